Source: an optimization exercise on an open RTL-to-GDS flow (aim: small area). Production flows keep margins and buffers that such runs may drop. The RTL was checked by simulation tests, not by an equivalence proof against the original design. Order is by start time. A run may have started before the one above it ended, and the first run may already hold edits. Not every run is shown, and edits may drop behaviour that the tests do not exercise. Power and IR drop assume default switching activity.

<file path="design/flow/design.v">
module multi_timer_unit_four_channel #(
  parameter int NUM_TIMERS = 4
) (
  input  logic                      clk,
  input  logic                      rst,
  input  logic                      req_valid,
  output logic                      req_ready,
  input  logic [1:0]                req_cmd,
  input  logic [4:0]                req_reg_word,
  input  logic [31:0]               req_write_data,
  output logic                      rsp_valid,
  input  logic                      rsp_ready,
  output logic [31:0]               rsp_read_data,
  output logic [3:0]                rsp_irq_lines
);
  localparam int MAX_TIMERS = 4;
  localparam int CMD_W      = 2;
  localparam int WORD_W     = 5;
  localparam int DATA_W     = 32;
  localparam int CTL_W      = 8;
  localparam int PRE_W      = 8;
  localparam int HALF_W     = 16;
  typedef logic [CMD_W-1:0]      cmd_t;
  typedef logic [WORD_W-1:0]     word_t;
  typedef logic [DATA_W-1:0]     data_t;
  typedef logic [CTL_W-1:0]      ctl_t;
  typedef logic [PRE_W-1:0]      pre_t;
  typedef logic [MAX_TIMERS-1:0] tmask_t;
  typedef logic [2:0]            slot_t;
  typedef logic [1:0]            sub_t;
  typedef logic [1:0]            prescale_t;
  localparam cmd_t CMD_TICK  = 2'd0;
  localparam cmd_t CMD_READ  = 2'd1;
  localparam cmd_t CMD_WRITE = 2'd2;
  localparam word_t REG_MASK   = 5'd0;
  localparam word_t REG_RAW    = 5'd1;
  localparam word_t REG_MASKED = 5'd2;
  localparam word_t REG_CLEAR  = 5'd3;
  localparam sub_t SUB_LOAD    = 2'd0;
  localparam sub_t SUB_VALUE   = 2'd1;
  localparam sub_t SUB_CONTROL = 2'd2;
  localparam sub_t SUB_BGLOAD  = 2'd3;
  localparam int CTL_ENABLE_BIT   = 7;
  localparam int CTL_PERIODIC_BIT = 6;
  localparam int CTL_PRESCALE_HI  = 3;
  localparam int CTL_PRESCALE_LO  = 2;
  localparam int CTL_WIDE_BIT     = 1;
  localparam int CTL_ONESHOT_BIT  = 0;
  localparam prescale_t PRE_DIV1  = 2'd0;
  localparam prescale_t PRE_DIV16 = 2'd1;
  localparam pre_t PRE_LIMIT1   = 8'd0;
  localparam pre_t PRE_LIMIT16  = 8'd15;
  localparam pre_t PRE_LIMIT256 = 8'd255;
  localparam data_t MASK_WIDE = 32'hFFFF_FFFF;
  localparam data_t MASK_HALF = 32'h0000_FFFF;
  localparam logic [MAX_TIMERS-1:0] TIMER_BITS = MAX_TIMERS'((1 << NUM_TIMERS) - 1);
  tmask_t irq_mask, irq_mask_next;
  tmask_t raw_status, raw_status_next;
  data_t  reload_value   [NUM_TIMERS];
  data_t  reload_value_next [NUM_TIMERS];
  data_t  count_value    [NUM_TIMERS];
  data_t  count_value_next  [NUM_TIMERS];
  ctl_t   control_word   [NUM_TIMERS];
  ctl_t   control_word_next [NUM_TIMERS];
  pre_t   prescale_count [NUM_TIMERS];
  pre_t   prescale_count_next [NUM_TIMERS];
  logic   out_valid;
  data_t  out_read_data;
  tmask_t out_irq_lines;
  data_t  read_data_next;
  logic   accept, is_tick, is_read, is_write;
  slot_t  slot;
  sub_t   sub;
  data_t  wmask     [NUM_TIMERS];
  data_t  cur_count [NUM_TIMERS];
  pre_t   pre_limit [NUM_TIMERS];
  logic   slot_hit  [NUM_TIMERS];
  assign accept   = req_valid && req_ready;
  assign is_tick  = accept && (req_cmd == CMD_TICK);
  assign is_read  = accept && (req_cmd == CMD_READ);
  assign is_write = accept && (req_cmd == CMD_WRITE);
  assign slot     = req_reg_word[WORD_W-1:2];
  assign sub      = req_reg_word[1:0];
  assign req_ready     = !rst && (!out_valid || rsp_ready);
  assign rsp_valid     = out_valid;
  assign rsp_read_data = out_read_data;
  assign rsp_irq_lines = out_irq_lines;
  for (genvar g = 0; g < NUM_TIMERS; g++) begin : g_view
    assign wmask[g]     = control_word[g][CTL_WIDE_BIT] ? MASK_WIDE : MASK_HALF;
    assign cur_count[g] = count_value[g] & wmask[g];
    assign slot_hit[g]  = (slot == slot_t'(g + 1));
    assign pre_limit[g] =
        (control_word[g][CTL_PRESCALE_HI:CTL_PRESCALE_LO] == PRE_DIV1)  ? PRE_LIMIT1 :
        (control_word[g][CTL_PRESCALE_HI:CTL_PRESCALE_LO] == PRE_DIV16) ? PRE_LIMIT16 :
                                                                          PRE_LIMIT256;
  end
  always_comb begin
    irq_mask_next   = irq_mask;
    raw_status_next = raw_status;
    read_data_next  = '0;
    if (is_write && (req_reg_word == REG_MASK)) begin
      irq_mask_next = req_write_data[MAX_TIMERS-1:0] & TIMER_BITS;
    end
    if (is_write && (req_reg_word == REG_CLEAR)) begin
      raw_status_next = raw_status & ~req_write_data[MAX_TIMERS-1:0];
    end
    if (is_read) begin
      unique case (req_reg_word)
        REG_MASK:   read_data_next = data_t'(irq_mask);
        REG_RAW:    read_data_next = data_t'(raw_status);
        REG_MASKED: read_data_next = data_t'(raw_status & irq_mask);
        default:    read_data_next = '0;
      endcase
    end
    for (int t = 0; t < NUM_TIMERS; t++) begin
      reload_value_next[t]   = reload_value[t];
      count_value_next[t]    = count_value[t];
      control_word_next[t]   = control_word[t];
      prescale_count_next[t] = prescale_count[t];
      if (is_tick && control_word[t][CTL_ENABLE_BIT]) begin
        if (prescale_count[t] >= pre_limit[t]) begin
          prescale_count_next[t] = '0;
          if (cur_count[t] <= data_t'(1)) begin
            raw_status_next[t] = 1'b1;
            if (control_word[t][CTL_ONESHOT_BIT]) begin
              count_value_next[t] = '0;
              control_word_next[t][CTL_ENABLE_BIT] = 1'b0;
            end else if (control_word[t][CTL_PERIODIC_BIT]) begin
              count_value_next[t] = reload_value[t] & wmask[t];
            end else begin
              count_value_next[t] = wmask[t];
            end
          end else begin
            count_value_next[t] = (cur_count[t] - data_t'(1)) & wmask[t];
          end
        end else begin
          prescale_count_next[t] = prescale_count[t] + pre_t'(1);
        end
      end
      if (is_write && slot_hit[t]) begin
        case (sub)
          SUB_LOAD: begin
            reload_value_next[t]   = req_write_data;
            count_value_next[t]    = req_write_data;
            prescale_count_next[t] = '0;
          end
          SUB_CONTROL: begin
            control_word_next[t]   = req_write_data[CTL_W-1:0];
            prescale_count_next[t] = '0;
          end
          SUB_BGLOAD: reload_value_next[t] = req_write_data;
          default: ;
        endcase
      end
      if (is_read && slot_hit[t]) begin
        case (sub)
          SUB_VALUE:   read_data_next = count_value[t];
          SUB_CONTROL: read_data_next = data_t'(control_word[t]);
          default:     read_data_next = reload_value[t];
        endcase
      end
    end
  end
  always_ff @(posedge clk) begin
    if (rst) begin
      irq_mask   <= '0;
      raw_status <= '0;
      out_valid  <= 1'b0;
      for (int t = 0; t < NUM_TIMERS; t++) begin
        reload_value[t]   <= '0;
        count_value[t]    <= MASK_WIDE;
        control_word[t]   <= '0;
        prescale_count[t] <= '0;
      end
    end else begin
      irq_mask   <= irq_mask_next;
      raw_status <= raw_status_next;
      out_valid  <= accept || (out_valid && !rsp_ready);
      for (int t = 0; t < NUM_TIMERS; t++) begin
        reload_value[t]   <= reload_value_next[t];
        count_value[t]    <= count_value_next[t];
        control_word[t]   <= control_word_next[t];
        prescale_count[t] <= prescale_count_next[t];
      end
    end
  end
  always_ff @(posedge clk) begin
    if (accept) begin
      out_read_data <= read_data_next;
      out_irq_lines <= raw_status_next & irq_mask_next;
    end
  end
endmodule
</file>
<file path="design/flow/run.sh">
#!/bin/bash
# synth_recipe.tcl (not shown) runs the flow's synth.tcl, then flattens the netlist and writes it again
# the make line also repeats each setting of config.mk as NAME=value (left out here)
make -C /OpenROAD-flow-scripts/flow DESIGN_CONFIG=/design/flow/config.mk WORK_HOME=/design/flow/orfs CLKGATE_MAP_FILE= SYNTH_SCRIPT=/design/flow/synth_recipe.tcl finish
</file>
<file path="design/flow/config.mk">
export PLATFORM = sky130hd
export DESIGN_NAME = multi_timer_unit_four_channel
export DESIGN_NICKNAME = multi_timer_unit_four_channel
export VERILOG_FILES = /design/flow/design.v
export SDC_FILE = /design/flow/constraint.sdc
export NUM_CORES = 4
export LEC_CHECK = 0
export CAP_MARGIN = 20
export CORE_MARGIN = 2
export CORE_UTILIZATION = 40
export SLEW_MARGIN = 20
</file>
<file path="design/flow/constraint.sdc">
create_clock -name core_clock -period 7.0 [get_ports {clk}]
set_input_delay 1.4000 -clock core_clock [delete_from_list [all_inputs] [get_ports {clk}]]
set_output_delay 1.4000 -clock core_clock [all_outputs]
set_load 0.01 [all_outputs]
</file>
==> metrics.md, run 1 <==
| Metric | Value |
|---|---|
| Status | timing/DRC/antenna clean |
| Power density over the cells | 199 nW/um2 |
| Ys flop type | dfxtp_1 |
| Clk sinks | 365 |
| GR Util All Layers | 31.5% |
| DRT iter0 DRCs | 2660 |
| Die W | 237 um |
| Final Critical Period | 4.23 ns |
| Clock transition at the registers of the reported paths | 0.06 ns |
| GR Overflow Total | 0 |
| Worst EP required | 7.51 ns |
| Clock Latency Late Sink | 0.60 ns |
| WL/cell | 25.4 um |
| Top cells by area, synth | dfxtp_1 (30%), nand2_1 (8.0%), a21oi_1 (7.7%), o21ai_0 (6.5%), edfxtp_1 (5.0%) |
| Synth Area per Inst | 7.36 um2 |
| CTS tree | built |
| Largest area contributor in the netlist | dfxtp_1 |
| Pin count of the biggest net entering global routing | 111 |
| Pleak | 0.00796 uW |
| PortBufs | 80 |
| DR vias | 23219 |
| # DRC | 0 |
| First-pass GRT wire length | 136 mm |
| Final setup TNS | 0 ns |
| Worst path arrival time | 4.74 ns |
| Htree depth | 2 |
| Resized Gates After CTS | 0 |
| CP endpoint kind | flop |
| Die Area | 56100 um2 |
| FFs w/ async S/R, synth | 0% |
| Final Max Slew Viols | 0 |
| Num ports | 81 |
| FMAX | 0.237 GHz |
| CP max stage delay | 0.98 ns |
| Skew final | 0.0175 ns |
| Vias/cell | 6.46 |
| Slew @ Worst Pin | 1.11 ns |
| Crit path setup slack, layout | 2.77 ns |
| Clk buf depth | 3 |
| Chip height | 237 um |
| Post-synth top cells | nand2_1 (463), a21oi_1 (332), dfxtp_1 (329), o21ai_0 (283), nor2_1 (236) |
| Crit-path cells | clkdlybuf4s50_1 > nor2b_1 > nand4b_1 > nor2_1 > and3_1 > or3_1 > o21ai_0 > a21oi_1 |
| Root Buffer | clkbuf_16 |
| Initial antenna violation count | 3 |
| CP Class | input port to flop |
| Layout cell share with drive strength beyond 1 | 5.66% |
| Post-synth EDFFs | 36 |
| Relative slew slack | 25.9% |
| Vias in the first global route | 21236 |
| Pre-CTS WS | 2.22 ns |
| CTS Hold Buffers Added | 0 |
| #FFs+latches synth | 365 |
| Gpl congestion | 0.988 |
| Final Hold Vio Count | 0 |
| Antenna diodes | 0 |
| Ys Warns | 13 |
| Fillers | 5396 |
| Seq/Total Area, Yosys | 35.4% |
| CP max-delay cell | and3_1 |
| Synth Instances | 2948 |
| Layout area overhead | 12.3% |
| Core Region | 53700 um2 |
| Final setup fails | 0 |
| Post-Route WL | 91.2 mm |
| Num rows | 85 |
| Initial Util | 40.4% |
| Final HPWL DP | 62.2 mm |
| Finished Core Util | 45.4% |
| Mapped cell area | 21700 um2 |
| Tightest Hold Check Type | flop to flop |
| Layout net count | 2954 |
| IR Drop Worst-Case VDD | 0.000178 V |
| Routed Antenna Nets | 0 |
| Max cap viols | 0 |
| Syn_nets | 3039 |
| Crit-path max FO | 25 |
| First-pass DRT Iterations | 6 |
| Worst setup SP type | input port |
| Num CTS Buffers | 45 |
| Yosys top cell area share | 30.4% |
| Post CTS Setup Buffer Count | 0 |
| Hold slack final | 0.459 ns |
| Tcrit/Tclk final | 60.4% |
| Design Power | 4850 uW |
| RSZ-0062 raised after global routing | no |
| Top-count cell post-synth | nand2_1 |
| Netlist cell types | 73 |
-- layer usage --
layer / up-vias / track usage [%] / routed length [um]
met2: 1319 / 48.5 / 39900
li1: 10535 / - / -
met3: 233 / 5.64 / 8790
met4: 4 / 15.7 / 4690
met5: - / 0 / 30
met1: 11128 / 42.4 / 37800
-- placed cells by master (no fill, tap or decap), types with 13 or more instances in the layout --
cell type	n
nor4_1	34
a22oi_1	99
nand3_1	92
a211oi_1	24
or3_1	29
o21ai_0	283
xor2_1	46
clkbuf_1	13
buf_4	50
nor3_1	55
nor2b_1	31
nand4_1	32
o211ai_1	52
or4_1	21
o221ai_1	25
a31oi_1	60
and3_1	18
clkbuf_16	45
nand2_1	463
edfxtp_1	36
nand2b_1	18
ha_1	45
a21oi_1	331
xnor2_1	35
o22a_1	16
dfxtp_1	329
mux2i_1	20
inv_1	45
nor2_1	231
clkdlybuf4s50_1	79
o22ai_1	26
-- layout make-up --
type / instances / area (um2) / area share [%]
inverter: 46 / 173 / 0.709
multi-input combinational: 2272 / 12900 / 53.1
clock buffer: 63 / 1240 / 5.10
clock inverter: 20 / 214 / 0.878
tap: 696 / 871 / 3.57
sequential: 365 / 7670 / 31.5
timing repair buffer: 133 / 1250 / 5.12
-- worst max-delay path, delay by kind of cell --
kind	cells	cell delay, ns
and+or+nand+nor	5	2.53
buffers and inverters	1	0.51
AOI/OAI and AO/OA	2	0.27
-- cell families (layout without fill, tap and decap cells) --
group	count (synthesis)	count (layout)	share of synthesized area, %
AO/OA/AOI/OAI	1033	1033	28.9
buffers and inverters	311	262	5.57
adder cells (fa/ha/maj)	48	48	2.77
AND/OR/NAND/NOR	1089	1089	23.1
XOR/XNOR	81	81	3.27
flip-flops	365	365	35.4
multiplexers	21	21	0.975
-- path summary, 6_finish.rpt --
kind                       start                  end  slack, ns  cells after the start
max reg2reg   count_value[1][19]   count_value[1][17]       3.51                      7
max                    req_valid   count_value[3][29]       2.77                      8
min          reload_value[3][29]  reload_value[3][29]       0.46                      2
min reg2reg  reload_value[3][29]  reload_value[3][29]       0.46                      2
-- where the power goes --
part | total (uW) | leakage [uW] | internal, uW | switching, uW
Combinational | 338 | 0.00423 | 90.8 | 247
Clock | 2380 | 0.000724 | 1390 | 988
Sequential | 2140 | 0.00300 | 2120 | 14.4
Total | 4850 | 0.00796 | 3600 | 1250
-- metrics by stage --
stage / area, um2 / instances
floorplan: 21700 / 2948
global placement: 22900 / 3511
detailed placement: 22900 / 3511
CTS: 24300 / 3594
global route: 24400 / 3595
finish: 24400 / 3595
==> run 2, diff against run 1 <==
==> design/flow/design.v (replaced) <==
module multi_timer_unit_four_channel #(
  parameter int NUM_TIMERS = 4
) (
  input  logic                      clk,
  input  logic                      rst,
  input  logic                      req_valid,
  output logic                      req_ready,
  input  logic [1:0]                req_cmd,
  input  logic [4:0]                req_reg_word,
  input  logic [31:0]               req_write_data,
  output logic                      rsp_valid,
  input  logic                      rsp_ready,
  output logic [31:0]               rsp_read_data,
  output logic [3:0]                rsp_irq_lines
);
  logic [3:0]  irq_mask, raw_status;
  logic [31:0] reload_value   [4];
  logic [31:0] count_value    [4];
  logic [7:0]  control_word   [4];
  logic [7:0]  prescale_count [4];
  logic        out_valid;
  logic        rd_pending;
  logic [4:0]  rd_word;
  logic        accept, is_tick, is_write;
  logic [31:0] load_data, reload_data;
  logic [3:0]  expire;
  assign accept   = req_valid && req_ready;
  assign is_tick  = accept && (req_cmd == 2'd0);
  assign is_write = accept && (req_cmd == 2'd2);
  assign req_ready = !rst && (!out_valid || rsp_ready);
  assign rsp_valid = out_valid;
  assign load_data   = req_write_data | {32{rst}};
  assign reload_data = req_write_data & {32{!rst}};
  always_ff @(posedge clk) begin
    if (rst) out_valid <= 1'b0;
    else     out_valid <= accept || (out_valid && !rsp_ready);
  end
  always_ff @(posedge clk) begin
    if (!out_valid || rsp_ready) begin
      rd_pending <= (req_cmd == 2'd1);
      rd_word    <= req_reg_word;
    end
  end
  always_ff @(posedge clk) begin
    if (rst)
      irq_mask <= 4'd0;
    else if (is_write && req_reg_word == 5'd0)
      irq_mask <= req_write_data[3:0];
  end
  always_ff @(posedge clk) begin
    if (rst)
      raw_status <= 4'd0;
    else if (is_write && req_reg_word == 5'd3)
      raw_status <= raw_status & ~req_write_data[3:0];
    else
      raw_status <= raw_status | expire;
  end
  for (genvar t = 0; t < 4; t++) begin : g_t
    logic        en, wide, step, le1, wr_load, wr_ctl, wr_bg;
    logic [31:0] wmask, cur;
    logic [1:0]  code;
    logic        pdone;
    assign en      = control_word[t][7];
    assign wide    = control_word[t][1];
    assign code    = control_word[t][3:2];
    assign wmask   = wide ? 32'hFFFF_FFFF : 32'h0000_FFFF;
    assign cur     = count_value[t] & wmask;
    assign pdone   = (code == 2'd0) ||
                     (code == 2'd1 && prescale_count[t][3:0] == 4'hF) ||
                     (code[1] && prescale_count[t] == 8'hFF);
    assign step    = is_tick && en && pdone;
    assign le1     = (cur[31:1] == 31'd0);
    assign expire[t] = step && le1;
    assign wr_load = is_write && (req_reg_word == 5'(4 + 4*t));
    assign wr_ctl  = is_write && (req_reg_word == 5'(6 + 4*t));
    assign wr_bg   = is_write && (req_reg_word == 5'(7 + 4*t));
    always_ff @(posedge clk) begin
      if (rst || wr_load || wr_bg)
        reload_value[t] <= reload_data;
    end
    logic        oneshot, periodic, free, g, gw, clr_hi, rel;
    logic [31:0] c, tog, nxt, z;
    assign c        = count_value[t];
    assign oneshot  = control_word[t][0];
    assign periodic = control_word[t][6];
    assign free     = !oneshot && !periodic;
    assign g        = step && (le1 ? free : !c[0]);
    assign gw       = g && wide;
    assign clr_hi   = step && !wide;
    assign rel      = step && le1 && periodic && !oneshot;
    assign tog[0]   = step && (le1 ? (free != c[0]) : 1'b1);
    assign z[0] = 1'b1;
    assign z[1] = 1'b1;
    for (genvar i = 2; i < 32; i++) begin : g_z
      assign z[i] = z[i-1] && !c[i-1];
    end
    for (genvar i = 1; i < 32; i++) begin : g_bit
      if (i < 16) begin : g_lo
        assign tog[i] = g && z[i];
        assign nxt[i] = c[i] ^ tog[i];
      end else begin : g_hi
        assign tog[i] = gw && z[i];
        assign nxt[i] = (c[i] && !clr_hi) ^ tog[i];
      end
    end
    assign nxt[0] = c[0] ^ tog[0];
    always_ff @(posedge clk) begin
      if (rst || wr_load)
        count_value[t] <= load_data;
      else if (rel)
        count_value[t] <= reload_value[t] & wmask;
      else
        count_value[t] <= nxt;
    end
    always_ff @(posedge clk) begin
      if (rst || wr_ctl)
        control_word[t] <= reload_data[7:0];
      else if (step && le1 && control_word[t][0])
        control_word[t][7] <= 1'b0;
    end
    logic [7:0] ptog;
    for (genvar i = 0; i < 8; i++) begin : g_pbit
      if (i == 0) begin : g_p0
        assign ptog[i] = is_tick && en;
      end else begin : g_pn
        assign ptog[i] = is_tick && en && (&prescale_count[t][i-1:0]);
      end
    end
    always_ff @(posedge clk) begin
      if (rst || wr_load || wr_ctl || step)
        prescale_count[t] <= 8'd0;
      else
        prescale_count[t] <= prescale_count[t] ^ ptog;
    end
  end
  always_comb begin
    rsp_read_data = 32'd0;
    if (rd_pending) begin
      case (rd_word)
        5'd0: rsp_read_data = {28'd0, irq_mask};
        5'd1: rsp_read_data = {28'd0, raw_status};
        5'd2: rsp_read_data = {28'd0, raw_status & irq_mask};
        default: ;
      endcase
      for (int t = 0; t < 4; t++) begin
        if (rd_word[4:2] == 3'(t + 1)) begin
          case (rd_word[1:0])
            2'd1:    rsp_read_data = count_value[t];
            2'd2:    rsp_read_data = {24'd0, control_word[t]};
            default: rsp_read_data = reload_value[t];
          endcase
        end
      end
    end
  end
  assign rsp_irq_lines = raw_status & irq_mask;
endmodule
==> metrics.md, run 2 <==
| Metric | Value |
|---|---|
| Status | timing/DRC/antenna clean |
| Clock transition at the registers of the reported paths | 0.06 ns (about the same) |
| Synth Instances | 1960 (-34%) |
| Clk buf depth | 3 (unchanged) |
| Gr busiest metal | met2 |
| Crit path setup slack, layout | 1.30 ns (-1.47 ns) |
| First-pass DRT Iterations | 8 (+2) |
| Pre-CTS WS | 1.65 ns (-0.573 ns) |
| DR vias | 16943 (-27%) |
| Syn_nets | 2014 (-34%) |
| Largest family of logic cells by synthesized area | simple AND/OR/NAND/NOR gates |
| Power density over the cells | 241 nW/um2 (+21%) |
| Post-synthesis compound-gate area fraction | 22.3% (-6.7 points) |
| Commonest non-fill, non-tap cell in the layout | nor2_1 |
| Met2 Usage GRT | 44.6% (-3.8 points) |
| Skew final | 0.0230 ns (+0.00546 ns) |
| Relative slew slack | 16.0% (-9.9 points) |
| Netlist cell types | 82 (+12%) |
| GR Overflow Total | 0 (unchanged) |
| Initial antenna violation count | 1 (-2) |
| Clock Latency Late Sink | 0.58 ns (-0.02 ns) |
| Adder-cell share of the synthesized area | 0.767% (-2.0 points) |
| Chip height | 216 um (-8.9%) |
| Worst path arrival time | 4.30 ns (-0.44 ns) |
| Final setup TNS | 0 ns (unchanged) |
| RSZ-0062 raised after global routing | no |
| Die W | 216 um (-8.9%) |
| Synth Area per Inst | 9.16 um2 (+24%) |
| Post CTS Setup Buffer Count | 0 (unchanged) |
| FFs w/ async S/R, synth | 0% (unchanged) |
| Xor and xnor area share after synthesis | 2.29% (-0.98 points) |
| M3 GR Usage | 6.92% (+1.3 points) |
| Vias in the first global route | 15851 (-25%) |
| Design Power | 5010 uW (+3.4%) |
| Seq/Total Area, Yosys | 46.6% (+11 points) |
| Pin count of the biggest net entering global routing | 61 (-45%) |
| Clock network fraction of total power | 44.1% (-4.9 points) |
| Core Region | 44200 um2 (-18%) |
| DRT iter0 DRCs | 2562 (-3.7%) |
| Final Critical Period | 5.70 ns (+1.47 ns) |
| FMAX | 0.175 GHz (-26%) |
| Pint | 3680 uW (+2.1%) |
| IR Drop Worst-Case VDD | 0.000125 V (-30%) |
| #FFs+latches synth | 335 (-8.2%) |
| Worst setup SP type | flop |
| CP max-delay cell | ha_4 |
| # DRC | 0 (unchanged) |
| Initial Util | 40.6% (+0.20 points) |
| Ys Warns | 5 (-8) |
| Multiplexer area fraction after synthesis | 1.98% (+1.0 points) |
| Mapped cell area | 17900 um2 (-17%) |
| Die Area | 46600 um2 (-17%) |
| PortBufs | 80 (unchanged) |
| Post-synth top cells | nor2_1 (209), dfxtp_1 (169), edfxtp_1 (166), a21oi_1 (144), nand2_1 (131) |
| Resized Gates After CTS | 0 (unchanged) |
| Final Hold Vio Count | 0 (unchanged) |
| Num ports | 81 (unchanged) |
| Post-synthesis simple-gate area fraction | 22.7% (-0.40 points) |
| Crit-path cells | inv_1 > ha_4 > inv_2 > buf_4 > a211oi_1 > o22ai_1 > o311ai_0 > o21ai_0 > and2_1 > clkdlybuf4s50_1 |
| Post-Route WL | 70.2 mm (-23%) |
| First-pass GRT wire length | 104 mm (-23%) |
| Root Buffer | clkbuf_16 |
| Comb power frac | 11.3% (+4.3 points) |
| Routed Antenna Nets | 0 (unchanged) |
| WL/cell | 26.8 um (+5.6%) |
| Top-count cell post-synth | nor2_1 |
| CP Class | flop to primary output |
| Hold slack final | 0.466 ns (+0.00660 ns) |
| Htree depth | 2 (unchanged) |
| Crit-path max FO | 52 (+110%) |
| Slew @ Worst Pin | 1.25 ns (+0.137 ns) |
| Final HPWL DP | 49.8 mm (-20%) |
| Worst EP required | 5.60 ns (-1.91 ns) |
| Most frequent cells in the layout | nor2_1 (209), dfxtp_1 (169), edfxtp_1 (166) |
| Vias/cell | 6.47 (+0.20%) |
| GR Util All Layers | 29.4% (-2.1 points) |
| Gpl congestion | 0.923 (-6.5%) |
| Max cap viols | 0 (unchanged) |
| Top cells by area, synth | edfxtp_1 (28%), dfxtp_1 (19%), nor2_1 (4.4%), a21oi_1 (4.0%), nand2_1 (2.7%) |
| Final setup fails | 0 (unchanged) |
| Num rows | 77 (-9.4%) |
| CTS tree | built |
| Clk sinks | 335 (-8.2%) |
| Largest area contributor in the netlist | edfxtp_1 |
| CP max stage delay | 0.72 ns (-0.26 ns) |
| NetSw | 1340 uW (+7.1%) |
| Pleak | 0.00719 uW (-9.7%) |
| Layout cell share with drive strength beyond 1 | 8.19% (+2.5 points) |
| Layout net count | 2050 (-31%) |
| Tightest Hold Check Type | flop to flop |
| Yosys top cell area share | 27.8% (-2.6 points) |
| Final Max Slew Viols | 0 (unchanged) |
| CP endpoint kind | primary output |
| Tcrit/Tclk final | 81.4% (+21 points) |
| Antenna diodes | 0 (unchanged) |
| R2r setup slk | 3.08 ns (-0.43 ns) |
| Layout area overhead | 15.8% |
| Flop pwr share | 44.7% (+0.7 points) |
| Num CTS Buffers | 40 (-11%) |
| Met1 usage | 41.5% (-0.92 points) |
| Net Sw Frac | 26.7% (+0.92 points) |
| Ys flop type | dfxtp_1 |
| CTS Hold Buffers Added | 0 (unchanged) |
| Finished Core Util | 47.0% (+1.6 points) |
| Post-synth EDFFs | 166 (+360%) |
==> run 2: cell count changes in the layout (fill, tap and decap cells not counted), moves of 25 or more <==
cell	previous run	this run
a22oi_1	99	29
o21ai_0	283	91
nand3_1	92	54
o211ai_1	52	26
a221oi_1	4	34
and2_1	6	57
dfxtp_1	329	169
edfxtp_1	36	166
o311ai_0	5	30
a21oi_1	331	144
nand2_1	463	131
xor2_1	46	21
ha_1	45	9
==> run 2: area by class of cell <==
class | instances | area, um2
Fill cell | 4160 | 23400
Clock inverter | 14 | 201
Clock buffer | 58 | 1160
Timing Repair Buffer | 118 | 1100
Tap cell | 592 | 741
Inverter | 30 | 113
Sequential cell | 335 | 8370
Multi-Input combinational cell | 1471 | 9100
==> run 2: stage by stage <==
| step | instances | cell area, um2 |
|---|---|---|
| floorplan | 1960 | 17900 |
| global placement | 2544 | 19400 |
| detailed placement | 2546 | 19400 |
| CTS | 2618 | 20800 |
| global route | 2618 | 20800 |
| finish | 2618 | 20800 |
==> run 2: cell families after synthesis <==
family,Yosys count
and+or+nand+nor,779
muxes,35
buffers and inverters,154
xor gates and xnor gates,47
adders and majority gates,11
DFF,335
AOI/OAI and AO/OA,599
==> run 2: per-layer routing <==
metal / vias up / wire [um]
li1: 7546 / -
met1: 8290 / 29800
met2: 962 / 30400
met3: 143 / 7810
met4: 2 / 2090
met5: - / 13
==> run 2: worst paths after layout <==
path / to / cells after the start / startpoint
worst max register to register: count_value[0][19] / 8 / out_valid
worst min register to register: prescale_count[1][7] / 2 / prescale_count[1][7]
worst min-delay path: prescale_count[1][7] / 2 / prescale_count[1][7]
worst max-delay path: rsp_read_data[12] / 10 / rd_word[0]
==> run 2: worst max-delay path, delay by kind of cell, from the launching register on <==
kind	cells	cell delay (ns)
fa+ha+maj	1	0.72
simple gates	1	0.24
buf+inv	4	1.38
compound gates	4	0.98
flops	1	0.36
==> run 2: power by group through the flow <==
stage	sequential [uW]	combinational [uW]	clock [uW]
after global routing	2250	593	2300
after detailed placement	2280	545	0
final	2240	564	2210
after CTS	2240	548	2230
after floorplan	2240	314	0
after global placement	2280	540	0
==> run 3, diff against run 2 <==
--- a/design/flow/design.v
+++ b/design/flow/design.v
@@ -135,22 +135,17 @@
   end
-  always_comb begin
-    rsp_read_data = 32'd0;
-    if (rd_pending) begin
-      case (rd_word)
-        5'd0: rsp_read_data = {28'd0, irq_mask};
-        5'd1: rsp_read_data = {28'd0, raw_status};
-        5'd2: rsp_read_data = {28'd0, raw_status & irq_mask};
-        default: ;
-      endcase
-      for (int t = 0; t < 4; t++) begin
-        if (rd_word[4:2] == 3'(t + 1)) begin
-          case (rd_word[1:0])
-            2'd1:    rsp_read_data = count_value[t];
-            2'd2:    rsp_read_data = {24'd0, control_word[t]};
-            default: rsp_read_data = reload_value[t];
-          endcase
-        end
-      end
-    end
+  logic [3:0] sel_t;
+  logic       sel_shared;
+  logic [31:0] rd_or [5];
+  assign sel_shared = rd_pending && (rd_word[4:2] == 3'd0);
+  assign rd_or[4] = {28'd0,
+                     ({4{sel_shared && rd_word[1:0] == 2'd0}} & irq_mask) |
+                     ({4{sel_shared && rd_word[1:0] == 2'd1}} & raw_status) |
+                     ({4{sel_shared && rd_word[1:0] == 2'd2}} & raw_status & irq_mask)};
+  for (genvar t = 0; t < 4; t++) begin : g_rd
+    assign sel_t[t] = rd_pending && (rd_word[4:2] == 3'(t + 1));
+    assign rd_or[t] = ({32{sel_t[t] && rd_word[1:0] == 2'd1}} & count_value[t]) |
+                      ({32{sel_t[t] && rd_word[1:0] == 2'd2}} & {24'd0, control_word[t]}) |
+                      ({32{sel_t[t] && (rd_word[1:0] == 2'd0 || rd_word[1:0] == 2'd3)}} & reload_value[t]);
   end
+  assign rsp_read_data = rd_or[0] | rd_or[1] | rd_or[2] | rd_or[3] | rd_or[4];
   assign rsp_irq_lines = raw_status & irq_mask;
--- a/design/flow/config.mk
+++ b/design/flow/config.mk
@@ -10,2 +10,3 @@
 export CORE_UTILIZATION = 40
+export CTS_BUF_LIST = sky130_fd_sc_hd__clkbuf_4
 export SLEW_MARGIN = 20
==> metrics.md, run 3 <==
| Metric | Value |
|---|---|
| Final HPWL DP | 50.5 mm (+1.6%) |
| Reg2reg path depth | 7 (-1) |
| First-pass DRT Iterations | 8 (unchanged) |
| Power density over the cells | 225 nW/um2 (-6.6%) |
| Post-synth EDFFs | 166 (unchanged) |
| GR Overflow Total | 0 (unchanged) |
| Num ports | 81 (unchanged) |
| Layout net count | 1964 (-4.2%) |
| Htree depth | 3 (+1) |
| Commonest non-fill, non-tap cell in the layout | nor2_1 |
| Syn_nets | 1846 (-8.3%) |
| Final Critical Period | 5.58 ns (-0.121 ns) |
| Pre-CTS WS | 1.93 ns (+0.281 ns) |
| Hold Crit Endpoint | prescale_count[0][7] |
| Gpl congestion | 1.01 (+9.4%) |
| Core Region | 42000 um2 (-4.9%) |
| Routed Antenna Nets | 0 (unchanged) |
| Crit-path max FO | 25 (-52%) |
| DR vias | 16752 (-1.1%) |
| Ys Warns | 6 (+1) |
| CTS tree | built |
| Slew @ Worst Pin | 1.08 ns (-0.165 ns) |
| Final setup TNS | 0 ns (unchanged) |
| Clk buf depth | 3 (unchanged) |
| FFs w/ async S/R, synth | 0% (unchanged) |
| GR Util All Layers | 32.1% (+2.7 points) |
| DRT iter0 DRCs | 2392 (-6.6%) |
| Largest area contributor in the netlist | edfxtp_1 |
| Pleak | 0.00693 uW (-3.7%) |
| WL/cell | 28.4 um (+5.9%) |
| Die Area | 44300 um2 (-5.0%) |
| Layout cell share with drive strength beyond 1 | 12.5% (+4.3 points) |
| Root Buffer | clkbuf_4 |
| Layout area overhead | 16.1% |
| #FFs+latches synth | 335 (unchanged) |
| Vias/cell | 6.63 (+2.4%) |
| Max cap viols | 0 (unchanged) |
| Fillers | 4042 (-2.8%) |
| Netlist cell types | 76 (-7.3%) |
| Tightest Hold Check Type | flop to flop |
| FF-to-FF End | count_value[0][23] |
| Top-count cell post-synth | nor2_1 |
| Final setup fails | 0 (unchanged) |
| Worst path arrival time | 4.18 ns (-0.12 ns) |
| CTS Hold Buffers Added | 0 (unchanged) |
| Final Hold Vio Count | 0 (unchanged) |
| Initial antenna violation count | 1 (unchanged) |
| Clock Latency Late Sink | 0.84 ns (+0.26 ns) |
| Chip height | 210 um (-2.5%) |
| # DRC | 0 (unchanged) |
| Hold Path Depth | 2 (unchanged) |
| Most frequent cells in the layout | nor2_1 (193), dfxtp_1 (169), edfxtp_1 (166) |
| Worst hold start | prescale_count[0][7] |
| Synth Instances | 1792 (-8.6%) |
| CP Class | flop to primary output |
| Tcrit/Tclk final | 79.7% (-1.7 points) |
| Worst setup SP type | flop |
| Skew final | 0.0465 ns (+0.0235 ns) |
| Synth Area per Inst | 9.51 um2 (+3.8%) |
| PortBufs | 80 (unchanged) |
| Mapped cell area | 17000 um2 (-5.1%) |
| Crit path setup slack, layout | 1.42 ns (+0.121 ns) |
| Die W | 210 um (-2.5%) |
| Resized Gates After CTS | 0 (unchanged) |
| Reg-to-reg critical path startpoint | count_value[0][22] |
| FMAX | 0.179 GHz (+2.2%) |
| Post CTS Setup Buffer Count | 0 (unchanged) |
| Post-Route WL | 71.8 mm (+2.3%) |
| Clk sinks | 335 (unchanged) |
| First-pass GRT wire length | 105 mm (+0.91%) |
| IR Drop Worst-Case VDD | 0.0000978 V (-22%) |
| Initial Util | 40.5% (-0.061 points) |
| CP endpoint kind | primary output |
| Vias in the first global route | 15872 (+0.13%) |
| R2r setup slk | 2.94 ns (-0.14 ns) |
| Num CTS Buffers | 93 (+130%) |
| Seq/Total Area, Yosys | 49.1% (+2.5 points) |
| Post-synth top cells | nor2_1 (197), dfxtp_1 (169), edfxtp_1 (166), nand2_1 (127), a22oi_1 (122) |
| Worst EP required | 5.60 ns (about the same) |
| Ys flop type | dfxtp_1 |
| Final Max Slew Viols | 0 (unchanged) |
| Num rows | 75 (-2.6%) |
| Status | timing/DRC/antenna clean |
| Pin count of the biggest net entering global routing | 53 (-13%) |
| Relative slew slack | 27.1% (+11 points) |
| Hold slack final | 0.475 ns (+0.00960 ns) |
| RSZ-0062 raised after global routing | no |
| Top cells by area, synth | edfxtp_1 (29%), dfxtp_1 (20%), a22oi_1 (5.4%), nor2_1 (4.3%), a21oi_1 (3.4%) |
| Yosys top cell area share | 29.3% (+1.5 points) |
| Clock transition at the registers of the reported paths | 0.06 ns (about the same) |
[run 3: changes by cell type after synthesis, moves of 25 or more]
cell,change
o21ai_0,-57
a22oi_1,+93
a21oi_1,-28
and2_1,-44
nand4_1,+27
o311ai_0,-28
a31oi_1,-27
o22ai_1,-25
[run 3: layout make-up]
cell class	count	area, um2	area share [%]
clock buffers	138	1040	5.24
repair buffers	118	1080	5.48
inverters	24	90.1	0.455
clock inverters	35	208	1.05
multi-input cells	1338	8320	42.0
diodes	1	2.50	0.0127
flip-flops and latches	335	8370	42.3
well taps	539	674	3.41
[run 3: routing by layer]
layer	vias to the layer above	GRT usage, %	part of all wire (%)
li1	7203	-	-
met1	8083	44.7	40
met2	1281	45.4	41
met3	185	10.1	15
met4	0	15.1	4.4
met5	-	0	0
[run 3: how the worst max path moves through the flow]
| stage | from | to | slack [ns] | cells past startpoint |
|---|---|---|---|---|
| 2_1_floorplan | req_cmd[0] | count_value[2][17] | 3.00 | 9 |
| 3_3_place_gp | req_cmd[1] | count_value[2][19] | 1.97 | 8 |
| 3_5_place_dp | req_cmd[1] | count_value[2][19] | 1.93 | 8 |
| 4_1_cts | rd_word[0] | rsp_read_data[3] | 1.52 | 9 |
| 5_1_grt | rd_word[0] | rsp_read_data[3] | 1.35 | 9 |
| 6_report | rd_word[0] | rsp_read_data[3] | 1.42 | 9 |
[run 3: logic make-up (layout without fill, tap and decap cells)]
logic type | after synthesis | after routing | synth area share [%]
other | 0 | 1 | 0
flip-flops | 335 | 335 | 49.1
adder cells (fa/ha/maj) | 11 | 11 | 0.808
multiplexers | 17 | 17 | 1.01
AND/OR/NAND/NOR | 746 | 746 | 22.5
XOR/XNOR | 59 | 59 | 3.03
buffers and inverters | 119 | 315 | 2.62
AO/OA/AOI/OAI | 505 | 505 | 20.9
[run 3: power breakdown]
group	switching, uW	internal, uW	total (uW)
sequential	102	2160	2260
clock	904	982	1890
combinational	209	103	312
[run 3: worst max-delay path, cell delays in order (launching register included)]
cell             delay [ns]
edfxtp_1               0.35
inv_1                  0.07
ha_1                   0.37
nor3_2                 0.84
buf_4                  0.56
a222oi_1               0.19
nand3_1                0.21
a21oi_1                0.09
nand4_1                0.12
clkdlybuf4s50_1        0.55
[run 3: per-stage QoR]
step | total power (uW) | instances | util, % | area [um2]
floorplan | 2380 | 1792 | - | 17000
global placement | 2590 | 2354 | 44.0 | 18500
detailed placement | 2590 | 2354 | 44.1 | 18500
CTS | 4460 | 2527 | 47.0 | 19800
global route | 4600 | 2528 | 47.0 | 19800
finish | 4460 | 2528 | 47.0 | 19800
==> run 4, diff against run 3 <==
--- a/design/flow/config.mk
+++ b/design/flow/config.mk
@@ -9,4 +9,4 @@
 export CORE_MARGIN = 2
-export CORE_UTILIZATION = 40
-export CTS_BUF_LIST = sky130_fd_sc_hd__clkbuf_4
+export CORE_UTILIZATION = 60
+export CTS_BUF_LIST = sky130_fd_sc_hd__clkbuf_2 sky130_fd_sc_hd__clkbuf_4 sky130_fd_sc_hd__clkbuf_8
 export SLEW_MARGIN = 20
==> metrics.md, run 4 <==
| Metric | Value |
|---|---|
| Post-Route WL | 67.1 mm (-6.5%) |
| Clock network fraction of total power | 42.3% (about the same) |
| Crit-path max FO | 18 (-28%) |
| First-pass GRT wire length | 97.6 mm (-6.7%) |
| Post CTS Setup Buffer Count | 0 (unchanged) |
| FFs w/ async S/R, synth | 0% (unchanged) |
| Ys flop type | dfxtp_1 |
| Ys Warns | 6 (unchanged) |
| FMAX | 0.194 GHz (+8.0%) |
| Register area | 8370 um2 (unchanged) |
| Flop pwr share | 50.8% (about the same) |
| Layout area overhead | 14.5% |
| Fillers | 2141 (-47%) |
| Final Critical Period | 5.17 ns (-0.412 ns) |
| CTS Hold Buffers Added | 0 (unchanged) |
| Clock Latency Late Sink | 0.63 ns (-0.21 ns) |
| Design Power | 4460 uW (about the same) |
| Commonest non-fill, non-tap cell in the layout | nor2_1 |
| Initial antenna violation count | 3 (+2) |
| Clk sinks | 335 (unchanged) |
| Num ports | 81 (unchanged) |
| Final setup TNS | 0 ns (unchanged) |
| WL/cell | 29.2 um (+3.0%) |
| Pleak | 0.00681 uW (-1.7%) |
| Initial Util | 61.2% (+21 points) |
| Skew final | 0.0304 ns (-0.0161 ns) |
| Reg2reg path depth | 7 (unchanged) |
| Worst setup SP type | flop |
| Final HPWL DP | 47.4 mm (-6.3%) |
| #FFs+latches synth | 335 (unchanged) |
| Final cell count without fillers | 2295 (-9.2%) |
| Netlist cell types | 76 (unchanged) |
| Final Max Slew Viols | 0 (unchanged) |
| Num CTS Buffers | 56 (-40%) |
| Crit-path cells | inv_1 > ha_1 > nand3b_1 > nor2_2 > buf_4 > a222oi_1 > nand3_1 > a21oi_1 > nand4_1 > clkdlybuf4s50_1 |
| Final setup fails | 0 (unchanged) |
| Post-synth EDFFs | 166 (unchanged) |
| Power density over the cells | 229 nW/um2 (+1.4%) |
| Layout cell share with drive strength beyond 1 | 10.1% (-2.4 points) |
| Tightest Hold Check Type | flop to flop |
| Num rows | 61 (-19%) |
| Clock transition at the registers of the reported paths | 0.05 ns (about the same) |
| Worst EP required | 5.60 ns (about the same) |
| Slew @ Worst Pin | 1.25 ns (+0.168 ns) |
| Layout net count | 1924 (-2.0%) |
| Worst path arrival time | 3.77 ns (-0.41 ns) |
| Top-count cell post-synth | nor2_1 |
| GR Util All Layers | 43.9% (+12 points) |
| Synth Instances | 1792 (unchanged) |
| RSZ-0062 raised after global routing | no |
| Antenna diodes | 0 (-1) |
| Gpl congestion | 1.02 (+1.3%) |
| Die W | 173 um (-18%) |
| CP bufs+invs | 3 (unchanged) |
| Relative slew slack | 15.7% (-11 points) |
| PortBufs | 80 (unchanged) |
| Chip height | 173 um (-18%) |
| Seq/Total Area, Yosys | 49.1% (unchanged) |
| CP max stage delay | 0.78 ns (-0.06 ns) |
| NetSw | 1150 uW (-5.0%) |
| Syn_nets | 1846 (unchanged) |
| Finished Core Util | 70.0% (+23 points) |
| CP endpoint kind | primary output |
| Core Region | 27900 um2 (-34%) |
| Status | timing/DRC/antenna clean |
| GR Overflow Total | 0 (unchanged) |
| Max cap viols | 0 (unchanged) |
| # DRC | 0 (unchanged) |
| DR vias | 16728 (-0.14%) |
| Comb power frac | 6.8% (-0.2 points) |
| Pint | 3310 uW (+1.9%) |
| Net Sw Frac | 25.9% (-1.4 points) |
| CP max-delay cell | nor2_2 |
| Mapped cell area | 17000 um2 (unchanged) |
| CTS tree | built |
| Htree depth | 2 (-1) |
| Synth Area per Inst | 9.51 um2 (unchanged) |
| Die Area | 29800 um2 (-33%) |
| First-pass DRT Iterations | 7 (-1) |
| Placed insts | 2188 (-7.1%) |
| Largest area contributor in the netlist | edfxtp_1 |
| DRT iter0 DRCs | 3113 (+30%) |
| Vias/cell | 7.29 (+10%) |
| CP Class | flop to primary output |
| IR Drop Worst-Case VDD | 0.000192 V (+96%) |
| Yosys top cell area share | 29.3% (unchanged) |
| Post-synth top cells | nor2_1 (197), dfxtp_1 (169), edfxtp_1 (166), nand2_1 (127), a22oi_1 (122) |
| CP Depth | 10 (+1) |
| Top cells by area, synth | edfxtp_1 (29%), dfxtp_1 (20%), a22oi_1 (5.4%), nor2_1 (4.3%), a21oi_1 (3.4%) |
| Resized Gates After CTS | 0 (unchanged) |
| Clk buf depth | 3 (unchanged) |
| Pin count of the biggest net entering global routing | 51 (-3.8%) |
| Root Buffer | clkbuf_8 |
| Most frequent cells in the layout | nor2_1 (193), dfxtp_1 (169), edfxtp_1 (166) |
| Routed Antenna Nets | 0 (unchanged) |
| CP delay by family, top | simple AND/OR/NAND/NOR gates |
| Tcrit/Tclk final | 73.8% (-5.9 points) |
| Final Hold Vio Count | 0 (unchanged) |
| Footprint of the multi-input gates | 8300 um2 (-0.20%) |
| Vias in the first global route | 14953 (-5.8%) |
| Hold Path Depth | 2 (unchanged) |
[run 4: per-stage QoR]
step	hold slack [ns]	setup slack [ns]	area [um2]
floorplan	0.437	3.00	17000
global placement	0.452	2.09	18300
detailed placement	0.467	1.97	18300
CTS	0.486	1.94	19500
global route	0.506	1.79	19500
finish	0.477	1.83	19500
[run 4: area by class of cell]
class / count / share of cell area [%]
timing repair buffer: 115 / 5.48
clock inverter: 27 / 1.21
multi-input combinational: 1338 / 42.6
sequential: 335 / 42.9
clock buffer: 78 / 4.96
tap: 378 / 2.43
inverter: 24 / 0.462
[run 4: power groups by stage]
stage                     combinational (uW)  sequential, uW  clock, uW
final                                    304            2270       1890
after global routing                     314            2260       1970
after CTS                                290            2250       1880
after detailed placement                 288            2290          0
after global placement                   286            2290          0
after floorplan                          144            2240          0
[run 4: final timing paths]
path / startpoint / endpoint / slack [ns]
setup / recovery: rd_word[1] / rsp_read_data[1] / 1.83
hold reg to reg: prescale_count[0][7] / prescale_count[0][7] / 0.48
hold / removal: prescale_count[0][7] / prescale_count[0][7] / 0.48
setup reg to reg: count_value[0][22] / count_value[0][25] / 2.73
[run 4: logic make-up (layout without fill, tap and decap cells)]
kind of cell | count (synthesis) | after routing | share of synthesized area (%)
AOI/OAI and AO/OA | 505 | 505 | 20.9
DFF | 335 | 335 | 49.1
muxes | 17 | 17 | 1.01
and+or+nand+nor | 746 | 746 | 22.5
xor gates and xnor gates | 59 | 59 | 3.03
adders and majority gates | 11 | 11 | 0.808
buffers and inverters | 119 | 244 | 2.62
[run 4: worst reg2reg max path: cells and delay by family, from the launching register on]
kind | cells | cell delay [ns]
compound gates | 3 | 1.29
simple gates | 4 | 2.48
flops | 1 | 0.36
[run 4: routing by layer]
layer	vias to the layer above	track usage, %	routed length, um
met5	-	0	46
met4	6	13.1	2290
met3	222	19.1	12900
met2	1570	59.7	26600
met1	7862	62.8	25200
li1	7068	-	-
==> run 5, diff against run 4 <==
--- a/design/flow/config.mk
+++ b/design/flow/config.mk
@@ -9,4 +9,6 @@
 export CORE_MARGIN = 2
-export CORE_UTILIZATION = 60
-export CTS_BUF_LIST = sky130_fd_sc_hd__clkbuf_2 sky130_fd_sc_hd__clkbuf_4 sky130_fd_sc_hd__clkbuf_8
+export CORE_UTILIZATION = 40
+export CTS_BUF_LIST = sky130_fd_sc_hd__clkbuf_8
+export CTS_CLUSTER_DIAMETER = 50
+export CTS_CLUSTER_SIZE = 16
 export SLEW_MARGIN = 20
==> metrics.md, run 5 <==
| Metric | Value |
|---|---|
| Worst Setup SP | rd_word[0] |
| DRT iter0 DRCs | 2240 (-28%) |
| Most frequent cells in the layout | nor2_1 (193), dfxtp_1 (169), edfxtp_1 (166) |
| Relative slew slack | 23.2% (+7.4 points) |
| FFs w/ async S/R, synth | 0% (unchanged) |
| Crit-path max FO | 25 (+7) |
| Final Max Slew Viols | 0 (unchanged) |
| CP endpoint kind | primary output |
| Top-count cell post-synth | nor2_1 |
| Num CTS Buffers | 39 (-30%) |
| Max cap viols | 0 (unchanged) |
| Worst path arrival time | 4.02 ns (+0.25 ns) |
| Routed Antenna Nets | 0 (unchanged) |
| Final setup TNS | 0 ns (unchanged) |
| Hold Path Depth | 2 (unchanged) |
| Slew @ Worst Pin | 1.15 ns (-0.102 ns) |
| Pleak | 0.00663 uW (-2.7%) |
| FF-to-FF End | count_value[0][23] |
| DR vias | 16368 (-2.2%) |
| CP max-delay cell | nor3_2 |
| Ys flop type | dfxtp_1 |
| Tcrit/Tclk final | 77.5% (+3.7 points) |
| Clk buf depth | 3 (unchanged) |
| First-pass GRT wire length | 103 mm (+5.9%) |
| Worst setup SP type | flop |
| Post-synth EDFFs | 166 (unchanged) |
| Post-Route WL | 70.9 mm (+5.7%) |
| IR Drop Worst-Case VDD | 0.0000979 V (-49%) |
| Die W | 210 um (+22%) |
| Netlist cell types | 76 (unchanged) |
| Pin count of the biggest net entering global routing | 53 (+3.9%) |
| GR Overflow Total | 0 (unchanged) |
| CTS tree | built |
| Num rows | 75 (+23%) |
| Htree depth | 2 (unchanged) |
| Layout cell share with drive strength beyond 1 | 8.85% (-1.2 points) |
| Initial Util | 40.5% (-21 points) |
| FMAX | 0.184 GHz (-4.7%) |
| #FFs+latches synth | 335 (unchanged) |
| Synth Area per Inst | 9.51 um2 (unchanged) |
| Reg-to-reg critical path startpoint | count_value[0][22] |
| Num ports | 81 (unchanged) |
| Clk sinks | 335 (unchanged) |
| Gpl congestion | 1.01 (-1.3%) |
| Post-synth top cells | nor2_1 (197), dfxtp_1 (169), edfxtp_1 (166), nand2_1 (127), a22oi_1 (122) |
| WL/cell | 29.2 um (about the same) |
| CP bufs+invs | 3 (unchanged) |
| Final HPWL DP | 50.5 mm (+6.7%) |
| Core Region | 42000 um2 (+51%) |
| Root Buffer | clkbuf_8 |
| Ys Warns | 6 (unchanged) |
| Die Area | 44300 um2 (+49%) |
| Synth Instances | 1792 (unchanged) |
| Status | timing/DRC/antenna clean |
| Initial antenna violation count | 2 (-1) |
| Largest area contributor in the netlist | edfxtp_1 |
| Finished Core Util | 46.2% (-24 points) |
| Reg2reg path depth | 7 (unchanged) |
| First-pass DRT Iterations | 6 (-1) |
| Final Critical Period | 5.42 ns (+0.257 ns) |
| Resized Gates After CTS | 0 (unchanged) |
| Worst hold start | prescale_count[0][7] |
| CP Depth | 9 (-1) |
| Hold Crit Endpoint | prescale_count[0][7] |
| Skew final | 0.0375 ns (+0.00716 ns) |
| CP delay by family, top | buffers and inverters |
| Xor and xnor area share after synthesis | 3.03% (unchanged) |
| Clock Latency Late Sink | 0.66 ns (+0.03 ns) |
| PortBufs | 80 (unchanged) |
| Syn_nets | 1846 (unchanged) |
| Mapped cell area | 17000 um2 (unchanged) |
| Crit-path cells | inv_1 > ha_1 > nor3_2 > buf_4 > a222oi_1 > nand3_1 > a21oi_1 > nand4_1 > clkdlybuf4s50_1 |
| Power density over the cells | 214 nW/um2 (-6.3%) |
| Chip height | 210 um (+22%) |
| Adder-cell share of the synthesized area | 0.808% (unchanged) |
| Vias in the first global route | 15362 (+2.7%) |
| Commonest non-fill, non-tap cell in the layout | nor2_1 |
| Final Hold Vio Count | 0 (unchanged) |
| Post CTS Setup Buffer Count | 0 (unchanged) |
| RSZ-0062 raised after global routing | no |
| Largest family of logic cells by synthesized area | simple AND/OR/NAND/NOR gates |
| Post-synthesis compound-gate area fraction | 20.9% (unchanged) |
| Layout area overhead | 14.0% |
| # DRC | 0 (unchanged) |
| Clock transition at the registers of the reported paths | 0.08 ns (+0.03 ns) |
| Tightest Hold Check Type | flop to flop |
| Layout net count | 1910 (-0.73%) |
| CP max stage delay | 0.84 ns (+0.06 ns) |
| Top cells by area, synth | edfxtp_1 (29%), dfxtp_1 (20%), a22oi_1 (5.4%), nor2_1 (4.3%), a21oi_1 (3.4%) |
| R2r setup slk | 2.93 ns (+0.20 ns) |
| Multiplexer area fraction after synthesis | 1.01% (unchanged) |
| Yosys top cell area share | 29.3% (unchanged) |
| Vias/cell | 6.74 (-7.5%) |
| CP Class | flop to primary output |
| Post-synthesis simple-gate area fraction | 22.5% (unchanged) |
| Seq/Total Area, Yosys | 49.1% (unchanged) |
| GR Util All Layers | 31.7% (-12 points) |
| Worst EP required | 5.60 ns (about the same) |
| CTS Hold Buffers Added | 0 (unchanged) |
| Final setup fails | 0 (unchanged) |
-- run 5: cell count changes in the layout (fill, tap and decap cells not counted), sizes merged --
cell      previous run  this run
clkinv              19         7
buf                 36        39
clkinvlp             4         9
diode                0         1
clkbuf              78        41
inv                 24        35
-- run 5: layer usage --
layer / GRT usage (%) / part of all wire [%]
met4: 12.6 / 3.9
met2: 45.6 / 42
met1: 45.2 / 40
met5: 0 / 0
met3: 8.57 / 14
-- run 5: worst max-delay path by stage --
stage / to / slack [ns]
2_1_floorplan: count_value[2][17] / 3.00
3_3_place_gp: count_value[2][19] / 1.97
3_5_place_dp: count_value[2][19] / 1.93
5_1_grt: rsp_read_data[3] / 1.54
4_1_cts: rsp_read_data[3] / 1.71
6_report: rsp_read_data[3] / 1.58
-- run 5: report_power, final --
group / internal, uW / switching (uW)
clock: 737 / 858
sequential: 2160 / 102
combinational: 103 / 208
-- run 5: per-stage QoR --
step                      area [um2]  hold slack (ns)  setup slack (ns)  instances  power, uW
after global routing           19400            0.512              1.54       2427       4260
after global placement         18500            0.452              1.97       2354       2590
final                          19400            0.482              1.58       2427       4160
after floorplan                17000            0.437              3.00       1792       2380
after CTS                      19400            0.483              1.71       2426       4150
after detailed placement       18500            0.462              1.93       2354       2590
-- run 5: cell families after synthesis --
logic type / Yosys count
simple gates: 746
fa+ha+maj: 11
flops: 335
compound gates: 505
xor+xnor: 59
buf+inv: 119
mux: 17
-- run 5: area by class of cell --
type                            count  area (um2)
Antenna cell                        1        2.50
Clock buffer                       41         564
Clock inverter                     31         335
Fill cell                        4009       22600
Inverter                           24        90.1
Multi-Input combinational cell   1338        8310
Sequential cell                   335        8370
Tap cell                          539         674
Timing Repair Buffer              118        1080
-- run 5: tightest hold or removal path: stages, from the launching register on --
cell     delay [ns]
dfxtp_1        0.34
a21oi_1        0.04
nor2_1         0.07
==> run 6, diff against run 5 <==
==> design/flow/flow/run.sh (new file) <==
#!/bin/bash
# Standard ORFS flow; only the clock-tree options and the port buffer cell differ.
set -euo pipefail
CTS="-sink_clustering_enable -repair_clock_nets -buf_list sky130_fd_sc_hd__clkbuf_8 -sink_clustering_size 16 -sink_clustering_max_diameter 50 -dont_use_dummy_load"
bash standard.sh finish "CTS_ARGS=$CTS" "BUFFER_PORTS_ARGS=-buffer_cell sky130_fd_sc_hd__buf_1" > standard.log 2>&1
==> design/flow/standard.sh (new file) <==
#!/bin/bash
# synth_recipe.tcl (not shown) runs the flow's synth.tcl, then flattens the netlist and writes it again
# the make line also repeats each setting of config.mk as NAME=value (left out here)
make -C /OpenROAD-flow-scripts/flow DESIGN_CONFIG=/design/flow/config.mk WORK_HOME=/design/flow/orfs CLKGATE_MAP_FILE= SYNTH_SCRIPT=/design/flow/synth_recipe.tcl "${@:-finish}"
--- a/design/flow/config.mk
+++ b/design/flow/config.mk
@@ -10,5 +10,2 @@
 export CORE_UTILIZATION = 40
-export CTS_BUF_LIST = sky130_fd_sc_hd__clkbuf_8
-export CTS_CLUSTER_DIAMETER = 50
-export CTS_CLUSTER_SIZE = 16
 export SLEW_MARGIN = 20
removed: design/flow/run.sh
==> metrics.md, run 6 <==
| Metric | Value |
|---|---|
| Clock Latency Late Sink | 0.60 ns (-0.06 ns) |
| FFs w/ async S/R, synth | 0% (unchanged) |
| Crit-path max FO | 17 (-32%) |
| Routed Antenna Nets | 0 (unchanged) |
| Post-synth top cells | nor2_1 (197), dfxtp_1 (169), edfxtp_1 (166), nand2_1 (127), a22oi_1 (122) |
| Worst EP required | 5.60 ns (about the same) |
| Reg-to-reg critical path startpoint | count_value[0][22] |
| Pin count of the biggest net entering global routing | 49 (-7.5%) |
| Commonest non-fill, non-tap cell in the layout | nor2_1 |
| # DRC | 0 (unchanged) |
| CP endpoint kind | primary output |
| FF-to-FF End | count_value[0][25] |
| CP Class | flop to primary output |
| Tightest Hold Check Type | flop to flop |
| Ys flop type | dfxtp_1 |
| FMAX | 0.211 GHz (+14%) |
| Final setup TNS | 0 ns (unchanged) |
| Fillers | 4058 (+1.2%) |
| Die Area | 44300 um2 (unchanged) |
| Status | timing/DRC/antenna clean |
| Reg2reg path depth | 7 (unchanged) |
| Hold Path Depth | 2 (unchanged) |
| Top-count cell post-synth | nor2_1 |
| Top cells by area, synth | edfxtp_1 (29%), dfxtp_1 (20%), a22oi_1 (5.4%), nor2_1 (4.3%), a21oi_1 (3.4%) |
| Final HPWL DP | 50.0 mm (-1.0%) |
| Tcrit/Tclk final | 67.8% (-9.7 points) |
| Num CTS Buffers | 37 (-5.1%) |
| Clk sinks | 335 (unchanged) |
| Layout area overhead | 8.83% |
| Max cap viols | 0 (unchanged) |
| Post CTS Setup Buffer Count | 0 (unchanged) |
| First-pass DRT Iterations | 8 (+2) |
| Final Max Slew Viols | 0 (unchanged) |
| Synth Instances | 1792 (unchanged) |
| Hold Crit Endpoint | prescale_count[0][7] |
| Gpl congestion | 0.972 (-3.8%) |
| Initial Util | 40.5% (unchanged) |
| Synth Area per Inst | 9.51 um2 (unchanged) |
| Vias in the first global route | 14777 (-3.8%) |
| Seq/Total Area, Yosys | 49.1% (unchanged) |
| DR vias | 16138 (-1.4%) |
| Worst hold start | prescale_count[0][7] |
| Placed insts | 2353 (-0.042%) |
| Final Hold Vio Count | 0 (unchanged) |
| Vias/cell | 6.75 (about the same) |
| Post-synth EDFFs | 166 (unchanged) |
| Clock transition at the registers of the reported paths | 0.07 ns (about the same) |
| Die W | 210 um (unchanged) |
| DRT iter0 DRCs | 2200 (-1.8%) |
| IR Drop Worst-Case VDD | 0.000117 V (+19%) |
| Mapped cell area | 17000 um2 (unchanged) |
| Layout cell share with drive strength beyond 1 | 7.35% (-1.5 points) |
| Slew @ Worst Pin | 1.11 ns (-0.0439 ns) |
| GR Util All Layers | 31.0% (-0.76 points) |
| Layout net count | 1907 (-0.16%) |
| Clk buf depth | 3 (unchanged) |
| Syn_nets | 1846 (unchanged) |
| Post-Route WL | 70.1 mm (-1.1%) |
| Resized Gates After CTS | 0 (unchanged) |
| First-pass GRT wire length | 101 mm (-2.3%) |
| Worst setup SP type | flop |
| Final Critical Period | 4.75 ns (-0.677 ns) |
| Pleak | 0.00625 uW (-5.7%) |
| Num ports | 81 (unchanged) |
| Final setup fails | 0 (unchanged) |
| Netlist cell types | 76 (unchanged) |
| CTS tree | built |
| RSZ-0062 raised after global routing | no |
| GR Overflow Total | 0 (unchanged) |
| WL/cell | 29.3 um (+0.36%) |
| CTS Hold Buffers Added | 0 (unchanged) |
| Worst path arrival time | 3.35 ns (-0.67 ns) |
| Most frequent cells in the layout | nor2_1 (193), dfxtp_1 (169), edfxtp_1 (166) |
| Crit path setup slack, layout | 2.25 ns (+0.677 ns) |
| Relative slew slack | 26.2% (+3.0 points) |
| Final cell count without fillers | 2391 (-1.5%) |
| Htree depth | 2 (unchanged) |
| Chip height | 210 um (unchanged) |
| Core Region | 42000 um2 (unchanged) |
| PortBufs | 80 (unchanged) |
| #FFs+latches synth | 335 (unchanged) |
| Ys Warns | 6 (unchanged) |
| Skew final | 0.0454 ns (+0.00783 ns) |
| Initial antenna violation count | 0 (-2) |
| Power density over the cells | 199 nW/um2 (-7.1%) |
| Num rows | 75 (unchanged) |
| Yosys top cell area share | 29.3% (unchanged) |
| Root Buffer | clkbuf_8 |
| R2r setup slk | 3.13 ns (+0.20 ns) |
| Pre-CTS WS | 2.14 ns (+0.216 ns) |
| Largest area contributor in the netlist | edfxtp_1 |
-- run 6: cell types whose count changed in the layout (fill, tap and decap cells not counted), moves of 2 or more --
cell	change
clkdlybuf4s50_1	-79
buf_4	-2
clkinv_2	-2
clkbuf_8	-4
buf_1	+79
inv_1	-2
inv_6	-5
clkinvlp_4	-9
clkinv_1	-2
bufinv_16	-4
inv_8	-4
clkinv_4	-2
-- run 6: per-stage QoR --
step / total power (uW) / cell area (um2) / hold slack, ns / util (%)
after floorplan: 2380 / 17000 / 0.437 / -
after global placement: 2560 / 18000 / 0.452 / 42.8
after detailed placement: 2560 / 18000 / 0.463 / 42.9
after CTS: 3680 / 18500 / 0.477 / 44.1
after global routing: 3780 / 18500 / 0.505 / 44.1
final: 3690 / 18500 / 0.476 / 44.1
-- run 6: layout make-up --
class	instances	area, um2	share of cell area [%]
clock buffers	37	509	2.75
diodes	1	2.50	0.0135
well taps	539	674	3.64
flip-flops and latches	335	8370	45.1
repair buffers	117	582	3.14
inverters	24	90.1	0.486
multi-input cells	1338	8320	44.9
-- run 6: worst max-delay path by stage --
stage / startpoint / endpoint / slack [ns] / depth (start not counted)
3_3_place_gp: rst / count_value[2][19] / 2.18 / 7
5_1_grt: rd_word[1] / rsp_read_data[8] / 2.19 / 8
3_5_place_dp: rst / count_value[2][19] / 2.14 / 7
4_1_cts: rd_word[1] / rsp_read_data[8] / 2.32 / 8
6_report: rd_word[1] / rsp_read_data[8] / 2.25 / 8
2_1_floorplan: req_cmd[0] / count_value[2][17] / 3.00 / 9
-- run 6: logic make-up after synthesis --
family          share of synthesized area (%)
compound gates                           20.9
xor+xnor                                 3.03
fa+ha+maj                               0.808
buf+inv                                  2.62
flops                                    49.1
mux                                      1.01
simple gates                             22.5
-- run 6: critical path, stage by stage (launching register included) --
cell	delay (ns)
edfxtp_1	0.39
inv_1	0.09
ha_1	0.19
nand3b_1	0.16
nor2_2	0.86
buf_4	0.49
a22oi_1	0.15
nand4_1	0.27
buf_1	0.19
-- run 6: per-layer routing --
metal / GRT usage (%) / share of wire [%]
met2: 44.5 / 41
met4: 11.9 / 4.0
met1: 43.8 / 41
met3: 8.97 / 14
met5: 1.00 / 0
-- run 6: report_power, final --
| part | internal (uW) | total (uW) | leakage [uW] | switching [uW] |
|---|---|---|---|---|
| Combinational | 70.2 | 278 | 0.00300 | 207 |
| Clock | 472 | 1160 | 0.000266 | 686 |
| Sequential | 2160 | 2260 | 0.00298 | 100 |
| Total | 2700 | 3690 | 0.00625 | 993 |
==> run 7, diff against run 6 <==
--- a/design/flow/config.mk
+++ b/design/flow/config.mk
@@ -7,5 +7,5 @@
 export LEC_CHECK = 0
-export CAP_MARGIN = 20
+export CAP_MARGIN = 0
 export CORE_MARGIN = 2
-export CORE_UTILIZATION = 40
-export SLEW_MARGIN = 20
+export CORE_UTILIZATION = 60
+export SLEW_MARGIN = 0
==> metrics.md, run 7 <==
| Metric | Value |
|---|---|
| Status | timing/DRC/antenna clean |
| Core Region | 27900 um2 (-34%) |
| Vias in the first global route | 15022 (+1.7%) |
| Reg2reg path depth | 7 (unchanged) |
| Initial antenna violation count | 3 (+3) |
| DRT iter0 DRCs | 3338 (+52%) |
| Final setup fails | 0 (unchanged) |
| GR Overflow Total | 0 (unchanged) |
| Slew @ Worst Pin | 1.22 ns (+0.112 ns) |
| Skew final | 0.0497 ns (+0.00436 ns) |
| Clk buf depth | 3 (unchanged) |
| Resized Gates After CTS | 0 (unchanged) |
| Num CTS Buffers | 38 (+2.7%) |
| Pin count of the biggest net entering global routing | 51 (+4.1%) |
| Final Max Slew Viols | 0 (unchanged) |
| Num ports | 81 (unchanged) |
| Top-count cell post-synth | nor2_1 |
| Routed Antenna Nets | 0 (unchanged) |
| # DRC | 0 (unchanged) |
| Clk sinks | 335 (unchanged) |
| CP endpoint kind | primary output |
| FMAX | 0.209 GHz (-0.77%) |
| Power density over the cells | 202 nW/um2 (+1.3%) |
| Tightest Hold Check Type | flop to flop |
| Netlist cell types | 76 (unchanged) |
| R2r setup slk | 2.88 ns (-0.25 ns) |
| Relative slew slack | 18.0% (-8.2 points) |
| FFs w/ async S/R, synth | 0% (unchanged) |
| GR Util All Layers | 43.6% (+13 points) |
| Hold slack final | 0.476 ns (+0.000194 ns) |
| Mapped cell area | 17000 um2 (unchanged) |
| DR vias | 16348 (+1.3%) |
| Ys flop type | dfxtp_1 |
| Final setup TNS | 0 ns (unchanged) |
| Reg-to-reg critical path startpoint | count_value[2][4] |
| Pleak | 0.00624 uW (-0.21%) |
| Post CTS Setup Buffer Count | 0 (unchanged) |
| Commonest non-fill, non-tap cell in the layout | nor2_1 |
| Post-Route WL | 66.2 mm (-5.5%) |
| Post-synth top cells | nor2_1 (197), dfxtp_1 (169), edfxtp_1 (166), nand2_1 (127), a22oi_1 (122) |
| Htree depth | 2 (unchanged) |
| RSZ-0062 raised after global routing | no |
| Chip height | 173 um (-18%) |
| Worst setup SP type | flop |
| CTS Hold Buffers Added | 0 (unchanged) |
| FF-to-FF End | count_value[2][19] |
| Worst EP required | 5.60 ns (about the same) |
| Ys Warns | 6 (unchanged) |
| Clock Latency Late Sink | 0.58 ns (-0.02 ns) |
| Post-synthesis compound-gate area fraction | 20.9% (unchanged) |
| Seq/Total Area, Yosys | 49.1% (unchanged) |
| CP Capture Point | rsp_read_data[30] |
| Most frequent cells in the layout | nor2_1 (193), dfxtp_1 (169), edfxtp_1 (166) |
| IR Drop Worst-Case VDD | 0.000164 V (+41%) |
| Initial Util | 61.2% (+21 points) |
| Root Buffer | clkbuf_8 |
| Final Hold Vio Count | 0 (unchanged) |
| Layout area overhead | 7.41% |
| Multiplexer area fraction after synthesis | 1.01% (unchanged) |
| Post-synthesis simple-gate area fraction | 22.5% (unchanged) |
| Layout cell share with drive strength beyond 1 | 7.14% (-0.20 points) |
| Adder-cell share of the synthesized area | 0.808% (unchanged) |
| First-pass GRT wire length | 97.2 mm (-3.8%) |
| CTS tree | built |
| Synth Instances | 1792 (unchanged) |
| Largest family of logic cells by synthesized area | simple AND/OR/NAND/NOR gates |
| Layout net count | 1904 (-0.16%) |
| Clock transition at the registers of the reported paths | 0.08 ns (about the same) |
| Design Power | 3690 uW (about the same) |
| Syn_nets | 1846 (unchanged) |
| Yosys top cell area share | 29.3% (unchanged) |
| Antenna diodes | 0 (-1) |
| Post-synth EDFFs | 166 (unchanged) |
| Worst Setup SP | rd_word[0] |
| Die W | 173 um (-18%) |
| CP Class | flop to primary output |
| Vias/cell | 7.34 (+8.8%) |
| Crit-path max FO | 21 (+4) |
| Gpl congestion | 1.03 (+5.7%) |
| Hold Path Depth | 2 (unchanged) |
| First-pass DRT Iterations | 10 (+2) |
| WL/cell | 29.8 um (+1.5%) |
| Tcrit/Tclk final | 68.3% (+0.52 points) |
| PortBufs | 80 (unchanged) |
| Worst path arrival time | 3.38 ns (+0.03 ns) |
| Xor and xnor area share after synthesis | 3.03% (unchanged) |
| Die Area | 29800 um2 (-33%) |
| Final Critical Period | 4.78 ns (+0.0367 ns) |
| Max cap viols | 0 (unchanged) |
| Final HPWL DP | 46.7 mm (-6.6%) |
| #FFs+latches synth | 335 (unchanged) |
| Top cells by area, synth | edfxtp_1 (29%), dfxtp_1 (20%), a22oi_1 (5.4%), nor2_1 (4.3%), a21oi_1 (3.4%) |
| Synth Area per Inst | 9.51 um2 (unchanged) |
| Num rows | 61 (-19%) |
| Largest area contributor in the netlist | edfxtp_1 |
[run 7: worst min-delay path by stage]
stage / to / slack [ns] / from
4_1_cts: prescale_count[0][7] / 0.48 / prescale_count[0][7]
3_3_place_gp: prescale_count[1][7] / 0.45 / prescale_count[1][7]
6_report: prescale_count[1][7] / 0.48 / prescale_count[1][7]
5_1_grt: prescale_count[0][7] / 0.51 / prescale_count[0][7]
3_5_place_dp: prescale_count[0][7] / 0.46 / prescale_count[0][7]
2_1_floorplan: prescale_count[0][7] / 0.44 / prescale_count[0][7]
[run 7: stage by stage]
stage | cells | utilization (%) | worst slack [ns] | area, um2
after detailed placement | 2188 | 63.8 | 2.15 | 17800
final | 2226 | 65.7 | 2.22 | 18300
after floorplan | 1792 | - | 3.00 | 17000
after CTS | 2226 | 65.7 | 2.25 | 18300
after global placement | 2188 | 63.8 | 2.32 | 17800
after global routing | 2226 | 65.7 | 2.16 | 18300
[run 7: logic make-up after synthesis]
group | count (synthesis)
compound gates | 505
xor+xnor | 59
fa+ha+maj | 11
buf+inv | 119
flops | 335
mux | 17
simple gates | 746
[run 7: routing by layer]
layer	vias to the layer above	part of all wire (%)	global-route usage, %
li1	6975	-	-
met1	7717	38	62.7
met4	6	4.3	16.2
met5	-	0.066	0
met3	245	19	17.0
met2	1405	39	59.0
[run 7: cell type report]
| type | instances | area (um2) |
|---|---|---|
| clock buffers | 38 | 523 |
| fillers | 2353 | 9560 |
| inverters | 24 | 90.1 |
| multi-input cells | 1338 | 8290 |
| flip-flops and latches | 335 | 8370 |
| well taps | 378 | 473 |
| repair buffers | 113 | 552 |
[run 7: power by group]
| group | switching (uW) | internal, uW | leakage, uW |
|---|---|---|---|
| Combinational | 200 | 69.0 | 0.00298 |
| Sequential | 107 | 2160 | 0.00298 |
| Clock | 674 | 484 | 0.000273 |
| Total | 981 | 2710 | 0.00624 |
[run 7: critical path: stages, from the launching register on]
cell and delay (ns):
edfxtp_1 0.35, inv_1 0.06, ha_1 0.37, nor3_2 0.97
buf_4 0.49, a22oi_1 0.12, nand4_1 0.18, buf_1 0.24
==> run 8, diff against run 7 <==
==> design/flow/flow/run.sh (replaced) <==
#!/bin/bash
# Standard ORFS flow; only the clock-tree options and the port buffer cell differ.
set -euo pipefail
CTS="-sink_clustering_enable -repair_clock_nets -buf_list sky130_fd_sc_hd__clkbuf_8 -sink_clustering_size 22 -sink_clustering_max_diameter 45 -dont_use_dummy_load"
bash standard.sh finish "CTS_ARGS=$CTS" "BUFFER_PORTS_ARGS=-buffer_cell sky130_fd_sc_hd__buf_1" > standard.log 2>&1
--- a/design/flow/config.mk
+++ b/design/flow/config.mk
@@ -7,5 +7,5 @@
 export LEC_CHECK = 0
-export CAP_MARGIN = 0
+export CAP_MARGIN = 20
 export CORE_MARGIN = 2
 export CORE_UTILIZATION = 60
-export SLEW_MARGIN = 0
+export SLEW_MARGIN = 20
==> metrics.md, run 8 <==
| Metric | Value |
|---|---|
| CP max stage delay | 0.65 ns (-0.32 ns) |
| Final setup TNS | 0 ns (unchanged) |
| Post-synth EDFFs | 166 (unchanged) |
| Seq/Total Area, Yosys | 49.1% (unchanged) |
| Gpl congestion | 1.03 (unchanged) |
| PortBufs | 80 (unchanged) |
| Top cells by area, synth | edfxtp_1 (29%), dfxtp_1 (20%), a22oi_1 (5.4%), nor2_1 (4.3%), a21oi_1 (3.4%) |
| Clk sinks | 335 (unchanged) |
| DR vias | 16341 (-0.043%) |
| Core Region | 27900 um2 (unchanged) |
| Crit-path cells | inv_1 > ha_1 > nand3_1 > nor2_2 > buf_4 > a22oi_1 > nand4_1 > buf_1 |
| Pleak | 0.00628 uW (+0.67%) |
| Num ports | 81 (unchanged) |
| GR Overflow Total | 0 (unchanged) |
| Htree depth | 2 (unchanged) |
| Crit-path max FO | 25 (+19%) |
| Worst Setup SP | rd_word[1] |
| Routed Antenna Nets | 0 (unchanged) |
| Commonest non-fill, non-tap cell in the layout | nor2_1 |
| Num rows | 61 (unchanged) |
| CP endpoint kind | primary output |
| Layout net count | 1909 (+0.26%) |
| Largest area contributor in the netlist | edfxtp_1 |
| Crit path setup slack, layout | 2.43 ns (+0.209 ns) |
| Chip height | 173 um (unchanged) |
| Die Area | 29800 um2 (unchanged) |
| Clock transition at the registers of the reported paths | 0.08 ns (about the same) |
| IR Drop Worst-Case VDD | 0.000175 V (+6.5%) |
| Tightest Hold Check Type | flop to flop |
| Met1 WL | 25.1 mm (-0.25%) |
| Initial Util | 61.2% (unchanged) |
| Post-synth top cells | nor2_1 (197), dfxtp_1 (169), edfxtp_1 (166), nand2_1 (127), a22oi_1 (122) |
| CP Class | flop to primary output |
| Synth Instances | 1792 (unchanged) |
| Layout area overhead | 7.92% |
| FFs w/ async S/R, synth | 0% (unchanged) |
| R2r setup slk | 2.86 ns (-0.02 ns) |
| Pin count of the biggest net entering global routing | 51 (unchanged) |
| Vias in the first global route | 15039 (+0.11%) |
| Clock Latency Late Sink | 0.60 ns (+0.02 ns) |
| WL/cell | 29.7 um (-0.32%) |
| Fillers | 2355 (+0.085%) |
| Layout cell share with drive strength beyond 1 | 7.50% (+0.36 points) |
| Reg2reg path depth | 7 (unchanged) |
| Initial antenna violation count | 2 (-1) |
| Num CTS Buffers | 43 (+13%) |
| Reg-to-reg critical path startpoint | count_value[0][22] |
| Antenna diodes | 0 (unchanged) |
| Max cap viols | 0 (unchanged) |
| Post CTS Setup Buffer Count | 0 (unchanged) |
| Worst setup SP type | flop |
| Root Buffer | clkbuf_8 |
| Syn_nets | 1846 (unchanged) |
| CP max-delay cell | nor2_2 |
| DR WL met2 | 26.2 mm (+1.4%) |
| Worst hold start | prescale_count[1][7] |
| Synth Area per Inst | 9.51 um2 (unchanged) |
| RSZ-0062 raised after global routing | no |
| Max layer used | met5 |
| CTS tree | built |
| Die W | 173 um (unchanged) |
| Tcrit/Tclk final | 65.3% (-3.0 points) |
| Hold Path Depth | 2 (unchanged) |
| Final Critical Period | 4.57 ns (-0.209 ns) |
| First-pass DRT Iterations | 7 (-3) |
| Met3 WL post-DR | 12.3 mm (about the same) |
| Power density over the cells | 204 nW/um2 (+1.4%) |
| Mapped cell area | 17000 um2 (unchanged) |
| Vias/cell | 7.32 (-0.27%) |
| Top-count cell post-synth | nor2_1 |
| Netlist cell types | 76 (unchanged) |
| Hold Crit Endpoint | prescale_count[1][7] |
| Slew @ Worst Pin | 1.16 ns (-0.0563 ns) |
| Pre-CTS WS | 2.15 ns (unchanged) |
| Final HPWL DP | 46.7 mm (unchanged) |
| Clk buf depth | 3 (unchanged) |
| Ys flop type | dfxtp_1 |
| Most frequent cells in the layout | nor2_1 (193), dfxtp_1 (169), edfxtp_1 (166) |
| Yosys top cell area share | 29.3% (unchanged) |
| Skew final | 0.0641 ns (+0.0144 ns) |
| Relative slew slack | 22.5% (+4.5 points) |
| Worst EP required | 5.60 ns (about the same) |
| First-pass GRT wire length | 97.1 mm (about the same) |
| GR Util All Layers | 43.5% (-0.050 points) |
| Resized Gates After CTS | 0 (unchanged) |
| Ys Warns | 6 (unchanged) |
| #FFs+latches synth | 335 (unchanged) |
| Post-Route WL | 66.2 mm (about the same) |
| CTS Hold Buffers Added | 0 (unchanged) |
| FF-to-FF End | count_value[0][23] |
| FMAX | 0.219 GHz (+4.6%) |
| Final setup fails | 0 (unchanged) |
| Final Hold Vio Count | 0 (unchanged) |
| Finished Core Util | 66.0% (+0.31 points) |
| Status | timing/DRC/antenna clean |
| DRT iter0 DRCs | 3261 (-2.3%) |
| Worst path arrival time | 3.17 ns (-0.21 ns) |
| Final Max Slew Viols | 0 (unchanged) |
| # DRC | 0 (unchanged) |
run 8: cell counts after synthesis:
Identical to the previous run, type by type.
run 8: how the worst max path moves through the flow:
stage,end,cells past startpoint
after floorplan,count_value[2][17],9
after global placement,count_value[2][19],8
after detailed placement,count_value[2][19],8
after CTS,rsp_read_data[30],7
after global routing,rsp_read_data[31],8
final,rsp_read_data[31],8
run 8: layout make-up:
cell class,instances,area [um2],area share (%)
Clock buffer,43,592,3.22
Inverter,24,90.1,0.490
Multi-Input combinational cell,1338,8310,45.2
Sequential cell,335,8370,45.5
Tap cell,378,473,2.57
Timing Repair Buffer,113,552,3.00
run 8: worst max-delay path: cells and delay by family (launching register included):
family / cells / cell delay, ns
simple gates: 3 / 0.99
compound gates: 1 / 0.21
buf+inv: 3 / 0.80
flops: 1 / 0.39
fa+ha+maj: 1 / 0.17
run 8: cell families after synthesis:
kind of cell,after synthesis,share of synthesized area (%)
multiplexers,17,1.01
XOR/XNOR,59,3.03
adder cells (fa/ha/maj),11,0.808
AO/OA/AOI/OAI,505,20.9
AND/OR/NAND/NOR,746,22.5
buffers and inverters,119,2.62
flip-flops,335,49.1
run 8: power by group:
group          switching, uW  internal (uW)  leakage, uW  total (uW)
registers                108           2160      0.00298        2270
clock network            680            544     0.000309        1220
logic                    201           69.1      0.00299         270
run 8: metal layers:
metal | vias up | global-route usage [%]
met5 | - | 0
met4 | 4 | 15.2
met3 | 214 | 17.2
met2 | 1404 | 59.6
met1 | 7743 | 62.2
li1 | 6976 | -
run 8: stage by stage:
stage	hold WS [ns]	instance area, um2	total power, uW	cells
after floorplan	0.437	17000	2380	1792
after global placement	0.450	17800	2550	2188
after detailed placement	0.460	17800	2550	2188
after CTS	0.479	18400	3730	2231
after global routing	0.513	18400	3840	2231
final	0.474	18400	3760	2231
==> run 9, diff against run 8 <==
==> design/flow/design.v (replaced) <==
module mtu_timer (
  input  logic        clk,
  input  logic        rst,
  input  logic        tick,          
  input  logic        wr_load,       
  input  logic        wr_ctl,        
  input  logic        wr_bg,         
  input  logic [31:0] load_data,     
  input  logic [31:0] zero_data,     
  output logic [31:0] count_value,
  output logic [31:0] reload_value,
  output logic [7:0]  control_word,
  output logic        expire
);
  logic [7:0]  prescale_count;
  logic        en, wide, oneshot, periodic, free;
  logic        pdone, step, le1, g, gw, clr_hi, rel;
  logic [1:0]  code;
  logic [31:0] c, tog, nxt, z;
  logic [7:0]  ptog;
  assign c        = count_value;
  assign en       = control_word[7];
  assign periodic = control_word[6];
  assign code     = control_word[3:2];
  assign wide     = control_word[1];
  assign oneshot  = control_word[0];
  assign free     = !oneshot && !periodic;
  assign pdone = (code == 2'd0) ||
                 (code == 2'd1 && prescale_count[3:0] == 4'hF) ||
                 (code[1] && prescale_count == 8'hFF);
  assign step  = tick && en && pdone;
  assign le1   = (c[15:1] == 15'd0) && (!wide || c[31:16] == 16'd0);
  assign expire = step && le1;
  assign g      = step && (le1 ? free : !c[0]);
  assign gw     = g && wide;
  assign clr_hi = step && !wide;
  assign rel    = step && le1 && periodic && !oneshot;
  assign tog[0] = step && (le1 ? (free != c[0]) : 1'b1);
  assign z[0] = 1'b1;
  assign z[1] = 1'b1;
  for (genvar i = 2; i < 32; i++) begin : g_z
    assign z[i] = z[i-1] && !c[i-1];
  end
  for (genvar i = 1; i < 32; i++) begin : g_bit
    if (i < 16) begin : g_lo
      assign tog[i] = g && z[i];
      assign nxt[i] = c[i] ^ tog[i];
    end else begin : g_hi
      assign tog[i] = gw && z[i];
      assign nxt[i] = (c[i] && !clr_hi) ^ tog[i];
    end
  end
  assign nxt[0] = c[0] ^ tog[0];
  always_ff @(posedge clk) begin
    if (rst || wr_load)
      count_value <= load_data;
    else if (rel)
      count_value <= reload_value & (wide ? 32'hFFFF_FFFF : 32'h0000_FFFF);
    else
      count_value <= nxt;
  end
  always_ff @(posedge clk) begin
    if (rst || wr_load || wr_bg)
      reload_value <= zero_data;
  end
  always_ff @(posedge clk) begin
    if (rst || wr_ctl)
      control_word <= zero_data[7:0];
    else if (expire && oneshot)
      control_word[7] <= 1'b0;
  end
  assign ptog[0] = tick && en;
  for (genvar i = 1; i < 8; i++) begin : g_pbit
    assign ptog[i] = ptog[i-1] && prescale_count[i-1];
  end
  always_ff @(posedge clk) begin
    if (rst || wr_load || wr_ctl || step)
      prescale_count <= 8'd0;
    else
      prescale_count <= prescale_count ^ ptog;
  end
endmodule
module multi_timer_unit_four_channel #(
  parameter int NUM_TIMERS = 4
) (
  input  logic                      clk,
  input  logic                      rst,
  input  logic                      req_valid,
  output logic                      req_ready,
  input  logic [1:0]                req_cmd,
  input  logic [4:0]                req_reg_word,
  input  logic [31:0]               req_write_data,
  output logic                      rsp_valid,
  input  logic                      rsp_ready,
  output logic [31:0]               rsp_read_data,
  output logic [3:0]                rsp_irq_lines
);
  logic [3:0]  irq_mask, raw_status;
  logic [31:0] reload_value [4];
  logic [31:0] count_value  [4];
  logic [7:0]  control_word [4];
  logic        out_valid;
  logic        rd_pending;
  logic [4:0]  rd_word;
  logic        accept, is_tick, is_write;
  logic [31:0] load_data, zero_data;
  logic [3:0]  expire;
  assign accept   = req_valid && req_ready;
  assign is_tick  = accept && (req_cmd == 2'd0);
  assign is_write = accept && (req_cmd == 2'd2);
  assign req_ready = !rst && (!out_valid || rsp_ready);
  assign rsp_valid = out_valid;
  assign load_data = req_write_data | {32{rst}};
  assign zero_data = req_write_data & {32{!rst}};
  always_ff @(posedge clk) begin
    if (rst) out_valid <= 1'b0;
    else     out_valid <= accept || (out_valid && !rsp_ready);
  end
  always_ff @(posedge clk) begin
    if (!out_valid || rsp_ready) begin
      rd_pending <= (req_cmd == 2'd1);
      rd_word    <= req_reg_word;
    end
  end
  always_ff @(posedge clk) begin
    if (rst || (is_write && req_reg_word == 5'd0))
      irq_mask <= zero_data[3:0];
  end
  always_ff @(posedge clk) begin
    if (rst)
      raw_status <= 4'd0;
    else if (is_write && req_reg_word == 5'd3)
      raw_status <= raw_status & ~req_write_data[3:0];
    else
      raw_status <= raw_status | expire;
  end
  for (genvar t = 0; t < 4; t++) begin : g_t
    mtu_timer u_timer (
      .clk         (clk),
      .rst         (rst),
      .tick        (is_tick),
      .wr_load     (is_write && req_reg_word == 5'(4 + 4*t)),
      .wr_ctl      (is_write && req_reg_word == 5'(6 + 4*t)),
      .wr_bg       (is_write && req_reg_word == 5'(7 + 4*t)),
      .load_data   (load_data),
      .zero_data   (zero_data),
      .count_value (count_value[t]),
      .reload_value(reload_value[t]),
      .control_word(control_word[t]),
      .expire      (expire[t])
    );
  end
  logic [3:0]  sel_t;
  logic        sel_shared;
  logic [31:0] rd_or [5];
  assign sel_shared = rd_pending && (rd_word[4:2] == 3'd0);
  assign rd_or[4] = {28'd0,
                     ({4{sel_shared && rd_word[1:0] == 2'd0}} & irq_mask) |
                     ({4{sel_shared && rd_word[1:0] == 2'd1}} & raw_status) |
                     ({4{sel_shared && rd_word[1:0] == 2'd2}} & raw_status & irq_mask)};
  for (genvar t = 0; t < 4; t++) begin : g_rd
    assign sel_t[t] = rd_pending && (rd_word[4:2] == 3'(t + 1));
    assign rd_or[t] = ({32{sel_t[t] && rd_word[1:0] == 2'd1}} & count_value[t]) |
                      ({32{sel_t[t] && rd_word[1:0] == 2'd2}} & {24'd0, control_word[t]}) |
                      ({32{sel_t[t] && (rd_word[1:0] == 2'd0 || rd_word[1:0] == 2'd3)}} & reload_value[t]);
  end
  assign rsp_read_data = rd_or[0] | rd_or[1] | rd_or[2] | rd_or[3] | rd_or[4];
  assign rsp_irq_lines = raw_status & irq_mask;
endmodule
==> design/flow/flow/run.sh (replaced) <==
#!/bin/bash
# Standard ORFS flow with three changes:
#  * after floorplan, the synthesized logic is restructured for area by
#    OpenROAD's restructure (registers are not touched);
#  * clock-tree options: clkbuf_8 clusters, no dummy loads;
#  * port buffers are buf_1.
# Each tool writes its full output to a log file of its own here.
set -euo pipefail
HERE=$(pwd)
bash standard.sh floorplan > standard_floorplan.log 2>&1
RES=$HERE/orfs/results/$FLOW_PLATFORM/multi_timer_unit_four_channel/base
LIB=$FLOW_HOME/platforms/$FLOW_PLATFORM/lib/sky130_fd_sc_hd__tt_025C_1v80.lib
mkdir -p $HERE/restructure_work
# restructure reads its own copy of the library without the platform's
# dont-use cells.
python3 $HERE/flow/filter_lib.py $LIB $HERE/restructure_lib.lib "*lpflow* *probe*" > filter_lib.log 2>&1
cat > $HERE/restructure.tcl <<EOT
read_liberty $LIB
read_db $RES/2_floorplan.odb
read_sdc $RES/2_floorplan.sdc
source $FLOW_HOME/platforms/$FLOW_PLATFORM/setRC.tcl
report_design_area
remove_buffers
report_design_area
set_dont_use [get_lib_cells {*lpflow* *probe*}]
restructure -target area -liberty_file $HERE/restructure_lib.lib -tielo_port sky130_fd_sc_hd__conb_1/LO -tiehi_port sky130_fd_sc_hd__conb_1/HI -work_dir $HERE/restructure_work -abc_logfile $HERE/restructure_abc.log
report_design_area
restructure -target area -liberty_file $HERE/restructure_lib.lib -tielo_port sky130_fd_sc_hd__conb_1/LO -tiehi_port sky130_fd_sc_hd__conb_1/HI -work_dir $HERE/restructure_work -abc_logfile $HERE/restructure_abc2.log
report_design_area
report_wns
report_tns
write_db $RES/2_floorplan.odb
EOT
openroad -exit $HERE/restructure.tcl > restructure.log 2>&1
CTS="-sink_clustering_enable -repair_clock_nets -buf_list sky130_fd_sc_hd__clkbuf_8 -sink_clustering_size 16 -sink_clustering_max_diameter 50 -dont_use_dummy_load"
bash standard.sh finish "CTS_ARGS=$CTS" "BUFFER_PORTS_ARGS=-buffer_cell sky130_fd_sc_hd__buf_1" > standard.log 2>&1
==> design/flow/flow/filter_lib.py (new file) <==
# Copy a liberty file without the cells whose names match the given patterns
# (the platform's DONT_USE_CELLS), for restructure's own library.
import fnmatch, re, sys
src, dst, pats = sys.argv[1], sys.argv[2], sys.argv[3].split()
out = []
skip = 0
depth = 0
for line in open(src):
    if skip:
        depth += line.count('{') - line.count('}')
        if depth <= 0:
            skip = 0
        continue
    m = re.match(r'\s*cell\s*\(\s*"?([\w]+)"?\s*\)', line)
    if m and any(fnmatch.fnmatch(m.group(1), p) for p in pats):
        depth = line.count('{') - line.count('}')
        skip = 1 if depth > 0 else 0
        continue
    out.append(line)
open(dst, 'w').writelines(out)
--- a/design/flow/config.mk
+++ b/design/flow/config.mk
@@ -9,3 +9,3 @@
 export CORE_MARGIN = 2
-export CORE_UTILIZATION = 60
+export CORE_UTILIZATION = 40
 export SLEW_MARGIN = 20
==> metrics.md, run 9 <==
| Metric | Value |
|---|---|
| Post-route cell area | 17000 um2 (-7.4%) |
| PortBufs | 80 (unchanged) |
| CP max-delay cell | or4b_1 |
| Vias in the first global route | 13727 (-8.7%) |
| Top-count cell post-synth | edfxtp_1 |
| Syn_nets | 1737 (-5.9%) |
| Crit-path cells | clkbuf_2 > nor2_1 > nand3_1 > or2_0 > nor2b_1 > o21ai_0 > or4b_1 > or2_0 > or3_1 > nor2_1 > o21ai_0 > nor2_1 > clkinv_1 > nor3_1 > clkinv_1 > or3_1 > or3_1 > nor2_1 > o21ai_0 > a21oi_1 > a21oi_1 > a22oi_1 |
| Final setup fails | 0 (unchanged) |
| #FFs+latches synth | 335 (unchanged) |
| Netlist cell types | 78 (+2.6%) |
| Crit-path max FO | 5 (-80%) |
| FMAX | 0.160 GHz (-27%) |
| # DRC | 0 (unchanged) |
| Pint | 2690 uW (-3.0%) |
| Clock transition at the registers of the reported paths | 0.09 ns (about the same) |
| Final Hold Vio Count | 0 (unchanged) |
| DR vias | 14570 (-11%) |
| Layout cell share with drive strength beyond 1 | 5.73% (-1.8 points) |
| Comb power frac | 6.9% (-0.3 points) |
| Num CTS Buffers | 37 (-14%) |
| Ys Warns | 7 (+1) |
| WL/cell | 28.3 um (-4.6%) |
| Chip height | 207 um (+20%) |
| Vias/cell | 6.65 (-9.2%) |
| Gpl congestion | 0.960 (-6.5%) |
| Power density over the cells | 213 nW/um2 (+4.2%) |
| CTS Hold Buffers Added | 0 (unchanged) |
| Final HPWL DP | 42.1 mm (-9.9%) |
| Post-synth EDFFs | 170 (+2.4%) |
| Pin count of the biggest net entering global routing | 34 (-33%) |
| Final setup TNS | 0 ns (unchanged) |
| Pre-CTS WS | 0.395 ns (-1.75 ns) |
| Flop pwr share | 61.4% (+1.1 points) |
| Clock network fraction of total power | 31.7% (-0.8 points) |
| Initial antenna violation count | 0 (-2) |
| Yosys top cell area share | 31.0% (+1.7 points) |
| Clk sinks | 335 (unchanged) |
| Num ports | 81 (unchanged) |
| Seq/Total Area, Yosys | 51.1% (+1.9 points) |
| Top cell by count, worst path | nor2_1 |
| Layout net count | 1704 (-11%) |
| Net Sw Frac | 25.9% (-0.41 points) |
| Layout area overhead | 3.41% |
| Mapped cell area | 16500 um2 (-3.3%) |
| First-pass GRT wire length | 89.7 mm (-7.6%) |
| Initial Util | 40.4% (-21 points) |
| Die W | 207 um (+20%) |
| Post-Route WL | 62.0 mm (-6.3%) |
| Antenna diodes | 0 (unchanged) |
| Worst setup SP type | input port |
| CTS tree | built |
| Resized Gates After CTS | 0 (unchanged) |
| Synth Instances | 1659 (-7.4%) |
| Synth Area per Inst | 9.93 um2 (+4.4%) |
| Num rows | 74 (+21%) |
| Fillers | 3968 (+68%) |
| Clk buf depth | 3 (unchanged) |
| RSZ-0062 raised after global routing | no |
| Post CTS Setup Buffer Count | 0 (unchanged) |
| Status | timing/DRC/antenna clean |
| Relative slew slack | 20.5% (-2.1 points) |
| CP Class | input port to flop |
| Ys flop type | edfxtp_1 |
| Final Max Slew Viols | 0 (unchanged) |
| CP max stage delay | 0.55 ns (-0.10 ns) |
| Root Buffer | clkbuf_8 |
| First-pass DRT Iterations | 11 (+4) |
| Worst EP required | 7.52 ns (+1.92 ns) |
| IR Drop Worst-Case VDD | 0.0000971 V (-44%) |
| Post-DP Area | 16500 um2 (-7.1%) |
| Die Area | 42800 um2 (+44%) |
| Finished Core Util | 41.8% (-24 points) |
| Pleak | 0.00532 uW (-15%) |
| Htree depth | 2 (unchanged) |
| Clock Latency Late Sink | 0.62 ns (+0.02 ns) |
| CP endpoint kind | flop |
| DRT iter0 DRCs | 2600 (-20%) |
| Commonest non-fill, non-tap cell in the layout | clkinv_1 |
| Skew final | 0.0812 ns (+0.0171 ns) |
| Tcrit/Tclk final | 89.3% (+24 points) |
| Crit path setup slack, layout | 0.747 ns (-1.68 ns) |
| Largest area contributor in the netlist | edfxtp_1 |
| FFs w/ async S/R, synth | 0% (unchanged) |
| Core Region | 40700 um2 (+46%) |
| GR Overflow Total | 0 (unchanged) |
| Post-synth top cells | edfxtp_1 (170), dfxtp_1 (165), nor2_1 (156), a22oi_1 (122), nand2_1 (122) |
| Tightest Hold Check Type | flop to flop |
| Max cap viols | 0 (unchanged) |
| Final Critical Period | 6.25 ns (+1.68 ns) |
| Routed Antenna Nets | 0 (unchanged) |
| Worst path arrival time | 6.77 ns (+3.60 ns) |
| NetSw | 938 uW (-5.0%) |
| Most frequent cells in the layout | clkinv_1 (186), nor2_1 (172), edfxtp_1 (170) |
| GR Util All Layers | 28.5% (-15 points) |
| Slew @ Worst Pin | 1.19 ns (+0.0236 ns) |
| Top cells by area, synth | edfxtp_1 (31%), dfxtp_1 (20%), a22oi_1 (5.6%), nor2_1 (3.6%), a21oi_1 (3.5%) |
==> run 9: cell types whose count changed after synthesis, moves of 8 or more <==
cell / delta
nand2b_1: -13
nor2_1: -41
nand4_1: -13
mux2i_1: -13
nor4_1: -13
a211oi_1: +10
nor3b_1: +8
or2_2: -22
or4_1: -9
and2_1: +36
ha_1: +24
nor3_1: -23
or3_1: -20
nand3_1: -9
==> run 9: cells by family (layout without fill, tap and decap cells) <==
family	count (synthesis)	count (layout)	share of synthesized area (%)
compound gates	485	498	20.5
simple gates	630	477	19.9
flops	335	335	51.1
xor+xnor	54	3	2.87
mux	5	2	0.319
buf+inv	115	344	2.62
fa+ha+maj	35	0	2.66
==> run 9: worst paths after layout <==
kind / startpoint / end / slack, ns / depth (start not counted)
min: g_t[3].u_timer.prescale_count[7] / g_t[3].u_timer.prescale_count[7] / 0.45 / 2
min reg2reg: g_t[3].u_timer.prescale_count[7] / g_t[3].u_timer.prescale_count[7] / 0.45 / 2
max reg2reg: g_t[0].u_timer.count_value[28] / g_t[0].u_timer.count_value[31] / 1.00 / 20
max: rst / g_t[0].u_timer.count_value[31] / 0.75 / 22
==> run 9: area by class of cell <==
type	instances	area [um2]	area share, %
flip-flops and latches	335	8410	49.4
multi-input cells	980	6140	36.1
inverters	186	698	4.10
well taps	532	666	3.91
repair buffers	121	609	3.58
clock buffers	37	509	2.99
==> run 9: worst max-delay path, delay by kind of cell <==
| family | cells | cell delay (ns) |
|---|---|---|
| buffers and inverters | 3 | 0.48 |
| AND/OR/NAND/NOR | 13 | 4.01 |
| AO/OA/AOI/OAI | 6 | 0.87 |
==> run 9: per-layer routing <==
layer	track usage (%)	wire (um)	part of all wire, %	up-vias
met3	5.73	7390	12	214
met2	44.5	27600	44	1133
met1	37.5	23600	38	6997
met5	0	0	0	-
met4	14.7	3440	5.5	0
li1	-	-	-	6226
==> run 9: power groups by stage <==
| stage | logic [uW] | clock network, uW | registers, uW |
|---|---|---|---|
| after floorplan | 131 | 0 | 2240 |
| after global placement | 243 | 0 | 2270 |
| after detailed placement | 244 | 0 | 2270 |
| after CTS | 245 | 1160 | 2220 |
| after global routing | 265 | 1230 | 2230 |
| final | 251 | 1150 | 2230 |
==> run 9: per-stage QoR <==
stage	std cells	hold slack [ns]	total power [uW]
after global routing	2191	0.487	3730
after floorplan	1659	0.431	2370
after detailed placement	2154	0.441	2510
after CTS	2191	0.453	3630
final	2191	0.451	3630
after global placement	2154	0.432	2510
==> run 10, diff against run 9 <==
==> design/flow/flow/run.sh (replaced) <==
#!/bin/bash
# Standard ORFS flow with three changes:
#  * after the standard synthesis, the combinational logic between the
#    registers is re-mapped for area by ABC (flow/resynth.ys); the registers
#    keep their instances, names and cells;
#  * clock-tree options: clkbuf_8 clusters, no dummy loads;
#  * port buffers are buf_1.
# Each tool writes its full output to a log file of its own here.
set -euo pipefail
HERE=$(pwd)
RES=$HERE/orfs/results/$FLOW_PLATFORM/multi_timer_unit_four_channel/base
LIB=$FLOW_HOME/platforms/$FLOW_PLATFORM/lib/sky130_fd_sc_hd__tt_025C_1v80.lib
bash standard.sh synth > standard_synth.log 2>&1
# ABC maps onto a copy of the library without the platform's dont-use cells.
python3 $HERE/flow/filter_lib.py $LIB $HERE/restructure_lib.lib "*lpflow* *probe*" > filter_lib.log 2>&1
cp $RES/1_2_yosys.v $HERE/std_1_2_yosys.v
yosys -l $HERE/resynth.log -q -s $HERE/flow/resynth.ys > resynth_stdout.log 2>&1
cp $HERE/resynth.v $RES/1_2_yosys.v
rm -f $RES/1_synth.odb $RES/1_synth.sdc
CTS="-sink_clustering_enable -repair_clock_nets -buf_list sky130_fd_sc_hd__clkbuf_8 -sink_clustering_size 16 -sink_clustering_max_diameter 50 -dont_use_dummy_load"
bash standard.sh finish "CTS_ARGS=$CTS" "BUFFER_PORTS_ARGS=-buffer_cell sky130_fd_sc_hd__buf_1" > standard.log 2>&1
==> design/flow/flow/area.abc (new file) <==
&get -n
&st
&dch -f
&nf -R 1000 -p -a
&st
&syn2
&if -g -K 6
&synch2
&nf -R 1000 -p
&st
&syn2
&if -g -K 6
&synch2
&nf -R 1000 -p
&st
&dch -f
&nf -R 1000 -p -a
&put
==> design/flow/flow/resynth.ys (new file) <==
# Re-map the combinational logic of the standard synthesis netlist for area.
# The flip-flops are kept as they are (same instances, names and cells);
# only the gates between them are re-mapped by ABC with an area-oriented script.
read_liberty -ignore_miss_func restructure_lib.lib
blackbox sky130_fd_sc_hd__dfxtp_1 sky130_fd_sc_hd__edfxtp_1
read_verilog std_1_2_yosys.v
hierarchy -top multi_timer_unit_four_channel
flatten
opt -purge
abc -liberty restructure_lib.lib -script flow/area.abc
setundef -zero
splitnets
opt_clean -purge
hilomap -singleton -hicell sky130_fd_sc_hd__conb_1 HI -locell sky130_fd_sc_hd__conb_1 LO
insbuf -buf sky130_fd_sc_hd__buf_4 A X
opt_clean -purge
rename -enumerate
stat -liberty restructure_lib.lib
write_verilog -noattr -noexpr -nohex -nodec resynth.v
==> metrics.md, run 10 <==
| Metric | Value |
|---|---|
| Status | timing/DRC/antenna clean |
| CP bufs+invs | 3 (unchanged) |
| Worst EP required | 5.60 ns (-1.92 ns) |
| Num ports | 81 (unchanged) |
| Htree depth | 2 (unchanged) |
| Final Hold Vio Count | 0 (unchanged) |
| Skew final | 0.0439 ns (-0.0372 ns) |
| PortBufs | 80 (unchanged) |
| Synth Instances | 1543 (-7.0%) |
| M3 GR Usage | 7.12% (+1.4 points) |
| Initial antenna violation count | 1 (+1) |
| Post-Route WL | 61.5 mm (-0.81%) |
| Chip height | 200 um (-3.3%) |
| Antenna diodes | 0 (unchanged) |
| Final HPWL DP | 40.6 mm (-3.5%) |
| Die W | 200 um (-3.3%) |
| Final Max Slew Viols | 0 (unchanged) |
| Num CTS Buffers | 38 (+2.7%) |
| DRT iter0 DRCs | 2266 (-13%) |
| CP max stage delay | 0.73 ns (+0.18 ns) |
| Pleak | 0.00575 uW (+8.0%) |
| Pre-CTS WS | 1.27 ns (+0.877 ns) |
| CP max-delay cell | nor2_2 |
| Post CTS Setup Buffer Count | 0 (unchanged) |
| WL/cell | 27.9 um (-1.4%) |
| Max cap viols | 0 (unchanged) |
| Layout net count | 1738 (+2.0%) |
| Met1 usage | 41.7% (+4.2 points) |
| Root Buffer | clkbuf_8 |
| CP endpoint kind | primary output |
| Die Area | 40000 um2 (-6.6%) |
| Tcrit/Tclk final | 83.0% (-6.3 points) |
| Worst path arrival time | 4.41 ns (-2.36 ns) |
| CTS Hold Buffers Added | 0 (unchanged) |
| Commonest non-fill, non-tap cell in the layout | nor2_1 |
| Ys Warns | 7 (unchanged) |
| IR Drop Worst-Case VDD | 0.000130 V (+34%) |
| Clock Latency Late Sink | 0.62 ns (about the same) |
| RSZ-0062 raised after global routing | no |
| Gpl congestion | 0.938 (-2.3%) |
| Vias in the first global route | 13759 (+0.23%) |
| Clock transition at the registers of the reported paths | 0.07 ns (-0.02 ns) |
| Clk buf depth | 3 (unchanged) |
| First-pass GRT wire length | 89.3 mm (-0.51%) |
| GR Util All Layers | 30.7% (+2.2 points) |
| Pin count of the biggest net entering global routing | 81 (+140%) |
| Layout cell share with drive strength beyond 1 | 4.96% (-0.76 points) |
| GR Overflow Total | 0 (unchanged) |
| Final setup TNS | 0 ns (unchanged) |
| Resized Gates After CTS | 0 (unchanged) |
| Crit-path cells | clkinv_1 > nor2_1 > nand2_1 > nor2_2 > buf_4 > a222oi_1 > nand4_1 > a221o_1 > buf_1 |
| First-pass DRT Iterations | 6 (-5) |
| Final setup fails | 0 (unchanged) |
| CP Class | flop to primary output |
| Layout area overhead | 11.6% |
| Clk sinks | 335 (unchanged) |
| FMAX | 0.172 GHz (+7.6%) |
| # DRC | 0 (unchanged) |
| Power density over the cells | 213 nW/um2 (about the same) |
| Mapped cell area | 15400 um2 (-6.7%) |
| Met2 Usage GRT | 45.7% (+1.1 points) |
| Syn_nets | 1586 (-8.7%) |
| CP delay by family, top | simple AND/OR/NAND/NOR gates |
| Tightest Hold Check Type | flop to flop |
| Routed Antenna Nets | 0 (unchanged) |
| Core Region | 37800 um2 (-7.3%) |
| Finished Core Util | 45.4% (+3.6 points) |
| Worst setup SP type | flop |
| Crit path setup slack, layout | 1.19 ns (+0.441 ns) |
| Crit-path max FO | 14 (+9) |
| DR vias | 14642 (+0.49%) |
| Relative slew slack | 21.7% (+1.2 points) |
| Design Power | 3650 uW (+0.67%) |
| Most frequent cells in the layout | nor2_1 (203), edfxtp_1 (170), dfxtp_1 (165) |
| CTS tree | built |
| Slew @ Worst Pin | 1.17 ns (-0.0109 ns) |
| Vias/cell | 6.64 (about the same) |
| Synth Area per Inst | 9.96 um2 (+0.32%) |
| Initial Util | 40.7% (+0.28 points) |
| Num rows | 71 (-4.1%) |
| Gr busiest metal | met2 |
| Final Critical Period | 5.81 ns (-0.441 ns) |
-- run 10: layer usage --
layer  up-vias  wire length, um  share of wire (%)
met5         -               12              0.020
met4         2             3010                4.9
met3       195             7800                 13
met2      1081            26300                 43
met1      7015            24300                 40
li1       6349                -                  -
-- run 10: per-stage QoR --
stage | area [um2] | std cells | hold WS [ns]
finish | 17200 | 2204 | 0.474
global route | 17200 | 2204 | 0.495
CTS | 17100 | 2204 | 0.476
detailed placement | 16600 | 2166 | 0.458
global placement | 16600 | 2166 | 0.451
floorplan | 15400 | 1543 | 0.436
-- run 10: worst reg2reg max path, cell delays in order, from the launching register on --
cell and delay [ns]:
dfxtp_1 0.36, or3_1 0.46, or3_1 0.36, nor4_1 0.80, nor2b_1 0.35, o21ai_0 0.30
or4_1 0.53, or2_0 0.32, nor4_1 0.21, buf_4 0.20, nor2b_1 0.22, nand2_1 0.16
nor3_1 0.36, xnor2_1 0.17, nor2_1 0.06, nor3_1 0.19
-- run 10: worst paths after layout --
kind	start	end	slack (ns)	cells past startpoint
worst max-delay path	rd_word[0]	rsp_read_data[6]	1.19	9
worst min-delay path	g_t[1].u_timer.prescale_count[7]	g_t[1].u_timer.prescale_count[7]	0.47	2
worst max register to register	g_t[2].u_timer.count_value[2]	g_t[2].u_timer.count_value[30]	1.89	15
worst min register to register	g_t[1].u_timer.prescale_count[7]	g_t[1].u_timer.prescale_count[7]	0.47	2
-- run 10: layout make-up --
type                       instances  area, um2
fill                            3681      20600
sequential                       335       8410
multi-input combinational       1197       6990
tap                              511        639
timing repair buffer             112        557
clock buffer                      38        523
inverter                          11       41.3
-- run 10: power breakdown --
group	internal, uW	switching, uW	leakage (uW)
clock	485	691	0.000273
combinational	62.9	183	0.00249
sequential	2160	74.3	0.00299
==> run 11, diff against run 10 <==
==> design/flow/flow/run.sh (replaced) <==
#!/bin/bash
# Standard ORFS flow with three changes:
#  * after floorplan, the synthesized logic is restructured for area by
#    OpenROAD's restructure (registers are not touched);
#  * clock-tree options: clkbuf_4 clusters, no dummy loads;
#  * port buffers are buf_1.
# Each tool writes its full output to a log file of its own here.
set -euo pipefail
HERE=$(pwd)
bash standard.sh floorplan > standard_floorplan.log 2>&1
RES=$HERE/orfs/results/$FLOW_PLATFORM/multi_timer_unit_four_channel/base
LIB=$FLOW_HOME/platforms/$FLOW_PLATFORM/lib/sky130_fd_sc_hd__tt_025C_1v80.lib
mkdir -p $HERE/restructure_work
# restructure reads its own copy of the library without the platform's
# dont-use cells.
python3 $HERE/flow/filter_lib.py $LIB $HERE/restructure_lib.lib "*lpflow* *probe*" > filter_lib.log 2>&1
cat > $HERE/restructure.tcl <<EOT
read_liberty $LIB
read_db $RES/2_floorplan.odb
read_sdc $RES/2_floorplan.sdc
source $FLOW_HOME/platforms/$FLOW_PLATFORM/setRC.tcl
report_design_area
remove_buffers
report_design_area
set_dont_use [get_lib_cells {*lpflow* *probe*}]
restructure -target area -liberty_file $HERE/restructure_lib.lib -tielo_port sky130_fd_sc_hd__conb_1/LO -tiehi_port sky130_fd_sc_hd__conb_1/HI -work_dir $HERE/restructure_work -abc_logfile $HERE/restructure_abc.log
report_design_area
restructure -target area -liberty_file $HERE/restructure_lib.lib -tielo_port sky130_fd_sc_hd__conb_1/LO -tiehi_port sky130_fd_sc_hd__conb_1/HI -work_dir $HERE/restructure_work -abc_logfile $HERE/restructure_abc2.log
report_design_area
report_wns
report_tns
write_db $RES/2_floorplan.odb
EOT
openroad -exit $HERE/restructure.tcl > restructure.log 2>&1
CTS="-sink_clustering_enable -repair_clock_nets -buf_list sky130_fd_sc_hd__clkbuf_4 -sink_clustering_size 8 -sink_clustering_max_diameter 35 -dont_use_dummy_load"
bash standard.sh finish "CTS_ARGS=$CTS" "BUFFER_PORTS_ARGS=-buffer_cell sky130_fd_sc_hd__buf_1" > standard.log 2>&1
removed: design/flow/flow/area.abc
removed: design/flow/flow/resynth.ys
==> metrics.md, run 11 <==
| Metric | Value |
|---|---|
| Initial antenna violation count | 1 (unchanged) |
| CTS tree | built |
| Relative slew slack | 21.7% (+0.048 points) |
| Root Buffer | clkbuf_4 |
| Met3 WL post-DR | 7.85 mm (+0.67%) |
| CP endpoint kind | flop |
| # DRC | 0 (unchanged) |
| Vias/cell | 6.60 (-0.69%) |
| Post CTS Setup Buffer Count | 0 (unchanged) |
| Layout net count | 1733 (-0.29%) |
| Core Region | 40700 um2 (+7.9%) |
| R2r setup slk | 1.00 ns (-0.89 ns) |
| Final setup fails | 0 (unchanged) |
| Slew @ Worst Pin | 1.17 ns (-0.00793 ns) |
| Syn_nets | 1737 (+9.5%) |
| Initial Util | 40.4% (-0.28 points) |
| Clk sinks | 335 (unchanged) |
| Fillers | 3995 (+8.5%) |
| Vias in the first global route | 13997 (+1.7%) |
| Synth Instances | 1659 (+7.5%) |
| Clock Latency Late Sink | 0.77 ns (+0.15 ns) |
| Seq/Total Area, Yosys | 51.1% |
| IR Drop Worst-Case VDD | 0.000111 V (-15%) |
| Most frequent cells in the layout | clkinv_1 (186), nor2_1 (172), edfxtp_1 (170) |
| Tcrit/Tclk final | 86.6% (+3.6 points) |
| Layout cell share with drive strength beyond 1 | 7.35% (+2.4 points) |
| CP delay by family, top | simple AND/OR/NAND/NOR gates |
| Netlist cell types | 78 |
| Hold slack final | 0.450 ns (-0.0242 ns) |
| Worst hold start | g_t[3].u_timer.prescale_count[7] |
| Reg2reg path depth | 20 (+5) |
| Layout area overhead | 3.36% |
| DRT iter0 DRCs | 2576 (+14%) |
| Max cap viols | 0 (unchanged) |
| Commonest non-fill, non-tap cell in the layout | clkinv_1 |
| Final Max Slew Viols | 0 (unchanged) |
| Worst path arrival time | 6.69 ns (+2.28 ns) |
| Power density over the cells | 212 nW/um2 (-0.38%) |
| Ys flop type | edfxtp_1 |
| WL/cell | 27.9 um (about the same) |
| Resized Gates After CTS | 0 (unchanged) |
| Met1 WL | 23.3 mm (-4.4%) |
| Gpl congestion | 0.960 (+2.4%) |
| Reg-to-reg critical path startpoint | g_t[0].u_timer.count_value[28] |
| #FFs+latches synth | 335 |
| Largest area contributor in the netlist | edfxtp_1 |
| RSZ-0062 raised after global routing | no |
| Skew final | 0.0921 ns (+0.0482 ns) |
| Top-count cell post-synth | edfxtp_1 |
| Final Critical Period | 6.06 ns (+0.252 ns) |
| Mapped cell area | 16500 um2 (+7.2%) |
| Crit-path max FO | 5 (-9) |
| Hold Path Depth | 2 (unchanged) |
| GR Overflow Total | 0 (unchanged) |
| Clock transition at the registers of the reported paths | 0.08 ns (about the same) |
| Num ports | 81 (unchanged) |
| Post-Route WL | 62.0 mm (+0.90%) |
| Yosys top cell area share | 31.0% |
| Clk buf depth | 3 (unchanged) |
| First-pass GRT wire length | 90.2 mm (+1.0%) |
| Synth Area per Inst | 9.93 um2 (-0.32%) |
| Post-synth top cells | edfxtp_1 (170), dfxtp_1 (165), nor2_1 (156), a22oi_1 (122), nand2_1 (122) |
| Placed insts | 2154 (-0.55%) |
| Footprint of the multi-input gates | 6140 um2 (-12%) |
| PortBufs | 80 (unchanged) |
| Die Area | 42800 um2 (+7.0%) |
| First-pass DRT Iterations | 9 (+3) |
| Chip height | 207 um (+3.5%) |
| GR Util All Layers | 28.8% (-1.9 points) |
| Final Hold Vio Count | 0 (unchanged) |
| Num CTS Buffers | 66 (+74%) |
| Post-synth EDFFs | 170 |
| Num rows | 74 (+4.2%) |
| CP bufs+invs | 3 (unchanged) |
| CP max-delay cell | or4b_1 |
| CP Class | input port to flop |
| Max layer used | met4 |
| Worst setup SP type | input port |
| Pin count of the biggest net entering global routing | 34 (-58%) |
| Tightest Hold Check Type | flop to flop |
| CP max stage delay | 0.55 ns (-0.18 ns) |
| Finished Core Util | 41.8% (-3.7 points) |
| Final HPWL DP | 42.1 mm (+3.6%) |
| FFs w/ async S/R, synth | 0% |
| Htree depth | 3 (+1) |
| DR WL met2 | 27.7 mm (+5.0%) |
| FF-to-FF End | g_t[0].u_timer.count_value[31] |
| Status | timing/DRC/antenna clean |
| DR vias | 14660 (+0.12%) |
| FMAX | 0.165 GHz (-4.2%) |
| Register area | 8410 um2 (unchanged) |
| Design Power | 3610 uW (-1.2%) |
| Ys Warns | 7 (unchanged) |
| Final cell count without fillers | 2222 (+0.82%) |
| Hold Crit Endpoint | g_t[3].u_timer.prescale_count[7] |
| Top cell by count, worst path | nor2_1 |
| Crit-path cells | clkbuf_2 > nor2_1 > nand3_1 > or2_0 > nor2b_1 > o21ai_0 > or4b_1 > or2_0 > or3_1 > nor2_1 > o21ai_0 > nor2_1 > clkinv_1 > nor3_1 > clkinv_1 > or3_1 > or3_1 > nor2_1 > o21ai_0 > a21oi_1 > a21oi_1 > a22oi_1 |
| Worst EP required | 7.62 ns (+2.02 ns) |
| Die W | 207 um (+3.5%) |
| Top cells by area, synth | edfxtp_1 (31%), dfxtp_1 (20%), a22oi_1 (5.6%), nor2_1 (3.6%), a21oi_1 (3.5%) |
| CTS Hold Buffers Added | 0 (unchanged) |
| Routed Antenna Nets | 0 (unchanged) |
| Pleak | 0.00536 uW (-6.8%) |
| Final setup TNS | 0 ns (unchanged) |
run 11: cell families (layout without fill, tap and decap cells):
| group | Yosys count | after routing | share of synthesized area, % |
|---|---|---|---|
| and+or+nand+nor | 630 | 477 | 19.9 |
| AOI/OAI and AO/OA | 485 | 498 | 20.5 |
| DFF | 335 | 335 | 51.1 |
| buffers and inverters | 115 | 373 | 2.62 |
| xor gates and xnor gates | 54 | 3 | 2.87 |
| adders and majority gates | 35 | 0 | 2.66 |
| muxes | 5 | 2 | 0.319 |
| other | 0 | 2 | 0 |
run 11: worst min-delay path, delay by kind of cell (launching register included):
family / cells / cell delay [ns]
buffers and inverters: 1 / 0.04
AO/OA/AOI/OAI: 1 / 0.05
flip-flops: 1 / 0.31
run 11: worst max path at each step:
stage | start | endpoint | depth (start not counted)
6_report | rst | g_t[0].u_timer.count_value[31] | 22
5_1_grt | rst | g_t[0].u_timer.count_value[31] | 22
4_1_cts | rst | g_t[0].u_timer.count_value[31] | 22
3_5_place_dp | rst | g_t[0].u_timer.count_value[31] | 22
3_3_place_gp | rst | g_t[0].u_timer.count_value[31] | 22
2_1_floorplan | rsp_ready | g_t[3].u_timer.reload_value[0] | 4
run 11: power by group:
group / total, uW / internal [uW] / switching, uW / leakage [uW]
clock network: 1130 / 432 / 700 / 0.000304
registers: 2230 / 2160 / 71.1 / 0.00298
logic: 251 / 62.3 / 189 / 0.00207
run 11: area by class of cell:
| type | instances | area share (%) |
|---|---|---|
| Inverter | 186 | 4.10 |
| Clock buffer | 66 | 2.91 |
| Multi-Input combinational cell | 980 | 36.1 |
| Sequential cell | 335 | 49.4 |
| Antenna cell | 2 | 0.0294 |
| Tap cell | 532 | 3.91 |
| Timing Repair Buffer | 121 | 3.58 |
run 11: metal layers:
| metal | GRT usage, % | up-vias |
|---|---|---|
| met5 | 0 | - |
| li1 | - | 6322 |
| met1 | 37.2 | 6930 |
| met4 | 15.4 | 0 |
| met2 | 44.6 | 1191 |
| met3 | 6.88 | 217 |
run 11: through the flow:
| stage | worst slack (ns) | area (um2) |
|---|---|---|
| after detailed placement | 0.395 | 16500 |
| after CTS | 1.11 | 17000 |
| after floorplan | 1.20 | 16500 |
| final | 0.936 | 17000 |
| after global routing | 0.589 | 17000 |
| after global placement | 0.495 | 16500 |
==> run 12, diff against run 11 <==
--- a/design/flow/flow/run.sh
+++ b/design/flow/flow/run.sh
@@ -2,5 +2,8 @@
 # Standard ORFS flow with three changes:
-#  * after floorplan, the synthesized logic is restructured for area by
-#    OpenROAD's restructure (registers are not touched);
-#  * clock-tree options: clkbuf_4 clusters, no dummy loads;
+#  * after the standard synthesis, the combinational logic between the
+#    registers is re-mapped for area by ABC (flow/resynth.ys); the registers
+#    keep their instances, names and cells;
+#  * after floorplan, OpenROAD's restructure re-maps the logic once more
+#    for area (registers are not touched);
+#  * clock-tree options: clkbuf_8 clusters, no dummy loads;
 #  * port buffers are buf_1.
@@ -9,9 +12,13 @@
 HERE=$(pwd)
-bash standard.sh floorplan > standard_floorplan.log 2>&1
 RES=$HERE/orfs/results/$FLOW_PLATFORM/multi_timer_unit_four_channel/base
 LIB=$FLOW_HOME/platforms/$FLOW_PLATFORM/lib/sky130_fd_sc_hd__tt_025C_1v80.lib
+bash standard.sh synth > standard_synth.log 2>&1
+# ABC maps onto a copy of the library without the platform's dont-use cells.
+python3 $HERE/flow/filter_lib.py $LIB $HERE/restructure_lib.lib "*lpflow* *probe*" > filter_lib.log 2>&1
+cp $RES/1_2_yosys.v $HERE/std_1_2_yosys.v
+yosys -l $HERE/resynth.log -q -s $HERE/flow/resynth.ys > resynth_stdout.log 2>&1
+cp $HERE/resynth.v $RES/1_2_yosys.v
+rm -f $RES/1_synth.odb $RES/1_synth.sdc
+bash standard.sh floorplan > standard_floorplan.log 2>&1
 mkdir -p $HERE/restructure_work
-# restructure reads its own copy of the library without the platform's
-# dont-use cells.
-python3 $HERE/flow/filter_lib.py $LIB $HERE/restructure_lib.lib "*lpflow* *probe*" > filter_lib.log 2>&1
 cat > $HERE/restructure.tcl <<EOT
@@ -34,3 +41,3 @@
 openroad -exit $HERE/restructure.tcl > restructure.log 2>&1
-CTS="-sink_clustering_enable -repair_clock_nets -buf_list sky130_fd_sc_hd__clkbuf_4 -sink_clustering_size 8 -sink_clustering_max_diameter 35 -dont_use_dummy_load"
+CTS="-sink_clustering_enable -repair_clock_nets -buf_list sky130_fd_sc_hd__clkbuf_8 -sink_clustering_size 16 -sink_clustering_max_diameter 50 -dont_use_dummy_load"
 bash standard.sh finish "CTS_ARGS=$CTS" "BUFFER_PORTS_ARGS=-buffer_cell sky130_fd_sc_hd__buf_1" > standard.log 2>&1
==> design/flow/flow/area.abc (new file) <==
&get -n
&st
&dch -f
&nf -R 1000 -p -a
&st
&syn2
&if -g -K 6
&synch2
&nf -R 1000 -p
&st
&syn2
&if -g -K 6
&synch2
&nf -R 1000 -p
&st
&dch -f
&nf -R 1000 -p -a
&put
==> design/flow/flow/resynth.ys (new file) <==
# Re-map the combinational logic of the standard synthesis netlist for area.
# The flip-flops are kept as they are (same instances, names and cells);
# only the gates between them are re-mapped by ABC with an area-oriented script.
read_liberty -ignore_miss_func restructure_lib.lib
blackbox sky130_fd_sc_hd__dfxtp_1 sky130_fd_sc_hd__edfxtp_1
read_verilog std_1_2_yosys.v
hierarchy -top multi_timer_unit_four_channel
flatten
opt -purge
abc -liberty restructure_lib.lib -script flow/area.abc
setundef -zero
splitnets
opt_clean -purge
hilomap -singleton -hicell sky130_fd_sc_hd__conb_1 HI -locell sky130_fd_sc_hd__conb_1 LO
insbuf -buf sky130_fd_sc_hd__buf_4 A X
opt_clean -purge
rename -enumerate
stat -liberty restructure_lib.lib
write_verilog -noattr -noexpr -nohex -nodec resynth.v
==> metrics.md, run 12 <==
| Metric | Value |
|---|---|
| Status | timing/DRC/antenna clean |
| PortBufs | 80 (unchanged) |
| FF-to-FF End | g_t[2].u_timer.count_value[31] |
| Vias/cell | 6.63 (+0.42%) |
| CP endpoint kind | flop |
| Tightest Hold Check Type | flop to flop |
| Pleak | 0.00524 uW (-2.3%) |
| Clock Latency Late Sink | 0.60 ns (-0.17 ns) |
| Synth Instances | 1543 (-7.0%) |
| Worst path arrival time | 6.82 ns (+0.13 ns) |
| Synth Area per Inst | 9.96 um2 (+0.32%) |
| Max cap viols | 0 (unchanged) |
| Initial Util | 40.7% (+0.28 points) |
| Gpl congestion | 0.964 (+0.39%) |
| Worst Setup SP | rst |
| Final setup fails | 0 (unchanged) |
| Layout net count | 1710 (-1.3%) |
| First-pass GRT wire length | 88.7 mm (-1.7%) |
| Crit path setup slack, layout | 0.607 ns (-0.328 ns) |
| CP Class | input port to flop |
| CTS Hold Buffers Added | 0 (unchanged) |
| Routed Antenna Nets | 0 (unchanged) |
| Mapped cell area | 15400 um2 (-6.7%) |
| Worst EP required | 7.43 ns (-0.19 ns) |
| Layout cell share with drive strength beyond 1 | 5.59% (-1.8 points) |
| Clk buf depth | 3 (unchanged) |
| Htree depth | 2 (-1) |
| Reg-to-reg critical path startpoint | out_valid |
| WL/cell | 28.3 um (+1.3%) |
| Finished Core Util | 44.9% (+3.1 points) |
| CTS tree | built |
| Layout area overhead | 10.2% |
| DRT iter0 DRCs | 2136 (-17%) |
| Num ports | 81 (unchanged) |
| Clock transition at the registers of the reported paths | 0.07 ns (about the same) |
| Num rows | 71 (-4.1%) |
| Hold Crit Endpoint | g_t[2].u_timer.prescale_count[7] |
| GR Util All Layers | 30.5% (+1.8 points) |
| R2r setup slk | 1.25 ns (+0.25 ns) |
| FMAX | 0.156 GHz (-5.1%) |
| Relative slew slack | 15.0% (-6.7 points) |
| Final setup TNS | 0 ns (unchanged) |
| Tcrit/Tclk final | 91.3% (+4.7 points) |
| Ys Warns | 7 (unchanged) |
| Crit-path max FO | 5 (unchanged) |
| Final Hold Vio Count | 0 (unchanged) |
| Skew final | 0.0640 ns (-0.0281 ns) |
| Die Area | 40000 um2 (-6.6%) |
| Clk sinks | 335 (unchanged) |
| Vias in the first global route | 13535 (-3.3%) |
| Final Max Slew Viols | 0 (unchanged) |
| Pin count of the biggest net entering global routing | 33 (-2.9%) |
| RSZ-0062 raised after global routing | no |
| IR Drop Worst-Case VDD | 0.000113 V (+1.9%) |
| Worst hold start | g_t[2].u_timer.prescale_count[7] |
| Core Region | 37800 um2 (-7.3%) |
| Worst setup SP type | input port |
| GR Overflow Total | 0 (unchanged) |
| Num CTS Buffers | 36 (-45%) |
| Most frequent cells in the layout | clkinv_1 (189), edfxtp_1 (170), nor2_1 (170) |
| Chip height | 200 um (-3.3%) |
| Reg2reg path depth | 24 (+20%) |
| Root Buffer | clkbuf_8 |
| Syn_nets | 1586 (-8.7%) |
| DR vias | 14423 (-1.6%) |
| # DRC | 0 (unchanged) |
| Pre-CTS WS | 0.214 ns (-0.181 ns) |
| Power density over the cells | 214 nW/um2 (+0.85%) |
| Hold Path Depth | 2 (unchanged) |
| Final HPWL DP | 42.5 mm (+1.1%) |
| Initial antenna violation count | 2 (+1) |
| First-pass DRT Iterations | 8 (-1) |
| Post CTS Setup Buffer Count | 0 (unchanged) |
| Post-Route WL | 61.6 mm (-0.76%) |
| Slew @ Worst Pin | 1.27 ns (+0.103 ns) |
| Die W | 200 um (-3.3%) |
| Resized Gates After CTS | 0 (unchanged) |
| Final Critical Period | 6.39 ns (+0.328 ns) |
| Commonest non-fill, non-tap cell in the layout | clkinv_1 |
## run 12: worst max path at each step
stage / end / slack, ns / cells past startpoint
global placement: g_t[2].u_timer.count_value[31] / 0.40 / 24
CTS: g_t[2].u_timer.count_value[31] / 0.75 / 24
global route: g_t[2].u_timer.count_value[31] / 0.25 / 24
detailed placement: g_t[2].u_timer.count_value[31] / 0.21 / 24
floorplan: g_t[2].u_timer.count_value[30] / 1.62 / 17
finish: g_t[2].u_timer.count_value[31] / 0.61 / 24
## run 12: power by group
group	internal [uW]	switching, uW
clock network	460	678
logic	62.8	192
registers	2160	74.3
total	2680	944
## run 12: layer usage
layer  global-route usage, %  share of wire (%)  vias up
met4                    14.8                5.1        2
met3                    6.54                 12      189
li1                        -                  -     6251
met1                    40.3                 39     6938
met5                       0              0.021        -
met2                    47.9                 44     1043
## run 12: layout make-up
cell class | count | area [um2]
Fill cell | 3619 | 20800
Sequential cell | 335 | 8410
Multi-Input combinational cell | 987 | 6100
Inverter | 189 | 709
Tap cell | 511 | 639
Timing Repair Buffer | 118 | 587
Clock buffer | 36 | 495
Antenna cell | 1 | 2.50
## run 12: worst max-delay path, stage by stage
cell and delay (ns):
clkbuf_2 0.20, nor2_1 0.18, nand3_1 0.15, or2_0 0.33, nor2b_1 0.24, o21ai_0 0.32
nor2_1 0.23, o21ai_0 0.17, nor2_1 0.16, clkinv_1 0.11, or3_1 0.40, nor2_1 0.17
clkinv_1 0.11, or3_1 0.41, nor2_1 0.22, clkinv_1 0.17, or3_1 0.43, or3_1 0.41
a21o_1 0.20, or2_0 0.25, nor2_1 0.17, o21ai_0 0.15, nand3_1 0.11, a32oi_1 0.11
## run 12: metrics by stage
| stage | cells | power (uW) | hold slack (ns) | cell area (um2) |
|---|---|---|---|---|
| after floorplan | 1543 | 2350 | 0.436 | 15400 |
| after global placement | 2140 | 2520 | 0.433 | 16400 |
| after detailed placement | 2140 | 2520 | 0.439 | 16400 |
| after CTS | 2176 | 3630 | 0.450 | 16900 |
| after global routing | 2176 | 3730 | 0.473 | 16900 |
| final | 2177 | 3620 | 0.451 | 16900 |
==> run 13, diff against run 12 <==
--- a/design/flow/design.v
+++ b/design/flow/design.v
@@ -7,6 +7,6 @@
   input  logic        wr_bg,         
-  input  logic [31:0] load_data,     
-  input  logic [31:0] zero_data,     
+  input  logic [31:0] write_data,
+  input  logic [7:0]  zero_data,     
   output logic [31:0] count_value,
-  output logic [31:0] reload_value,
+  output logic [31:0] reload_value,  
   output logic [7:0]  control_word,
@@ -15,2 +15,4 @@
   logic [7:0]  prescale_count;
+  logic [31:0] reload_reg, reload_next, load_val;
+  logic        reload_zero, wr_reload, load, hi_keep;
   logic        en, wide, oneshot, periodic, free;
@@ -36,3 +38,3 @@
   assign clr_hi = step && !wide;
-  assign rel    = step && le1 && periodic && !oneshot;
+  assign rel    = step && le1 && periodic && !oneshot && !reload_zero;
   assign tog[0] = step && (le1 ? (free != c[0]) : 1'b1);
@@ -53,7 +55,18 @@
   assign nxt[0] = c[0] ^ tog[0];
+  assign wr_reload   = wr_load || wr_bg;
+  assign reload_next = ({32{wr_reload}} & write_data) | ({32{!wr_reload}} & reload_reg);
+  assign reload_value = reload_reg & {32{!reload_zero}};
   always_ff @(posedge clk) begin
-    if (rst || wr_load)
-      count_value <= load_data;
-    else if (rel)
-      count_value <= reload_value & (wide ? 32'hFFFF_FFFF : 32'h0000_FFFF);
+    reload_reg <= reload_next;
+  end
+  always_ff @(posedge clk) begin
+    if (rst)            reload_zero <= 1'b1;
+    else if (wr_reload) reload_zero <= 1'b0;
+  end
+  assign load    = rst || wr_load || rel;
+  assign hi_keep = wr_load || wide;
+  assign load_val = {32{rst}} | (reload_next & {{16{hi_keep}}, 16'hFFFF});
+  always_ff @(posedge clk) begin
+    if (load)
+      count_value <= load_val;
     else
@@ -62,8 +75,4 @@
   always_ff @(posedge clk) begin
-    if (rst || wr_load || wr_bg)
-      reload_value <= zero_data;
-  end
-  always_ff @(posedge clk) begin
     if (rst || wr_ctl)
-      control_word <= zero_data[7:0];
+      control_word <= zero_data;
     else if (expire && oneshot)
@@ -105,3 +114,3 @@
   logic        accept, is_tick, is_write;
-  logic [31:0] load_data, zero_data;
+  logic [7:0]  zero_data;
   logic [3:0]  expire;
@@ -112,4 +121,3 @@
   assign rsp_valid = out_valid;
-  assign load_data = req_write_data | {32{rst}};
-  assign zero_data = req_write_data & {32{!rst}};
+  assign zero_data = req_write_data[7:0] & {8{!rst}};
   always_ff @(posedge clk) begin
@@ -144,3 +152,3 @@
       .wr_bg       (is_write && req_reg_word == 5'(7 + 4*t)),
-      .load_data   (load_data),
+      .write_data  (req_write_data),
       .zero_data   (zero_data),
--- a/design/flow/flow/run.sh
+++ b/design/flow/flow/run.sh
@@ -2,7 +2,4 @@
 # Standard ORFS flow with three changes:
-#  * after the standard synthesis, the combinational logic between the
-#    registers is re-mapped for area by ABC (flow/resynth.ys); the registers
-#    keep their instances, names and cells;
-#  * after floorplan, OpenROAD's restructure re-maps the logic once more
-#    for area (registers are not touched);
+#  * after floorplan, the synthesized logic is restructured for area by
+#    OpenROAD's restructure (registers are not touched);
 #  * clock-tree options: clkbuf_8 clusters, no dummy loads;
@@ -12,13 +9,9 @@
 HERE=$(pwd)
+bash standard.sh floorplan > standard_floorplan.log 2>&1
 RES=$HERE/orfs/results/$FLOW_PLATFORM/multi_timer_unit_four_channel/base
 LIB=$FLOW_HOME/platforms/$FLOW_PLATFORM/lib/sky130_fd_sc_hd__tt_025C_1v80.lib
-bash standard.sh synth > standard_synth.log 2>&1
-# ABC maps onto a copy of the library without the platform's dont-use cells.
+mkdir -p $HERE/restructure_work
+# restructure reads its own copy of the library without the platform's
+# dont-use cells.
 python3 $HERE/flow/filter_lib.py $LIB $HERE/restructure_lib.lib "*lpflow* *probe*" > filter_lib.log 2>&1
-cp $RES/1_2_yosys.v $HERE/std_1_2_yosys.v
-yosys -l $HERE/resynth.log -q -s $HERE/flow/resynth.ys > resynth_stdout.log 2>&1
-cp $HERE/resynth.v $RES/1_2_yosys.v
-rm -f $RES/1_synth.odb $RES/1_synth.sdc
-bash standard.sh floorplan > standard_floorplan.log 2>&1
-mkdir -p $HERE/restructure_work
 cat > $HERE/restructure.tcl <<EOT
removed: design/flow/flow/area.abc
removed: design/flow/flow/resynth.ys
==> metrics.md, run 13 <==
| Metric | Value |
|---|---|
| Worst hold start | g_t[3].u_timer.prescale_count[2] |
| WL/cell | 24.7 um (-13%) |
| Pin count of the biggest net entering global routing | 46 (+39%) |
| Post-synthesis simple-gate area fraction | 18.2% |
| Final Max Slew Viols | 0 (unchanged) |
| Final Hold Vio Count | 0 (unchanged) |
| Tcrit/Tclk final | 76.4% (-15 points) |
| CP Class | flop to primary output |
| Slew @ Worst Pin | 1.21 ns (-0.0576 ns) |
| CP endpoint kind | primary output |
| # DRC | 0 (unchanged) |
| Post-synthesis compound-gate area fraction | 20.9% |
| CTS tree | built |
| Top cells by area, synth | dfxtp_1 (37%), mux2_2 (9.3%), edfxtp_1 (7.8%), a22oi_1 (3.6%), ha_1 (2.7%) |
| Clk sinks | 339 (+1.2%) |
| CP max stage delay | 0.91 ns (+0.48 ns) |
| Initial antenna violation count | 0 (-2) |
| Tightest Hold Check Type | flop to flop |
| Pre-CTS WS | 1.56 ns (+1.35 ns) |
| Seq/Total Area, Yosys | 44.4% |
| Hold slack final | 0.472 ns (+0.0210 ns) |
| Syn_nets | 1747 (+10%) |
| Post-DP Area | 16000 um2 (-2.9%) |
| Gpl congestion | 0.919 (-4.6%) |
| First-pass GRT wire length | 86.0 mm (-3.0%) |
| Hold Crit Endpoint | g_t[3].u_timer.prescale_count[2] |
| Max cap viols | 0 (unchanged) |
| Post-Route WL | 58.1 mm (-5.7%) |
| Die W | 205 um (+2.7%) |
| Htree depth | 2 (unchanged) |
| Reg-to-reg critical path startpoint | g_t[2].u_timer.count_value[1] |
| FF-to-FF End | g_t[2].u_timer.count_value[29] |
| Ys flop type | dfxtp_1 |
| Clock transition at the registers of the reported paths | 0.09 ns (+0.02 ns) |
| Crit path setup slack, layout | 1.66 ns (+1.05 ns) |
| Largest family of logic cells by synthesized area | compound AO/OA/AOI/OAI gates |
| Post-route cell area | 16500 um2 (-2.7%) |
| Power density over the cells | 227 nW/um2 (+6.0%) |
| Vias/cell | 6.21 (-6.3%) |
| Num rows | 73 (+2.8%) |
| Multiplexer area fraction after synthesis | 9.55% |
| Most frequent cells in the layout | dfxtp_1 (297), clkinv_1 (272), nor2_1 (183) |
| Core Region | 39900 um2 (+5.7%) |
| Netlist cell types | 79 |
| FFs w/ async S/R, synth | 0% |
| Largest area contributor in the netlist | dfxtp_1 |
| Finished Core Util | 41.3% (-3.6 points) |
| Commonest non-fill, non-tap cell in the layout | dfxtp_1 |
| Synth Area per Inst | 9.73 um2 (-2.3%) |
| DR vias | 14613 (+1.3%) |
| Final HPWL DP | 39.7 mm (-6.8%) |
| Final Critical Period | 5.34 ns (-1.05 ns) |
| Final setup fails | 0 (unchanged) |
| IR Drop Worst-Case VDD | 0.000136 V (+20%) |
| PortBufs | 80 (unchanged) |
| Post-synth EDFFs | 42 |
| Pleak | 0.00561 uW (+7.0%) |
| Reg2reg path depth | 17 (-29%) |
| CP delay by family, top | buffers and inverters |
| Layout area overhead | 1.56% |
| RSZ-0062 raised after global routing | no |
| Crit-path max FO | 17 (+12) |
| Layout net count | 1874 (+9.6%) |
| CP max-delay cell | clkinv_1 |
| Yosys top cell area share | 36.6% |
| #FFs+latches synth | 339 |
| Num ports | 81 (unchanged) |
| Final setup TNS | 0 ns (unchanged) |
| Antenna diodes | 0 (-1) |
| Worst EP required | 5.60 ns (-1.83 ns) |
| GR Util All Layers | 27.3% (-3.2 points) |
| Worst path arrival time | 3.94 ns (-2.88 ns) |
| Crit-path cells | clkinv_1 > o22ai_1 > nand3_1 > nor2_1 > nand3_1 > buf_4 > clkinv_1 > a222oi_1 > o2111ai_1 > buf_1 |
| Xor and xnor area share after synthesis | 1.35% |
| Vias in the first global route | 13723 (+1.4%) |
| Post-synth top cells | dfxtp_1 (297), mux2_2 (134), clkbuf_1 (93), nor3_1 (83), nand2_1 (81) |
| DRT iter0 DRCs | 1888 (-12%) |
| R2r setup slk | 2.11 ns (+0.86 ns) |
| Routed Antenna Nets | 0 (unchanged) |
| Clock Latency Late Sink | 0.59 ns (about the same) |
| Mapped cell area | 16200 um2 (+5.7%) |
| Adder-cell share of the synthesized area | 2.70% |
| Status | timing/DRC/antenna clean |
| Relative slew slack | 18.6% (+3.5 points) |
| FMAX | 0.187 GHz (+20%) |
| Die Area | 42200 um2 (+5.5%) |
| GR Overflow Total | 0 (unchanged) |
| Resized Gates After CTS | 0 (unchanged) |
| Skew final | 0.0643 ns (+0.000299 ns) |
| Chip height | 205 um (+2.7%) |
| Worst Setup SP | rd_word[0] |
| Root Buffer | clkbuf_8 |
| Ys Warns | 7 (unchanged) |
| Synth Instances | 1669 (+8.2%) |
| Num CTS Buffers | 36 (unchanged) |
| Initial Util | 40.7% (about the same) |
| Worst setup SP type | flop |
| CP bufs+invs | 4 (unchanged) |
| First-pass DRT Iterations | 8 (unchanged) |
| Post CTS Setup Buffer Count | 0 (unchanged) |
| CTS Hold Buffers Added | 0 (unchanged) |
| Clk buf depth | 3 (unchanged) |
| Top-count cell post-synth | dfxtp_1 |
| Layout cell share with drive strength beyond 1 | 4.70% (-0.88 points) |
| Hold Path Depth | 2 (unchanged) |
-- run 13: cells by family (layout without fill, tap and decap cells) --
kind of cell	after synthesis	after routing
flip-flops	339	339
adder cells (fa/ha/maj)	35	0
buffers and inverters	127	422
AND/OR/NAND/NOR	538	480
multiplexers	138	0
AO/OA/AOI/OAI	467	586
XOR/XNOR	25	2
-- run 13: where the power goes --
part / total (uW) / internal, uW / switching, uW
Clock: 1130 / 460 / 669
Combinational: 396 / 144 / 252
Sequential: 2210 / 2120 / 97.6
Total: 3740 / 2720 / 1020
-- run 13: cell type report --
class	instances	area (um2)
fill	4030	23400
tap	525	657
multi-input combinational	1068	6510
sequential	339	7210
clock buffer	36	495
inverter	272	1020
timing repair buffer	114	594
-- run 13: worst max-delay path by stage --
stage | endpoint | cells past startpoint
final | rsp_read_data[27] | 10
after global routing | rsp_read_data[27] | 10
after CTS | rsp_read_data[27] | 10
after detailed placement | g_t[0].u_timer.count_value[15] | 23
after global placement | g_t[2].u_timer.count_value[29] | 16
after floorplan | req_ready | 4
-- run 13: worst register-to-register path: cells and delay by family (launching register included) --
family,cells,cell delay [ns]
simple gates,15,4.05
flops,1,0.37
buf+inv,1,0.31
compound gates,1,0.07
-- run 13: metrics by stage --
step / total power (uW) / cells
2_1_floorplan: 2480 / 1669
3_3_place_gp: 2630 / 2316
3_5_place_dp: 2640 / 2317
4_1_cts: 3740 / 2353
5_1_grt: 3870 / 2354
6_report: 3740 / 2354
-- run 13: per-layer routing --
layer	share of wire (%)	GRT usage, %
met3	10	4.24
met1	41	37.2
met2	44	42.8
met4	4.4	12.1
met5	0	0
==> run 14, diff against run 13 <==
--- a/design/flow/design.v
+++ b/design/flow/design.v
@@ -7,3 +7,3 @@
   input  logic        wr_bg,         
-  input  logic [31:0] write_data,
+  input  logic [31:0] load_data,     
   input  logic [7:0]  zero_data,     
@@ -55,4 +55,4 @@
   assign nxt[0] = c[0] ^ tog[0];
-  assign wr_reload   = wr_load || wr_bg;
-  assign reload_next = ({32{wr_reload}} & write_data) | ({32{!wr_reload}} & reload_reg);
+  assign wr_reload   = rst || wr_load || wr_bg;
+  assign reload_next = ({32{wr_reload}} & load_data) | ({32{!wr_reload}} & reload_reg);
   assign reload_value = reload_reg & {32{!reload_zero}};
@@ -62,8 +62,8 @@
   always_ff @(posedge clk) begin
-    if (rst)            reload_zero <= 1'b1;
-    else if (wr_reload) reload_zero <= 1'b0;
+    if (rst)                    reload_zero <= 1'b1;
+    else if (wr_load || wr_bg)  reload_zero <= 1'b0;
   end
   assign load    = rst || wr_load || rel;
-  assign hi_keep = wr_load || wide;
-  assign load_val = {32{rst}} | (reload_next & {{16{hi_keep}}, 16'hFFFF});
+  assign hi_keep = rst || wr_load || wide;
+  assign load_val = reload_next & {{16{hi_keep}}, 16'hFFFF};
   always_ff @(posedge clk) begin
@@ -114,2 +114,3 @@
   logic        accept, is_tick, is_write;
+  logic [31:0] load_data;
   logic [7:0]  zero_data;
@@ -121,2 +122,3 @@
   assign rsp_valid = out_valid;
+  assign load_data = req_write_data | {32{rst}};
   assign zero_data = req_write_data[7:0] & {8{!rst}};
@@ -152,3 +154,3 @@
       .wr_bg       (is_write && req_reg_word == 5'(7 + 4*t)),
-      .write_data  (req_write_data),
+      .load_data   (load_data),
       .zero_data   (zero_data),
==> metrics.md, run 14 <==
| Metric | Value |
|---|---|
| Clock Latency Late Sink | 0.61 ns (+0.02 ns) |
| Seq/Total Area, Yosys | 44.3% (-0.11 points) |
| Synth Area per Inst | 8.80 um2 (-9.6%) |
| CTS Hold Buffers Added | 0 (unchanged) |
| M3 GR Usage | 5.64% (+1.4 points) |
| Met2 Usage GRT | 42.4% (-0.37 points) |
| Num ports | 81 (unchanged) |
| Root Buffer | clkbuf_8 |
| FMAX | 0.189 GHz (+0.84%) |
| Top-count cell post-synth | dfxtp_1 |
| Resized Gates After CTS | 0 (unchanged) |
| Post-Route WL | 55.8 mm (-3.9%) |
| Worst EP required | 7.42 ns (+1.82 ns) |
| Worst path arrival time | 5.72 ns (+1.78 ns) |
| Num CTS Buffers | 36 (unchanged) |
| Chip height | 206 um (+0.12%) |
| Initial antenna violation count | 0 (unchanged) |
| Gr busiest metal | met2 |
| Register area | 7210 um2 (unchanged) |
| CP max stage delay | 0.33 ns (-0.58 ns) |
| Htree depth | 2 (unchanged) |
| Post-synth EDFFs | 42 (unchanged) |
| Slew @ Worst Pin | 1.08 ns (-0.135 ns) |
| Routed Antenna Nets | 0 (unchanged) |
| Gpl congestion | 0.922 (+0.34%) |
| DRT iter0 DRCs | 2039 (+8.0%) |
| PortBufs | 80 (unchanged) |
| # DRC | 0 (unchanged) |
| Layout cell share with drive strength beyond 1 | 4.59% (-0.12 points) |
| Num rows | 73 (unchanged) |
| Max cap viols | 0 (unchanged) |
| Fillers | 4037 (+0.17%) |
| Pin count of the biggest net entering global routing | 46 (unchanged) |
| Post-synth top cells | dfxtp_1 (297), nor2_1 (211), a21oi_1 (158), nand2_1 (129), clkbuf_1 (88) |
| Mapped cell area | 16300 um2 (+0.25%) |
| Footprint of the multi-input gates | 6350 um2 (-2.5%) |
| CP bufs+invs | 8 (+4) |
| #FFs+latches synth | 339 (unchanged) |
| Die W | 206 um (+0.12%) |
| Hold slack final | 0.468 ns (-0.00425 ns) |
| Top cell by count, worst path | nor2_1 |
| Final setup fails | 0 (unchanged) |
| Clk sinks | 339 (unchanged) |
| R2r setup slk | 1.94 ns (-0.17 ns) |
| Synth Instances | 1850 (+11%) |
| Netlist cell types | 77 (-2.5%) |
| Most frequent cells in the layout | dfxtp_1 (297), clkinv_1 (268), o22ai_1 (202) |
| CP Class | input port to flop |
| DR vias | 14457 (-1.1%) |
| Design Power | 3830 uW (+2.6%) |
| Final Critical Period | 5.30 ns (-0.0445 ns) |
| First-pass DRT Iterations | 8 (unchanged) |
| Power density over the cells | 236 nW/um2 (+4.0%) |
| Clk buf depth | 3 (unchanged) |
| Skew final | 0.0827 ns (+0.0184 ns) |
| Final Hold Vio Count | 0 (unchanged) |
| Commonest non-fill, non-tap cell in the layout | dfxtp_1 |
| Reg-to-reg critical path startpoint | g_t[0].u_timer.count_value[24] |
| GR Util All Layers | 26.2% (-1.2 points) |
| Antenna diodes | 0 (unchanged) |
| CP endpoint kind | flop |
| CP max-delay cell | or3_1 |
| WL/cell | 23.9 um (-3.1%) |
| Final Max Slew Viols | 0 (unchanged) |
| Final HPWL DP | 38.1 mm (-4.0%) |
| Layout net count | 1855 (-1.0%) |
| Vias in the first global route | 13681 (-0.31%) |
| Top cells by area, synth | dfxtp_1 (37%), edfxtp_1 (7.7%), nor2_1 (4.9%), a21oi_1 (4.9%), a22oi_1 (3.0%) |
| Reg2reg path depth | 28 (+11) |
| Relative slew slack | 27.7% (+9.1 points) |
| IR Drop Worst-Case VDD | 0.0000981 V (-28%) |
| Clock transition at the registers of the reported paths | 0.08 ns (about the same) |
| Die Area | 42300 um2 (+0.25%) |
| Core Region | 39900 um2 (unchanged) |
| GR Overflow Total | 0 (unchanged) |
| Ys flop type | dfxtp_1 |
| CP Capture Point | g_t[3].u_timer.count_value[27] |
| FFs w/ async S/R, synth | 0% (unchanged) |
| CP Depth | 26 (+16) |
| FF-to-FF End | g_t[0].u_timer.count_value[15] |
| Yosys top cell area share | 36.5% (-0.093 points) |
| Layout area overhead | -0.100% |
| Tcrit/Tclk final | 75.7% (-0.64 points) |
| Final setup TNS | 0 ns (unchanged) |
| First-pass GRT wire length | 82.9 mm (-3.7%) |
| Syn_nets | 1928 (+10%) |
| Tightest Hold Check Type | flop to flop |
| Post CTS Setup Buffer Count | 0 (unchanged) |
| Worst Setup SP | rst |
| CTS tree | built |
| RSZ-0062 raised after global routing | no |
| Initial Util | 40.8% (+0.10 points) |
| Status | timing/DRC/antenna clean |
| Pleak | 0.00559 uW (-0.31%) |
| CP delay by family, top | simple AND/OR/NAND/NOR gates |
| Vias/cell | 6.19 (-0.26%) |
| Finished Core Util | 40.7% (-0.57 points) |
| Worst setup SP type | input port |
| Ys Warns | 7 (unchanged) |
| Met1 usage | 33.9% (-3.3 points) |
| Crit-path max FO | 5 (-12) |
| Largest area contributor in the netlist | dfxtp_1 |
-- run 14: area by class of cell --
type                    instances  share of cell area [%]
clock buffers                  36                    3.05
well taps                     525                    4.04
flip-flops and latches        339                    44.3
inverters                     269                    6.21
repair buffers                112                    3.33
multi-input cells            1054                    39.0
-- run 14: metrics by stage --
stage	instances	instance area, um2	worst slack, ns
floorplan	1850	16300	2.93
global placement	2299	15800	1.36
detailed placement	2299	15800	1.23
CTS	2335	16300	1.84
global route	2335	16300	1.10
finish	2335	16300	1.70
-- run 14: worst register-to-register path: cells and delay by family, from the launching register on --
kind	cells	cell delay [ns]
and+or+nand+nor	18	3.17
AOI/OAI and AO/OA	4	0.78
buffers and inverters	6	0.60
DFF	1	0.35
-- run 14: kinds of logic after synthesis --
group / count (synthesis) / share of synthesized area (%)
adder cells (fa/ha/maj): 35 / 2.69
buffers and inverters: 149 / 3.53
AND/OR/NAND/NOR: 694 / 21.7
flip-flops: 339 / 44.3
XOR/XNOR: 55 / 2.96
multiplexers: 31 / 2.03
AO/OA/AOI/OAI: 547 / 22.8
-- run 14: worst min path at each step --
stage | from | end | slack, ns | cells past startpoint
after detailed placement | g_t[0].u_timer.prescale_count[7] | g_t[0].u_timer.prescale_count[7] | 0.45 | 1
after global placement | g_t[0].u_timer.prescale_count[7] | g_t[0].u_timer.prescale_count[7] | 0.45 | 1
after global routing | g_t[1].u_timer.prescale_count[7] | g_t[1].u_timer.prescale_count[7] | 0.49 | 1
after CTS | g_t[0].u_timer.prescale_count[7] | g_t[0].u_timer.prescale_count[7] | 0.47 | 1
after floorplan | g_t[0].u_timer.reload_reg[4] | g_t[0].u_timer.reload_reg[4] | 0.44 | 2
final | g_t[0].u_timer.prescale_count[7] | g_t[0].u_timer.prescale_count[7] | 0.47 | 1
-- run 14: where the power goes --
part / internal (uW) / total, uW / switching (uW)
sequential: 2130 / 2270 / 137
combinational: 159 / 445 / 285
clock: 460 / 1120 / 662
-- run 14: metal layers --
layer,wire length [um],up-vias
li1,-,6516
met1,22800,7004
met2,25400,772
met3,5460,165
met4,2190,0
met5,0,-
==> run 15, diff against run 14 <==
--- a/design/flow/design.v
+++ b/design/flow/design.v
@@ -15,4 +15,4 @@
   logic [7:0]  prescale_count;
-  logic [31:0] reload_reg, reload_next, load_val;
-  logic        reload_zero, wr_reload, load, hi_keep;
+  logic [31:0] reload_reg, reload_next;
+  logic        reload_zero, wr_reload, load, load_hi;
   logic        en, wide, oneshot, periodic, free;
@@ -66,9 +66,14 @@
   assign load    = rst || wr_load || rel;
-  assign hi_keep = rst || wr_load || wide;
-  assign load_val = reload_next & {{16{hi_keep}}, 16'hFFFF};
+  assign load_hi = rst || wr_load || (rel && wide);
   always_ff @(posedge clk) begin
     if (load)
-      count_value <= load_val;
+      count_value[15:0] <= reload_next[15:0];
     else
-      count_value <= nxt;
+      count_value[15:0] <= nxt[15:0];
+  end
+  always_ff @(posedge clk) begin
+    if (load_hi)
+      count_value[31:16] <= reload_next[31:16];
+    else
+      count_value[31:16] <= nxt[31:16];
   end
--- a/design/flow/flow/run.sh
+++ b/design/flow/flow/run.sh
@@ -27,7 +27,17 @@
 report_design_area
+# A second pass is kept only if it makes the area smaller.
+write_db $HERE/restructure_pass1.odb
+set area1 [rsz::design_area]
 restructure -target area -liberty_file $HERE/restructure_lib.lib -tielo_port sky130_fd_sc_hd__conb_1/LO -tiehi_port sky130_fd_sc_hd__conb_1/HI -work_dir $HERE/restructure_work -abc_logfile $HERE/restructure_abc2.log
 report_design_area
+set area2 [rsz::design_area]
 report_wns
 report_tns
-write_db $RES/2_floorplan.odb
+if { \$area2 < \$area1 } {
+  puts "keeping the second pass"
+  write_db $RES/2_floorplan.odb
+} else {
+  puts "keeping the first pass"
+  file copy -force $HERE/restructure_pass1.odb $RES/2_floorplan.odb
+}
 EOT
==> metrics.md, run 15 <==
| Metric | Value |
|---|---|
| Worst EP required | 7.44 ns (+0.02 ns) |
| Yosys top cell area share | 37.2% (+0.66 points) |
| Layout cell share with drive strength beyond 1 | 4.76% (+0.17 points) |
| Final Max Slew Viols | 0 (unchanged) |
| Multiplexer area fraction after synthesis | 1.12% (-0.91 points) |
| Max cap viols | 0 (unchanged) |
| Vias/cell | 6.15 (-0.72%) |
| CP Class | input port to flop |
| Top-count cell post-synth | dfxtp_1 |
| Root Buffer | clkbuf_8 |
| Post-synthesis compound-gate area fraction | 22.5% (-0.35 points) |
| Layout net count | 1790 (-3.5%) |
| FFs w/ async S/R, synth | 0% (unchanged) |
| Die Area | 41600 um2 (-1.7%) |
| Chip height | 204 um (-0.88%) |
| DR vias | 13960 (-3.4%) |
| CTS tree | built |
| Post-route cell area | 16100 um2 (-0.92%) |
| Netlist cell types | 75 (-2.6%) |
| GR Util All Layers | 25.1% (-1.1 points) |
| Crit-path max FO | 5 (unchanged) |
| Footprint of the multi-input gates | 6360 um2 (+0.18%) |
| PortBufs | 80 (unchanged) |
| Ys flop type | dfxtp_1 |
| Final setup TNS | 0 ns (unchanged) |
| Commonest non-fill, non-tap cell in the layout | dfxtp_1 |
| Synth Area per Inst | 8.69 um2 (-1.2%) |
| Die W | 204 um (-0.88%) |
| Slew @ Worst Pin | 1.16 ns (+0.0836 ns) |
| Design Power | 3430 uW (-10%) |
| Clock transition at the registers of the reported paths | 0.06 ns (-0.02 ns) |
| Post-Route WL | 53.0 mm (-5.0%) |
| Tcrit/Tclk final | 88.5% (+13 points) |
| Top cells by area, synth | dfxtp_1 (37%), edfxtp_1 (7.9%), nor2_1 (5.5%), a21oi_1 (4.7%), nand2_1 (3.5%) |
| Clock network fraction of total power | 32.9% (+3.6 points) |
| First-pass GRT wire length | 79.5 mm (-4.1%) |
| Register area | 7210 um2 (unchanged) |
| Routed Antenna Nets | 0 (unchanged) |
| Flop pwr share | 60.5% (+1.4 points) |
| RSZ-0062 raised after global routing | no |
| Post CTS Setup Buffer Count | 0 (unchanged) |
| Clk sinks | 339 (unchanged) |
| Htree depth | 2 (unchanged) |
| Adder-cell share of the synthesized area | 2.74% (+0.049 points) |
| Syn_nets | 1918 (-0.52%) |
| Worst path arrival time | 6.64 ns (+0.92 ns) |
| DRT iter0 DRCs | 1753 (-14%) |
| Layout area overhead | 0.783% |
| # DRC | 0 (unchanged) |
| Pint | 2560 uW (-6.8%) |
| Gpl congestion | 0.923 (about the same) |
| Relative slew slack | 21.9% (-5.8 points) |
| WL/cell | 23.4 um (-2.3%) |
| Clock Latency Late Sink | 0.61 ns (about the same) |
| Xor and xnor area share after synthesis | 2.90% (-0.056 points) |
| FMAX | 0.161 GHz (-14%) |
| Ys Warns | 7 (unchanged) |
| Pleak | 0.00530 uW (-5.2%) |
| CP max stage delay | 0.56 ns (+0.23 ns) |
| Final Hold Vio Count | 0 (unchanged) |
| Num CTS Buffers | 37 (+2.8%) |
| Power density over the cells | 213 nW/um2 (-9.7%) |
| CTS Hold Buffers Added | 0 (unchanged) |
| Final setup fails | 0 (unchanged) |
| Most frequent cells in the layout | dfxtp_1 (297), clkinv_1 (220), nor2_1 (193) |
| Final cell count without fillers | 2271 (-2.7%) |
| Final HPWL DP | 36.1 mm (-5.2%) |
| Largest family of logic cells by synthesized area | compound AO/OA/AOI/OAI gates |
| Status | timing/DRC/antenna clean |
| Clk buf depth | 3 (unchanged) |
| Comb power frac | 6.6% (-5.0 points) |
| Vias in the first global route | 13332 (-2.6%) |
| Largest area contributor in the netlist | dfxtp_1 |
| CP max-delay cell | or4_1 |
| Synth Instances | 1840 (-0.54%) |
| Worst setup SP type | input port |
| NetSw | 870 uW (-20%) |
| Fillers | 3968 (-1.7%) |
| Post-synth top cells | dfxtp_1 (297), nor2_1 (235), a21oi_1 (150), nand2_1 (147), clkbuf_1 (102) |
| Post-synth EDFFs | 42 (unchanged) |
| First-pass DRT Iterations | 6 (-2) |
| GR Overflow Total | 0 (unchanged) |
| Final Critical Period | 6.20 ns (+0.897 ns) |
| IR Drop Worst-Case VDD | 0.0000914 V (-6.8%) |
| Finished Core Util | 40.7% (about the same) |
| Post-DP Area | 15600 um2 (-1.0%) |
| Resized Gates After CTS | 0 (unchanged) |
| Skew final | 0.111 ns (+0.0286 ns) |
| Core Region | 39500 um2 (-0.92%) |
| CP endpoint kind | flop |
| Initial Util | 40.4% (-0.36 points) |
| Seq/Total Area, Yosys | 45.1% (+0.80 points) |
| Num rows | 73 (unchanged) |
| Num ports | 81 (unchanged) |
| Net Sw Frac | 25.3% (-2.9 points) |
| Placed insts | 2233 (-2.9%) |
| #FFs+latches synth | 339 (unchanged) |
| Pin count of the biggest net entering global routing | 49 (+6.5%) |
| Mapped cell area | 16000 um2 (-1.8%) |
| Tightest Hold Check Type | flop to flop |
| Post-synthesis simple-gate area fraction | 22.0% (+0.35 points) |
| Initial antenna violation count | 0 (unchanged) |
## run 15: final cells by class
type,count,area share [%]
repair buffers,113,3.41
flip-flops and latches,339,44.7
diodes,1,0.0155
clock buffers,37,3.16
well taps,525,4.08
inverters,220,5.13
multi-input cells,1036,39.5
## run 15: worst max-delay path, delay by kind of cell
family / cells / cell delay [ns]
buf+inv: 8 / 0.96
simple gates: 13 / 3.43
compound gates: 4 / 0.85
## run 15: path summary, 6_finish.rpt
kind	startpoint	to	slack, ns	cells past startpoint
worst max-delay path	rst	g_t[2].u_timer.count_value[31]	0.80	25
worst min register to register	g_t[0].u_timer.prescale_count[5]	g_t[0].u_timer.prescale_count[5]	0.45	2
worst min-delay path	g_t[0].u_timer.prescale_count[5]	g_t[0].u_timer.prescale_count[5]	0.45	2
worst max register to register	g_t[2].u_timer.count_value[1]	g_t[2].u_timer.count_value[31]	1.04	24
## run 15: cell families after synthesis
| kind of cell | count (synthesis) |
|---|---|
| AO/OA/AOI/OAI | 529 |
| XOR/XNOR | 53 |
| adder cells (fa/ha/maj) | 35 |
| buffers and inverters | 149 |
| flip-flops | 339 |
| multiplexers | 16 |
| AND/OR/NAND/NOR | 719 |
## run 15: per-layer routing
metal	vias to the layer above	wire length [um]	track usage, %
met5	-	0	0
met4	0	1990	11.3
met3	146	4630	4.05
met2	762	24400	41.1
met1	6656	22000	32.6
li1	6396	-	-
## run 15: metrics by stage
| stage | hold slack, ns | setup slack (ns) |
|---|---|---|
| 2_1_floorplan | 0.452 | 2.96 |
| 3_3_place_gp | 0.439 | 0.404 |
| 3_5_place_dp | 0.446 | 0.324 |
| 4_1_cts | 0.454 | 0.887 |
| 5_1_grt | 0.486 | 0.265 |
| 6_report | 0.452 | 0.802 |
## run 15: power by group through the flow
stage	sequential (uW)	combinational [uW]	clock [uW]
floorplan	2290	325	0
global placement	2120	219	0
detailed placement	2120	224	0
CTS	2070	225	1150
global route	2080	246	1220
finish	2080	227	1130
==> run 16, diff against run 15 <==
--- a/design/flow/config.mk
+++ b/design/flow/config.mk
@@ -10,2 +10,3 @@
 export CORE_UTILIZATION = 40
+export GPL_TIMING_DRIVEN = 0
 export SLEW_MARGIN = 20
==> metrics.md, run 16 <==
| Metric | Value |
|---|---|
| Clock transition at the registers of the reported paths | 0.10 ns (+0.04 ns) |
| CTS Hold Buffers Added | 0 (unchanged) |
| Max cap viols | 0 (unchanged) |
| Multiplexer area fraction after synthesis | 1.12% (unchanged) |
| Tcrit/Tclk final | 93.4% (+4.9 points) |
| Post-synthesis compound-gate area fraction | 22.5% (unchanged) |
| Vias in the first global route | 13413 (+0.61%) |
| Core Region | 39500 um2 (unchanged) |
| Gpl congestion | 0.910 (-1.3%) |
| First-pass DRT Iterations | 9 (+3) |
| Htree depth | 2 (unchanged) |
| Post-synth top cells | dfxtp_1 (297), nor2_1 (235), a21oi_1 (150), nand2_1 (147), clkbuf_1 (102) |
| Num rows | 73 (unchanged) |
| CP Depth | 26 (+4.0%) |
| Clk sinks | 339 (unchanged) |
| Final setup TNS | 0 ns (unchanged) |
| CP max stage delay | 0.53 ns (-0.03 ns) |
| Chip height | 204 um (unchanged) |
| Initial antenna violation count | 0 (unchanged) |
| Seq/Total Area, Yosys | 45.1% (unchanged) |
| Post-synth EDFFs | 42 (unchanged) |
| Post-route cell area | 16300 um2 (+1.0%) |
| Initial Util | 40.4% (unchanged) |
| Largest area contributor in the netlist | dfxtp_1 |
| Crit-path max FO | 27 (+22) |
| Ys flop type | dfxtp_1 |
| Layout area overhead | 1.84% |
| DR vias | 13987 (+0.19%) |
| Top cell by count, worst path | clkinv_1 |
| Finished Core Util | 41.2% (+0.43 points) |
| Layout net count | 1787 (-0.17%) |
| CP delay by family, top | simple AND/OR/NAND/NOR gates |
| GR Util All Layers | 24.7% (-0.39 points) |
| Top cells by area, synth | dfxtp_1 (37%), edfxtp_1 (7.9%), nor2_1 (5.5%), a21oi_1 (4.7%), nand2_1 (3.5%) |
| CP endpoint kind | flop |
| Netlist cell types | 75 (unchanged) |
| Slew @ Worst Pin | 1.12 ns (-0.0412 ns) |
| CTS tree | built |
| Root Buffer | clkbuf_8 |
| Post-DP Area | 15800 um2 (+0.99%) |
| Num CTS Buffers | 36 (-2.7%) |
| Vias/cell | 6.17 (+0.37%) |
| Final setup fails | 0 (unchanged) |
| Design Power | 3430 uW (about the same) |
| Routed Antenna Nets | 0 (unchanged) |
| Antenna diodes | 0 (-1) |
| Relative slew slack | 24.7% (+2.8 points) |
| Mapped cell area | 16000 um2 (unchanged) |
| Num ports | 81 (unchanged) |
| Die Area | 41600 um2 (unchanged) |
| Die W | 204 um (unchanged) |
| IR Drop Worst-Case VDD | 0.000103 V (+12%) |
| Reg2reg path depth | 25 (+4.2%) |
| WL/cell | 23.2 um (-0.78%) |
| Final HPWL DP | 37.5 mm (+3.9%) |
| Largest family of logic cells by synthesized area | compound AO/OA/AOI/OAI gates |
| Final Max Slew Viols | 0 (unchanged) |
| # DRC | 0 (unchanged) |
| Skew final | 0.103 ns (-0.00838 ns) |
| Final Critical Period | 6.54 ns (+0.344 ns) |
| Status | timing/DRC/antenna clean |
| Worst path arrival time | 6.96 ns (+0.32 ns) |
| Hold Path Depth | 2 (unchanged) |
| Pin count of the biggest net entering global routing | 33 (-33%) |
| First-pass GRT wire length | 78.7 mm (-0.96%) |
| Placed insts | 2231 (-0.090%) |
| Tightest Hold Check Type | flop to flop |
| Post-Route WL | 52.5 mm (-0.95%) |
| #FFs+latches synth | 339 (unchanged) |
| Worst EP required | 7.42 ns (-0.02 ns) |
| Final Hold Vio Count | 0 (unchanged) |
| PortBufs | 80 (unchanged) |
| RSZ-0062 raised after global routing | no |
| Power density over the cells | 211 nW/um2 (-1.1%) |
| Synth Instances | 1840 (unchanged) |
| FFs w/ async S/R, synth | 0% (unchanged) |
| Most frequent cells in the layout | dfxtp_1 (297), clkinv_1 (215), nor2_1 (190) |
| CP max-delay cell | or4_1 |
| Top-count cell post-synth | dfxtp_1 |
| FMAX | 0.153 GHz (-5.3%) |
| Layout cell share with drive strength beyond 1 | 5.45% (+0.70 points) |
| Pleak | 0.00534 uW (+0.75%) |
| Commonest non-fill, non-tap cell in the layout | dfxtp_1 |
| Post-synthesis simple-gate area fraction | 22.0% (unchanged) |
| Xor and xnor area share after synthesis | 2.90% (unchanged) |
| Ys Warns | 7 (unchanged) |
| Post CTS Setup Buffer Count | 0 (unchanged) |
| Final cell count without fillers | 2267 (-0.18%) |
| Adder-cell share of the synthesized area | 2.74% (unchanged) |
| DRT iter0 DRCs | 1692 (-3.5%) |
| CP bufs+invs | 9 (+1) |
| Clk buf depth | 3 (unchanged) |
| Worst setup SP type | input port |
| Synth Area per Inst | 8.69 um2 (unchanged) |
| CP Class | input port to flop |
| GR Overflow Total | 0 (unchanged) |
| Fillers | 3997 (+0.73%) |
| Yosys top cell area share | 37.2% (unchanged) |
| Clock Latency Late Sink | 0.59 ns (-0.02 ns) |
| R2r setup slk | 0.83 ns (-0.21 ns) |
| Syn_nets | 1918 (unchanged) |
[run 16: cell counts after synthesis]
No cell type changed its count.
[run 16: tightest hold or removal path: cells and delay by family (launching register included)]
family	cells	cell delay [ns]
flip-flops	1	0.30
buffers and inverters	1	0.06
AO/OA/AOI/OAI	1	0.06
[run 16: layout make-up]
type / instances / area [um2] / area share (%)
tap: 525 / 657 / 4.04
buffer: 1 / 3.75 / 0.0231
multi-input combinational: 1036 / 6420 / 39.5
timing repair buffer: 110 / 659 / 4.05
inverter: 220 / 835 / 5.13
clock buffer: 36 / 495 / 3.04
sequential: 339 / 7210 / 44.3
[run 16: kinds of logic (layout without fill, tap and decap cells)]
| family | after synthesis | after routing |
|---|---|---|
| muxes | 16 | 0 |
| and+or+nand+nor | 719 | 485 |
| DFF | 339 | 339 |
| xor gates and xnor gates | 53 | 1 |
| buffers and inverters | 149 | 367 |
| AOI/OAI and AO/OA | 529 | 550 |
| adders and majority gates | 35 | 0 |
[run 16: per-layer routing]
layer	GRT usage, %	vias to the layer above	wire (um)
met5	0	-	0
met2	40.9	739	24100
met3	4.18	161	4710
met1	31.5	6699	21200
met4	11.1	0	2510
li1	-	6388	-
[run 16: repair_timing]
action,4_1_cts,5_1_grt
hold endpoints to repair,0,0
resized for setup,1,8
pin swaps,0,1
gates cloned,0,0
endpoints found under the setup margin,1,3
[run 16: power by group]
group | internal [uW] | switching [uW]
registers | 2020 | 53.2
logic | 73.0 | 161
clock network | 460 | 662
[run 16: path summary, 6_finish.rpt]
check                                                      start                               end
worst min register to register  g_t[2].u_timer.prescale_count[5]  g_t[2].u_timer.prescale_count[5]
worst max register to register    g_t[2].u_timer.count_value[25]    g_t[2].u_timer.count_value[31]
worst max-delay path                                         rst    g_t[2].u_timer.count_value[31]
worst min-delay path            g_t[2].u_timer.prescale_count[5]  g_t[2].u_timer.prescale_count[5]
[run 16: stage by stage]
step | setup slack (ns) | hold slack [ns]
6_report | 0.459 | 0.463
5_1_grt | 0.00334 | 0.488
3_5_place_dp | -0.638 | 0.450
4_1_cts | 0.0782 | 0.463
2_1_floorplan | 2.96 | 0.452
3_3_place_gp | -2.61 | 0.439
==> run 17, diff against run 16 <==
--- a/design/flow/flow/run.sh
+++ b/design/flow/flow/run.sh
@@ -1,3 +1,5 @@
 #!/bin/bash
-# Standard ORFS flow with three changes:
+# Standard ORFS flow with four changes:
+#  * after the standard synthesis, the logic between the registers is
+#    re-mapped for area by ABC (flow/resynth.ys);
 #  * after floorplan, the synthesized logic is restructured for area by
@@ -9,2 +11,14 @@
 HERE=$(pwd)
+bash standard.sh synth > standard_synth.log 2>&1
+RES=$HERE/orfs/results/$FLOW_PLATFORM/multi_timer_unit_four_channel/base
+LIB=$FLOW_HOME/platforms/$FLOW_PLATFORM/lib/sky130_fd_sc_hd__tt_025C_1v80.lib
+# ABC and restructure map onto a copy of the library without the platform's
+# dont-use cells.
+python3 $HERE/flow/filter_lib.py $LIB $HERE/restructure_lib.lib "*lpflow* *probe*" > filter_lib.log 2>&1
+# Re-map the logic between the registers of the standard synthesis for area
+# (flow/resynth.ys); the registers keep their instances, names and cells.
+cp $RES/1_2_yosys.v $HERE/std_1_2_yosys.v
+yosys -l $HERE/resynth.log -q -s $HERE/flow/resynth.ys > resynth_stdout.log 2>&1
+cp $HERE/resynth.v $RES/1_2_yosys.v
+rm -f $RES/1_synth.odb $RES/1_synth.sdc
 bash standard.sh floorplan > standard_floorplan.log 2>&1
@@ -15,3 +29,2 @@
 # dont-use cells.
-python3 $HERE/flow/filter_lib.py $LIB $HERE/restructure_lib.lib "*lpflow* *probe*" > filter_lib.log 2>&1
 cat > $HERE/restructure.tcl <<EOT
==> design/flow/flow/area.abc (new file) <==
&get -n
&st
&dch -f
&nf -R 1000 -p -a
&st
&syn2
&if -g -K 6
&synch2
&nf -R 1000 -p
&st
&syn2
&if -g -K 6
&synch2
&nf -R 1000 -p
&st
&dch -f
&nf -R 1000 -p -a
&put
==> design/flow/flow/resynth.ys (new file) <==
# Re-map the combinational logic of the standard synthesis netlist for area.
# The flip-flops are kept as they are (same instances, names and cells);
# only the gates between them are re-mapped by ABC with an area-oriented script.
read_liberty -ignore_miss_func restructure_lib.lib
blackbox sky130_fd_sc_hd__dfxtp_1 sky130_fd_sc_hd__edfxtp_1
read_verilog std_1_2_yosys.v
hierarchy -top multi_timer_unit_four_channel
flatten
opt -purge
abc -liberty restructure_lib.lib -script flow/area.abc
setundef -zero
splitnets
opt_clean -purge
hilomap -singleton -hicell sky130_fd_sc_hd__conb_1 HI -locell sky130_fd_sc_hd__conb_1 LO
insbuf -buf sky130_fd_sc_hd__buf_4 A X
opt_clean -purge
rename -enumerate
stat -liberty restructure_lib.lib
write_verilog -noattr -noexpr -nohex -nodec resynth.v
--- a/design/flow/config.mk
+++ b/design/flow/config.mk
@@ -10,3 +10,2 @@
 export CORE_UTILIZATION = 40
-export GPL_TIMING_DRIVEN = 0
 export SLEW_MARGIN = 20
==> metrics.md, run 17 <==
| Metric | Value |
|---|---|
| Status | timing/DRC/antenna clean |
| Reg-to-reg critical path startpoint | g_t[3].u_timer.count_value[24] |
| Die Area | 38700 um2 (-7.0%) |
| Num rows | 70 (-4.1%) |
| CP endpoint kind | flop |
| Resized Gates After CTS | 0 (-1) |
| Htree depth | 2 (unchanged) |
| Core Region | 36600 um2 (-7.4%) |
| Antenna diodes | 0 (unchanged) |
| Clock transition at the registers of the reported paths | 0.10 ns (about the same) |
| Design Power | 3370 uW (-1.7%) |
| Pin count of the biggest net entering global routing | 64 (+94%) |
| Post-Route WL | 55.8 mm (+6.2%) |
| Met2 Usage GRT | 43.2% (+2.3 points) |
| PortBufs | 80 (unchanged) |
| Ys Warns | 7 (unchanged) |
| Initial Util | 40.5% (+0.12 points) |
| Slew @ Worst Pin | 1.10 ns (-0.0239 ns) |
| Routed Antenna Nets | 0 (unchanged) |
| Gpl congestion | 0.907 (-0.35%) |
| Relative slew slack | 26.3% (+1.6 points) |
| Final Max Slew Viols | 0 (unchanged) |
| Most frequent cells in the layout | dfxtp_1 (297), nor2_1 (209), clkinv_1 (171) |
| R2r setup slk | 0.65 ns (-0.18 ns) |
| Skew final | 0.0946 ns (-0.00826 ns) |
| Final Hold Vio Count | 0 (unchanged) |
| Layout cell share with drive strength beyond 1 | 5.20% (-0.25 points) |
| GR Util All Layers | 28.3% (+3.5 points) |
| Syn_nets | 1816 (-5.3%) |
| Synth Instances | 1773 (-3.6%) |
| Chip height | 197 um (-3.6%) |
| Die W | 197 um (-3.6%) |
| Finished Core Util | 44.0% (+2.8 points) |
| Synth Area per Inst | 8.37 um2 (-3.6%) |
| Power density over the cells | 209 nW/um2 (-0.58%) |
| Gr busiest metal | met2 |
| Layout area overhead | 8.45% |
| Crit-path max FO | 5 (-81%) |
| IR Drop Worst-Case VDD | 0.0000935 V (-8.9%) |
| CTS tree | built |
| Tightest Hold Check Type | flop to flop |
| First-pass GRT wire length | 82.9 mm (+5.3%) |
| Vias in the first global route | 13363 (-0.37%) |
| Initial antenna violation count | 0 (unchanged) |
| RSZ-0062 raised after global routing | no |
| GR Overflow Total | 0 (unchanged) |
| Met1 usage | 39.4% (+7.9 points) |
| Vias/cell | 6.57 (+6.5%) |
| Worst hold start | g_t[0].u_timer.prescale_count[5] |
| Final HPWL DP | 37.4 mm (-0.14%) |
| Layout net count | 1737 (-2.8%) |
| Tcrit/Tclk final | 90.7% (-2.7 points) |
| First-pass DRT Iterations | 12 (+3) |
| Clock Latency Late Sink | 0.60 ns (about the same) |
| WL/cell | 25.8 um (+11%) |
| Num ports | 81 (unchanged) |
| Final setup fails | 0 (unchanged) |
| Mapped cell area | 14800 um2 (-7.1%) |
| Commonest non-fill, non-tap cell in the layout | dfxtp_1 |
| Root Buffer | clkbuf_8 |
| Post CTS Setup Buffer Count | 0 (unchanged) |
| Max cap viols | 0 (unchanged) |
| Worst setup SP type | flop |
| M3 GR Usage | 7.12% (+2.9 points) |
| FMAX | 0.157 GHz (+3.0%) |
| CTS Hold Buffers Added | 0 (unchanged) |
| DRT iter0 DRCs | 2015 (+19%) |
| Num CTS Buffers | 37 (+2.8%) |
| Final setup TNS | 0 ns (unchanged) |
| Clk sinks | 339 (unchanged) |
| Worst EP required | 7.43 ns (about the same) |
| # DRC | 0 (unchanged) |
| Clk buf depth | 3 (unchanged) |
| Worst path arrival time | 6.78 ns (-0.18 ns) |
| CP Class | flop to flop |
| Final Critical Period | 6.35 ns (-0.191 ns) |
| DR vias | 14189 (+1.4%) |
| Pleak | 0.00539 uW (+0.99%) |
| Worst Setup SP | g_t[3].u_timer.count_value[24] |
## run 17: stage by stage
step | instance area [um2] | hold WS (ns) | cells | setup WS, ns
finish | 16100 | 0.436 | 2160 | 0.650
floorplan | 14800 | 0.436 | 1773 | 0.613
detailed placement | 15600 | 0.434 | 2123 | 0.318
global route | 16100 | 0.466 | 2160 | 0.0996
CTS | 16100 | 0.441 | 2160 | 0.627
global placement | 15600 | 0.432 | 2123 | 0.502
## run 17: final cells by class
type                            count  area, um2
Fill cell                        3623      20500
Timing Repair Buffer              112        544
Sequential cell                   339       7210
Multi-Input combinational cell   1033       6610
Clock buffer                       37        509
Tap cell                          468        586
Inverter                          171        642
## run 17: critical path, stage by stage, from the launching register on
cell,delay (ns)
dfxtp_1,0.35
or4_1,0.53
or4_1,0.48
nor3_2,0.29
nor2_1,0.09
or2_0,0.28
nand2_1,0.09
o211ai_1,0.14
nor2_1,0.20
nand2_1,0.10
clkinv_1,0.08
nand3_1,0.13
or3_1,0.44
or2_0,0.26
or3_1,0.41
nor2_1,0.18
nand2_1,0.11
nor2_1,0.19
nand2_1,0.14
nor2_1,0.23
nand4_1,0.23
or3_1,0.45
or2_0,0.26
or3_1,0.38
nand3_1,0.10
a31oi_1,0.09
## run 17: final timing paths
path                                      endpoint  depth (start not counted)
hold reg to reg   g_t[0].u_timer.prescale_count[5]                          2
hold / removal    g_t[0].u_timer.prescale_count[5]                          2
setup reg to reg    g_t[3].u_timer.count_value[23]                         25
setup / recovery    g_t[3].u_timer.count_value[23]                         25
## run 17: per-layer routing
metal  wire (um)  part of all wire [%]
met5           0                     0
met4        1490                   2.7
met3        6640                    12
met2       24000                    43
met1       23700                    42
## run 17: where the power goes
group          switching [uW]  internal, uW
clock                     680           472
sequential               31.3          2000
combinational             140          48.2
==> run 18, diff against run 17 <==
--- a/design/flow/flow/run.sh
+++ b/design/flow/flow/run.sh
@@ -1,5 +1,3 @@
 #!/bin/bash
-# Standard ORFS flow with four changes:
-#  * after the standard synthesis, the logic between the registers is
-#    re-mapped for area by ABC (flow/resynth.ys);
+# Standard ORFS flow with three changes:
 #  * after floorplan, the synthesized logic is restructured for area by
@@ -11,14 +9,2 @@
 HERE=$(pwd)
-bash standard.sh synth > standard_synth.log 2>&1
-RES=$HERE/orfs/results/$FLOW_PLATFORM/multi_timer_unit_four_channel/base
-LIB=$FLOW_HOME/platforms/$FLOW_PLATFORM/lib/sky130_fd_sc_hd__tt_025C_1v80.lib
-# ABC and restructure map onto a copy of the library without the platform's
-# dont-use cells.
-python3 $HERE/flow/filter_lib.py $LIB $HERE/restructure_lib.lib "*lpflow* *probe*" > filter_lib.log 2>&1
-# Re-map the logic between the registers of the standard synthesis for area
-# (flow/resynth.ys); the registers keep their instances, names and cells.
-cp $RES/1_2_yosys.v $HERE/std_1_2_yosys.v
-yosys -l $HERE/resynth.log -q -s $HERE/flow/resynth.ys > resynth_stdout.log 2>&1
-cp $HERE/resynth.v $RES/1_2_yosys.v
-rm -f $RES/1_synth.odb $RES/1_synth.sdc
 bash standard.sh floorplan > standard_floorplan.log 2>&1
@@ -29,2 +15,3 @@
 # dont-use cells.
+python3 $HERE/flow/filter_lib.py $LIB $HERE/restructure_lib.lib "*lpflow* *probe*" > filter_lib.log 2>&1
 cat > $HERE/restructure.tcl <<EOT
--- a/design/flow/config.mk
+++ b/design/flow/config.mk
@@ -9,3 +9,3 @@
 export CORE_MARGIN = 2
-export CORE_UTILIZATION = 40
+export CORE_UTILIZATION = 55
 export SLEW_MARGIN = 20
removed: design/flow/flow/area.abc
removed: design/flow/flow/resynth.ys
==> metrics.md, run 18 <==
| Metric | Value |
|---|---|
| Hold Path Depth | 2 (unchanged) |
| Max cap viols | 0 (unchanged) |
| Clock transition at the registers of the reported paths | 0.08 ns (-0.02 ns) |
| Resized Gates After CTS | 0 (unchanged) |
| DRT iter0 DRCs | 1690 (-16%) |
| Core Region | 28600 um2 (-22%) |
| Num CTS Buffers | 37 (unchanged) |
| GR Overflow Total | 0 (unchanged) |
| Reg-to-reg critical path startpoint | g_t[2].u_timer.count_value[25] |
| Yosys top cell area share | 37.2% |
| Commonest non-fill, non-tap cell in the layout | dfxtp_1 |
| Ys Warns | 7 (unchanged) |
| Met1 usage | 44.8% (+5.4 points) |
| Status | timing/DRC/antenna clean |
| Post CTS Setup Buffer Count | 0 (unchanged) |
| Clk sinks | 339 (unchanged) |
| Worst EP required | 7.43 ns (about the same) |
| WL/cell | 24.6 um (-4.9%) |
| Fillers | 2698 (-26%) |
| Net Sw Frac | 25.4% (+0.20 points) |
| R2r setup slk | 1.00 ns (+0.35 ns) |
| Post-Route WL | 52.3 mm (-6.3%) |
| Top cells by area, synth | dfxtp_1 (37%), edfxtp_1 (7.9%), nor2_1 (5.5%), a21oi_1 (4.7%), nand2_1 (3.5%) |
| Final Critical Period | 6.22 ns (-0.126 ns) |
| Met2 Usage GRT | 54.3% (+11 points) |
| Htree depth | 2 (unchanged) |
| Gpl congestion | 0.938 (+3.4%) |
| Die W | 174 um (-11%) |
| Tightest Hold Check Type | flop to flop |
| Layout area overhead | -0.188% |
| Final Max Slew Viols | 0 (unchanged) |
| FMAX | 0.161 GHz (+2.0%) |
| First-pass DRT Iterations | 8 (-4) |
| Pleak | 0.00531 uW (-1.4%) |
| Vias in the first global route | 13308 (-0.41%) |
| Syn_nets | 1918 (+5.6%) |
| Root Buffer | clkbuf_8 |
| Worst path arrival time | 6.65 ns (-0.13 ns) |
| Final setup TNS | 0 ns (unchanged) |
| Netlist cell types | 75 |
| Pint | 2560 uW (+1.7%) |
| Ys flop type | dfxtp_1 |
| Post-synth top cells | dfxtp_1 (297), nor2_1 (235), a21oi_1 (150), nand2_1 (147), clkbuf_1 (102) |
| Antenna diodes | 0 (unchanged) |
| Clock Latency Late Sink | 0.57 ns (-0.03 ns) |
| Worst setup SP type | input port |
| Chip height | 174 um (-11%) |
| Seq/Total Area, Yosys | 45.1% |
| RSZ-0062 raised after global routing | no |
| Die Area | 30400 um2 (-21%) |
| CTS tree | built |
| Final HPWL DP | 35.6 mm (-4.9%) |
| Routed Antenna Nets | 0 (unchanged) |
| FF-to-FF End | g_t[2].u_timer.count_value[31] |
| NetSw | 875 uW (+2.8%) |
| IR Drop Worst-Case VDD | 0.000144 V (+54%) |
| CTS Hold Buffers Added | 0 (unchanged) |
| Layout net count | 1789 (+3.0%) |
| Tcrit/Tclk final | 88.9% (-1.8 points) |
| DR vias | 13966 (-1.6%) |
| First-pass GRT wire length | 78.1 mm (-5.7%) |
| CP endpoint kind | flop |
| Hold Crit Endpoint | g_t[0].u_timer.prescale_count[5] |
| Flop pwr share | 60.3% (about the same) |
| Final Hold Vio Count | 0 (unchanged) |
| Power density over the cells | 215 nW/um2 (+2.9%) |
| Comb power frac | 6.6% (+1.0 points) |
| Initial Util | 55.8% (+15 points) |
| Pin count of the biggest net entering global routing | 49 (-23%) |
| Post-synth EDFFs | 42 |
| Synth Area per Inst | 8.69 um2 (+3.8%) |
| GR Util All Layers | 33.5% (+5.3 points) |
| Clk buf depth | 3 (unchanged) |
| Skew final | 0.0388 ns (-0.0559 ns) |
| #FFs+latches synth | 339 |
| Relative slew slack | 18.5% (-7.7 points) |
| Largest area contributor in the netlist | dfxtp_1 |
| Hold slack final | 0.455 ns (+0.0192 ns) |
| PortBufs | 80 (unchanged) |
| Clock network fraction of total power | 33.1% (-1.1 points) |
| Gr busiest metal | met2 |
| Num rows | 62 (-11%) |
| Vias/cell | 6.56 (about the same) |
| Reg2reg path depth | 25 (unchanged) |
| Num ports | 81 (unchanged) |
| Final setup fails | 0 (unchanged) |
| Worst hold start | g_t[0].u_timer.prescale_count[5] |
| Slew @ Worst Pin | 1.22 ns (+0.123 ns) |
| Mapped cell area | 16000 um2 (+7.7%) |
| Crit-path max FO | 5 (unchanged) |
| Synth Instances | 1840 (+3.8%) |
| # DRC | 0 (unchanged) |
| CP Class | input port to flop |
| Most frequent cells in the layout | dfxtp_1 (297), clkinv_1 (220), nor2_1 (193) |
| FFs w/ async S/R, synth | 0% |
| Initial antenna violation count | 0 (unchanged) |
| Top-count cell post-synth | dfxtp_1 |
| Design Power | 3440 uW (+2.0%) |
| M3 GR Usage | 4.68% (-2.4 points) |
| Layout cell share with drive strength beyond 1 | 4.70% (-0.50 points) |
==> run 18: worst max-delay path by stage <==
stage | startpoint | end | slack, ns | cells after the start
after floorplan | rst | req_ready | 2.96 | 5
after global placement | rst | g_t[2].u_timer.count_value[31] | 0.39 | 25
after detailed placement | rst | g_t[2].u_timer.count_value[31] | 0.30 | 25
after CTS | rst | g_t[2].u_timer.count_value[31] | 0.86 | 25
after global routing | rst | g_t[2].u_timer.count_value[31] | 0.36 | 25
final | rst | g_t[2].u_timer.count_value[31] | 0.78 | 25
==> run 18: power by group through the flow <==
stage               Clock, uW  Combinational (uW)  Sequential [uW]
floorplan                   0                 325             2290
global placement            0                 218             2120
detailed placement          0                 221             2120
CTS                      1160                 222             2070
global route             1220                 243             2080
finish                   1140                 227             2070
==> run 18: final cells by class <==
cell class | instances | area, um2 | share of cell area [%]
Multi-Input combinational cell | 1036 | 6370 | 39.9
Timing Repair Buffer | 112 | 562 | 3.52
Clock buffer | 37 | 509 | 3.19
Inverter | 220 | 826 | 5.18
Sequential cell | 339 | 7210 | 45.2
Tap cell | 384 | 480 | 3.01
==> run 18: layer usage <==
metal	share of wire, %	vias to the layer above
li1	-	6366
met1	42	6716
met2	46	724
met3	8.6	160
met4	4.0	0
met5	0	-
==> run 18: stage by stage <==
step | cell area (um2) | util (%) | worst slack, ns | instances
2_1_floorplan | 16000 | - | 2.96 | 1840
3_3_place_gp | 15400 | 53.8 | 0.389 | 2090
3_5_place_dp | 15400 | 53.9 | 0.303 | 2091
4_1_cts | 15900 | 55.7 | 0.863 | 2128
5_1_grt | 16000 | 55.7 | 0.360 | 2128
6_report | 16000 | 55.7 | 0.776 | 2128
==> run 18: kinds of logic after synthesis <==
logic type	count (synthesis)	share of synthesized area, %
adders and majority gates	35	2.74
xor gates and xnor gates	53	2.90
buffers and inverters	149	3.65
DFF	339	45.1
and+or+nand+nor	719	22.0
AOI/OAI and AO/OA	529	22.5
muxes	16	1.12
==> run 18: worst max-delay path: stages <==
cell and delay, ns:
clkbuf_2 0.19, nor2_1 0.19, clkinv_1 0.10, nor3_1 0.28, o21ai_0 0.25, or4_1 0.53
or2_0 0.29, or3_1 0.41, nor2_1 0.15, clkinv_1 0.14, or3_1 0.42, nor2_1 0.16
clkinv_1 0.11, nor2_1 0.15, clkinv_1 0.13, or3_1 0.41, nor2_1 0.17, clkinv_1 0.11
nor2_1 0.15, clkinv_1 0.10, nor2_1 0.15, clkinv_1 0.12, o31a_1 0.30, a22oi_1 0.18
o22ai_1 0.09
==> run 19, diff against run 18 <==
--- a/design/flow/flow/run.sh
+++ b/design/flow/flow/run.sh
@@ -44,3 +44,3 @@
 openroad -exit $HERE/restructure.tcl > restructure.log 2>&1
-CTS="-sink_clustering_enable -repair_clock_nets -buf_list sky130_fd_sc_hd__clkbuf_8 -sink_clustering_size 16 -sink_clustering_max_diameter 50 -dont_use_dummy_load"
+CTS="-sink_clustering_enable -repair_clock_nets -buf_list sky130_fd_sc_hd__clkbuf_8 -sink_clustering_size 24 -sink_clustering_max_diameter 60 -dont_use_dummy_load"
 bash standard.sh finish "CTS_ARGS=$CTS" "BUFFER_PORTS_ARGS=-buffer_cell sky130_fd_sc_hd__buf_1" > standard.log 2>&1
==> metrics.md, run 19 <==
| Metric | Value |
|---|---|
| Clock transition at the registers of the reported paths | 0.09 ns (about the same) |
| Skew final | 0.0553 ns (+0.0165 ns) |
| PortBufs | 80 (unchanged) |
| First-pass GRT wire length | 78.1 mm (about the same) |
| CP Class | input port to flop |
| IR Drop Worst-Case VDD | 0.000180 V (+25%) |
| RSZ-0062 raised after global routing | no |
| Die Area | 30400 um2 (unchanged) |
| Tightest Hold Check Type | flop to flop |
| GR Util All Layers | 33.4% (-0.070 points) |
| Worst path arrival time | 6.63 ns (-0.02 ns) |
| Clock Latency Late Sink | 0.63 ns (+0.06 ns) |
| Post-synth EDFFs | 42 (unchanged) |
| Ys flop type | dfxtp_1 |
| Layout net count | 1783 (-0.34%) |
| Worst EP required | 7.46 ns (+0.03 ns) |
| Hold slack final | 0.459 ns (+0.00400 ns) |
| Mapped cell area | 16000 um2 (unchanged) |
| Layout cell share with drive strength beyond 1 | 4.37% (-0.33 points) |
| Post-synth top cells | dfxtp_1 (297), nor2_1 (235), a21oi_1 (150), nand2_1 (147), clkbuf_1 (102) |
| Pleak | 0.00527 uW (-0.73%) |
| CP max-delay cell | or4_1 |
| Worst setup SP type | input port |
| Antenna diodes | 0 (unchanged) |
| Clk buf depth | 3 (unchanged) |
| Status | timing/DRC/antenna clean |
| Ys Warns | 7 (unchanged) |
| #FFs+latches synth | 339 (unchanged) |
| Resized Gates After CTS | 0 (unchanged) |
| GR Overflow Total | 0 (unchanged) |
| # DRC | 0 (unchanged) |
| Relative slew slack | 23.5% (+5.0 points) |
| Pin count of the biggest net entering global routing | 49 (unchanged) |
| Post CTS Setup Buffer Count | 0 (unchanged) |
| FMAX | 0.162 GHz (+0.92%) |
| CP endpoint kind | flop |
| Die W | 174 um (unchanged) |
| Netlist cell types | 75 (unchanged) |
| Max cap viols | 0 (unchanged) |
| Yosys top cell area share | 37.2% (unchanged) |
| Num CTS Buffers | 30 (-19%) |
| CP max stage delay | 0.52 ns (about the same) |
| Final Max Slew Viols | 0 (unchanged) |
| Syn_nets | 1918 (unchanged) |
| Gpl congestion | 0.938 (unchanged) |
| CTS Hold Buffers Added | 0 (unchanged) |
| Routed Antenna Nets | 0 (unchanged) |
| Crit-path max FO | 5 (unchanged) |
| Initial Util | 55.8% (unchanged) |
| Largest area contributor in the netlist | dfxtp_1 |
| Synth Instances | 1840 (unchanged) |
| Slew @ Worst Pin | 1.14 ns (-0.0748 ns) |
| Chip height | 174 um (unchanged) |
| Final setup fails | 0 (unchanged) |
| Final setup TNS | 0 ns (unchanged) |
| Final Critical Period | 6.17 ns (-0.0565 ns) |
| Commonest non-fill, non-tap cell in the layout | dfxtp_1 |
| Placed insts | 2091 (unchanged) |
| Top cells by area, synth | dfxtp_1 (37%), edfxtp_1 (7.9%), nor2_1 (5.5%), a21oi_1 (4.7%), nand2_1 (3.5%) |
| Root Buffer | clkbuf_8 |
| Core Region | 28600 um2 (unchanged) |
| Final HPWL DP | 35.6 mm (unchanged) |
| First-pass DRT Iterations | 9 (+1) |
| Finished Core Util | 55.5% (-0.24 points) |
| Final cell count without fillers | 2122 (-0.28%) |
| DRT iter0 DRCs | 1747 (+3.4%) |
| Num ports | 81 (unchanged) |
| Vias in the first global route | 13245 (-0.47%) |
| Most frequent cells in the layout | dfxtp_1 (297), clkinv_1 (220), nor2_1 (193) |
| Layout area overhead | -0.618% |
| Seq/Total Area, Yosys | 45.1% (unchanged) |
| Vias/cell | 6.61 (+0.67%) |
| CP delay by family, top | simple AND/OR/NAND/NOR gates |
| FFs w/ async S/R, synth | 0% (unchanged) |
| Tcrit/Tclk final | 88.1% (-0.81 points) |
| Final Hold Vio Count | 0 (unchanged) |
| Htree depth | 1 (-1) |
| Num rows | 62 (unchanged) |
| Worst Setup SP | rst |
| DR vias | 14020 (+0.39%) |
| Clk sinks | 339 (unchanged) |
| Top-count cell post-synth | dfxtp_1 |
| WL/cell | 24.6 um (about the same) |
| CP bufs+invs | 8 (unchanged) |
| Power density over the cells | 209 nW/um2 (-3.2%) |
| CTS tree | built |
| Initial antenna violation count | 0 (unchanged) |
| Worst hold start | g_t[0].u_timer.prescale_count[5] |
| Post-Route WL | 52.2 mm (-0.24%) |
| Synth Area per Inst | 8.69 um2 (unchanged) |
| Reg-to-reg critical path startpoint | g_t[2].u_timer.count_value[25] |
-- run 19: cell counts after synthesis --
No cell type changed its count.
-- run 19: worst register-to-register path: cells and delay by family, from the launching register on --
family / cells / cell delay, ns
AND/OR/NAND/NOR: 15 / 4.22
flip-flops: 1 / 0.34
AO/OA/AOI/OAI: 4 / 0.64
buffers and inverters: 6 / 0.71
-- run 19: stage by stage --
stage	power [uW]	instance area, um2	setup WS [ns]
after floorplan	2610	16000	2.96
after global placement	2330	15400	0.389
after detailed placement	2340	15400	0.303
after CTS	3330	15900	0.895
after global routing	3430	15900	0.374
final	3310	15900	0.832
-- run 19: final timing paths --
check,slack (ns),endpoint,cells after the start
setup / recovery,0.83,g_t[2].u_timer.count_value[31],25
hold / removal,0.46,g_t[0].u_timer.prescale_count[5],2
setup reg to reg,0.99,g_t[2].u_timer.count_value[31],25
hold reg to reg,0.46,g_t[0].u_timer.prescale_count[5],2
-- run 19: logic make-up (layout without fill, tap and decap cells) --
family          after synthesis  in the layout  synth area share [%]
buf+inv                     149            363                  3.65
flops                       339            339                  45.1
xor+xnor                     53              1                  2.90
compound gates              529            550                  22.5
simple gates                719            485                  22.0
mux                          16              0                  1.12
fa+ha+maj                    35              0                  2.74
-- run 19: layout make-up --
cell class                      count  area, um2
Clock buffer                       30        413
Inverter                          220        826
Timing Repair Buffer              113        589
Fill cell                        2711      12700
Multi-Input combinational cell   1036       6370
Tap cell                          384        480
Sequential cell                   339       7210
-- run 19: per-layer routing --
layer / part of all wire (%) / GRT usage (%)
met1: 41 / 44.9
met2: 45 / 54.1
met3: 9.2 / 4.77
met4: 4.4 / 14.0
met5: 0 / 0
-- run 19: power breakdown --
group / internal [uW] / switching, uW / total (uW)
clock: 380 / 632 / 1010
combinational: 70.0 / 158 / 228
sequential: 2020 / 53.2 / 2070
==> run 20, diff against run 19 <==
--- a/design/flow/flow/run.sh
+++ b/design/flow/flow/run.sh
@@ -4,3 +4,3 @@
 #    OpenROAD's restructure (registers are not touched);
-#  * clock-tree options: clkbuf_8 clusters, no dummy loads;
+#  * clock-tree options: clkbuf_16 clusters, no dummy loads;
 #  * port buffers are buf_1.
@@ -44,3 +44,3 @@
 openroad -exit $HERE/restructure.tcl > restructure.log 2>&1
-CTS="-sink_clustering_enable -repair_clock_nets -buf_list sky130_fd_sc_hd__clkbuf_8 -sink_clustering_size 24 -sink_clustering_max_diameter 60 -dont_use_dummy_load"
+CTS="-sink_clustering_enable -repair_clock_nets -buf_list sky130_fd_sc_hd__clkbuf_16 -sink_clustering_size 30 -sink_clustering_max_diameter 60 -dont_use_dummy_load"
 bash standard.sh finish "CTS_ARGS=$CTS" "BUFFER_PORTS_ARGS=-buffer_cell sky130_fd_sc_hd__buf_1" > standard.log 2>&1
==> metrics.md, run 20 <==
| Metric | Value |
|---|---|
| Synth Area per Inst | 8.69 um2 (unchanged) |
| Pin count of the biggest net entering global routing | 49 (unchanged) |
| Top cells by area, synth | dfxtp_1 (37%), edfxtp_1 (7.9%), nor2_1 (5.5%), a21oi_1 (4.7%), nand2_1 (3.5%) |
| Resized Gates After CTS | 0 (unchanged) |
| Layout net count | 1782 (-0.056%) |
| CP max stage delay | 0.53 ns (about the same) |
| Gpl congestion | 0.938 (unchanged) |
| First-pass DRT Iterations | 9 (unchanged) |
| DR vias | 13876 (-1.0%) |
| Final Critical Period | 6.20 ns (+0.0318 ns) |
| FMAX | 0.161 GHz (-0.51%) |
| Num ports | 81 (unchanged) |
| Mapped cell area | 16000 um2 (unchanged) |
| Final HPWL DP | 35.6 mm (unchanged) |
| Final setup TNS | 0 ns (unchanged) |
| Htree depth | 1 (unchanged) |
| Tightest Hold Check Type | flop to flop |
| Slew @ Worst Pin | 1.24 ns (+0.0950 ns) |
| Pleak | 0.00542 uW (+2.7%) |
| M3 GR Usage | 4.42% (-0.35 points) |
| IR Drop Worst-Case VDD | 0.000165 V (-8.8%) |
| Routed Antenna Nets | 0 (unchanged) |
| CTS tree | built |
| Worst setup SP type | input port |
| Gr busiest metal | met2 |
| Relative slew slack | 17.2% (-6.3 points) |
| Clk sinks | 339 (unchanged) |
| Layout area overhead | 1.32% |
| Final setup fails | 0 (unchanged) |
| Skew final | 0.0483 ns (-0.00701 ns) |
| Post CTS Setup Buffer Count | 0 (unchanged) |
| Status | timing/DRC/antenna clean |
| Core Region | 28600 um2 (unchanged) |
| Max cap viols | 0 (unchanged) |
| Synth Instances | 1840 (unchanged) |
| CP endpoint kind | flop |
| Final Max Slew Viols | 0 (unchanged) |
| Post-synth top cells | dfxtp_1 (297), nor2_1 (235), a21oi_1 (150), nand2_1 (147), clkbuf_1 (102) |
| Initial Util | 55.8% (unchanged) |
| Post-synth EDFFs | 42 (unchanged) |
| DRT iter0 DRCs | 1828 (+4.6%) |
| Worst path arrival time | 6.62 ns (about the same) |
| GR Overflow Total | 0 (unchanged) |
| GR Util All Layers | 33.4% (about the same) |
| RSZ-0062 raised after global routing | no |
| FFs w/ async S/R, synth | 0% (unchanged) |
| R2r setup slk | 1.03 ns (+0.04 ns) |
| Met1 usage | 44.7% (-0.18 points) |
| Tcrit/Tclk final | 88.6% (+0.45 points) |
| Root Buffer | clkbuf_16 |
| CP Class | input port to flop |
| Post-Route WL | 52.2 mm (about the same) |
| Clk buf depth | 3 (unchanged) |
| Most frequent cells in the layout | dfxtp_1 (297), clkinv_1 (220), nor2_1 (193) |
| Ys flop type | dfxtp_1 |
| WL/cell | 24.6 um (about the same) |
| Commonest non-fill, non-tap cell in the layout | dfxtp_1 |
| CP max-delay cell | or4_1 |
| PortBufs | 80 (unchanged) |
| Ys Warns | 7 (unchanged) |
| Fillers | 2655 (-2.1%) |
| Chip height | 174 um (unchanged) |
| Layout cell share with drive strength beyond 1 | 4.32% (-0.055 points) |
| Yosys top cell area share | 37.2% (unchanged) |
| Die Area | 30400 um2 (unchanged) |
| Placed insts | 2091 (unchanged) |
| Netlist cell types | 75 (unchanged) |
| Crit-path max FO | 5 (unchanged) |
| Initial antenna violation count | 0 (unchanged) |
| Num CTS Buffers | 30 (unchanged) |
| Seq/Total Area, Yosys | 45.1% (unchanged) |
| # DRC | 0 (unchanged) |
| Final cell count without fillers | 2121 (-0.047%) |
| Antenna diodes | 0 (unchanged) |
| First-pass GRT wire length | 78.1 mm (about the same) |
| Worst EP required | 7.42 ns (-0.04 ns) |
| Clock transition at the registers of the reported paths | 0.06 ns (-0.03 ns) |
| Num rows | 62 (unchanged) |
| Final Hold Vio Count | 0 (unchanged) |
| Vias in the first global route | 13260 (+0.11%) |
| Top-count cell post-synth | dfxtp_1 |
| Syn_nets | 1918 (unchanged) |
| Power density over the cells | 230 nW/um2 (+10%) |
| CTS Hold Buffers Added | 0 (unchanged) |
| Clock Latency Late Sink | 0.58 ns (-0.05 ns) |
| Die W | 174 um (unchanged) |
| Met2 Usage GRT | 54.5% (+0.46 points) |
| Design Power | 3730 uW (+13%) |
| #FFs+latches synth | 339 (unchanged) |
| Largest area contributor in the netlist | dfxtp_1 |
| Vias/cell | 6.54 (-0.98%) |
[run 20: cell count changes in the layout (fill, tap and decap cells not counted), sizes merged]
| cell | before | now |
|---|---|---|
| buf | 112 | 111 |
[run 20: cells by family after synthesis]
group / after synthesis / synth area share (%)
buffers and inverters: 149 / 3.65
XOR/XNOR: 53 / 2.90
multiplexers: 16 / 1.12
adder cells (fa/ha/maj): 35 / 2.74
AO/OA/AOI/OAI: 529 / 22.5
AND/OR/NAND/NOR: 719 / 22.0
flip-flops: 339 / 45.1
[run 20: path summary, 6_finish.rpt]
check	start	to	cells past startpoint
setup / recovery	rst	g_t[2].u_timer.count_value[31]	25
hold / removal	g_t[0].u_timer.prescale_count[5]	g_t[0].u_timer.prescale_count[5]	2
setup reg to reg	g_t[2].u_timer.count_value[25]	g_t[2].u_timer.count_value[31]	25
hold reg to reg	g_t[0].u_timer.prescale_count[5]	g_t[0].u_timer.prescale_count[5]	2
[run 20: critical path: cells and delay by family]
kind | cells | cell delay (ns)
compound gates | 4 | 0.82
buf+inv | 8 | 0.97
simple gates | 13 | 3.40
[run 20: area by class of cell]
| class | instances | area [um2] | area share (%) |
|---|---|---|---|
| flip-flops and latches | 339 | 7210 | 44.5 |
| repair buffers | 112 | 562 | 3.47 |
| inverters | 220 | 826 | 5.10 |
| well taps | 384 | 480 | 2.97 |
| clock buffers | 30 | 751 | 4.63 |
| multi-input cells | 1036 | 6370 | 39.3 |
[run 20: per-layer routing]
metal	wire [um]	vias up
li1	-	6375
met1	21500	6655
met2	24000	712
met3	4730	134
met4	2030	0
met5	0	-
[run 20: stage by stage]
step | util, % | instance area, um2 | setup slack, ns | hold slack, ns
2_1_floorplan | - | 16000 | 2.96 | 0.452
3_3_place_gp | 53.8 | 15400 | 0.389 | 0.439
3_5_place_dp | 53.9 | 15400 | 0.303 | 0.449
4_1_cts | 56.6 | 16200 | 0.857 | 0.459
5_1_grt | 56.6 | 16200 | 0.336 | 0.481
6_report | 56.6 | 16200 | 0.801 | 0.456
[run 20: power by group]
group          internal, uW  switching (uW)  leakage, uW
logic                  69.7             158      0.00221
clock network           748             681     0.000370
registers              2020            52.9      0.00284
==> run 21, diff against run 20 <==
--- a/design/flow/flow/run.sh
+++ b/design/flow/flow/run.sh
@@ -4,3 +4,3 @@
 #    OpenROAD's restructure (registers are not touched);
-#  * clock-tree options: clkbuf_16 clusters, no dummy loads;
+#  * clock-tree options: clkbuf_8 clusters, no dummy loads;
 #  * port buffers are buf_1.
@@ -44,3 +44,3 @@
 openroad -exit $HERE/restructure.tcl > restructure.log 2>&1
-CTS="-sink_clustering_enable -repair_clock_nets -buf_list sky130_fd_sc_hd__clkbuf_16 -sink_clustering_size 30 -sink_clustering_max_diameter 60 -dont_use_dummy_load"
+CTS="-sink_clustering_enable -repair_clock_nets -buf_list sky130_fd_sc_hd__clkbuf_8 -sink_clustering_size 16 -sink_clustering_max_diameter 50 -dont_use_dummy_load"
 bash standard.sh finish "CTS_ARGS=$CTS" "BUFFER_PORTS_ARGS=-buffer_cell sky130_fd_sc_hd__buf_1" > standard.log 2>&1
--- a/design/flow/config.mk
+++ b/design/flow/config.mk
@@ -7,5 +7,5 @@
 export LEC_CHECK = 0
-export CAP_MARGIN = 20
+export CAP_MARGIN = 0
 export CORE_MARGIN = 2
-export CORE_UTILIZATION = 55
-export SLEW_MARGIN = 20
+export CORE_UTILIZATION = 40
+export SLEW_MARGIN = 0
==> metrics.md, run 21 <==
| Metric | Value |
|---|---|
| Status | timing/DRC/antenna clean |
| Final Critical Period | 6.25 ns (+0.0469 ns) |
| Pleak | 0.00529 uW (-2.3%) |
| Post CTS Setup Buffer Count | 0 (unchanged) |
| Crit-path max FO | 5 (unchanged) |
| CP Class | input port to flop |
| Post-Route WL | 53.2 mm (+1.9%) |
| Resized Gates After CTS | 0 (unchanged) |
| Initial antenna violation count | 0 (unchanged) |
| Post-synth EDFFs | 42 (unchanged) |
| PortBufs | 80 (unchanged) |
| CTS Hold Buffers Added | 0 (unchanged) |
| Max cap viols | 0 (unchanged) |
| Reg2reg path depth | 24 (-4.0%) |
| Top-count cell post-synth | dfxtp_1 |
| # DRC | 0 (unchanged) |
| RSZ-0062 raised after global routing | no |
| Hold Crit Endpoint | g_t[0].u_timer.prescale_count[5] |
| FFs w/ async S/R, synth | 0% (unchanged) |
| Layout cell share with drive strength beyond 1 | 4.64% (+0.32 points) |
| Netlist cell types | 75 (unchanged) |
| Final Max Slew Viols | 0 (unchanged) |
| DRT iter0 DRCs | 1650 (-9.7%) |
| Yosys top cell area share | 37.2% (unchanged) |
| Relative slew slack | 14.8% (-2.4 points) |
| First-pass GRT wire length | 79.6 mm (+2.0%) |
| Die W | 204 um (+17%) |
| Clk buf depth | 3 (unchanged) |
| Vias in the first global route | 13551 (+2.2%) |
| Initial Util | 40.4% (-15 points) |
| Slew @ Worst Pin | 1.27 ns (+0.0278 ns) |
| FMAX | 0.160 GHz (-0.75%) |
| Num rows | 73 (+18%) |
| Num ports | 81 (unchanged) |
| GR Util All Layers | 25.2% (-8.2 points) |
| Num CTS Buffers | 37 (+23%) |
| GR Overflow Total | 0 (unchanged) |
| Final Hold Vio Count | 0 (unchanged) |
| Post-synth top cells | dfxtp_1 (297), nor2_1 (235), a21oi_1 (150), nand2_1 (147), clkbuf_1 (102) |
| Top cells by area, synth | dfxtp_1 (37%), edfxtp_1 (7.9%), nor2_1 (5.5%), a21oi_1 (4.7%), nand2_1 (3.5%) |
| Clk sinks | 339 (unchanged) |
| Pre-CTS WS | 0.330 ns (+0.0275 ns) |
| Synth Instances | 1840 (unchanged) |
| DR vias | 13890 (+0.10%) |
| #FFs+latches synth | 339 (unchanged) |
| Mapped cell area | 16000 um2 (unchanged) |
| Pin count of the biggest net entering global routing | 49 (unchanged) |
| WL/cell | 23.4 um (-4.8%) |
| Root Buffer | clkbuf_8 |
| First-pass DRT Iterations | 8 (-1) |
| Clock Latency Late Sink | 0.62 ns (+0.04 ns) |
| Most frequent cells in the layout | dfxtp_1 (297), clkinv_1 (220), nor2_1 (193) |
| Finished Core Util | 40.7% (-16 points) |
| Ys Warns | 7 (unchanged) |
| Die Area | 41600 um2 (+37%) |
| Final setup TNS | 0 ns (unchanged) |
| R2r setup slk | 1.07 ns (+0.04 ns) |
| Gpl congestion | 0.923 (-1.7%) |
| Worst EP required | 7.45 ns (+0.03 ns) |
| CP endpoint kind | flop |
| Ys flop type | dfxtp_1 |
| Clock transition at the registers of the reported paths | 0.06 ns (about the same) |
| CTS tree | built |
| CP bufs+invs | 8 (unchanged) |
| CP max-delay cell | or4_1 |
| Seq/Total Area, Yosys | 45.1% (unchanged) |
| Layout area overhead | 0.681% |
| Chip height | 204 um (+17%) |
| Largest area contributor in the netlist | dfxtp_1 |
| Skew final | 0.105 ns (+0.0571 ns) |
| FF-to-FF End | g_t[2].u_timer.count_value[31] |
| Tcrit/Tclk final | 89.2% (+0.67 points) |
| Reg-to-reg critical path startpoint | g_t[2].u_timer.count_value[3] |
| Final HPWL DP | 36.1 mm (+1.3%) |
| IR Drop Worst-Case VDD | 0.000102 V (-38%) |
| Layout net count | 1790 (+0.45%) |
| CP max stage delay | 0.56 ns (+0.03 ns) |
| Core Region | 39500 um2 (+38%) |
| Commonest non-fill, non-tap cell in the layout | dfxtp_1 |
| Routed Antenna Nets | 0 (unchanged) |
| Syn_nets | 1918 (unchanged) |
| Hold Path Depth | 2 (unchanged) |
| CP delay by family, top | simple AND/OR/NAND/NOR gates |
| Power density over the cells | 213 nW/um2 (-7.4%) |
| Vias/cell | 6.12 (-6.5%) |
| Htree depth | 2 (+1) |
| Hold slack final | 0.459 ns (+0.00342 ns) |
| Antenna diodes | 0 (unchanged) |
| Crit path setup slack, layout | 0.754 ns (-0.0469 ns) |
| Worst hold start | g_t[0].u_timer.prescale_count[5] |
| Worst path arrival time | 6.70 ns (+0.08 ns) |
| Synth Area per Inst | 8.69 um2 (unchanged) |
| Tightest Hold Check Type | flop to flop |
| Final setup fails | 0 (unchanged) |
| Worst setup SP type | input port |
==> run 21: changes by cell type in the layout (fill, tap and decap cells not counted), sizes merged <==
cell and change:
clkbuf +7, buf +1
==> run 21: kinds of logic (layout without fill, tap and decap cells) <==
group | Yosys count | after routing | synth area share, %
xor+xnor | 53 | 1 | 2.90
simple gates | 719 | 485 | 22.0
compound gates | 529 | 550 | 22.5
fa+ha+maj | 35 | 0 | 2.74
buf+inv | 149 | 370 | 3.65
mux | 16 | 0 | 1.12
flops | 339 | 339 | 45.1
==> run 21: how the worst max path moves through the flow <==
stage / startpoint / to / slack (ns) / depth (start not counted)
2_1_floorplan: rst / req_ready / 2.96 / 5
3_3_place_gp: rst / g_t[2].u_timer.count_value[31] / 0.40 / 25
3_5_place_dp: rst / g_t[2].u_timer.count_value[31] / 0.33 / 25
4_1_cts: rst / g_t[2].u_timer.count_value[31] / 0.92 / 25
5_1_grt: rst / g_t[2].u_timer.count_value[31] / 0.26 / 25
6_report: rsp_ready / g_t[2].u_timer.count_value[31] / 0.75 / 26
==> run 21: worst reg2reg max path: cells and delay by family, from the launching register on <==
kind	cells	cell delay, ns
buffers and inverters	6	0.70
DFF	1	0.36
and+or+nand+nor	15	4.16
AOI/OAI and AO/OA	3	0.56
==> run 21: metal layers <==
layer / global-route usage (%) / wire length, um
met1: 32.2 / 22000
met2: 41.3 / 24600
met3: 4.86 / 4640
met4: 11.3 / 1950
met5: 0 / 0
==> run 21: cell type report <==
| cell class | instances | area (um2) |
|---|---|---|
| Fill cell | 3987 | 23500 |
| Sequential cell | 339 | 7210 |
| Multi-Input combinational cell | 1036 | 6350 |
| Inverter | 220 | 826 |
| Tap cell | 525 | 657 |
| Timing Repair Buffer | 113 | 549 |
| Clock buffer | 37 | 509 |
==> run 21: metrics by stage <==
stage	instances	area (um2)	power, uW
4_1_cts	2270	16100	3450
3_3_place_gp	2233	15600	2340
3_5_place_dp	2233	15600	2340
6_report	2270	16100	3430
2_1_floorplan	1840	16000	2610
5_1_grt	2270	16100	3550
==> run 21: report_power, final <==
| group | total, uW | switching, uW | leakage [uW] | internal, uW |
|---|---|---|---|---|
| clock | 1130 | 660 | 0.000266 | 472 |
| combinational | 227 | 157 | 0.00219 | 69.7 |
| sequential | 2080 | 54.0 | 0.00284 | 2020 |
| total | 3430 | 871 | 0.00529 | 2560 |

-- static timing again, ports no longer ideal --
How much do the figures lean on ideal ports? The routed layouts below were timed once more, with nothing changed but the port constraints.
Step 1 assumes that a clkbuf_16 drives the clock port and a buf_2 every other input.
Step 2 moves the port delays by t, midway between the first and last clock arrival at a register: inputs arrive t later, outputs are due t later. That takes back most of the time a late clock gives input paths.
Three values: no drivers, after step 1, after step 2; two values: the first two.
run | t, ns | slack for setup (ns) | hold slack, ns | slew at the worst register clock pin (ns) | pins driven straight from the clock port
run 1 | 0.645 | 2.774 / 2.808 / 2.163 | 0.459 / 0.459 / 0.459 | 0.06 / 0.06 | 1
run 2 | 0.619 | 1.301 / 1.250 / 1.478 | 0.466 / 0.466 / 0.466 | 0.07 / 0.07 | 1
run 3 | 0.870 | 1.422 / 1.374 / 1.822 | 0.475 / 0.475 / 0.475 | 0.08 / 0.08 | 1
run 4 | 0.660 | 1.834 / 1.784 / 1.825 | 0.477 / 0.477 / 0.477 | 0.07 / 0.07 | 1
run 5 | 0.692 | 1.577 / 1.528 / 1.821 | 0.482 / 0.482 / 0.482 | 0.11 / 0.11 | 1
run 6 | 0.625 | 2.254 / 2.207 / 2.074 | 0.476 / 0.476 / 0.476 | 0.10 / 0.10 | 1
run 7 | 0.605 | 2.217 / 2.167 / 2.024 | 0.476 / 0.476 / 0.476 | 0.10 / 0.10 | 1
run 8 | 0.616 | 2.426 / 2.376 / 2.014 | 0.474 / 0.474 / 0.474 | 0.09 / 0.09 | 1
run 9 | 0.633 | 0.747 / 0.770 / 0.137 | 0.451 / 0.451 / 0.451 | 0.10 / 0.10 | 1
run 10 | 0.654 | 1.188 / 1.137 / 1.138 | 0.474 / 0.474 / 0.474 | 0.10 / 0.10 | 1
run 11 | 0.769 | 0.936 / 0.958 / 0.188 | 0.450 / 0.450 / 0.450 | 0.09 / 0.09 | 1
run 12 | 0.621 | 0.607 / 0.628 / 0.006 | 0.451 / 0.451 / 0.451 | 0.10 / 0.10 | 1
run 13 | 0.607 | 1.655 / 1.608 / 1.436 | 0.472 / 0.472 / 0.472 | 0.11 / 0.11 | 1
run 14 | 0.617 | 1.700 / 1.718 / 1.101 | 0.468 / 0.468 / 0.468 | 0.11 / 0.11 | 1
run 15 | 0.605 | 0.802 / 0.829 / 0.225 | 0.452 / 0.452 / 0.452 | 0.10 / 0.10 | 1
run 16 | 0.587 | 0.459 / 0.487 / -0.100 | 0.463 / 0.463 / 0.463 | 0.10 / 0.10 | 1
run 17 | 0.598 | 0.650 / 0.650 / 0.143 | 0.436 / 0.436 / 0.436 | 0.11 / 0.11 | 1
run 18 | 0.595 | 0.776 / 0.802 / 0.206 | 0.455 / 0.455 / 0.455 | 0.10 / 0.10 | 1
run 19 | 0.649 | 0.832 / 0.857 / 0.208 | 0.459 / 0.459 / 0.459 | 0.12 / 0.12 | 1
run 20 | 0.605 | 0.801 / 0.830 / 0.226 | 0.456 / 0.456 / 0.456 | 0.09 / 0.09 | 1
run 21 | 0.620 | 0.754 / 0.783 / 0.163 | 0.459 / 0.459 / 0.459 | 0.10 / 0.10 | 1
With both steps, setup timing fails in run 16, where it was met with ideal ports. For run 11, which loses most, drivers alone change the setup slack by +0.022 ns; drivers and shift together by -0.748 ns.
